Context: an optimization exercise on an open-source flow, tuned for small area and a short achievable clock period. The choices shown serve that exercise and are no tape-out recipe.
RTL that was checked went through simulation tests only; none was proved equivalent to the original.
Runs are listed by start time; runs that overlapped did not see each other's results, and the first one shown may already differ from the original design.
Not every run is shown, and edits may drop behaviour that the tests do not exercise.
Only the layout flow was run in runs 12, 15 and 16; the RTL was not checked for function there.
Power and IR drop assume default switching activity.

## constraint.sdc

```tcl
create_clock -name core_clock -period 50.0 [get_ports {clk}]
set_input_delay 10.0000 -clock core_clock [delete_from_list [all_inputs] [get_ports {clk}]]
set_output_delay 10.0000 -clock core_clock [all_outputs]
set_load 0.01 [all_outputs]
```

## config.mk

```make
export PLATFORM = sky130hd
export DESIGN_NAME = alu_19bit
export DESIGN_NICKNAME = alu_19bit
export VERILOG_FILES = /design/flow/design.v
export SDC_FILE = /design/flow/constraint.sdc
export NUM_CORES = 4
export LEC_CHECK = 0
export CAP_MARGIN = 20
export CORE_MARGIN = 2
export CORE_UTILIZATION = 40
export SLEW_MARGIN = 20
```

## run.sh

```bash
#!/bin/bash
# synth_recipe.tcl (not shown) runs the flow's synth.tcl, then flattens the netlist and writes it again
# the make line also repeats each setting of config.mk as NAME=value (left out here)
make -C /OpenROAD-flow-scripts/flow DESIGN_CONFIG=/design/flow/config.mk WORK_HOME=/design/flow/orfs CLKGATE_MAP_FILE= SYNTH_SCRIPT=/design/flow/synth_recipe.tcl finish
```

## design.v

```verilog
`timescale 1ns/1ps
package alu19_pkg;
    localparam int          W       = 19;
    localparam logic [18:0] SMAX    = 19'h3FFFF;
    localparam logic [18:0] SMIN    = 19'h40000;
    localparam logic [18:0] ENC_KEY = 19'h0C6FE;
    localparam int          ENC_ROT = 3;
    typedef enum logic [3:0] {
        OP_NONE,
        OP_ADD,
        OP_SUB,
        OP_MUL,
        OP_DIV,
        OP_AND,
        OP_OR,
        OP_XOR,
        OP_NOT,
        OP_INC,
        OP_DEC,
        OP_FFT,
        OP_ENC,
        OP_DNC,
        OP_TNF
    } op_e;
    function automatic logic [W-1:0] bit_reverse(input logic [W-1:0] x);
        logic [W-1:0] r;
        for (int i = 0; i < W; i++) begin
            r[i] = x[W-1-i];
        end
        bit_reverse = r;
    endfunction
    function automatic logic [W-1:0] rotl(input logic [W-1:0] x);
        rotl = (x << ENC_ROT) | (x >> (W - ENC_ROT));
    endfunction
    function automatic logic [W-1:0] rotr(input logic [W-1:0] x);
        rotr = (x >> ENC_ROT) | (x << (W - ENC_ROT));
    endfunction
endpackage
`timescale 1ns/1ps
module alu19_sdiv (
    input  logic [alu19_pkg::W-1:0] dividend,
    input  logic [alu19_pkg::W-1:0] divisor,
    output logic [alu19_pkg::W-1:0] quotient,
    output logic         ovf
);
    logic [alu19_pkg::W-1:0] abs_a;
    logic [alu19_pkg::W-1:0] abs_b;
    logic [alu19_pkg::W-1:0] safe_b;
    logic [alu19_pkg::W-1:0] q_mag;
    logic         q_neg;
    logic         div_zero;
    assign abs_a    = dividend[alu19_pkg::W-1] ? (~dividend + 1'b1) : dividend;
    assign abs_b    = divisor[alu19_pkg::W-1]  ? (~divisor + 1'b1)  : divisor;
    assign div_zero = (divisor == '0);
    assign safe_b   = div_zero ? {{(alu19_pkg::W-1){1'b0}}, 1'b1} : abs_b;
    assign q_mag    = abs_a / safe_b;
    assign q_neg    = dividend[alu19_pkg::W-1] ^ divisor[alu19_pkg::W-1];
    always_comb begin
        quotient = q_neg ? (~q_mag + 1'b1) : q_mag;
        ovf      = 1'b0;
        if (div_zero) begin
            quotient = 19'h7FFFF;
            ovf      = 1'b1;
        end else if (dividend == alu19_pkg::SMIN && divisor == 19'h7FFFF) begin
            quotient = alu19_pkg::SMIN;
            ovf      = 1'b1;
        end
    end
endmodule
`timescale 1ns/1ps
module alu_19bit (
    input  logic          clk,
    input  logic          rst_n,
    input  logic [alu19_pkg::W-1:0]  AC,
    input  logic [alu19_pkg::W-1:0]  DR,
    input  logic          ADD,
    input  logic          SUB,
    input  logic          MUL,
    input  logic          DIV,
    input  logic          AND,
    input  logic          OR,
    input  logic          XOR,
    input  logic          NOT,
    input  logic          INC,
    input  logic          DEC,
    input  logic          FFT,
    input  logic          ENC,
    input  logic          DNC,
    input  logic          TNF,
    output logic [alu19_pkg::W-1:0]  ALU_OP,
    output logic          OVF_FLAG
);
    alu19_pkg::op_e                   op_sel;
    logic [alu19_pkg::W-1:0]          sum;
    logic [alu19_pkg::W-1:0]          diff;
    logic signed [2*alu19_pkg::W-1:0] prod;
    logic [alu19_pkg::W-1:0]          div_q;
    logic                  div_ovf;
    logic                  mul_ovf;
    logic [alu19_pkg::W-1:0]          next_op;
    logic                  next_ovf;
    assign sum     = AC + DR;
    assign diff    = AC - DR;
    assign prod    = $signed(AC) * $signed(DR);
    assign mul_ovf = (prod != {{alu19_pkg::W{prod[alu19_pkg::W-1]}}, prod[alu19_pkg::W-1:0]});
    alu19_sdiv u_sdiv (
        .dividend (AC),
        .divisor  (DR),
        .quotient (div_q),
        .ovf      (div_ovf)
    );
    always_comb begin
        op_sel = alu19_pkg::OP_NONE;
        if      (ADD) op_sel = alu19_pkg::OP_ADD;
        else if (SUB) op_sel = alu19_pkg::OP_SUB;
        else if (MUL) op_sel = alu19_pkg::OP_MUL;
        else if (DIV) op_sel = alu19_pkg::OP_DIV;
        else if (AND) op_sel = alu19_pkg::OP_AND;
        else if (OR)  op_sel = alu19_pkg::OP_OR;
        else if (XOR) op_sel = alu19_pkg::OP_XOR;
        else if (NOT) op_sel = alu19_pkg::OP_NOT;
        else if (INC) op_sel = alu19_pkg::OP_INC;
        else if (DEC) op_sel = alu19_pkg::OP_DEC;
        else if (FFT) op_sel = alu19_pkg::OP_FFT;
        else if (ENC) op_sel = alu19_pkg::OP_ENC;
        else if (DNC) op_sel = alu19_pkg::OP_DNC;
        else if (TNF) op_sel = alu19_pkg::OP_TNF;
    end
    always_comb begin
        next_op  = '0;
        next_ovf = 1'b0;
        case (op_sel)
            alu19_pkg::OP_ADD: begin
                next_op  = sum;
                next_ovf = (AC[alu19_pkg::W-1] == DR[alu19_pkg::W-1]) && (sum[alu19_pkg::W-1] != AC[alu19_pkg::W-1]);
            end
            alu19_pkg::OP_SUB: begin
                next_op  = diff;
                next_ovf = (AC[alu19_pkg::W-1] != DR[alu19_pkg::W-1]) && (diff[alu19_pkg::W-1] != AC[alu19_pkg::W-1]);
            end
            alu19_pkg::OP_MUL: begin
                next_op  = prod[alu19_pkg::W-1:0];
                next_ovf = mul_ovf;
            end
            alu19_pkg::OP_DIV: begin
                next_op  = div_q;
                next_ovf = div_ovf;
            end
            alu19_pkg::OP_AND: next_op = AC & DR;
            alu19_pkg::OP_OR:  next_op = AC | DR;
            alu19_pkg::OP_XOR: next_op = AC ^ DR;
            alu19_pkg::OP_NOT: next_op = ~AC;
            alu19_pkg::OP_INC: begin
                next_op  = AC + 1'b1;
                next_ovf = (AC == alu19_pkg::SMAX);
            end
            alu19_pkg::OP_DEC: begin
                next_op  = AC - 1'b1;
                next_ovf = (AC == alu19_pkg::SMIN);
            end
            alu19_pkg::OP_FFT: next_op = alu19_pkg::bit_reverse(AC);
            alu19_pkg::OP_ENC: next_op = alu19_pkg::rotl(AC) ^ alu19_pkg::ENC_KEY;
            alu19_pkg::OP_DNC: next_op = alu19_pkg::rotr(AC ^ alu19_pkg::ENC_KEY);
            alu19_pkg::OP_TNF: begin
                next_op  = ~AC + 1'b1;
                next_ovf = (AC == alu19_pkg::SMIN);
            end
            default: begin
                next_op  = '0;
                next_ovf = 1'b0;
            end
        endcase
    end
    always_ff @(posedge clk or negedge rst_n) begin
        if (!rst_n) begin
            ALU_OP   <= '0;
            OVF_FLAG <= 1'b0;
        end else begin
            ALU_OP   <= next_op;
            OVF_FLAG <= next_ovf;
        end
    end
endmodule
```

==> results of run 1 <==
-- kinds of logic (layout without fill, tap and decap cells) --
family | count (synthesis) | after routing | synth area share
and+or+nand+nor | 1170 | 1170 | 0.187
AOI/OAI and AO/OA | 811 | 812 | 0.191
adders and majority gates | 757 | 757 | 0.425
buffers and inverters | 693 | 799 | 0.0906
xor gates and xnor gates | 216 | 216 | 0.0656
muxes | 61 | 61 | 0.0235
DFF | 20 | 20 | 0.0173
-- cell type report --
| cell class | instances | area, um2 |
|---|---|---|
| clock buffers | 4 | 88.8 |
| fillers | 7256 | 39500 |
| well taps | 950 | 1190 |
| repair buffers | 260 | 2150 |
| multi-input cells | 3016 | 26100 |
| flip-flops and latches | 20 | 500 |
| inverters | 535 | 2010 |
-- state kept, by name, summed over array words and instances (netlist names) --
name      cells
ALU_OP       19
OVF_FLAG      1
-- routing by layer --
layer	global-route usage	share of wire	up-vias	wire, um
met5	0	0.00044	-	48
met4	0.117	0.053	8	5680
met3	0.0530	0.094	283	10100
met2	0.444	0.43	1374	46000
met1	0.399	0.43	13700	46000
li1	-	-	12900	-
-- timing repair --
item / 4_1_cts / 5_1_grt
hold buffers: 0 / 0
setup buffers: 0 / 14
endpoints found under the setup margin: 18 / 19
pin swaps: 0 / 10
resized for setup: 8 / 55
gates cloned: 0 / 1
-- per-stage QoR --
stage          setup WS (ns)  area [um2]   util
6_report                2.22       32000  0.448
5_1_grt               -0.209       32000  0.448
4_1_cts               0.0887       31700  0.443
3_5_place_dp          -0.971       31500  0.441
3_3_place_gp         -0.0390       31500  0.441
2_1_floorplan          0.168       28800      -
-- worst max-delay path by stage --
stage	startpoint	endpoint	slack (ns)	cells after the start
6_report	DR[1]	ALU_OP[15]	2.22	162
5_1_grt	DR[1]	ALU_OP[8]	-0.21	171
4_1_cts	DR[1]	ALU_OP[16]	0.09	168
3_5_place_dp	DR[1]	ALU_OP[16]	-0.97	168
3_3_place_gp	DR[0]	ALU_OP[16]	-0.04	162
2_1_floorplan	DR[0]	ALU_OP[16]	0.17	176
-- cell usage in the layout (no fill, tap or decap), types with 30 or more instances in the layout --
cell and count:
mux2_2 42, o211ai_1 30, inv_1 526, fa_1 372
clkdlybuf4s50_1 73, o21a_1 69, ha_1 384, nand2_1 340
buf_4 184, xnor2_1 156, a21o_1 69, nand4_1 40
xor2_1 56, nand3_1 59, nor2_1 401, a21oi_1 186
nor3_1 97, o21ai_0 129
==> results.yml, run 1 <==
clock_tree:
  cts_max_level: 1
  cts_tree: "done"
  cts_sinks: 20
  clk_pin_slew_ns: 0.07
  cts_max_path_buffers: 2
  numCtsBuffers: 3
  root_buffer: "clkbuf_16"
worst_setup_path:
  criticalPathCategory: "in -> reg"
  path_buf_inv: 12
  slowest_stage: "or4b_2"
  crit_family: "compound AO/OA/AOI/OAI gates"
  crit_arrival_ns: 47.91
  cp_slowest_stage_delay_ns: 0.62
  start_kind: "input port"
  cp_max_fo: 21
  required_ns: 50.12
  worst_path_most_repeated_cell: "ha_1"
  cp-end-kind: "flip-flop"
timing:
  setup-violations-final: 0
  worst_pin_slew_ns: 1.06
  fin_hold_ws_ns: 10.10
  hold_violations: 0
  slew_viol_final: 0
  slew_headroom: 0.287
  setup_tns_ns: 0
  clock.fmax_ghz: 0.0209
  finalCritPeriodShare: 0.956
  fin_crit_ns: 47.78
yosys:
  synth_top_area_share: 0.258
  ys_top_cells_by_area: "fa_1 26%, ha_1 17%, inv_1 6.8%, nor2_1 5.3%, xnor2_1 4.9%"
  ys.flop_type: "dfrtp_1"
  ys_top_cells_by_count: "526 x inv_1, 405 x nor2_1, 385 x ha_1, 372 x fa_1, 340 x nand2_1"
  syn_avg_cell_area_um2: 7.74
  netlist_area_um2: 28800
  synthCells: 3728
  async_flop_share: 1.00
  synth_top_area_cell: "fa_1"
  synth-seq-area-share: 0.0173
  yosysMostFrequentCell: "inv_1"
  syn-num-nets: 4539
  yosysUniqueCellTypes: 90
  yosys_warnings: 2
  synth_edf_count: 0
  ys_seq_elements: 20
job:
  cap_viol_max_count: 0
finish:
  num_antenna_cells: 0
  final_cells: 4785
  syn_to_final_growth_pct: 11.0
  nets: 4647
  drive_gt1_frac: 0.0902
grt:
  antenna_found_initial: 4
  grt_pass1_wl_um: 167000
  grt_usage: 0.289
  grt_overflow: 0
  first_global_vias: 27900
  grt_max_degree: 34
route:
  vias: 28300
  avgViaCountPerCell: 5.92
  ant_nets: 0
  drt_first_pass_iters: 8
  drt_iter0_drc: 2867
  wire_per_inst_um: 22.6
  drc_errors: 0
  drt-total-wl_um: 108000
die:
  dieHeight_um: 273
  die_x_um: 273
  core_area_um2: 71500
  initial_utilization: 0.404
  pin_count: 74
  die-area_um2: 74300
  core.rowCount: 98
worst_hold_path:
  hold_class: "in -> async"
status:
  status: "timing/DRC/antenna clean"
placement:
  gp_congestion: 1.03
  port_buffers: 73
  detailed_place_hpwl_um: 86400
  place_inst: 4766
Power of run 1 is not shown: the default activity estimate is doubtful for this run.
==> inputs of run 2 (changes only) <==
==> design.v (replaced) <==
`timescale 1ns/1ps
package alu19_pkg;
    localparam int          W       = 19;
    localparam logic [18:0] SMAX    = 19'h3FFFF;
    localparam logic [18:0] SMIN    = 19'h40000;
    localparam logic [18:0] ENC_KEY = 19'h0C6FE;
endpackage
`timescale 1ns/1ps
module alu19_add #(parameter int W = 8, parameter int ARCH = 1) (
    input  logic [W-1:0] x,
    input  logic [W-1:0] y,
    input  logic         ci,
    output logic [W-1:0] s,
    output logic         co
);
    localparam int L = (W >= 16) ? 5 : (W >= 8) ? 4 : (W >= 4) ? 3 : (W >= 2) ? 2 : 1;
    logic [W:0] g [0:L];
    logic [W:0] p [0:L];
    logic [W:0] c;
    assign g[0] = {x & y, ci};
    assign p[0] = {x ^ y, 1'b0};
    generate
        if (ARCH == 0) begin : g_rip
            assign c[0] = ci;
            for (genvar i = 0; i < W; i++) begin : g_b
                assign c[i+1] = g[0][i+1] | (p[0][i+1] & c[i]);
            end
        end else begin : g_pfx
            for (genvar l = 0; l < L; l++) begin : g_lvl
                for (genvar i = 0; i <= W; i++) begin : g_b
                    if (ARCH == 1) begin : g_skl
                        if ((i >> l) & 1) begin : g_op
                            localparam int J = ((i >> l) << l) - 1;
                            assign g[l+1][i] = g[l][i] | (p[l][i] & g[l][J]);
                            assign p[l+1][i] = p[l][i] & p[l][J];
                        end else begin : g_pass
                            assign g[l+1][i] = g[l][i];
                            assign p[l+1][i] = p[l][i];
                        end
                    end else begin : g_ks
                        if (i >= (1 << l)) begin : g_op
                            assign g[l+1][i] = g[l][i] | (p[l][i] & g[l][i - (1 << l)]);
                            assign p[l+1][i] = p[l][i] & p[l][i - (1 << l)];
                        end else begin : g_pass
                            assign g[l+1][i] = g[l][i];
                            assign p[l+1][i] = p[l][i];
                        end
                    end
                end
            end
            assign c = g[L];
        end
    endgenerate
    assign s  = p[0][W:1] ^ c[W-1:0];
    assign co = c[W];
endmodule
module alu19_muldiv #(parameter int ARCH = 1, parameter int RIPW = 0) (
    input  logic        div,   
    input  logic [18:0] a,     
    input  logic [18:0] b,     
    output logic [19:0] p,     
    output logic [18:0] q      
);
    logic [19:0] acc [0:19];
    logic [19:0] bx;           
    logic [20:0] hz;           
    assign bx = {div, b ^ {19{div}}};
    always_comb begin
        hz[20] = 1'b1;
        hz[19] = 1'b1;
        for (int n = 18; n >= 0; n--) hz[n] = hz[n+1] & ~b[n];
    end
    assign acc[19] = {1'b0, a & {19{div}}};
    genvar k;
    generate
        for (k = 18; k >= 0; k--) begin : g_row
            localparam int WD = 20 - k;
            logic [WD-1:0] x, t;
            logic          co, sel;
            assign x = acc[k+1][19:k];
            alu19_add #(.W(WD), .ARCH(WD <= RIPW ? 0 : ARCH)) u_add (
                .x(x), .y(bx[WD-1:0]), .ci(div), .s(t), .co(co));
            assign sel  = div ? (hz[WD] & co) : a[k];
            assign q[k] = sel;
            if (k > 0) begin : g_lo
                assign acc[k] = {sel ? t : x, acc[k+1][k-1:0]};
            end else begin : g_last
                assign acc[k] = sel ? t : x;
            end
        end
    endgenerate
    assign p = acc[0];
endmodule
`timescale 1ns/1ps
module alu_19bit (
    input  logic          clk,
    input  logic          rst_n,
    input  logic [18:0]   AC,
    input  logic [18:0]   DR,
    input  logic          ADD,
    input  logic          SUB,
    input  logic          MUL,
    input  logic          DIV,
    input  logic          AND,
    input  logic          OR,
    input  logic          XOR,
    input  logic          NOT,
    input  logic          INC,
    input  logic          DEC,
    input  logic          FFT,
    input  logic          ENC,
    input  logic          DNC,
    input  logic          TNF,
    output logic [18:0]   ALU_OP,
    output logic          OVF_FLAG
);
    localparam logic [18:0] SMIN    = alu19_pkg::SMIN;
    localparam logic [18:0] ENC_KEY = alu19_pkg::ENC_KEY;
    logic s_add, s_sub, s_mul, s_div, s_and, s_or, s_xor, s_not;
    logic s_inc, s_dec, s_fft, s_enc, s_dnc, s_tnf;
    assign s_add = ADD;
    assign s_sub = ~ADD & SUB;
    assign s_mul = ~ADD & ~SUB & MUL;
    assign s_div = ~ADD & ~SUB & ~MUL & DIV;
    logic hi4;
    assign hi4   = ~ADD & ~SUB & ~MUL & ~DIV;
    assign s_and = hi4 & AND;
    assign s_or  = hi4 & ~AND & OR;
    assign s_xor = hi4 & ~AND & ~OR & XOR;
    assign s_not = hi4 & ~AND & ~OR & ~XOR & NOT;
    logic hi8;
    assign hi8   = hi4 & ~AND & ~OR & ~XOR & ~NOT;
    assign s_inc = hi8 & INC;
    assign s_dec = hi8 & ~INC & DEC;
    assign s_fft = hi8 & ~INC & ~DEC & FFT;
    assign s_enc = hi8 & ~INC & ~DEC & ~FFT & ENC;
    assign s_dnc = hi8 & ~INC & ~DEC & ~FFT & ~ENC & DNC;
    assign s_tnf = hi8 & ~INC & ~DEC & ~FFT & ~ENC & ~DNC & TNF;
    logic [18:0] ax, ay, as;
    logic [19:0] ac;
    assign ax    = AC ^ {19{s_tnf}};
    assign ay    = (DR & {19{s_add | s_sub}}) ^ {19{s_sub | s_dec}};
    assign ac[0] = s_sub | s_inc | s_tnf;
    for (genvar j = 0; j < 19; j++) begin : g_add
        assign as[j]   = ax[j] ^ ay[j] ^ ac[j];
        assign ac[j+1] = (ax[j] & ay[j]) | (ac[j] & (ax[j] ^ ay[j]));
    end
    logic a_ovf;
    assign a_ovf = (ax[18] == ay[18]) && (as[18] != ax[18]);
    function automatic logic [18:0] cneg(input logic [18:0] x, input logic s);
        logic any;
        any = 1'b0;
        for (int i = 0; i < 19; i++) begin
            cneg[i] = x[i] ^ (s & any);
            any = any | x[i];
        end
    endfunction
    logic        sa, sb, sgn;
    logic [18:0] ma, mb;
    assign sa  = AC[18];
    assign sb  = DR[18];
    assign sgn = sa ^ sb;
    assign ma  = cneg(AC, sa);
    assign mb  = cneg(DR, sb);
    logic [19:0] p;
    logic [18:0] qm;
    alu19_muldiv u_md (.div(~MUL), .a(ma), .b(mb), .p(p), .q(qm));
    logic [19:0] sfx;
    logic        big;
    always_comb begin
        sfx[19] = 1'b0;
        for (int n = 18; n >= 0; n--) sfx[n] = sfx[n+1] | mb[n];
        big = 1'b0;
        for (int i = 1; i < 19; i++) big = big | (ma[i] & sfx[19-i]);
    end
    logic dz;
    logic mul_ovf, div_ovf;
    assign dz      = (DR == '0);
    assign mul_ovf = big | p[19] | (p[18] & (~sgn | (|p[17:0])));
    assign div_ovf = dz | (AC == SMIN && DR == 19'h7FFFF);
    logic [18:0] md_r;
    assign md_r = cneg(s_mul ? p[18:0] : qm, sgn & (s_mul | ~dz));
    function automatic logic [18:0] bitrev(input logic [18:0] x);
        for (int i = 0; i < 19; i++) bitrev[i] = x[18-i];
    endfunction
    logic [18:0] ex;
    assign ex = AC ^ ENC_KEY;
    logic [18:0] next_op;
    logic        next_ovf;
    assign next_op =
          ({19{s_add | s_sub | s_inc | s_dec | s_tnf}} & as)
        | ({19{s_mul | s_div}} & md_r)
        | ({19{s_and}} & (AC & DR))
        | ({19{s_or}}  & (AC | DR))
        | ({19{s_xor}} & (AC ^ DR))
        | ({19{s_not}} & ~AC)
        | ({19{s_fft}} & bitrev(AC))
        | ({19{s_enc}} & ({AC[15:0], AC[18:16]} ^ ENC_KEY))
        | ({19{s_dnc}} & {ex[2:0], ex[18:3]});
    assign next_ovf =
          ((s_add | s_sub | s_inc | s_dec | s_tnf) & a_ovf)
        | (s_mul & mul_ovf)
        | (s_div & div_ovf);
    always_ff @(posedge clk or negedge rst_n) begin
        if (!rst_n) begin
            ALU_OP   <= '0;
            OVF_FLAG <= 1'b0;
        end else begin
            ALU_OP   <= next_op;
            OVF_FLAG <= next_ovf;
        end
    end
endmodule
--- a/config.mk
+++ b/config.mk
@@ -5,6 +5,7 @@
 export SDC_FILE = /design/flow/constraint.sdc
 export NUM_CORES = 4
 export LEC_CHECK = 0
+export ABC_AREA = 1
 export CAP_MARGIN = 20
 export CORE_MARGIN = 2
 export CORE_UTILIZATION = 40
==> run 2 against run 1 <==
Against the previous run: still clean on timing, DRC and antenna; non-clock buffer count down 135; cell count down 34%; area after synthesis fell by 41%; fmax rose by 2.6%; wire length fell by 42%; sequential share of layout area up 1.1 points; count of clock-buffer cells in the layout stayed put; synthesized cell count fell by 31%; worst hold slack better by 0.15 ns; highest routed layer is now met4.
==> results.yml, run 2 <==
grt:
  antenna_found_initial: 0
  first_global_vias: 17300
  grt_use_met1: 0.365
  use_met3: 0.0314
  grt_max_degree: 50
  grt_overflow: 0
  grtUsageMet2: 0.468
  busiest_layer: "met2"
  grt_usage: 0.279
  grt_pass1_wl_um: 96500
route:
  vias: 17500
  drt_first_pass_iters: 5
  avgViaCountPerCell: 5.53
  wire_per_inst_um: 19.7
  drt-total-wl_um: 62300
  ant_nets: 0
  drc_errors: 0
  drt_iter0_drc: 1307
timing:
  clock.fmax_ghz: 0.0215
  slew_viol_final: 0
  hold_violations: 0
  setup_tns_ns: 0
  fin_crit_ns: 46.57
  slew_headroom: 0.198
  setup-violations-final: 0
  worst_slack_ns: 3.43
  finalCritPeriodShare: 0.931
  worst_pin_slew_ns: 1.17
clock_tree:
  root_buffer: "clkbuf_16"
  numCtsBuffers: 3
  cts_max_level: 1
  cts_tree: "done"
  clk_pin_slew_ns: 0.05
  cts_sinks: 20
  cts_max_path_buffers: 2
status:
  status: "timing/DRC/antenna clean"
finish:
  regArea_um2: 500
  final_common_cell: "nand2_1"
  nets: 2978
  drive_gt1_frac: 0.163
  fillers: 4431
  fin_util: 0.448
  final_cell_mix: "660 x nand2_1, 247 x inv_1, 231 x nand3_1"
  largest_reg_flops: 19
  syn_to_final_growth_pct: 10.9
  multi_input_area_um2: 15100
  reg_top3: "ALU_OP x19, OVF_FLAG x1"
  regMostFlops: "ALU_OP"
  final_cells: 3166
  num_antenna_cells: 0
yosys:
  yosys_warnings: 60
  synth-seq-area-share: 0.0296
  yosysMostFrequentCell: "nand2_1"
  ys.flop_type: "dfrtp_1"
  ys_top_cells_by_count: "662 x nand2_1, 250 x inv_1, 231 x nand3_1, 225 x ha_1, 146 x xor2_1"
  async_flop_share: 1.00
  netlist_area_um2: 16900
  syn_avg_cell_area_um2: 6.59
  synth_top_area_share: 0.167
  synthCells: 2563
  syn-num-nets: 2913
  ys_top_cells_by_area: "ha_1 17%, nand2_1 15%, fa_1 8.4%, xor2_1 7.6%, nand3_1 6.8%"
  yosysUniqueCellTypes: 68
  ys_seq_elements: 20
  synth_edf_count: 0
  synth_top_area_cell: "ha_1"
die:
  die_x_um: 209
  core.rowCount: 75
  core_area_um2: 41900
  initial_utilization: 0.404
  dieHeight_um: 209
  die-area_um2: 43900
  pin_count: 74
placement:
  detailed_place_hpwl_um: 50800
  place_inst: 3139
  port_buffers: 73
  dpl_worst_slack_ns: -0.686
  gp_congestion: 0.986
worst_setup_path:
  cp_max_fo: 27
  slowest_stage: "fa_1"
  cp_slowest_stage_delay_ns: 0.44
  start_kind: "input port"
  criticalPathCategory: "in -> reg"
  worst_path_most_repeated_cell: "nand2_1"
  cp-end-kind: "flip-flop"
  required_ns: 50.11
  crit_arrival_ns: 46.68
worst_hold_path:
  hold_class: "in -> async"
job:
  cap_viol_max_count: 0
==> run 2: kinds of logic (layout without fill, tap and decap cells) <==
logic type               Yosys count  in the layout  share of synthesized area
adder cells (fa/ha/maj)          296            296                      0.251
buffers and inverters            364            428                     0.0918
XOR/XNOR                         181            181                     0.0961
AO/OA/AOI/OAI                    345            345                      0.134
flip-flops                        20             20                     0.0296
AND/OR/NAND/NOR                 1357           1357                      0.397
==> run 2: path summary, 6_finish.rpt <==
path,start,endpoint,slack [ns],cells past startpoint
hold / removal,rst_n,ALU_OP[1],10.25,1
max in group asynchronous,rst_n,ALU_OP[17],39.22,1
setup / recovery,DR[0],ALU_OP[18],3.43,280
min in group core_clock,AC[5],ALU_OP[13],10.34,3
==> run 2: metrics by stage <==
stage | cell area (um2) | hold slack [ns]
2_1_floorplan | 16900 | 9.70
3_3_place_gp | 18200 | 10.54
3_5_place_dp | 18200 | 10.55
4_1_cts | 18300 | 10.28
5_1_grt | 18700 | 10.34
6_report | 18700 | 10.25
==> run 2: metal layers <==
metal	routed length [um]	part of all wire
met4	3190	0.051
met1	27500	0.44
met3	3450	0.055
met5	0	0
met2	28100	0.45
==> run 2: area by class of cell <==
type,instances,area share
Clock buffer,4,0.00474
Multi-Input combinational cell,2179,0.806
Sequential cell,20,0.0267
Inverter,298,0.0640
Timing Repair Buffer,125,0.0621
Timing Repair inverter,1,0.000267
Tap cell,539,0.0360
==> run 2: timing repair <==
| action | CTS | global route |
|---|---|---|
| resized for setup | 3 | 88 |
| cloned | 0 | 1 |
| setup endpoints to repair | 6 | 20 |
| hold buffers | 0 | 0 |
| setup buffers | 0 | 22 |
| pin swaps | 0 | 7 |
==> run 2: critical path, delay by kind of cell <==
family	cells	cell delay, ns
buffers and inverters	35	3.57
xor gates and xnor gates	2	0.38
adders and majority gates	23	6.82
and+or+nand+nor	173	18.28
AOI/OAI and AO/OA	47	7.51
Power of run 2 is not shown: the default activity estimate is doubtful for this run.
==> inputs of run 3 (changes only) <==
--- a/config.mk
+++ b/config.mk
@@ -8,5 +8,5 @@
 export ABC_AREA = 1
 export CAP_MARGIN = 20
 export CORE_MARGIN = 2
-export CORE_UTILIZATION = 40
+export CORE_UTILIZATION = 60
 export SLEW_MARGIN = 20
==> run 3 against run 2 <==
Against the previous run: worst hold slack improved by 0.023 ns; wire length decreased by 4.4%; via count increased by 3.6%; critical path depth decreased by 4.
==> results.yml, run 3 <==
worst_setup_path:
  cp_max_fo: 27
  crit_arrival_ns: 46.97
  slowest_stage: "clkdlybuf4s50_1"
  cp-end-kind: "flip-flop"
  worst_path_most_repeated_cell: "nand2_1"
  required_ns: 50.05
  path_buf_inv: 37
  start_kind: "input port"
  crit_family: "simple AND/OR/NAND/NOR gates"
  criticalPathCategory: "in -> reg"
  cp_slowest_stage_delay_ns: 0.59
die:
  initial_utilization: 0.608
  core_area_um2: 27800
  die_x_um: 172
  core.rowCount: 61
  pin_count: 74
  dieHeight_um: 172
  die-area_um2: 29500
yosys:
  async_flop_share: 1.00
  synth-seq-area-share: 0.0296
  synthCells: 2563
  syn-num-nets: 2913
  ys_seq_elements: 20
  ys.flop_type: "dfrtp_1"
  syn_avg_cell_area_um2: 6.59
  synth_top_area_share: 0.167
  synth_edf_count: 0
  ys_top_cells_by_count: "662 x nand2_1, 250 x inv_1, 231 x nand3_1, 225 x ha_1, 146 x xor2_1"
  ys_top_cells_by_area: "ha_1 17%, nand2_1 15%, fa_1 8.4%, xor2_1 7.6%, nand3_1 6.8%"
  yosysUniqueCellTypes: 68
  yosysMostFrequentCell: "nand2_1"
  netlist_area_um2: 16900
  yosys_warnings: 60
  synth_top_area_cell: "ha_1"
worst_hold_path:
  hold_class: "in -> async"
timing:
  worst_pin_slew_ns: 1.34
  fin_crit_ns: 46.92
  clock.fmax_ghz: 0.0213
  slew_headroom: 0.0861
  hold_violations: 0
  finalCritPeriodShare: 0.938
  setup-violations-final: 0
  setup_tns_ns: 0
  slew_viol_final: 0
clock_tree:
  clk_pin_slew_ns: 0.06
  cts_max_level: 1
  cts_max_path_buffers: 2
  root_buffer: "clkbuf_16"
  cts_tree: "done"
  numCtsBuffers: 3
  cts_sinks: 20
finish:
  multi_input_area_um2: 15100
  final_cells: 3003
  final_cell_mix: "661 x nand2_1, 249 x inv_1, 231 x nand3_1"
  num_antenna_cells: 0
  regArea_um2: 500
  final_common_cell: "nand2_1"
  regMostFlops: "ALU_OP"
  fillers: 2613
  fin_util: 0.666
  syn_to_final_growth_pct: 9.51
  largest_reg_flops: 19
  design_area_um2: 18500
  reg_top3: "ALU_OP x19, OVF_FLAG x1"
  nets: 2976
  drive_gt1_frac: 0.160
route:
  drt_iter0_drc: 1432
  drt-total-wl_um: 59600
  avgViaCountPerCell: 6.04
  ant_nets: 0
  wire_per_inst_um: 19.8
  drc_errors: 0
  vias: 18100
  drt_first_pass_iters: 6
placement:
  detailed_place_hpwl_um: 47600
  place_inst: 2973
  placed_area_um2: 17900
  gp_congestion: 1.03
  port_buffers: 73
grt:
  grt_max_degree: 36
  antenna_found_initial: 1
  first_global_vias: 17300
  grt_overflow: 0
  grt_usage: 0.395
  grt_pass1_wl_um: 90800
job:
  cap_viol_max_count: 0
status:
  status: "timing/DRC/antenna clean"
-- run 3: what timing repair did --
action                                  4_1_cts  5_1_grt
endpoints found under the setup margin        0       20
gates resized for setup                       0       78
hold buffers                                  0        0
setup buffers                                 0       25
-- run 3: through the flow --
step           hold slack (ns)  setup WS [ns]
2_1_floorplan             9.70           5.11
3_3_place_gp             10.52           1.03
3_5_place_dp             10.55         -0.115
4_1_cts                  10.29         0.0348
5_1_grt                  10.33         -0.272
6_report                 10.27           3.08
-- run 3: cell type report --
type,count,area share
Timing Repair Buffer,123,0.0624
Tap cell,378,0.0256
Multi-Input combinational cell,2180,0.816
Sequential cell,20,0.0271
Inverter,298,0.0643
Clock buffer,4,0.00480
-- run 3: kinds of logic (layout without fill, tap and decap cells) --
logic type,after synthesis,in the layout,share of synthesized area
and+or+nand+nor,1357,1358,0.397
xor gates and xnor gates,181,181,0.0961
adders and majority gates,296,296,0.251
DFF,20,20,0.0296
AOI/OAI and AO/OA,345,345,0.134
buffers and inverters,364,425,0.0918
-- run 3: worst max path at each step --
| stage | startpoint | to | cells past startpoint |
|---|---|---|---|
| after floorplan | MUL | ALU_OP[18] | 266 |
| after CTS | DR[18] | ALU_OP[18] | 279 |
| final | AC[3] | ALU_OP[15] | 276 |
| after global routing | DR[0] | ALU_OP[18] | 293 |
| after detailed placement | DR[18] | ALU_OP[18] | 278 |
| after global placement | AC[4] | ALU_OP[18] | 283 |
-- run 3: layer usage --
metal,GRT usage,vias up,part of all wire
met3,0.0488,222,0.083
met2,0.670,842,0.45
met1,0.492,8430,0.40
met4,0.204,0,0.066
met5,0,-,0
li1,-,8636,-
Power of run 3 is not shown: the default activity estimate is doubtful for this run.
==> inputs of run 4 (changes only) <==
--- a/design.v
+++ b/design.v
@@ -17,21 +17,54 @@
     logic [W:0] g [0:L];
     logic [W:0] p [0:L];
     logic [W:0] c;
-    assign g[0] = {x & y, ci};
-    assign p[0] = {x ^ y, 1'b0};
+    logic [W-1:0] px;
+    for (genvar i = 0; i < W; i++) begin : g_px
+        assign px[i] = x[i] ? ~y[i] : y[i];
+    end
+    assign g[0] = {x, ci};    
+    assign p[0] = {px, 1'b0};
     generate
         if (ARCH == 0) begin : g_rip
             assign c[0] = ci;
             for (genvar i = 0; i < W; i++) begin : g_b
-                assign c[i+1] = g[0][i+1] | (p[0][i+1] & c[i]);
-            end
+                assign c[i+1] = p[0][i+1] ? c[i] : x[i];
+            end
+        end else if (ARCH == 3) begin : g_bk
+            logic [W:0] bg [0:2*L-1];
+            logic [W:0] bp [0:2*L-1];
+            assign bg[0] = g[0];
+            assign bp[0] = p[0];
+            for (genvar l = 0; l < L; l++) begin : g_up
+                for (genvar i = 0; i <= W; i++) begin : g_b
+                    if ((i + 1) % (2 << l) == 0) begin : g_op
+                        assign bg[l+1][i] = bp[l][i] ? bg[l][i - (1 << l)] : bg[l][i];
+                        assign bp[l+1][i] = bp[l][i] & bp[l][i - (1 << l)];
+                    end else begin : g_pass
+                        assign bg[l+1][i] = bg[l][i];
+                        assign bp[l+1][i] = bp[l][i];
+                    end
+                end
+            end
+            for (genvar m = 0; m < L - 1; m++) begin : g_dn
+                localparam int LL = L - 2 - m;
+                for (genvar i = 0; i <= W; i++) begin : g_b
+                    if ((i + 1) % (2 << LL) == (1 << LL) && i >= (2 << LL)) begin : g_op
+                        assign bg[L+m+1][i] = bp[L+m][i] ? bg[L+m][i - (1 << LL)] : bg[L+m][i];
+                        assign bp[L+m+1][i] = bp[L+m][i] & bp[L+m][i - (1 << LL)];
+                    end else begin : g_pass
+                        assign bg[L+m+1][i] = bg[L+m][i];
+                        assign bp[L+m+1][i] = bp[L+m][i];
+                    end
+                end
+            end
+            assign c = bg[2*L-1];
         end else begin : g_pfx
             for (genvar l = 0; l < L; l++) begin : g_lvl
                 for (genvar i = 0; i <= W; i++) begin : g_b
                     if (ARCH == 1) begin : g_skl
                         if ((i >> l) & 1) begin : g_op
                             localparam int J = ((i >> l) << l) - 1;
-                            assign g[l+1][i] = g[l][i] | (p[l][i] & g[l][J]);
+                            assign g[l+1][i] = p[l][i] ? g[l][J] : g[l][i];
                             assign p[l+1][i] = p[l][i] & p[l][J];
                         end else begin : g_pass
                             assign g[l+1][i] = g[l][i];
@@ -39,7 +72,7 @@
                         end
                     end else begin : g_ks
                         if (i >= (1 << l)) begin : g_op
-                            assign g[l+1][i] = g[l][i] | (p[l][i] & g[l][i - (1 << l)]);
+                            assign g[l+1][i] = p[l][i] ? g[l][i - (1 << l)] : g[l][i];
                             assign p[l+1][i] = p[l][i] & p[l][i - (1 << l)];
                         end else begin : g_pass
                             assign g[l+1][i] = g[l][i];
@@ -51,10 +84,12 @@
             assign c = g[L];
         end
     endgenerate
-    assign s  = p[0][W:1] ^ c[W-1:0];
+    for (genvar i = 0; i < W; i++) begin : g_s
+        assign s[i] = c[i] ? ~px[i] : px[i];
+    end
     assign co = c[W];
 endmodule
-module alu19_muldiv #(parameter int ARCH = 1, parameter int RIPW = 0) (
+module alu19_muldiv #(parameter int ARCH = 3, parameter int RIPW = 0) (
     input  logic        div,   
     input  logic [18:0] a,     
     input  logic [18:0] b,     
--- a/config.mk
+++ b/config.mk
@@ -8,5 +8,5 @@
 export ABC_AREA = 1
 export CAP_MARGIN = 20
 export CORE_MARGIN = 2
-export CORE_UTILIZATION = 60
+export CORE_UTILIZATION = 40
 export SLEW_MARGIN = 20
==> run 4 against run 3 <==
Against the previous run: cell count is 40% higher; global-route usage is 11 points lower; still clean; setup slack better by 8.9 ns; critical endpoint is now ALU_OP[16]; non-clock buffer count is 10 lower; critical path depth is 41 lower; sequential share of layout area is 0.30 points lower; die area is 75% higher; core utilization is 24 points lower; fmax is 23% higher.
==> results.yml, run 4 <==
worst_setup_path:
  cp_max_fo: 27
  worst_path_most_repeated_cell: "nand2_1"
  cp-end-kind: "flip-flop"
  crit_arrival_ns: 38.14
  required_ns: 50.09
  slowest_stage: "clkdlybuf4s50_1"
  criticalPathCategory: "in -> reg"
  crit_family: "simple AND/OR/NAND/NOR gates"
  path_buf_inv: 20
  start_kind: "input port"
  cp_slowest_stage_delay_ns: 0.59
grt:
  first_global_vias: 20700
  grt_usage: 0.284
  grt_overflow: 0
  grt_max_degree: 73
  grt_pass1_wl_um: 116000
  antenna_found_initial: 1
yosys:
  ys.flop_type: "dfrtp_1"
  syn-num-nets: 3634
  ys_top_cells_by_area: "nand2_1 21%, nand3_1 12%, nand2_2 8.1%, xor2_1 7.2%, inv_1 6.9%"
  netlist_area_um2: 19900
  synth_top_area_share: 0.208
  yosysMostFrequentCell: "nand2_1"
  ys_seq_elements: 20
  synthCells: 3523
  synth_top_area_cell: "nand2_1"
  ys_top_cells_by_count: "1105 x nand2_1, 476 x nand3_1, 364 x inv_1, 259 x nand2_2, 197 x nor2_1"
  syn_avg_cell_area_um2: 5.65
  async_flop_share: 1.00
  yosys_warnings: 98
  synth-seq-area-share: 0.0251
  yosysUniqueCellTypes: 68
  synth_edf_count: 0
route:
  ant_nets: 0
  avgViaCountPerCell: 5.38
  drt_first_pass_iters: 8
  drt-total-wl_um: 73700
  wire_per_inst_um: 17.5
  drc_errors: 0
  vias: 22600
  drt_iter0_drc: 2299
placement:
  detailed_place_hpwl_um: 58300
  dpl_worst_slack_ns: 12.16
  port_buffers: 73
  gp_congestion: 1.01
timing:
  worst_pin_slew_ns: 1.02
  clock.fmax_ghz: 0.0263
  slew_viol_final: 0
  slew_headroom: 0.319
  finalCritPeriodShare: 0.761
  worst_slack_ns: 11.95
  rsz0062_at_grt: "false"
  setup_tns_ns: 0
  hold_violations: 0
  fin_crit_ns: 38.05
  setup-violations-final: 0
die:
  initial_utilization: 0.406
  core.rowCount: 81
  core_area_um2: 49100
  die-area_um2: 51600
  pin_count: 74
  die_x_um: 227
  dieHeight_um: 227
finish:
  final_common_cell: "nand2_1"
  nets: 3650
  syn_to_final_growth_pct: 4.53
  num_antenna_cells: 0
  fin_util: 0.424
  reg_top3: "ALU_OP x19, OVF_FLAG x1"
  regMostFlops: "ALU_OP"
  final_cell_mix: "1105 x nand2_1, 476 x nand3_1, 364 x inv_1"
  drive_gt1_frac: 0.172
  largest_reg_flops: 19
clock_tree:
  cts_max_level: 1
  ctsHoldBuffers: 0
  cts-resized-gates: 0
  clk_pin_slew_ns: 0.06
  cts_tree: "done"
  cts_sinks: 20
  cts_max_path_buffers: 2
  root_buffer: "clkbuf_16"
  numCtsBuffers: 3
  cts_setup_buffers: 0
power:
  power_leakage_nw: 11.3
  worst_ir_drop_vdd_mv: 0.0342
  power_density_nw_per_um2: 62.9
status:
  status: "timing/DRC/antenna clean"
worst_hold_path:
  hold_class: "in -> async"
job:
  cap_viol_max_count: 0
-- run 4: worst paths after layout --
path / from / slack, ns / endpoint / depth (start not counted)
setup / recovery: AC[1] / 11.95 / ALU_OP[16] / 235
hold / removal: rst_n / 10.27 / ALU_OP[4] / 1
max in group asynchronous: rst_n / 39.16 / ALU_OP[10] / 1
min in group core_clock: AC[12] / 10.59 / ALU_OP[6] / 3
-- run 4: where the power goes --
part | internal [W] | switching (W) | leakage, nW | total [W]
logic | 0.000406 | 0.000859 | 11.0 | 0.00126
registers | 0.0000210 | 0.00000164 | 0.238 | 0.0000227
clock network | 0.0000159 | 0.00000610 | 0.0511 | 0.0000220
total | 0.000443 | 0.000867 | 11.3 | 0.00131
-- run 4: layer usage --
metal	vias to the layer above	GRT usage	share of wire
met4	0	0.0818	0.036
met3	160	0.0312	0.080
met2	864	0.459	0.43
met1	10200	0.398	0.45
met5	-	0	0
li1	11400	-	-
-- run 4: metrics by stage --
| step | hold slack, ns | instances | area, um2 | power, W |
|---|---|---|---|---|
| 2_1_floorplan | 9.70 | 3523 | 19900 | 0.00101 |
| 3_3_place_gp | 10.56 | 4198 | 20700 | 0.00127 |
| 3_5_place_dp | 10.56 | 4198 | 20700 | 0.00126 |
| 4_1_cts | 10.30 | 4202 | 20800 | 0.00129 |
| 5_1_grt | 10.34 | 4202 | 20800 | 0.00146 |
| 6_report | 10.27 | 4202 | 20800 | 0.00131 |
-- run 4: cell type report --
| class | count | area [um2] |
|---|---|---|
| fill | 5551 | 28200 |
| multi-input combinational | 2979 | 16700 |
| inverter | 422 | 1630 |
| timing repair buffer | 113 | 1030 |
| tap | 664 | 831 |
| sequential | 20 | 500 |
| clock buffer | 3 | 75.1 |
| clock inverter | 1 | 30.0 |
-- run 4: cell families after synthesis --
group | count (synthesis) | share of synthesized area
simple gates | 2399 | 0.603
compound gates | 318 | 0.100
xor+xnor | 205 | 0.0902
buf+inv | 524 | 0.138
fa+ha+maj | 57 | 0.0426
flops | 20 | 0.0251
==> inputs of run 5 (changes only) <==
--- a/design.v
+++ b/design.v
@@ -89,7 +89,7 @@
     end
     assign co = c[W];
 endmodule
-module alu19_muldiv #(parameter int ARCH = 3, parameter int RIPW = 0) (
+module alu19_muldiv #(parameter int ARCH = 1, parameter int RIPW = 0) (
     input  logic        div,   
     input  logic [18:0] a,     
     input  logic [18:0] b,     
==> run 5 against run 4 <==
Against the previous run: critical path depth decreased by 7; worst hold slack got worse by 0.012 ns; core utilization decreased by 0.30 points; cell count increased by 5.4%; via count increased by 6.8%; first-iteration DRC count decreased by 2.3%; sequential cell count unchanged; synthesized cell count increased by 6.3%; setup slack got worse by 1.8 ns; power increased by 5.0%; largest cell class unchanged; largest power group unchanged.
==> results.yml, run 5 <==
worst_setup_path:
  crit_start: "AC[0]"
  cp_max_fo: 29
  cp-end-kind: "flip-flop"
  criticalPathCategory: "in -> reg"
  required_ns: 50.13
  crit_arrival_ns: 39.99
  worst_path_most_repeated_cell: "nand2_1"
  slowest_stage: "nand2_2"
  start_kind: "input port"
  cp_slowest_stage_delay_ns: 0.64
route:
  drt-total-wl_um: 78300
  avgViaCountPerCell: 5.45
  wire_per_inst_um: 17.7
  drt_iter0_drc: 2246
  ant_nets: 0
  vias: 24200
  drc_errors: 0
  drt_first_pass_iters: 8
die:
  die-area_um2: 54100
  pin_count: 74
  core_area_um2: 51500
  die_x_um: 233
  core.rowCount: 83
  dieHeight_um: 233
  initial_utilization: 0.406
yosys:
  async_flop_share: 1.00
  ys_top_cells_by_area: "nand2_1 22%, nand3_1 12%, nand2_2 8.4%, xor2_1 6.9%, inv_1 6.4%"
  syn-num-nets: 3857
  synth-seq-area-share: 0.0240
  netlist_area_um2: 20900
  yosysMostFrequentCell: "nand2_1"
  synth_top_area_cell: "nand2_1"
  yosysUniqueCellTypes: 79
  synthCells: 3746
  synth_top_area_share: 0.222
  ys_seq_elements: 20
  ys_top_cells_by_count: "1234 x nand2_1, 498 x nand3_1, 357 x inv_1, 281 x nand2_2, 212 x nor2_1"
  syn_avg_cell_area_um2: 5.58
  synth_edf_count: 0
  yosys_warnings: 60
  ys.flop_type: "dfrtp_1"
grt:
  grt_usage: 0.283
  grt_pass1_wl_um: 123000
  antenna_found_initial: 0
  grt_overflow: 0
  first_global_vias: 22200
  grt_max_degree: 50
timing:
  setup_tns_ns: 0
  finalCritPeriodShare: 0.797
  slew_headroom: 0.254
  hold_violations: 0
  worst_pin_slew_ns: 1.11
  rsz0062_at_grt: "false"
  setup-violations-final: 0
  slew_viol_final: 0
  clock.fmax_ghz: 0.0251
  fin_crit_ns: 39.86
clock_tree:
  cts_setup_buffers: 0
  cts_max_path_buffers: 2
  cts_sinks: 20
  cts_max_level: 1
  numCtsBuffers: 3
  cts_tree: "done"
  clk_pin_slew_ns: 0.05
  ctsHoldBuffers: 0
  cts-resized-gates: 0
  root_buffer: "clkbuf_16"
finish:
  multi_input_area_um2: 17600
  regMostFlops: "ALU_OP"
  fillers: 5767
  regArea_um2: 500
  final_common_cell: "nand2_1"
  syn_to_final_growth_pct: 3.85
  final_cell_mix: "1234 x nand2_1, 498 x nand3_1, 356 x inv_1"
  nets: 3862
  largest_reg_flops: 19
  reg_top3: "ALU_OP x19, OVF_FLAG x1"
  drive_gt1_frac: 0.166
  num_antenna_cells: 0
power:
  power_frac_comb: 0.971
  p_clk_frac: 0.013
  power_leakage_nw: 11.7
  internal_power_w: 0.000461
  worst_ir_drop_vdd_mv: 0.0375
  p_seq_frac: 0.017
  switching_share: 0.665
  power_density_nw_per_um2: 63.4
  power_w: 0.00137
  switching_power_w: 0.000914
placement:
  port_buffers: 73
  detailed_place_hpwl_um: 61800
  gp_congestion: 1.02
status:
  status: "timing/DRC/antenna clean"
worst_hold_path:
  hold_class: "in -> async"
job:
  cap_viol_max_count: 0
-- run 5: cell count changes after synthesis, moves of 8 or more --
cell | before | now
nand2_2 | 259 | 281
nand2_4 | 61 | 49
a21oi_1 | 49 | 64
buf_6 | 19 | 27
nand2_1 | 1105 | 1234
nand3_1 | 476 | 498
nor2_1 | 197 | 212
a21boi_0 | 23 | 34
-- run 5: critical path: cells and delay by family --
family          cells  cell delay [ns]
fa+ha+maj           1             0.22
buf+inv            14             2.13
compound gates      9             1.84
simple gates      204            25.59
-- run 5: logic make-up (layout without fill, tap and decap cells) --
logic type	after synthesis	in the layout	share of synthesized area
compound gates	360	360	0.110
xor+xnor	202	202	0.0847
fa+ha+maj	58	58	0.0411
buf+inv	538	542	0.136
flops	20	20	0.0240
simple gates	2568	2568	0.604
-- run 5: layout make-up --
class	instances	share of cell area
Sequential cell	20	0.0231
Tap cell	680	0.0392
Timing Repair Buffer	109	0.0459
Clock buffer	4	0.00409
Inverter	429	0.0758
Multi-Input combinational cell	3188	0.812
-- run 5: stage by stage --
stage                     hold slack (ns)  instance area [um2]  std cells  utilization  setup WS (ns)
after CTS                           10.30                21700       4430        0.421          10.57
final                               10.26                21700       4430        0.421          10.14
after global placement              10.55                21600       4426        0.419          10.86
after floorplan                      9.70                20900       3746            -          18.71
after detailed placement            10.56                21600       4426        0.419          10.39
after global routing                10.34                21700       4430        0.421           6.87
-- run 5: power by group through the flow --
| stage | logic (W) | clock network, W | registers [W] |
|---|---|---|---|
| floorplan | 0.00105 | 0 | 0.0000256 |
| global placement | 0.00131 | 0 | 0.0000233 |
| detailed placement | 0.00131 | 0 | 0.0000230 |
| CTS | 0.00131 | 0.0000180 | 0.0000231 |
| global route | 0.00149 | 0.0000184 | 0.0000235 |
| finish | 0.00133 | 0.0000175 | 0.0000230 |
-- run 5: layer usage --
| metal | share of wire | track usage |
|---|---|---|
| met1 | 0.45 | 0.381 |
| met2 | 0.43 | 0.458 |
| met3 | 0.070 | 0.0282 |
| met4 | 0.050 | 0.122 |
| met5 | 0 | 0 |
-- run 5: worst paths after layout --
| kind | slack, ns | end | cells past startpoint |
|---|---|---|---|
| max in group asynchronous | 39.19 | ALU_OP[4] | 1 |
| min in group core_clock | 10.59 | ALU_OP[6] | 2 |
| worst max-delay path | 10.14 | ALU_OP[18] | 228 |
| worst min-delay path | 10.26 | ALU_OP[0] | 1 |
==> inputs of run 6 (changes only) <==
--- a/design.v
+++ b/design.v
@@ -89,7 +89,7 @@
     end
     assign co = c[W];
 endmodule
-module alu19_muldiv #(parameter int ARCH = 1, parameter int RIPW = 0) (
+module alu19_muldiv #(parameter int ARCH = 3, parameter int RIPW = 0) (
     input  logic        div,   
     input  logic [18:0] a,     
     input  logic [18:0] b,     
--- a/config.mk
+++ b/config.mk
@@ -8,5 +8,5 @@
 export ABC_AREA = 1
 export CAP_MARGIN = 20
 export CORE_MARGIN = 2
-export CORE_UTILIZATION = 40
+export CORE_UTILIZATION = 55
 export SLEW_MARGIN = 20
==> run 6 against run 5 <==
Against the previous run: sequential power fell by 3%; critical path depth rose by 2; setup slack improved by 1.5 ns; via count fell by 2.6%; wire length fell by 4.4%; critical endpoint is now ALU_OP[13]; power fell by 3.2%; area after synthesis fell by 4.7%; combinational power fell by 3%; synthesized cell count fell by 6.0%; final area fell by 5.4%; worst hold slack got worse by 0.014 ns.
==> results.yml, run 6 <==
clock_tree:
  cts_sinks: 20
  cts_tree: "done"
  cts_max_path_buffers: 2
  cts_setup_buffers: 0
  cts_max_level: 1
  root_buffer: "clkbuf_16"
  cts-resized-gates: 0
  ctsHoldBuffers: 0
  clk_pin_slew_ns: 0.05
  numCtsBuffers: 3
die:
  initial_utilization: 0.560
  core.rowCount: 69
  dieHeight_um: 194
  pin_count: 74
  die-area_um2: 37700
  die_x_um: 194
  core_area_um2: 35600
power:
  worst_ir_drop_vdd_mv: 0.0367
  power_w: 0.00133
  switching_power_w: 0.000889
  power_density_nw_per_um2: 64.9
  p_seq_frac: 0.017
  p_clk_frac: 0.016
  internal_power_w: 0.000442
  power_leakage_nw: 11.3
  switching_share: 0.668
  power_frac_comb: 0.967
yosys:
  synth-adder-area-share: 0.0426
  async_flop_share: 1.00
  synth_top_area_cell: "nand2_1"
  synthMuxAreaShare: 0
  synth_top_area_share: 0.208
  synth_xor_xnor_area_share: 0.0902
  ys.flop_type: "dfrtp_1"
  ys_top_cells_by_count: "1105 x nand2_1, 476 x nand3_1, 364 x inv_1, 259 x nand2_2, 197 x nor2_1"
  ys_seq_elements: 20
  synthCells: 3523
  synth-seq-area-share: 0.0251
  synth_compound_gate_area_share: 0.100
  yosys_warnings: 98
  yosys.area_share.simple: 0.603
  synth_edf_count: 0
  syn_avg_cell_area_um2: 5.65
  synth_comb_area_leader: "simple AND/OR/NAND/NOR gates"
  ys_top_cells_by_area: "nand2_1 21%, nand3_1 12%, nand2_2 8.1%, xor2_1 7.2%, inv_1 6.9%"
  yosysMostFrequentCell: "nand2_1"
  netlist_area_um2: 19900
  syn-num-nets: 3634
  yosysUniqueCellTypes: 68
finish:
  multi_input_area_um2: 16700
  largest_reg_flops: 19
  syn_to_final_growth_pct: 3.12
  design_area_um2: 20500
  final_cell_mix: "1105 x nand2_1, 476 x nand3_1, 364 x inv_1"
  final_common_cell: "nand2_1"
  regArea_um2: 500
  nets: 3646
  fillers: 3633
  drive_gt1_frac: 0.171
  regMostFlops: "ALU_OP"
  reg_top3: "ALU_OP x19, OVF_FLAG x1"
placement:
  port_buffers: 73
  dpl_worst_slack_ns: 11.89
  placed_area_um2: 20400
  gp_congestion: 1.03
  detailed_place_hpwl_um: 59000
route:
  ant_nets: 0
  vias: 23500
  avgViaCountPerCell: 5.89
  drc_errors: 0
  drt_first_pass_iters: 6
  drt-total-wl_um: 74800
  drt_iter0_drc: 2439
  wire_per_inst_um: 18.7
grt:
  grt_max_degree: 38
  antenna_found_initial: 1
  grt_usage: 0.382
  grt_overflow: 0
  first_global_vias: 22200
  grt_pass1_wl_um: 117000
timing:
  setup_tns_ns: 0
  worst_pin_slew_ns: 1.11
  slew_headroom: 0.256
  fin_hold_ws_ns: 10.25
  clock.fmax_ghz: 0.0261
  worst_slack_ns: 11.63
  slew_viol_final: 0
  fin_crit_ns: 38.37
  rsz0062_at_grt: "false"
  hold_violations: 0
  finalCritPeriodShare: 0.767
  setup-violations-final: 0
status:
  status: "timing/DRC/antenna clean"
worst_setup_path:
  cp-end-kind: "flip-flop"
  crit_arrival_ns: 38.46
  slowest_stage: "clkdlybuf4s50_1"
  cp_max_fo: 27
  worst_path_most_repeated_cell: "nand2_1"
  cp_slowest_stage_delay_ns: 0.58
  criticalPathCategory: "in -> reg"
  start_kind: "input port"
  required_ns: 50.08
worst_hold_path:
  hold_class: "in -> async"
job:
  cap_viol_max_count: 0
-- run 6: worst paths after layout --
check	startpoint	end	slack, ns	depth (start not counted)
worst max-delay path	AC[1]	ALU_OP[13]	11.63	230
worst min-delay path	rst_n	ALU_OP[4]	10.25	1
max in group asynchronous	rst_n	ALU_OP[3]	39.21	1
min in group core_clock	AC[12]	ALU_OP[6]	10.61	3
-- run 6: per-stage QoR --
stage / instances / util
after floorplan: 3523 / -
after global placement: 3989 / 0.574
after detailed placement: 3990 / 0.574
after CTS: 3994 / 0.577
after global routing: 3995 / 0.577
final: 3996 / 0.577
-- run 6: area by class of cell --
class,instances,share of cell area
clock inverter,1,0.00146
clock buffer,3,0.00366
timing repair buffer,109,0.0484
antenna,1,0.000122
tap,461,0.0281
multi-input combinational,2979,0.815
inverter,422,0.0792
sequential,20,0.0244
-- run 6: per-layer routing --
| metal | track usage | wire, um | vias up |
|---|---|---|---|
| li1 | - | - | 11400 |
| met1 | 0.480 | 30000 | 10700 |
| met2 | 0.631 | 33100 | 1188 |
| met3 | 0.0423 | 6550 | 300 |
| met4 | 0.227 | 5180 | 2 |
| met5 | 0 | 14 | - |
-- run 6: kinds of logic (layout without fill, tap and decap cells) --
kind of cell,after synthesis,count (layout)
DFF,20,20
adders and majority gates,57,57
xor gates and xnor gates,205,205
AOI/OAI and AO/OA,318,318
buffers and inverters,524,535
other,0,1
and+or+nand+nor,2399,2399
-- run 6: power groups by stage --
stage	Clock [W]	Sequential [W]	Combinational (W)
after floorplan	0	0.0000253	0.000988
after global placement	0	0.0000228	0.00124
after detailed placement	0	0.0000227	0.00126
after CTS	0.0000218	0.0000224	0.00126
after global routing	0.0000224	0.0000227	0.00142
final	0.0000217	0.0000223	0.00129
-- run 6: critical path, delay by kind of cell --
family	cells	cell delay, ns
AO/OA/AOI/OAI	10	2.96
XOR/XNOR	1	0.27
adder cells (fa/ha/maj)	1	0.17
buffers and inverters	13	2.01
AND/OR/NAND/NOR	205	22.95
==> inputs of run 7 (changes only) <==
--- a/config.mk
+++ b/config.mk
@@ -8,5 +8,5 @@
 export ABC_AREA = 1
 export CAP_MARGIN = 20
 export CORE_MARGIN = 2
-export CORE_UTILIZATION = 55
+export CORE_UTILIZATION = 25
 export SLEW_MARGIN = 20
==> run 7 against run 6 <==
Against the previous run: setup slack got worse by 0.12 ns; synthesized cell count did not move; sequential share of layout area fell by 0.084 points; sequential cell count did not move; count of clock-buffer cells in the layout did not move; worst hold slack got worse by 0.0019 ns; sequential power barely moved; core utilization fell by 31 points; largest cell class unchanged; largest power group unchanged.
==> results.yml, run 7 <==
status:
  status: "timing/DRC/antenna clean"
route:
  avgViaCountPerCell: 4.96
  drc_errors: 0
  drt_iter0_drc: 2224
  ant_nets: 0
  drt-total-wl_um: 75200
  drt_first_pass_iters: 6
  wire_per_inst_um: 16.4
  vias: 22700
finish:
  regArea_um2: 500
  multi_input_area_um2: 16700
  drive_gt1_frac: 0.171
  syn_to_final_growth_pct: 6.81
  largest_reg_flops: 19
  final_cell_mix: "1105 x nand2_1, 476 x nand3_1, 364 x inv_1"
  design_area_um2: 21300
  regMostFlops: "ALU_OP"
  nets: 3647
  reg_top3: "ALU_OP x19, OVF_FLAG x1"
  num_antenna_cells: 0
  fillers: 9079
  final_common_cell: "nand2_1"
yosys:
  async_flop_share: 1.00
  syn_avg_cell_area_um2: 5.65
  ys_top_cells_by_count: "1105 x nand2_1, 476 x nand3_1, 364 x inv_1, 259 x nand2_2, 197 x nor2_1"
  synth_top_area_share: 0.208
  synth_edf_count: 0
  synthCells: 3523
  netlist_area_um2: 19900
  synth-seq-area-share: 0.0251
  ys_top_cells_by_area: "nand2_1 21%, nand3_1 12%, nand2_2 8.1%, xor2_1 7.2%, inv_1 6.9%"
  yosysMostFrequentCell: "nand2_1"
  syn-num-nets: 3634
  yosysUniqueCellTypes: 68
  yosys_warnings: 98
  ys.flop_type: "dfrtp_1"
  synth_top_area_cell: "nand2_1"
  ys_seq_elements: 20
worst_setup_path:
  cp_slowest_stage_delay_ns: 0.75
  criticalPathCategory: "in -> reg"
  slowest_stage: "a21boi_0"
  crit_family: "simple AND/OR/NAND/NOR gates"
  start_kind: "input port"
  cp-end-kind: "flip-flop"
  worst_path_most_repeated_cell: "nand2_1"
  cp_max_fo: 27
  crit_arrival_ns: 38.59
  path_buf_inv: 13
  required_ns: 50.10
clock_tree:
  cts_max_path_buffers: 2
  ctsHoldBuffers: 0
  numCtsBuffers: 3
  cts_sinks: 20
  cts-resized-gates: 0
  root_buffer: "clkbuf_16"
  cts_max_level: 1
  cts_tree: "done"
  cts_setup_buffers: 0
  clk_pin_slew_ns: 0.06
placement:
  gp_congestion: 0.988
  placed_area_um2: 21200
  detailed_place_hpwl_um: 59900
  port_buffers: 73
grt:
  grt_use_met1: 0.248
  grt_max_degree: 67
  grt_overflow: 0
  grt_pass1_wl_um: 116000
  first_global_vias: 20400
  grt_usage: 0.176
  grtUsageMet2: 0.276
  busiest_layer: "met2"
  use_met3: 0.0225
  antenna_found_initial: 0
timing:
  finalCritPeriodShare: 0.770
  setup_tns_ns: 0
  slew_headroom: 0.335
  clock.fmax_ghz: 0.0260
  setup-violations-final: 0
  hold_violations: 0
  rsz0062_at_grt: "false"
  fin_crit_ns: 38.49
  worst_pin_slew_ns: 0.973
  slew_viol_final: 0
power:
  power_leakage_nw: 11.3
  power_density_nw_per_um2: 61.5
  worst_ir_drop_vdd_mv: 0.0283
die:
  die_x_um: 286
  pin_count: 74
  core_area_um2: 78900
  initial_utilization: 0.252
  core.rowCount: 103
  die-area_um2: 81900
  dieHeight_um: 286
worst_hold_path:
  hold_class: "in -> async"
job:
  cap_viol_max_count: 0
==> run 7: area by class of cell <==
class,instances,area share
inverters,422,0.0765
clock buffers,3,0.00353
flip-flops and latches,20,0.0235
clock inverters,1,0.00141
repair buffers,110,0.0472
multi-input cells,2979,0.786
well taps,1050,0.0618
==> run 7: path summary, 6_finish.rpt <==
kind                       startpoint         end  slack [ns]  cells after the start
max                             AC[1]  ALU_OP[17]       11.51                    235
min                             rst_n   ALU_OP[0]       10.25                      1
max in group asynchronous       rst_n  ALU_OP[11]       39.21                      1
min in group core_clock        AC[12]   ALU_OP[6]       10.62                      3
==> run 7: logic make-up (layout without fill, tap and decap cells) <==
| group | after synthesis | in the layout | synth area share |
|---|---|---|---|
| and+or+nand+nor | 2399 | 2399 | 0.603 |
| buffers and inverters | 524 | 536 | 0.138 |
| AOI/OAI and AO/OA | 318 | 318 | 0.100 |
| xor gates and xnor gates | 205 | 205 | 0.0902 |
| adders and majority gates | 57 | 57 | 0.0426 |
| DFF | 20 | 20 | 0.0251 |
==> run 7: power breakdown <==
group / switching [W] / internal (W)
Sequential: 0.00000145 / 0.0000210
Combinational: 0.000859 / 0.000405
Clock: 0.00000590 / 0.0000159
==> run 7: stage by stage <==
step	std cells	setup WS [ns]	power, W	utilization	hold slack (ns)
2_1_floorplan	3523	18.56	0.00101	-	9.70
3_3_place_gp	4581	12.35	0.00126	0.268	10.54
3_5_place_dp	4581	11.75	0.00126	0.268	10.55
4_1_cts	4585	11.97	0.00129	0.270	10.28
5_1_grt	4585	8.36	0.00145	0.270	10.33
6_report	4585	11.51	0.00131	0.270	10.25
==> run 7: routing by layer <==
metal	wire length, um	share of wire
met5	0	0
met4	2740	0.036
met1	34000	0.45
met2	31900	0.42
met3	6570	0.087
==> inputs of run 8 (changes only) <==
--- a/design.v
+++ b/design.v
@@ -91,31 +91,37 @@
 endmodule
 module alu19_muldiv #(parameter int ARCH = 3, parameter int RIPW = 0) (
     input  logic        div,   
+    input  logic [18:0] ac,    
     input  logic [18:0] a,     
     input  logic [18:0] b,     
     output logic [19:0] p,     
     output logic [18:0] q      
 );
-    logic [19:0] acc [0:19];
-    logic [19:0] bx;           
+    logic        sb, inv, inv18;
+    logic [19:0] bs;           
     logic [20:0] hz;           
-    assign bx = {div, b ^ {19{div}}};
+    assign sb    = b[18];
+    assign bs    = {sb, b};
+    assign inv   = div & ~sb;
+    assign inv18 = div ? ~sb : 1'b1;
     always_comb begin
         hz[20] = 1'b1;
         hz[19] = 1'b1;
-        for (int n = 18; n >= 0; n--) hz[n] = hz[n+1] & ~b[n];
-    end
+        for (int n = 18; n >= 0; n--) hz[n] = hz[n+1] & ~(b[n] ^ sb);
+    end
+    logic [19:0] acc [0:19];
     assign acc[19] = {1'b0, a & {19{div}}};
     genvar k;
     generate
         for (k = 18; k >= 0; k--) begin : g_row
             localparam int WD = 20 - k;
             logic [WD-1:0] x, t;
-            logic          co, sel;
-            assign x = acc[k+1][19:k];
+            logic          iv, co, sel;
+            assign x  = acc[k+1][19:k];
+            assign iv = (k == 18) ? inv18 : inv;
             alu19_add #(.W(WD), .ARCH(WD <= RIPW ? 0 : ARCH)) u_add (
-                .x(x), .y(bx[WD-1:0]), .ci(div), .s(t), .co(co));
-            assign sel  = div ? (hz[WD] & co) : a[k];
+                .x(x), .y(bs[WD-1:0] ^ {WD{iv}}), .ci(iv), .s(t), .co(co));
+            assign sel  = div ? (hz[WD] & co) : ac[k];
             assign q[k] = sel;
             if (k > 0) begin : g_lo
                 assign acc[k] = {sel ? t : x, acc[k+1][k-1:0]};
@@ -153,17 +159,16 @@
     localparam logic [18:0] ENC_KEY = alu19_pkg::ENC_KEY;
     logic s_add, s_sub, s_mul, s_div, s_and, s_or, s_xor, s_not;
     logic s_inc, s_dec, s_fft, s_enc, s_dnc, s_tnf;
+    logic hi4, hi8;
     assign s_add = ADD;
     assign s_sub = ~ADD & SUB;
     assign s_mul = ~ADD & ~SUB & MUL;
     assign s_div = ~ADD & ~SUB & ~MUL & DIV;
-    logic hi4;
     assign hi4   = ~ADD & ~SUB & ~MUL & ~DIV;
     assign s_and = hi4 & AND;
     assign s_or  = hi4 & ~AND & OR;
     assign s_xor = hi4 & ~AND & ~OR & XOR;
     assign s_not = hi4 & ~AND & ~OR & ~XOR & NOT;
-    logic hi8;
     assign hi8   = hi4 & ~AND & ~OR & ~XOR & ~NOT;
     assign s_inc = hi8 & INC;
     assign s_dec = hi8 & ~INC & DEC;
@@ -171,24 +176,28 @@
     assign s_enc = hi8 & ~INC & ~DEC & ~FFT & ENC;
     assign s_dnc = hi8 & ~INC & ~DEC & ~FFT & ~ENC & DNC;
     assign s_tnf = hi8 & ~INC & ~DEC & ~FFT & ~ENC & ~DNC & TNF;
-    logic [18:0] ax, ay, as;
+    logic [18:0] ax, ay, ap, as;
     logic [19:0] ac;
-    assign ax    = AC ^ {19{s_tnf}};
-    assign ay    = (DR & {19{s_add | s_sub}}) ^ {19{s_sub | s_dec}};
+    assign ax    = AC ^ {19{s_tnf | s_not}};
+    assign ay    = (DR & {19{s_add | s_sub | s_and | s_or | s_xor}}) ^ {19{s_sub | s_dec}};
     assign ac[0] = s_sub | s_inc | s_tnf;
     for (genvar j = 0; j < 19; j++) begin : g_add
-        assign as[j]   = ax[j] ^ ay[j] ^ ac[j];
-        assign ac[j+1] = (ax[j] & ay[j]) | (ac[j] & (ax[j] ^ ay[j]));
+        assign ap[j]   = ax[j] ? ~ay[j] : ay[j];
+        assign as[j]   = ac[j] ? ~ap[j] : ap[j];
+        assign ac[j+1] = ap[j] ? ac[j] : ax[j];
     end
     logic a_ovf;
     assign a_ovf = (ax[18] == ay[18]) && (as[18] != ax[18]);
+    function automatic logic [18:0] por(input logic [18:0] x);
+        por = x;
+        for (int l = 0; l < 5; l++)
+            for (int i = 0; i < 19; i++)
+                if ((i >> l) & 1) por[i] = por[i] | por[((i >> l) << l) - 1];
+    endfunction
     function automatic logic [18:0] cneg(input logic [18:0] x, input logic s);
-        logic any;
-        any = 1'b0;
-        for (int i = 0; i < 19; i++) begin
-            cneg[i] = x[i] ^ (s & any);
-            any = any | x[i];
-        end
+        logic [18:0] o;
+        o = por(x);
+        cneg = x ^ ({o[17:0], 1'b0} & {19{s}});
     endfunction
     logic        sa, sb, sgn;
     logic [18:0] ma, mb;
@@ -199,7 +208,7 @@
     assign mb  = cneg(DR, sb);
     logic [19:0] p;
     logic [18:0] qm;
-    alu19_muldiv u_md (.div(~MUL), .a(ma), .b(mb), .p(p), .q(qm));
+    alu19_muldiv u_md (.div(~MUL), .ac(AC), .a(ma), .b(DR), .p(p), .q(qm));
     logic [19:0] sfx;
     logic        big;
     always_comb begin
@@ -208,13 +217,18 @@
         big = 1'b0;
         for (int i = 1; i < 19; i++) big = big | (ma[i] & sfx[19-i]);
     end
-    logic dz;
+    logic pneg, dz;
     logic mul_ovf, div_ovf;
+    assign pneg    = sgn & (|AC) & (|DR);
+    assign mul_ovf = big | (pneg ? ~(p[19] & p[18]) : (p[19] | p[18]));
     assign dz      = (DR == '0);
-    assign mul_ovf = big | p[19] | (p[18] & (~sgn | (|p[17:0])));
     assign div_ovf = dz | (AC == SMIN && DR == 19'h7FFFF);
-    logic [18:0] md_r;
-    assign md_r = cneg(s_mul ? p[18:0] : qm, sgn & (s_mul | ~dz));
+    logic [18:0] mr, mo, md_r;
+    logic        mneg;
+    assign mr   = s_mul ? p[18:0] : qm;
+    assign mneg = ~s_mul & sgn & ~dz;
+    assign mo   = por({mr[18:1], 1'b0});
+    assign md_r = {mr[18:1] ^ ((mo[17:0] | {18{mr[0]}}) & {18{mneg}}), mr[0]};
     function automatic logic [18:0] bitrev(input logic [18:0] x);
         for (int i = 0; i < 19; i++) bitrev[i] = x[18-i];
     endfunction
@@ -223,12 +237,11 @@
     logic [18:0] next_op;
     logic        next_ovf;
     assign next_op =
-          ({19{s_add | s_sub | s_inc | s_dec | s_tnf}} & as)
+          ({19{s_add | s_sub | s_inc | s_dec | s_tnf | s_not}} & as)
         | ({19{s_mul | s_div}} & md_r)
-        | ({19{s_and}} & (AC & DR))
-        | ({19{s_or}}  & (AC | DR))
-        | ({19{s_xor}} & (AC ^ DR))
-        | ({19{s_not}} & ~AC)
+        | ({19{s_and}} & (ax & ~ap))
+        | ({19{s_or}}  & (ax | ap))
+        | ({19{s_xor}} & ap)
         | ({19{s_fft}} & bitrev(AC))
         | ({19{s_enc}} & ({AC[15:0], AC[18:16]} ^ ENC_KEY))
         | ({19{s_dnc}} & {ex[2:0], ex[18:3]});
--- a/config.mk
+++ b/config.mk
@@ -8,5 +8,5 @@
 export ABC_AREA = 1
 export CAP_MARGIN = 20
 export CORE_MARGIN = 2
-export CORE_UTILIZATION = 25
+export CORE_UTILIZATION = 40
 export SLEW_MARGIN = 20
==> run 8 against run 7 <==
Against the previous run: still clean; setup slack improved by 0.77 ns; worst hold slack worse by 0.0060 ns; sequential power about the same; global-route usage grew 9.4 points; critical path depth is 9 lower; non-clock buffer count shrank 8; synthesized cell count up 4.7%; die area shrank 36%; critical endpoint unchanged.
==> results.yml, run 8 <==
yosys:
  yosysUniqueCellTypes: 85
  ys_top_cells_by_area: "nand2_1 22%, nand3_1 12%, nand2_2 9.7%, inv_1 8.0%, xor2_1 6.8%"
  synth-seq-area-share: 0.0246
  synthCells: 3689
  syn-num-nets: 3782
  ys_top_cells_by_count: "1179 x nand2_1, 487 x nand3_1, 433 x inv_1, 316 x nand2_2, 186 x nor2_1"
  ys_seq_elements: 20
  yosysMostFrequentCell: "nand2_1"
  synth-adder-area-share: 0.0240
  synth_edf_count: 0
  yosys_warnings: 98
  synth_compound_gate_area_share: 0.117
  synth_comb_area_leader: "simple AND/OR/NAND/NOR gates"
  async_flop_share: 1.00
  synth_xor_xnor_area_share: 0.0886
  syn_avg_cell_area_um2: 5.52
  yosys.area_share.simple: 0.585
  ys.flop_type: "dfrtp_1"
  netlist_area_um2: 20400
  synth_top_area_share: 0.217
  synth_top_area_cell: "nand2_1"
  synthMuxAreaShare: 0
route:
  drt_first_pass_iters: 6
  avgViaCountPerCell: 5.29
  wire_per_inst_um: 16.9
  drt_iter0_drc: 2173
  drc_errors: 0
  drt-total-wl_um: 73600
  vias: 23000
  ant_nets: 0
grt:
  first_global_vias: 20700
  antenna_found_initial: 1
  grt_pass1_wl_um: 114000
  grt_usage: 0.270
  grt_overflow: 0
  grt_max_degree: 40
timing:
  slew_headroom: 0.221
  worst_pin_slew_ns: 1.17
  finalCritPeriodShare: 0.755
  hold_violations: 0
  setup_tns_ns: 0
  slew_viol_final: 0
  fin_crit_ns: 37.73
  setup-violations-final: 0
  fin_hold_ws_ns: 10.24
  clock.fmax_ghz: 0.0265
  rsz0062_at_grt: "false"
power:
  power_w: 0.000858
  internal_power_w: 0.000309
  p_clk_frac: 0.025
  power_frac_comb: 0.949
  switching_share: 0.640
  power_density_nw_per_um2: 41.0
  power_leakage_nw: 11.7
  switching_power_w: 0.000549
  p_seq_frac: 0.026
  worst_ir_drop_vdd_mv: 0.0199
worst_setup_path:
  cp-end-kind: "flip-flop"
  crit_arrival_ns: 37.87
  slowest_stage: "nand2_2"
  criticalPathCategory: "in -> reg"
  cp-endpoint: "ALU_OP[17]"
  start_kind: "input port"
  cp_max_fo: 29
  required_ns: 50.14
  crit_start: "AC[18]"
  worst_path_most_repeated_cell: "nand2_2"
  cp_slowest_stage_delay_ns: 0.54
finish:
  largest_reg_flops: 19
  nets: 3775
  fillers: 5602
  drive_gt1_frac: 0.171
  regMostFlops: "ALU_OP"
  final_cells: 4354
  final_cell_mix: "1179 x nand2_1, 487 x nand3_1, 433 x inv_1"
  syn_to_final_growth_pct: 2.69
  final_common_cell: "nand2_1"
  reg_top3: "ALU_OP x19, OVF_FLAG x1"
die:
  core.rowCount: 82
  initial_utilization: 0.406
  pin_count: 74
  die_x_um: 230
  dieHeight_um: 230
  die-area_um2: 52700
  core_area_um2: 50200
worst_hold_path:
  hold_class: "in -> async"
clock_tree:
  cts_sinks: 20
  root_buffer: "clkbuf_16"
  clk_pin_slew_ns: 0.06
  ctsHoldBuffers: 0
  cts_setup_buffers: 0
  cts_max_level: 1
  cts-resized-gates: 0
  numCtsBuffers: 3
  cts_tree: "done"
  cts_max_path_buffers: 2
placement:
  port_buffers: 73
  gp_congestion: 0.970
  place_inst: 4349
  detailed_place_hpwl_um: 57500
status:
  status: "timing/DRC/antenna clean"
job:
  cap_viol_max_count: 0
-- run 8: cell count changes after synthesis, sizes merged, moves of 8 or more --
cell / change
a31oi: -9
o21bai: +9
o211ai: +8
nand2: +103
o21a: +15
a221oi: -14
o21ai: -21
clkinv: -8
a21oi: +56
inv: +81
fa: -18
nand4: -14
nor2: -23
-- run 8: logic make-up after synthesis --
kind of cell	count (synthesis)
adders and majority gates	39
AOI/OAI and AO/OA	368
DFF	20
xor gates and xnor gates	203
and+or+nand+nor	2448
buffers and inverters	611
-- run 8: worst min-delay path by stage --
| stage | start | to | slack, ns |
|---|---|---|---|
| 5_1_grt | rst_n | ALU_OP[7] | 10.35 |
| 3_3_place_gp | rst_n | ALU_OP[0] | 10.54 |
| 4_1_cts | rst_n | ALU_OP[0] | 10.27 |
| 3_5_place_dp | rst_n | ALU_OP[3] | 10.53 |
| 6_report | rst_n | ALU_OP[0] | 10.24 |
| 2_1_floorplan | rst_n | ALU_OP[0] | 9.70 |
-- run 8: final cells by class --
cell class | instances | area [um2] | area share
Multi-Input combinational cell | 3058 | 16600 | 0.793
Clock buffer | 3 | 75.1 | 0.00359
Antenna cell | 1 | 2.50 | 0.000120
Timing Repair Buffer | 102 | 943 | 0.0451
Clock inverter | 1 | 30.0 | 0.00144
Tap cell | 672 | 841 | 0.0402
Inverter | 497 | 1930 | 0.0921
Sequential cell | 20 | 500 | 0.0239
-- run 8: critical path: cells and delay by family --
kind	cells	cell delay, ns
adder cells (fa/ha/maj)	1	0.17
buffers and inverters	12	1.89
AND/OR/NAND/NOR	202	22.93
AO/OA/AOI/OAI	11	2.72
-- run 8: per-stage QoR --
step | worst slack, ns | util | cell area (um2)
3_5_place_dp | 12.48 | 0.414 | 20800
4_1_cts | 12.63 | 0.417 | 20900
3_3_place_gp | 12.61 | 0.414 | 20800
2_1_floorplan | 19.15 | - | 20400
6_report | 12.27 | 0.417 | 20900
5_1_grt | 8.66 | 0.417 | 20900
-- run 8: power groups by stage --
stage / Clock [W] / Sequential (W) / Combinational (W)
3_3_place_gp: 0 / 0.0000229 / 0.000801
6_report: 0.0000214 / 0.0000225 / 0.000814
4_1_cts: 0.0000217 / 0.0000227 / 0.000803
5_1_grt: 0.0000222 / 0.0000230 / 0.000911
2_1_floorplan: 0 / 0.0000254 / 0.000649
3_5_place_dp: 0 / 0.0000229 / 0.000800
-- run 8: routing by layer --
| layer | wire (um) | part of all wire | vias up | GRT usage |
|---|---|---|---|---|
| met2 | 32100 | 0.44 | 877 | 0.433 |
| met5 | 13 | 0.00018 | - | 0 |
| li1 | - | - | 11700 | - |
| met3 | 5720 | 0.078 | 148 | 0.0271 |
| met1 | 33100 | 0.45 | 10300 | 0.376 |
| met4 | 2740 | 0.037 | 2 | 0.0875 |
==> inputs of run 9 (changes only) <==
--- a/config.mk
+++ b/config.mk
@@ -9,4 +9,5 @@
 export CAP_MARGIN = 20
 export CORE_MARGIN = 2
 export CORE_UTILIZATION = 40
+export GPL_TIMING_DRIVEN = 0
 export SLEW_MARGIN = 20
==> run 9 against run 8 <==
Against the previous run: count of clock-buffer cells in the layout up 1; via count down 0.71%; fmax up 4.3%; worst hold slack worse by 0.029 ns; sequential share of layout area down 0.11 points; highest routed layer is now met4.
==> results.yml, run 9 <==
status:
  status: "timing/DRC/antenna clean"
yosys:
  async_flop_share: 1.00
  synth-seq-area-share: 0.0246
  synth_top_area_cell: "nand2_1"
  synth-adder-area-share: 0.0240
  synthMuxAreaShare: 0
  netlist_area_um2: 20400
  ys_top_cells_by_count: "1179 x nand2_1, 487 x nand3_1, 433 x inv_1, 316 x nand2_2, 186 x nor2_1"
  ys.flop_type: "dfrtp_1"
  ys_seq_elements: 20
  yosys_warnings: 98
  ys_top_cells_by_area: "nand2_1 22%, nand3_1 12%, nand2_2 9.7%, inv_1 8.0%, xor2_1 6.8%"
  yosysUniqueCellTypes: 85
  synth_xor_xnor_area_share: 0.0886
  synth_top_area_share: 0.217
  synthCells: 3689
  synth_compound_gate_area_share: 0.117
  yosysMostFrequentCell: "nand2_1"
  synth_edf_count: 0
  synth_comb_area_leader: "simple AND/OR/NAND/NOR gates"
  syn-num-nets: 3782
  syn_avg_cell_area_um2: 5.52
  yosys.area_share.simple: 0.585
job:
  cap_viol_max_count: 0
finish:
  final_cells: 4431
  final_cell_mix: "1179 x nand2_1, 487 x nand3_1, 433 x inv_1"
  reg_top3: "ALU_OP x19, OVF_FLAG x1"
  final_common_cell: "nand2_1"
  nets: 3852
  largest_reg_flops: 19
  regMostFlops: "ALU_OP"
  syn_to_final_growth_pct: 7.78
  drive_gt1_frac: 0.185
grt:
  grtUsageMet2: 0.445
  grt_pass1_wl_um: 115000
  first_global_vias: 21200
  antenna_found_initial: 3
  grt_max_degree: 21
  grt_usage: 0.269
  use_met3: 0.0366
  grt_use_met1: 0.363
  grt_overflow: 0
  busiest_layer: "met2"
worst_setup_path:
  criticalPathCategory: "in -> reg"
  crit_arrival_ns: 36.29
  cp-end-kind: "flip-flop"
  cp_slowest_stage_delay_ns: 0.68
  required_ns: 50.13
  worst_path_most_repeated_cell: "nand2_1"
  slowest_stage: "clkinv_1"
  cp_max_fo: 11
  start_kind: "input port"
die:
  initial_utilization: 0.406
  pin_count: 74
  dieHeight_um: 230
  die_x_um: 230
  core_area_um2: 50200
  core.rowCount: 82
  die-area_um2: 52700
clock_tree:
  cts_max_level: 1
  cts_max_path_buffers: 2
  ctsHoldBuffers: 0
  cts_sinks: 20
  cts-resized-gates: 0
  cts_setup_buffers: 0
  root_buffer: "clkbuf_16"
  numCtsBuffers: 3
  cts_tree: "done"
  clk_pin_slew_ns: 0.05
placement:
  gp_congestion: 0.952
  dpl_worst_slack_ns: 13.88
  detailed_place_hpwl_um: 60200
  place_inst: 4426
  port_buffers: 65
timing:
  fin_hold_ws_ns: 10.21
  fin_crit_ns: 36.16
  rsz0062_at_grt: "false"
  setup-violations-final: 0
  worst_slack_ns: 13.84
  finalCritPeriodShare: 0.723
  slew_viol_final: 0
  hold_violations: 0
  setup_tns_ns: 0
  clock.fmax_ghz: 0.0277
  slew_headroom: 0.398
  worst_pin_slew_ns: 0.903
route:
  drt_first_pass_iters: 6
  vias: 22900
  drc_errors: 0
  ant_nets: 0
  avgViaCountPerCell: 5.16
  wire_per_inst_um: 16.2
  drt_iter0_drc: 1674
  drt-total-wl_um: 71800
power:
  power_w: 0.000865
  power_leakage_nw: 12.2
  worst_ir_drop_vdd_mv: 0.0174
  power_density_nw_per_um2: 39.4
worst_hold_path:
  min_from: "AC[10]"
  whs_endpoint: "ALU_OP[8]"
  hold_class: "in -> reg"
  whs_path_depth: 3
run 9: cell types whose count changed in the layout (fill, tap and decap cells not counted), moves of 2 or more:
| cell | before | now |
|---|---|---|
| clkbuf_8 | 0 | 51 |
| buf_4 | 29 | 8 |
| buf_6 | 0 | 20 |
| clkbuf_1 | 0 | 13 |
| buf_12 | 0 | 7 |
| clkdlybuf4s50_1 | 72 | 65 |
| buf_8 | 0 | 6 |
| buf_2 | 1 | 3 |
run 9: per-stage QoR:
step / utilization / instance area, um2
after global placement: 0.435 / 21800
after detailed placement: 0.435 / 21800
after CTS: 0.437 / 21900
final: 0.437 / 21900
after floorplan: - / 20400
after global routing: 0.437 / 21900
run 9: layout make-up:
class | count | area, um2
inverter | 497 | 1930
multi-input combinational | 3058 | 16600
sequential | 20 | 500
buffer | 114 | 1350
antenna | 1 | 2.50
tap | 672 | 841
fill | 5648 | 28200
timing repair buffer | 65 | 651
clock buffer | 4 | 88.8
run 9: worst max path at each step:
stage	start	end	slack, ns	cells past startpoint
2_1_floorplan	MUL	ALU_OP[17]	19.15	241
3_3_place_gp	DR[0]	ALU_OP[18]	13.93	226
3_5_place_dp	DR[0]	ALU_OP[18]	13.88	228
4_1_cts	DR[0]	ALU_OP[18]	14.05	228
5_1_grt	DR[0]	ALU_OP[18]	10.97	227
6_report	DR[0]	ALU_OP[18]	13.84	228
run 9: critical path, delay by kind of cell:
kind | cells | cell delay [ns]
simple gates | 185 | 17.76
buf+inv | 30 | 5.15
compound gates | 11 | 2.88
xor+xnor | 1 | 0.19
fa+ha+maj | 1 | 0.18
run 9: kinds of logic after synthesis:
group | Yosys count
simple gates | 2448
buf+inv | 611
xor+xnor | 203
flops | 20
compound gates | 368
fa+ha+maj | 39
run 9: report_power, final:
part           internal (W)  switching [W]  total [W]
combinational      0.000287       0.000538   0.000825
sequential        0.0000211     0.00000148  0.0000226
clock             0.0000122     0.00000510  0.0000173
total              0.000321       0.000544   0.000865
run 9: per-layer routing:
metal / up-vias / wire, um
met5: - / 0
li1: 11900 / -
met4: 0 / 2340
met1: 10300 / 33500
met2: 568 / 32000
met3: 119 / 3990
==> inputs of run 10 (changes only) <==
==> flow/run.sh (new file) <==
#!/bin/bash
# The standard ORFS layout, with sky130_fd_sc_hd__buf_8 as the port buffers
# that buffer_ports puts on every input and output.
set -euo pipefail
export BUFFER_PORTS_ARGS="-buffer_cell sky130_fd_sc_hd__buf_8"
bash standard.sh > flow_make.log 2>&1
==> standard.sh (new file) <==
#!/bin/bash
# synth_recipe.tcl (not shown) runs the flow's synth.tcl, then flattens the netlist and writes it again
# the make line also repeats each setting of config.mk as NAME=value (left out here)
make -C /OpenROAD-flow-scripts/flow DESIGN_CONFIG=/design/flow/config.mk WORK_HOME=/design/flow/orfs CLKGATE_MAP_FILE= SYNTH_SCRIPT=/design/flow/synth_recipe.tcl "${@:-finish}"
--- a/config.mk
+++ b/config.mk
@@ -9,5 +9,4 @@
 export CAP_MARGIN = 20
 export CORE_MARGIN = 2
 export CORE_UTILIZATION = 40
-export GPL_TIMING_DRIVEN = 0
 export SLEW_MARGIN = 20
removed: run.sh
==> run 10 against run 9 <==
Against the previous run: sequential cell count is the same; sequential power rose by 8%; area after synthesis is the same; still clean; via count up 0.13%; first-iteration DRC count up 22%; worst hold slack got worse by 0.65 ns; combinational power is 0.5% lower; setup slack lost 0.81 ns; core utilization is 1.4 points lower; die area unchanged; final area decreased by 3.2%; critical endpoint is now ALU_OP[0]; non-clock buffer count shrank 83.
==> results.yml, run 10 <==
status:
  status: "timing/DRC/antenna clean"
clock_tree:
  root_buffer: "clkbuf_16"
  cts-resized-gates: 0
  numCtsBuffers: 3
  clk_pin_slew_ns: 0.05
  cts_setup_buffers: 0
  cts_max_level: 1
  ctsHoldBuffers: 0
  cts_sinks: 20
  cts_max_path_buffers: 2
  cts_tree: "done"
yosys:
  ys_top_cells_by_area: "nand2_1 22%, nand3_1 12%, nand2_2 9.7%, inv_1 8.0%, xor2_1 6.8%"
  synth_top_area_share: 0.217
  synth_edf_count: 0
  synth-seq-area-share: 0.0246
  ys.flop_type: "dfrtp_1"
  ys_seq_elements: 20
  yosysMostFrequentCell: "nand2_1"
  syn_avg_cell_area_um2: 5.52
  synthCells: 3689
  syn-num-nets: 3782
  yosys_warnings: 98
  netlist_area_um2: 20400
  yosysUniqueCellTypes: 85
  async_flop_share: 1.00
  synth_top_area_cell: "nand2_1"
  ys_top_cells_by_count: "1179 x nand2_1, 487 x nand3_1, 433 x inv_1, 316 x nand2_2, 186 x nor2_1"
worst_setup_path:
  crit_arrival_ns: 37.04
  criticalPathCategory: "in -> reg"
  worst_path_most_repeated_cell: "nand2_2"
  cp-end-kind: "flip-flop"
  slowest_stage: "nand2_2"
  cp_max_fo: 29
  cp_slowest_stage_delay_ns: 0.54
  required_ns: 50.07
  start_kind: "input port"
finish:
  fillers: 5635
  regMostFlops: "ALU_OP"
  syn_to_final_growth_pct: 4.29
  drive_gt1_frac: 0.189
  final_cells: 4348
  regArea_um2: 500
  nets: 3769
  final_common_cell: "nand2_1"
  largest_reg_flops: 19
  final_cell_mix: "1179 x nand2_1, 487 x nand3_1, 433 x inv_1"
  multi_input_area_um2: 16600
  reg_top3: "ALU_OP x19, OVF_FLAG x1"
power:
  power_leakage_nw: 11.9
  worst_ir_drop_vdd_mv: 0.0185
  power_density_nw_per_um2: 40.8
worst_hold_path:
  hold_class: "in -> async"
die:
  dieHeight_um: 230
  core_area_um2: 50200
  pin_count: 74
  core.rowCount: 82
  die_x_um: 230
  initial_utilization: 0.406
  die-area_um2: 52700
timing:
  clock.fmax_ghz: 0.0270
  slew_viol_final: 0
  fin_crit_ns: 36.97
  setup-violations-final: 0
  worst_slack_ns: 13.03
  worst_pin_slew_ns: 1.03
  setup_tns_ns: 0
  hold_violations: 0
  finalCritPeriodShare: 0.739
  slew_headroom: 0.311
  rsz0062_at_grt: "false"
route:
  drt_first_pass_iters: 6
  vias: 22900
  drc_errors: 0
  drt_iter0_drc: 2047
  drt-total-wl_um: 74000
  avgViaCountPerCell: 5.27
  wire_per_inst_um: 17.0
  ant_nets: 0
placement:
  dpl_worst_slack_ns: 13.10
  port_buffers: 73
  detailed_place_hpwl_um: 58100
  place_inst: 4343
  gp_congestion: 0.976
grt:
  grt_usage: 0.272
  grt_max_degree: 73
  first_global_vias: 21000
  grt_overflow: 0
  antenna_found_initial: 1
  grt_pass1_wl_um: 115000
job:
  cap_viol_max_count: 0
==> run 10: cell count changes in the layout (fill, tap and decap cells not counted), sizes merged <==
cell / before / now
clkdlybuf4s18: 1 / 0
bufbuf: 1 / 0
dlymetal6s2s: 1 / 0
clkdlybuf4s50: 65 / 0
bufinv: 3 / 4
clkbuf: 69 / 3
buf: 45 / 96
clkdlybuf4s15: 1 / 0
==> run 10: final timing paths <==
check                              to  startpoint  slack, ns
min in group core_clock    ALU_OP[18]       AC[2]      10.11
hold / removal              ALU_OP[0]       rst_n       9.56
max in group asynchronous  ALU_OP[18]       rst_n      40.29
setup / recovery            ALU_OP[0]      AC[14]      13.03
==> run 10: kinds of logic after synthesis <==
| family | Yosys count | synth area share |
|---|---|---|
| compound gates | 368 | 0.117 |
| xor+xnor | 203 | 0.0886 |
| fa+ha+maj | 39 | 0.0240 |
| buf+inv | 611 | 0.161 |
| flops | 20 | 0.0246 |
| simple gates | 2448 | 0.585 |
==> run 10: critical path: cells and delay by family <==
family                     cells  cell delay (ns)
buffers and inverters         12             1.20
adders and majority gates      1             0.18
AOI/OAI and AO/OA             13             2.69
and+or+nand+nor              203            22.95
==> run 10: metrics by stage <==
stage	util	hold slack [ns]	instance area [um2]	total power [W]
after floorplan	-	9.70	20400	0.000675
after global placement	0.421	9.83	21100	0.000835
after detailed placement	0.421	9.83	21100	0.000834
after CTS	0.423	9.56	21200	0.000858
after global routing	0.423	9.56	21200	0.000967
final	0.423	9.56	21200	0.000867
==> run 10: where the power goes <==
part           switching [W]  total (W)  internal, W
Combinational       0.000542   0.000821     0.000279
Clock             0.00000545  0.0000213    0.0000159
Sequential        0.00000327  0.0000245    0.0000212
==> run 10: layout make-up <==
type                            instances  share of cell area
Multi-Input combinational cell       3058               0.781
Inverter                              497              0.0907
Timing Repair Buffer                   96              0.0598
Tap cell                              672              0.0396
Sequential cell                        20              0.0236
Clock buffer                            3             0.00354
Clock inverter                          1             0.00141
Antenna cell                            1            0.000118
==> run 10: per-layer routing <==
layer,up-vias,GRT usage,part of all wire
li1,11700,-,-
met1,10300,0.372,0.45
met2,766,0.463,0.45
met3,119,0.0195,0.067
met4,0,0.0655,0.027
met5,-,0,0
==> inputs of run 11 (changes only) <==
==> flow/run.sh (replaced) <==
#!/bin/bash
# The standard ORFS layout, with sky130_fd_sc_hd__buf_4 as the port buffers
# that buffer_ports puts on every input and output.
set -euo pipefail
export BUFFER_PORTS_ARGS="-buffer_cell sky130_fd_sc_hd__buf_4"
bash standard.sh > flow_make.log 2>&1
==> run 11 against run 10 <==
Against the previous run: critical endpoint is now ALU_OP[15]; die area unchanged; largest cell class unchanged; via count increased by 0.53%; area after synthesis unchanged; global-route usage decreased by 0.50 points.
==> results.yml, run 11 <==
finish:
  final_cells: 4348
  num_antenna_cells: 0
  reg_top3: "ALU_OP x19, OVF_FLAG x1"
  largest_reg_flops: 19
  nets: 3770
  syn_to_final_growth_pct: 1.54
  final_common_cell: "nand2_1"
  fin_util: 0.412
  final_cell_mix: "1179 x nand2_1, 487 x nand3_1, 433 x inv_1"
  drive_gt1_frac: 0.189
  regMostFlops: "ALU_OP"
clock_tree:
  cts_setup_buffers: 0
  clk_pin_slew_ns: 0.05
  ctsHoldBuffers: 0
  root_buffer: "clkbuf_16"
  cts_max_level: 1
  cts_max_path_buffers: 2
  numCtsBuffers: 3
  cts_tree: "done"
  cts-resized-gates: 0
  cts_sinks: 20
route:
  drc_errors: 0
  vias: 23000
  drt_first_pass_iters: 7
  avgViaCountPerCell: 5.30
  drt-total-wl_um: 72400
  wire_per_inst_um: 16.7
  drt_iter0_drc: 1872
  ant_nets: 0
status:
  status: "timing/DRC/antenna clean"
placement:
  port_buffers: 73
  gp_congestion: 0.984
  place_inst: 4344
  detailed_place_hpwl_um: 57500
grt:
  grt_pass1_wl_um: 114000
  antenna_found_initial: 2
  first_global_vias: 20900
  grt_usage: 0.267
  grt_max_degree: 56
  grt_overflow: 0
power:
  worst_ir_drop_vdd_mv: 0.0174
  power_density_nw_per_um2: 41.0
  power_leakage_nw: 11.8
timing:
  rsz0062_at_grt: "false"
  worst_pin_slew_ns: 1.12
  setup-violations-final: 0
  clock.fmax_ghz: 0.0265
  fin_hold_ws_ns: 9.61
  fin_crit_ns: 37.69
  finalCritPeriodShare: 0.754
  setup_tns_ns: 0
  slew_headroom: 0.256
  slew_viol_final: 0
  hold_violations: 0
die:
  dieHeight_um: 230
  core_area_um2: 50200
  die_x_um: 230
  pin_count: 74
  core.rowCount: 82
  initial_utilization: 0.406
  die-area_um2: 52700
worst_setup_path:
  required_ns: 50.13
  cp_slowest_stage_delay_ns: 0.61
  cp-end-kind: "flip-flop"
  crit_arrival_ns: 37.83
  cp_max_fo: 55
  criticalPathCategory: "in -> reg"
  crit_family: "simple AND/OR/NAND/NOR gates"
  worst_path_most_repeated_cell: "nand2_2"
  slowest_stage: "buf_4"
  path_buf_inv: 10
  start_kind: "input port"
yosys:
  yosysUniqueCellTypes: 85
  synth-seq-area-share: 0.0246
  ys_seq_elements: 20
  ys_top_cells_by_count: "1179 x nand2_1, 487 x nand3_1, 433 x inv_1, 316 x nand2_2, 186 x nor2_1"
  ys_top_cells_by_area: "nand2_1 22%, nand3_1 12%, nand2_2 9.7%, inv_1 8.0%, xor2_1 6.8%"
  synth_xor_xnor_area_share: 0.0886
  synth_comb_area_leader: "simple AND/OR/NAND/NOR gates"
  synth_edf_count: 0
  syn-num-nets: 3782
  synthCells: 3689
  netlist_area_um2: 20400
  yosysMostFrequentCell: "nand2_1"
  syn_avg_cell_area_um2: 5.52
  synth_top_area_cell: "nand2_1"
  synth-adder-area-share: 0.0240
  synth_top_area_share: 0.217
  synth_compound_gate_area_share: 0.117
  yosys_warnings: 98
  yosys.area_share.simple: 0.585
  ys.flop_type: "dfrtp_1"
  async_flop_share: 1.00
  synthMuxAreaShare: 0
job:
  cap_viol_max_count: 0
worst_hold_path:
  hold_class: "in -> async"
run 11: kinds of logic after synthesis:
family | Yosys count
compound gates | 368
flops | 20
fa+ha+maj | 39
buf+inv | 611
xor+xnor | 203
simple gates | 2448
run 11: power breakdown:
group          leakage [nW]   total, W  switching (W)  internal, W
Clock                0.0442  0.0000177     0.00000549    0.0000122
Sequential            0.237  0.0000226     0.00000149    0.0000211
Combinational          11.5   0.000807       0.000538     0.000269
run 11: path summary, 6_finish.rpt:
| kind | slack (ns) | cells after the start | startpoint | end |
|---|---|---|---|---|
| setup / recovery | 12.31 | 217 | MUL | ALU_OP[15] |
| hold / removal | 9.61 | 1 | rst_n | ALU_OP[0] |
| max in group asynchronous | 40.19 | 1 | rst_n | ALU_OP[18] |
| min in group core_clock | 10.16 | 4 | AC[2] | ALU_OP[18] |
run 11: layer usage:
layer | global-route usage | wire length (um) | vias to the layer above
met5 | 0 | 13 | -
li1 | - | - | 11700
met2 | 0.440 | 32100 | 729
met4 | 0.0869 | 2630 | 2
met1 | 0.363 | 32600 | 10400
met3 | 0.0274 | 5070 | 142
run 11: cell type report:
type,instances,area (um2)
Timing Repair Buffer,97,728
Inverter,497,1930
Multi-Input combinational cell,3058,16600
Fill cell,5694,29500
Sequential cell,20,500
Clock buffer,4,88.8
Tap cell,672,841
run 11: per-stage QoR:
step	worst slack [ns]	instance area, um2	total power (W)
after floorplan	19.15	20400	0.000675
final	12.31	20700	0.000847
after global routing	9.12	20700	0.000948
after CTS	12.69	20700	0.000838
after detailed placement	12.54	20600	0.000818
after global placement	12.75	20600	0.000817
==> inputs of run 12 (changes only) <==
--- a/design.v
+++ b/design.v
@@ -89,7 +89,7 @@
     end
     assign co = c[W];
 endmodule
-module alu19_muldiv #(parameter int ARCH = 3, parameter int RIPW = 0) (
+module alu19_muldiv #(parameter int ARCH = 3, parameter int RIPW = 5) (
     input  logic        div,   
     input  logic [18:0] ac,    
     input  logic [18:0] a,     
==> run.sh (new file) <==
#!/bin/bash
# synth_recipe.tcl (not shown) runs the flow's synth.tcl, then flattens the netlist and writes it again
# the make line also repeats each setting of config.mk as NAME=value (left out here)
make -C /OpenROAD-flow-scripts/flow DESIGN_CONFIG=/design/flow/config.mk WORK_HOME=/design/flow/orfs CLKGATE_MAP_FILE= SYNTH_SCRIPT=/design/flow/synth_recipe.tcl finish
removed: flow/run.sh
removed: standard.sh
==> run 12 against run 11 <==
Against the previous run: still clean; power rose by 2.6%; fmax rose by 0.56%; critical path depth grew 15; critical path type unchanged; critical endpoint is now OVF_FLAG; highest routed layer is now met4.
==> results.yml, run 12 <==
timing:
  worst_pin_slew_ns: 1.06
  fin_crit_ns: 37.49
  finalCritPeriodShare: 0.750
  rsz0062_at_grt: "false"
  slew_viol_final: 0
  hold_violations: 0
  setup-violations-final: 0
  clock.fmax_ghz: 0.0267
  setup_tns_ns: 0
  slew_headroom: 0.293
finish:
  largest_reg_flops: 19
  syn_to_final_growth_pct: 3.21
  reg_top3: "ALU_OP x19, OVF_FLAG x1"
  final_cell_mix: "1206 x nand2_1, 488 x nand3_1, 434 x inv_1"
  num_antenna_cells: 0
  fin_util: 0.416
  regMostFlops: "ALU_OP"
  nets: 3763
  final_common_cell: "nand2_1"
  multi_input_area_um2: 16500
  drive_gt1_frac: 0.153
  fillers: 5655
  regArea_um2: 500
die:
  dieHeight_um: 228
  die-area_um2: 52100
  initial_utilization: 0.403
  core.rowCount: 82
  die_x_um: 228
  pin_count: 74
  core_area_um2: 49900
worst_setup_path:
  cp-end-kind: "flip-flop"
  crit_arrival_ns: 37.56
  cp_slowest_stage_delay_ns: 0.74
  start_kind: "input port"
  slowest_stage: "clkdlybuf4s50_1"
  cp_max_fo: 30
  criticalPathCategory: "in -> reg"
  worst_path_most_repeated_cell: "nand2_1"
  required_ns: 50.07
placement:
  gp_congestion: 0.978
  detailed_place_hpwl_um: 57600
  port_buffers: 73
clock_tree:
  ctsHoldBuffers: 0
  numCtsBuffers: 3
  cts_max_path_buffers: 2
  cts_max_level: 1
  cts_tree: "done"
  clk_pin_slew_ns: 0.05
  cts_sinks: 20
  root_buffer: "clkbuf_16"
  cts_setup_buffers: 0
  cts-resized-gates: 0
power:
  worst_ir_drop_vdd_mv: 0.0215
  power_density_nw_per_um2: 41.9
  power_leakage_nw: 11.7
grt:
  grt_usage: 0.267
  first_global_vias: 21000
  grt_pass1_wl_um: 113000
  grt_overflow: 0
  grt_max_degree: 52
  antenna_found_initial: 0
yosys:
  yosys_warnings: 90
  ys.flop_type: "dfrtp_1"
  netlist_area_um2: 20100
  async_flop_share: 1.00
  yosysMostFrequentCell: "nand2_1"
  syn_avg_cell_area_um2: 5.46
  synth_top_area_share: 0.225
  ys_seq_elements: 20
  synth_top_area_cell: "nand2_1"
  syn-num-nets: 3773
  synthCells: 3680
  ys_top_cells_by_area: "nand2_1 23%, nand3_1 12%, nand2_2 8.6%, inv_1 8.1%, xor2_1 7.8%"
  ys_top_cells_by_count: "1206 x nand2_1, 488 x nand3_1, 434 x inv_1, 277 x nand2_2, 192 x nor2_1"
  synth_edf_count: 0
  yosysUniqueCellTypes: 75
  synth-seq-area-share: 0.0249
route:
  vias: 23000
  wire_per_inst_um: 16.5
  avgViaCountPerCell: 5.29
  drc_errors: 0
  ant_nets: 0
  drt-total-wl_um: 71500
  drt_first_pass_iters: 6
  drt_iter0_drc: 1750
job:
  cap_viol_max_count: 0
worst_hold_path:
  hold_class: "in -> async"
status:
  status: "timing/DRC/antenna clean"
[run 12: cell count changes in the layout (fill, tap and decap cells not counted), sizes merged, moves of 8 or more]
cell	delta
nand3b	+8
xor2	+21
clkdlybuf4s50	+72
buf	-71
inv	-9
a21oi	+10
nand3	-20
xnor2	-21
[run 12: stage by stage]
stage | setup slack [ns] | std cells | instance area (um2) | hold slack [ns] | total power, W
2_1_floorplan | 19.40 | 3680 | 20100 | 9.70 | 0.000683
3_3_place_gp | 13.23 | 4337 | 20700 | 10.54 | 0.000841
3_5_place_dp | 12.78 | 4337 | 20700 | 10.52 | 0.000839
4_1_cts | 12.97 | 4341 | 20700 | 10.26 | 0.000860
5_1_grt | 9.25 | 4341 | 20700 | 10.32 | 0.000972
6_report | 12.51 | 4341 | 20700 | 10.23 | 0.000869
[run 12: metal layers]
| layer | global-route usage | share of wire | up-vias |
|---|---|---|---|
| met5 | 0 | 0 | - |
| met4 | 0.104 | 0.045 | 0 |
| met2 | 0.437 | 0.44 | 775 |
| met3 | 0.0369 | 0.074 | 172 |
| li1 | - | - | 11700 |
| met1 | 0.353 | 0.44 | 10300 |
[run 12: layout make-up]
type | instances | share of cell area
Tap cell | 672 | 0.0405
Inverter | 490 | 0.0915
Sequential cell | 20 | 0.0241
Multi-Input combinational cell | 3057 | 0.796
Timing Repair Buffer | 98 | 0.0440
Clock buffer | 4 | 0.00428
[run 12: cells by family after synthesis]
| family | share of synthesized area |
|---|---|
| simple gates | 0.590 |
| buf+inv | 0.155 |
| fa+ha+maj | 0.0243 |
| flops | 0.0249 |
| compound gates | 0.115 |
| xor+xnor | 0.0905 |
[run 12: power breakdown]
part | switching (W) | internal (W)
combinational | 0.000554 | 0.000275
sequential | 0.00000164 | 0.0000211
clock | 0.00000537 | 0.0000122
[run 12: worst max-delay path: cells and delay by family]
family	cells	cell delay, ns
compound gates	6	1.40
xor+xnor	2	0.45
fa+ha+maj	1	0.17
buf+inv	14	2.38
simple gates	209	23.01
[run 12: path summary, 6_finish.rpt]
path | from | slack [ns] | end | cells after the start
min | rst_n | 10.23 | ALU_OP[4] | 1
min in group core_clock | MUL | 10.64 | OVF_FLAG | 4
max | AC[0] | 12.51 | OVF_FLAG | 232
max in group asynchronous | rst_n | 39.25 | ALU_OP[9] | 1
==> inputs of run 13 (changes only) <==
--- a/design.v
+++ b/design.v
@@ -89,7 +89,7 @@
     end
     assign co = c[W];
 endmodule
-module alu19_muldiv #(parameter int ARCH = 3, parameter int RIPW = 5) (
+module alu19_muldiv #(parameter int ARCH = 3, parameter int RIPW = 4) (
     input  logic        div,   
     input  logic [18:0] ac,    
     input  logic [18:0] a,     
==> flow/run.sh (new file) <==
#!/bin/bash
# The standard ORFS layout with two changes:
#  - synthesis maps with flow/abc.script (the area script without its buffering and upsizing) in place of
#    ORFS's abc_area.script; everything else in synthesis is synth_recipe.tcl;
#  - buffer_ports uses sky130_fd_sc_hd__buf_4 for the port buffers.
set -euo pipefail
here=$(pwd)
export BUFFER_PORTS_ARGS="-buffer_cell sky130_fd_sc_hd__buf_4"
{
  echo "proc abc {args} {"
  echo "  set i [lsearch -exact \$args -script]"
  echo "  if { \$i >= 0 } { lset args [expr {\$i + 1}] $here/flow/abc.script }"
  echo "  yosys abc {*}\$args"
  echo "}"
  cat synth_recipe.tcl
} > own_synth.tcl
sed "s|SYNTH_SCRIPT=[^ ]*|SYNTH_SCRIPT=$here/own_synth.tcl|" standard.sh > own_standard.sh
grep -q "SYNTH_SCRIPT=$here/own_synth.tcl" own_standard.sh
bash own_standard.sh > flow_make.log 2>&1
==> flow/abc.script (new file) <==
strash
dch
map -B 0.9
topo
stime -c
dnsize -c
==> standard.sh (new file) <==
#!/bin/bash
# synth_recipe.tcl (not shown) runs the flow's synth.tcl, then flattens the netlist and writes it again
# the make line also repeats each setting of config.mk as NAME=value (left out here)
make -C /OpenROAD-flow-scripts/flow DESIGN_CONFIG=/design/flow/config.mk WORK_HOME=/design/flow/orfs CLKGATE_MAP_FILE= SYNTH_SCRIPT=/design/flow/synth_recipe.tcl "${@:-finish}"
removed: run.sh
==> run 13 against run 12 <==
Against the previous run: wire length is 1.6% lower; worst hold slack worse by 0.62 ns; still clean; cell count is 2.4% lower; via count about the same; non-clock buffer count increased by 3; final area down 9.9%; synthesized cell count decreased by 2.4%; first-iteration DRC count grew 22%; area after synthesis is 15% lower; power fell by 12%.
==> results.yml, run 13 <==
yosys:
  ys_top_cells_by_area: "nand2_1 34%, nand3_1 17%, clkinv_1 10%, xor2_1 8.1%, nor2_1 5.4%"
  syn_avg_cell_area_um2: 4.77
  syn-num-nets: 3683
  ys_top_cells_by_count: "1572 x nand2_1, 571 x nand3_1, 475 x clkinv_1, 248 x nor2_1, 159 x xor2_1"
  yosysUniqueCellTypes: 36
  synth_edf_count: 0
  async_flop_share: 1.00
  synth_top_area_cell: "nand2_1"
  synth-seq-area-share: 0.0292
  ys.flop_type: "dfrtp_1"
  synth_top_area_share: 0.344
  yosys_warnings: 92
  netlist_area_um2: 17100
  ys_seq_elements: 20
  yosysMostFrequentCell: "nand2_1"
  synthCells: 3590
placement:
  port_buffers: 73
  gp_congestion: 0.977
  detailed_place_hpwl_um: 55700
  dpl_worst_slack_ns: 4.89
clock_tree:
  numCtsBuffers: 3
  cts_sinks: 20
  root_buffer: "clkbuf_16"
  ctsHoldBuffers: 0
  cts_tree: "done"
  cts_max_path_buffers: 2
  clk_pin_slew_ns: 0.05
  cts_max_level: 1
timing:
  finalCritPeriodShare: 0.900
  fin_hold_ws_ns: 9.62
  slew_viol_final: 0
  setup-violations-final: 0
  clock.fmax_ghz: 0.0222
  worst_pin_slew_ns: 1.11
  hold_violations: 0
  slew_headroom: 0.262
  worst_slack_ns: 4.99
  fin_crit_ns: 45.01
finish:
  fillers: 4888
  final_cell_mix: "1570 x nand2_1, 571 x nand3_1, 475 x clkinv_1"
  nets: 3789
  largest_reg_flops: 19
  regMostFlops: "ALU_OP"
  reg_top3: "ALU_OP x19, OVF_FLAG x1"
  syn_to_final_growth_pct: 9.14
  final_common_cell: "nand2_1"
  drive_gt1_frac: 0.0384
route:
  drt_first_pass_iters: 9
  drt-total-wl_um: 70300
  vias: 23000
  drt_iter0_drc: 2134
  met2_length_um: 29900
  wl_met1_um: 30700
  drc_errors: 0
  ant_nets: 0
  avgViaCountPerCell: 5.42
  wl_met3_um: 6450
  highest_layer: "met4"
  wire_per_inst_um: 16.6
die:
  initial_utilization: 0.407
  die-area_um2: 44500
  dieHeight_um: 211
  core.rowCount: 75
  pin_count: 74
  core_area_um2: 42100
  die_x_um: 211
worst_setup_path:
  required_ns: 50.13
  worst_path_most_repeated_cell: "nand2_1"
  cp-end-kind: "flip-flop"
  cp_slowest_stage_delay_ns: 0.62
  start_kind: "input port"
  cp_max_fo: 27
  crit_arrival_ns: 45.14
  slowest_stage: "nand2_1"
  criticalPathCategory: "in -> reg"
job:
  cap_viol_max_count: 0
grt:
  antenna_found_initial: 2
  grt_usage: 0.312
  grt_max_degree: 66
  grt_pass1_wl_um: 111000
  first_global_vias: 20700
  grt_overflow: 0
power:
  power_leakage_nw: 9.64
  worst_ir_drop_vdd_mv: 0.0227
  power_density_nw_per_um2: 40.8
worst_hold_path:
  hold_class: "in -> async"
status:
  status: "timing/DRC/antenna clean"
-- run 13: cell count changes after synthesis, sizes merged, moves of 8 or more --
cell | before | now
xor2 | 180 | 159
buf | 63 | 0
nand3 | 537 | 571
clkbuf | 49 | 0
xnor2 | 23 | 40
a21oi | 121 | 93
a21boi | 25 | 33
nand2 | 1540 | 1572
clkinv | 18 | 475
nand4 | 37 | 27
inv | 470 | 0
o21ai | 118 | 105
-- run 13: cell type report --
cell class                      instances  area, um2  share of cell area
Antenna cell                            2       5.00            0.000268
Clock buffer                            3       75.1             0.00401
Clock inverter                          1       30.0             0.00161
Inverter                              475       1780              0.0953
Multi-Input combinational cell       3095      14900               0.795
Sequential cell                        20        500              0.0268
Tap cell                              539        674              0.0361
Timing Repair Buffer                  101        758              0.0405
-- run 13: stage by stage --
| stage | instance area (um2) | instances | setup TNS [ns] | power (W) | utilization |
|---|---|---|---|---|---|
| detailed placement | 18600 | 4230 | 0 | 0.000728 | 0.441 |
| floorplan | 17100 | 3590 | 0 | 0.000566 | - |
| CTS | 18700 | 4234 | 0 | 0.000752 | 0.444 |
| global placement | 18600 | 4230 | 0 | 0.000731 | 0.441 |
| global route | 18700 | 4234 | -0.000281 | 0.000863 | 0.444 |
| finish | 18700 | 4236 | 0 | 0.000763 | 0.444 |
-- run 13: critical path, delay by kind of cell --
family	cells	cell delay, ns
and+or+nand+nor	198	29.62
AOI/OAI and AO/OA	9	2.37
buffers and inverters	16	3.04
-- run 13: layer usage --
metal,GRT usage,up-vias
li1,-,11800
met1,0.411,10100
met2,0.503,864
met3,0.0531,181
met4,0.131,0
met5,0,-
-- run 13: how the worst max path moves through the flow --
stage,start,to,cells after the start,slack (ns)
after floorplan,MUL,ALU_OP[6],211,10.96
after CTS,DR[18],ALU_OP[18],215,5.06
final,DR[18],ALU_OP[14],223,4.99
after detailed placement,DR[18],ALU_OP[18],215,4.89
after global routing,DR[18],ALU_OP[14],227,-0.0003
after global placement,DR[18],ALU_OP[18],213,5.58
-- run 13: cells by family (layout without fill, tap and decap cells) --
kind of cell    Yosys count  count (layout)  share of synthesized area
fa+ha+maj                39              39                     0.0285
buf+inv                 475             580                      0.104
compound gates          343             343                      0.123
other cells               0               2                          0
xor+xnor                199             199                      0.102
flops                    20              20                     0.0292
simple gates           2514            2514                      0.613
-- run 13: what timing repair did --
item                                    in CTS  in global routing
resized for setup                            0                  2
endpoints found under the setup margin       0                 18
setup buffers                                0                  0
-- run 13: power by group --
| group | switching [W] | internal, W | total [W] |
|---|---|---|---|
| sequential | 0.00000140 | 0.0000211 | 0.0000225 |
| combinational | 0.000484 | 0.000235 | 0.000719 |
| clock | 0.00000573 | 0.0000159 | 0.0000216 |
==> inputs of run 14 (changes only) <==
--- a/flow/run.sh
+++ b/flow/run.sh
@@ -1,6 +1,6 @@
 #!/bin/bash
 # The standard ORFS layout with two changes:
-#  - synthesis maps with flow/abc.script (the area script without its buffering and upsizing) in place of
+#  - synthesis maps with flow/abc.script (the area script without its buffering step) in place of
 #    ORFS's abc_area.script; everything else in synthesis is synth_recipe.tcl;
 #  - buffer_ports uses sky130_fd_sc_hd__buf_4 for the port buffers.
 set -euo pipefail
==> flow/abc.script (replaced) <==
strash
dch
map -B 0.9
topo
stime -c
upsize -c
dnsize -c
==> run 14 against run 13 <==
Against the previous run: still clean on timing, DRC and antenna; synthesized cell count unchanged; worst hold slack about the same; critical path depth down 3; non-clock buffer count down 7; cell count up 1.4%; wire length up 2.1%; via count up 0.49%; die area up 11%; fmax up 25%; power up 13%; largest cell class unchanged.
==> results.yml, run 14 <==
timing:
  worst_slack_ns: 14.05
  finalCritPeriodShare: 0.719
  worst_pin_slew_ns: 1.09
  rsz0062_at_grt: "false"
  setup-violations-final: 0
  setup_tns_ns: 0
  hold_violations: 0
  fin_crit_ns: 35.95
  clock.fmax_ghz: 0.0278
  slew_viol_final: 0
  slew_headroom: 0.271
grt:
  grt_usage: 0.283
  grt_pass1_wl_um: 113000
  grt_overflow: 0
  antenna_found_initial: 2
  first_global_vias: 20700
  grt_max_degree: 55
clock_tree:
  clk_pin_slew_ns: 0.05
  numCtsBuffers: 3
  ctsHoldBuffers: 0
  cts-resized-gates: 0
  cts_setup_buffers: 0
  cts_tree: "done"
  root_buffer: "clkbuf_16"
  cts_max_level: 1
  cts_max_path_buffers: 2
  cts_sinks: 20
yosys:
  ys_top_cells_by_count: "1235 x nand2_1, 530 x nand3_1, 345 x clkinv_1, 282 x nand2_2, 193 x nor2_1"
  synth_top_area_cell: "nand2_1"
  yosys_warnings: 92
  syn_avg_cell_area_um2: 5.29
  ys.flop_type: "dfrtp_1"
  yosysUniqueCellTypes: 64
  synth-seq-area-share: 0.0264
  netlist_area_um2: 19000
  yosysMostFrequentCell: "nand2_1"
  synth_top_area_share: 0.244
  async_flop_share: 1.00
  ys_seq_elements: 20
  ys_top_cells_by_area: "nand2_1 24%, nand3_1 14%, nand2_2 9.3%, xor2_1 7.3%, clkinv_1 6.8%"
  synthCells: 3590
  synth_edf_count: 0
  syn-num-nets: 3683
placement:
  port_buffers: 73
  gp_congestion: 0.979
  place_inst: 4291
  detailed_place_hpwl_um: 57400
  dpl_worst_slack_ns: 14.19
job:
  cap_viol_max_count: 0
finish:
  largest_reg_flops: 19
  drive_gt1_frac: 0.175
  final_cells: 4297
  syn_to_final_growth_pct: 8.34
  nets: 3782
  fin_util: 0.440
  final_common_cell: "nand2_1"
  regMostFlops: "ALU_OP"
  reg_top3: "ALU_OP x19, OVF_FLAG x1"
  final_cell_mix: "1235 x nand2_1, 530 x nand3_1, 345 x clkinv_1"
power:
  power_leakage_nw: 10.5
  worst_ir_drop_vdd_mv: 0.0174
  power_density_nw_per_um2: 41.8
  power_w: 0.000861
worst_setup_path:
  cp_slowest_stage_delay_ns: 0.54
  criticalPathCategory: "in -> reg"
  cp_max_fo: 25
  slowest_stage: "a21boi_1"
  cp-end-kind: "flip-flop"
  worst_path_most_repeated_cell: "nand2_1"
  crit_arrival_ns: 36.05
  required_ns: 50.10
  start_kind: "input port"
die:
  pin_count: 74
  dieHeight_um: 222
  die_x_um: 222
  core.rowCount: 79
  core_area_um2: 46800
  initial_utilization: 0.406
  die-area_um2: 49200
status:
  status: "timing/DRC/antenna clean"
route:
  drt-total-wl_um: 71900
  avgViaCountPerCell: 5.37
  wire_per_inst_um: 16.7
  drc_errors: 0
  drt_first_pass_iters: 8
  vias: 23100
  drt_iter0_drc: 1813
  ant_nets: 0
worst_hold_path:
  hold_class: "in -> async"
==> run 14: changes by cell type after synthesis, sizes merged <==
cell	delta
clkinv	-125
bufinv	+3
inv	+122
==> run 14: layout make-up <==
class | instances | area [um2]
fill | 5252 | 26200
multi-input combinational | 3095 | 16600
inverter | 475 | 1860
tap | 607 | 759
timing repair buffer | 94 | 706
sequential | 20 | 500
clock buffer | 3 | 75.1
clock inverter | 1 | 30.0
antenna | 2 | 5.00
==> run 14: stage by stage <==
step / area (um2) / hold WS (ns)
finish: 20600 / 9.62
global route: 20600 / 9.64
CTS: 20600 / 9.63
detailed placement: 20500 / 9.89
global placement: 20500 / 9.89
floorplan: 19000 / 9.70
==> run 14: how the worst max path moves through the flow <==
| stage | from | endpoint | depth (start not counted) |
|---|---|---|---|
| final | AC[0] | ALU_OP[16] | 220 |
| after global routing | AC[0] | ALU_OP[17] | 223 |
| after CTS | AC[0] | ALU_OP[16] | 223 |
| after detailed placement | AC[0] | ALU_OP[16] | 223 |
| after global placement | AC[0] | ALU_OP[16] | 223 |
| after floorplan | AC[1] | ALU_OP[17] | 233 |
==> run 14: critical path: cells and delay by family <==
family                     cells  cell delay [ns]
adders and majority gates      1             0.17
buffers and inverters         10             0.99
and+or+nand+nor              196            21.47
AOI/OAI and AO/OA             13             3.19
==> run 14: kinds of logic after synthesis <==
family / share of synthesized area
simple gates: 0.641
buf+inv: 0.0982
compound gates: 0.116
xor+xnor: 0.0928
fa+ha+maj: 0.0257
flops: 0.0264
==> run 14: routing by layer <==
metal,up-vias,wire [um],GRT usage,part of all wire
li1,11800,-,-,-
met1,10300,32300,0.393,0.45
met2,808,31100,0.455,0.43
met3,122,6180,0.0349,0.086
met4,0,2280,0.0883,0.032
met5,-,0,0,0
==> run 14: where the power goes <==
part / switching [W] / internal (W)
registers: 0.00000146 / 0.0000211
clock network: 0.00000560 / 0.0000159
logic: 0.000547 / 0.000269
total: 0.000555 / 0.000306
==> inputs of run 15 (changes only) <==
--- a/design.v
+++ b/design.v
@@ -97,13 +97,13 @@
     output logic [19:0] p,     
     output logic [18:0] q      
 );
-    logic        sb, inv, inv18;
-    logic [19:0] bs;           
+    logic        sb, iv18;
+    logic [19:0] bs, bn;       
     logic [20:0] hz;           
-    assign sb    = b[18];
-    assign bs    = {sb, b};
-    assign inv   = div & ~sb;
-    assign inv18 = div ? ~sb : 1'b1;
+    assign sb   = b[18];
+    assign bs   = {sb, b};
+    assign bn   = bs ^ {20{~sb}};
+    assign iv18 = div ? ~sb : sb;
     always_comb begin
         hz[20] = 1'b1;
         hz[19] = 1'b1;
@@ -115,12 +115,18 @@
     generate
         for (k = 18; k >= 0; k--) begin : g_row
             localparam int WD = 20 - k;
-            logic [WD-1:0] x, t;
-            logic          iv, co, sel;
-            assign x  = acc[k+1][19:k];
-            assign iv = (k == 18) ? inv18 : inv;
+            logic [WD-1:0] x, y, t;
+            logic          ci, co, sel;
+            assign x = acc[k+1][19:k];
+            if (k == 18) begin : g_top
+                assign y  = bs[WD-1:0] ^ {WD{iv18}};
+                assign ci = iv18;
+            end else begin : g_rest
+                assign y  = bn[WD-1:0];
+                assign ci = ~sb;
+            end
             alu19_add #(.W(WD), .ARCH(WD <= RIPW ? 0 : ARCH)) u_add (
-                .x(x), .y(bs[WD-1:0] ^ {WD{iv}}), .ci(iv), .s(t), .co(co));
+                .x(x), .y(y), .ci(ci), .s(t), .co(co));
             assign sel  = div ? (hz[WD] & co) : ac[k];
             assign q[k] = sel;
             if (k > 0) begin : g_lo
@@ -217,18 +223,20 @@
         big = 1'b0;
         for (int i = 1; i < 19; i++) big = big | (ma[i] & sfx[19-i]);
     end
-    logic pneg, dz;
-    logic mul_ovf, div_ovf;
-    assign pneg    = sgn & (|AC) & (|DR);
-    assign mul_ovf = big | (pneg ? ~(p[19] & p[18]) : (p[19] | p[18]));
-    assign dz      = (DR == '0);
-    assign div_ovf = dz | (AC == SMIN && DR == 19'h7FFFF);
+    logic        dz;
     logic [18:0] mr, mo, md_r;
     logic        mneg;
+    assign dz   = (DR == '0);
     assign mr   = s_mul ? p[18:0] : qm;
-    assign mneg = ~s_mul & sgn & ~dz;
+    assign mneg = s_mul ? ~sb : (sgn & ~dz);
     assign mo   = por({mr[18:1], 1'b0});
     assign md_r = {mr[18:1] ^ ((mo[17:0] | {18{mr[0]}}) & {18{mneg}}), mr[0]};
+    logic r19, pneg;
+    logic mul_ovf, div_ovf;
+    assign r19     = p[19] ^ (~sb & (|p[18:0]));
+    assign pneg    = sgn & (|AC) & (|DR);
+    assign mul_ovf = big | (pneg ? ~(r19 & md_r[18]) : (r19 | md_r[18]));
+    assign div_ovf = dz | (AC == SMIN && DR == 19'h7FFFF);
     function automatic logic [18:0] bitrev(input logic [18:0] x);
         for (int i = 0; i < 19; i++) bitrev[i] = x[18-i];
     endfunction
==> run.sh (new file) <==
#!/bin/bash
# synth_recipe.tcl (not shown) runs the flow's synth.tcl, then flattens the netlist and writes it again
# the make line also repeats each setting of config.mk as NAME=value (left out here)
make -C /OpenROAD-flow-scripts/flow DESIGN_CONFIG=/design/flow/config.mk WORK_HOME=/design/flow/orfs CLKGATE_MAP_FILE= SYNTH_SCRIPT=/design/flow/synth_recipe.tcl finish
removed: flow/run.sh
removed: flow/abc.script
removed: standard.sh
==> run 15 against run 14 <==
Against the previous run: critical path depth grew 22; first-iteration DRC count rose by 0.11%; cell count fell by 1.0%; sequential power fell by 3%; wire length is 3.6% higher; die area rose by 12%; core utilization shrank 2.1 points; critical endpoint is now ALU_OP[17].
==> results.yml, run 15 <==
timing:
  clock.fmax_ghz: 0.0260
  worst_slack_ns: 11.47
  slew_headroom: 0.284
  rsz0062_at_grt: "false"
  worst_pin_slew_ns: 1.06
  finalCritPeriodShare: 0.771
  setup_tns_ns: 0
  slew_viol_final: 0
  fin_hold_ws_ns: 10.24
  hold_violations: 0
  setup-violations-final: 0
  fin_crit_ns: 38.53
finish:
  fin_util: 0.419
  final_common_cell: "nand2_1"
  final_cell_mix: "1037 x nand2_1, 442 x nand3_1, 359 x inv_1"
  num_antenna_cells: 0
  nets: 3662
  drive_gt1_frac: 0.236
  regMostFlops: "ALU_OP"
  syn_to_final_growth_pct: 3.26
  largest_reg_flops: 19
  reg_top3: "ALU_OP x19, OVF_FLAG x1"
yosys:
  async_flop_share: 1.00
  ys.flop_type: "dfrtp_1"
  synth_top_area_cell: "nand2_1"
  ys_top_cells_by_area: "nand2_1 18%, nand3_1 10%, nand2_2 8.9%, nand2_4 7.5%, xor2_1 6.6%"
  syn-num-nets: 3653
  synth-seq-area-share: 0.0234
  netlist_area_um2: 21400
  ys_seq_elements: 20
  yosysMostFrequentCell: "nand2_1"
  synth_top_area_share: 0.182
  synth_edf_count: 0
  syn_avg_cell_area_um2: 6.01
  yosys_warnings: 92
  ys_top_cells_by_count: "1037 x nand2_1, 442 x nand3_1, 359 x inv_1, 305 x nand2_2, 169 x nor2_1"
  yosysUniqueCellTypes: 80
  synthCells: 3558
route:
  drt_first_pass_iters: 5
  highest_layer: "met4"
  vias: 22300
  wl_met3_um: 4820
  drt-total-wl_um: 74400
  avgViaCountPerCell: 5.25
  wl_met1_um: 33300
  wire_per_inst_um: 17.5
  drc_errors: 0
  met2_length_um: 32900
  ant_nets: 0
  drt_iter0_drc: 1815
die:
  core.rowCount: 84
  pin_count: 74
  core_area_um2: 52700
  die-area_um2: 55300
  dieHeight_um: 235
  die_x_um: 235
  initial_utilization: 0.406
worst_setup_path:
  required_ns: 50.11
  criticalPathCategory: "in -> reg"
  crit_arrival_ns: 38.64
  cp-end-kind: "flip-flop"
  worst_path_most_repeated_cell: "nand2_2"
  cp_max_fo: 27
  start_kind: "input port"
  slowest_stage: "clkdlybuf4s50_1"
  cp_slowest_stage_delay_ns: 0.68
placement:
  detailed_place_hpwl_um: 58600
  port_buffers: 73
  dpl_worst_slack_ns: 11.51
  gp_congestion: 0.965
grt:
  grt_usage: 0.261
  grt_pass1_wl_um: 116000
  grt_max_degree: 36
  grt_overflow: 0
  first_global_vias: 20600
  antenna_found_initial: 1
clock_tree:
  ctsHoldBuffers: 0
  cts_setup_buffers: 0
  root_buffer: "clkbuf_16"
  cts_sinks: 20
  cts_max_path_buffers: 2
  clk_pin_slew_ns: 0.05
  cts-resized-gates: 0
  numCtsBuffers: 3
  cts_tree: "done"
  cts_max_level: 1
status:
  status: "timing/DRC/antenna clean"
power:
  worst_ir_drop_vdd_mv: 0.0248
  power_leakage_nw: 12.1
  power_density_nw_per_um2: 45.8
job:
  cap_viol_max_count: 0
worst_hold_path:
  hold_class: "in -> async"
==> run 15: power by group <==
part	internal, W	switching [W]
registers	0.0000209	0.00000118
logic	0.000323	0.000647
clock network	0.0000122	0.00000560
total	0.000356	0.000654
==> run 15: cell families after synthesis <==
logic type      count (synthesis)  share of synthesized area
flops                          20                     0.0234
buf+inv                       563                      0.150
simple gates                 2387                      0.601
compound gates                339                      0.108
fa+ha+maj                      41                     0.0240
xor+xnor                      208                     0.0930
==> run 15: worst max-delay path by stage <==
stage               slack, ns   start         end  cells past startpoint
detailed placement      11.51   AC[1]    OVF_FLAG                    246
CTS                     11.70   AC[1]    OVF_FLAG                    246
floorplan               17.45  DR[18]    OVF_FLAG                    246
finish                  11.47   AC[1]  ALU_OP[17]                    242
global placement        12.03   AC[1]    OVF_FLAG                    247
global route             8.27   AC[1]    OVF_FLAG                    248
==> run 15: worst max-delay path: cells and delay by family <==
kind	cells	cell delay, ns
simple gates	216	23.72
compound gates	9	1.64
fa+ha+maj	2	0.34
buf+inv	15	2.79
==> run 15: area by class of cell <==
| cell class | count | area [um2] |
|---|---|---|
| fill | 5721 | 30600 |
| multi-input combinational | 2975 | 17700 |
| inverter | 462 | 1950 |
| timing repair buffer | 105 | 961 |
| tap | 688 | 861 |
| sequential | 20 | 500 |
| clock buffer | 4 | 88.8 |
==> run 15: metal layers <==
| metal | global-route usage | vias to the layer above |
|---|---|---|
| met2 | 0.430 | 764 |
| li1 | - | 11400 |
| met4 | 0.100 | 0 |
| met1 | 0.352 | 10000 |
| met5 | 0 | - |
| met3 | 0.0217 | 156 |
==> run 15: stage by stage <==
step / instances / area (um2) / total power (W)
2_1_floorplan: 3558 / 21400 / 0.000806
3_3_place_gp: 4250 / 22000 / 0.000983
3_5_place_dp: 4250 / 22000 / 0.000980
4_1_cts: 4254 / 22100 / 0.00100
5_1_grt: 4254 / 22100 / 0.00112
6_report: 4254 / 22100 / 0.00101
==> inputs of run 16 (changes only) <==
==> flow/run.sh (new file) <==
#!/bin/bash
# The standard ORFS layout, with sky130_fd_sc_hd__buf_4 as the port buffers
# that buffer_ports puts on every input and output.
set -euo pipefail
export BUFFER_PORTS_ARGS="-buffer_cell sky130_fd_sc_hd__buf_4"
bash standard.sh > flow_make.log 2>&1
==> standard.sh (new file) <==
#!/bin/bash
# synth_recipe.tcl (not shown) runs the flow's synth.tcl, then flattens the netlist and writes it again
# the make line also repeats each setting of config.mk as NAME=value (left out here)
make -C /OpenROAD-flow-scripts/flow DESIGN_CONFIG=/design/flow/config.mk WORK_HOME=/design/flow/orfs CLKGATE_MAP_FILE= SYNTH_SCRIPT=/design/flow/synth_recipe.tcl "${@:-finish}"
removed: run.sh
==> run 16 against run 15 <==
Against the previous run: power fell by 0.30%; global-route usage fell by 0.22 points; wire length is 0.55% lower; cell count barely moved; sequential cell count unchanged; core utilization down 0.37 points; combinational power about the same; critical path depth increased by 6; final area fell by 0.88%; sequential share of layout area is essentially flat; largest power group unchanged; still clean.
==> results.yml, run 16 <==
route:
  wire_per_inst_um: 17.4
  avgViaCountPerCell: 5.29
  ant_nets: 0
  drt_iter0_drc: 1987
  vias: 22500
  drc_errors: 0
  drt-total-wl_um: 74000
  drt_first_pass_iters: 5
yosys:
  ys_top_cells_by_count: "1037 x nand2_1, 442 x nand3_1, 359 x inv_1, 305 x nand2_2, 169 x nor2_1"
  async_flop_share: 1.00
  syn_avg_cell_area_um2: 6.01
  synth_top_area_cell: "nand2_1"
  yosys_warnings: 92
  synth_top_area_share: 0.182
  syn-num-nets: 3653
  ys.flop_type: "dfrtp_1"
  synth-seq-area-share: 0.0234
  netlist_area_um2: 21400
  yosysMostFrequentCell: "nand2_1"
  synthCells: 3558
  synth_edf_count: 0
  ys_top_cells_by_area: "nand2_1 18%, nand3_1 10%, nand2_2 8.9%, nand2_4 7.5%, xor2_1 6.6%"
  yosysUniqueCellTypes: 80
  ys_seq_elements: 20
finish:
  fillers: 5787
  drive_gt1_frac: 0.255
  largest_reg_flops: 19
  final_common_cell: "nand2_1"
  syn_to_final_growth_pct: 2.34
  fin_util: 0.415
  num_antenna_cells: 0
  nets: 3659
  regMostFlops: "ALU_OP"
  final_cell_mix: "1037 x nand2_1, 442 x nand3_1, 359 x inv_1"
  reg_top3: "ALU_OP x19, OVF_FLAG x1"
worst_setup_path:
  slowest_stage: "clkinv_1"
  cp-end-kind: "flip-flop"
  crit_arrival_ns: 38.27
  cp_max_fo: 27
  required_ns: 50.13
  worst_path_most_repeated_cell: "nand2_2"
  cp_slowest_stage_delay_ns: 0.45
  criticalPathCategory: "in -> reg"
  start_kind: "input port"
die:
  pin_count: 74
  dieHeight_um: 235
  die_x_um: 235
  core.rowCount: 84
  die-area_um2: 55300
  initial_utilization: 0.406
  core_area_um2: 52700
grt:
  grt_max_degree: 46
  grt_pass1_wl_um: 115000
  grt_overflow: 0
  first_global_vias: 20400
  grt_usage: 0.258
  antenna_found_initial: 0
power:
  p_seq_frac: 0.022
  power_frac_comb: 0.960
  power_density_nw_per_um2: 46.0
  p_clk_frac: 0.018
  worst_ir_drop_vdd_mv: 0.0218
  switching_share: 0.649
  internal_power_w: 0.000353
  switching_power_w: 0.000654
  power_leakage_nw: 12.1
timing:
  worst_pin_slew_ns: 1.01
  setup-violations-final: 0
  fin_crit_ns: 38.14
  clock.fmax_ghz: 0.0262
  slew_headroom: 0.310
  setup_tns_ns: 0
  slew_viol_final: 0
  finalCritPeriodShare: 0.763
  rsz0062_at_grt: "false"
  hold_violations: 0
worst_hold_path:
  hold_class: "in -> async"
clock_tree:
  cts_max_path_buffers: 2
  clk_pin_slew_ns: 0.06
  numCtsBuffers: 3
  cts_sinks: 20
  root_buffer: "clkbuf_16"
  ctsHoldBuffers: 0
  cts_tree: "done"
  cts_max_level: 1
  cts_setup_buffers: 0
  cts-resized-gates: 0
status:
  status: "timing/DRC/antenna clean"
placement:
  gp_congestion: 0.967
  port_buffers: 73
  detailed_place_hpwl_um: 58400
job:
  cap_viol_max_count: 0
[run 16: cell counts after synthesis]
No cell type changed its count.
[run 16: stage by stage]
stage / std cells / power [W] / setup WS [ns] / area (um2) / hold WS, ns
2_1_floorplan: 3558 / 0.000806 / 17.45 / 21400 / 9.70
3_3_place_gp: 4247 / 0.000981 / 12.12 / 21800 / 9.89
3_5_place_dp: 4247 / 0.000977 / 11.81 / 21800 / 9.89
4_1_cts: 4251 / 0.00100 / 12.02 / 21900 / 9.63
5_1_grt: 4251 / 0.00112 / 8.73 / 21900 / 9.63
6_report: 4251 / 0.00101 / 11.86 / 21900 / 9.62
[run 16: power by group through the flow]
stage / Combinational (W) / Sequential, W / Clock, W
finish: 0.000967 / 0.0000225 / 0.0000177
global placement: 0.000959 / 0.0000227 / 0
detailed placement: 0.000955 / 0.0000227 / 0
floorplan: 0.000781 / 0.0000250 / 0
global route: 0.00108 / 0.0000229 / 0.0000189
CTS: 0.000959 / 0.0000225 / 0.0000181
[run 16: worst max-delay path, delay by kind of cell]
kind,cells,cell delay (ns)
AO/OA/AOI/OAI,11,1.99
XOR/XNOR,1,0.14
adder cells (fa/ha/maj),2,0.34
buffers and inverters,17,2.19
AND/OR/NAND/NOR,217,23.44
[run 16: cell type report]
| cell class | count | area, um2 | share of cell area |
|---|---|---|---|
| Inverter | 462 | 1950 | 0.0892 |
| Tap cell | 688 | 861 | 0.0394 |
| Timing Repair Buffer | 102 | 766 | 0.0350 |
| Sequential cell | 20 | 500 | 0.0229 |
| Clock buffer | 4 | 88.8 | 0.00406 |
| Multi-Input combinational cell | 2975 | 17700 | 0.809 |
[run 16: cell families after synthesis]
group / after synthesis / share of synthesized area
DFF: 20 / 0.0234
buffers and inverters: 563 / 0.150
xor gates and xnor gates: 208 / 0.0930
and+or+nand+nor: 2387 / 0.601
adders and majority gates: 41 / 0.0240
AOI/OAI and AO/OA: 339 / 0.108
[run 16: worst max-delay path by stage]
| stage | to | slack [ns] | start | cells after the start |
|---|---|---|---|---|
| CTS | OVF_FLAG | 12.02 | DR[18] | 241 |
| detailed placement | OVF_FLAG | 11.81 | DR[18] | 243 |
| finish | OVF_FLAG | 11.86 | AC[0] | 248 |
| floorplan | OVF_FLAG | 17.45 | DR[18] | 246 |
| global route | OVF_FLAG | 8.73 | AC[0] | 249 |
| global placement | OVF_FLAG | 12.12 | AC[0] | 250 |
[run 16: per-layer routing]
metal	global-route usage	wire (um)	vias to the layer above
li1	-	-	11400
met1	0.353	33200	10100
met2	0.426	32500	798
met3	0.0223	5120	154
met4	0.0884	3210	0
met5	0	0	-
==> inputs of run 17 (changes only) <==
==> design.v: back to that of run 13 <==
==> run 17 against run 16 <==
Against the previous run: sequential cell count is the same; still clean; synthesized cell count grew 3.9%; largest cell class unchanged; non-clock buffer count shrank 3; combinational power shrank 17%; via count grew 2.5%; first-iteration DRC count grew 17%; worst hold slack lost 0.0049 ns; core utilization shrank 0.25 points.
==> results.yml, run 17 <==
status:
  status: "timing/DRC/antenna clean"
worst_setup_path:
  criticalPathCategory: "in -> reg"
  path_buf_inv: 8
  cp-end-kind: "flip-flop"
  crit_family: "simple AND/OR/NAND/NOR gates"
  start_kind: "input port"
  crit_arrival_ns: 35.89
  slowest_stage: "inv_1"
  worst_path_most_repeated_cell: "nand2_1"
  cp_slowest_stage_delay_ns: 0.74
  cp_max_fo: 33
  required_ns: 50.04
placement:
  gp_congestion: 0.976
  detailed_place_hpwl_um: 58700
  dpl_worst_slack_ns: 14.38
  port_buffers: 73
clock_tree:
  cts_tree: "done"
  cts_max_path_buffers: 2
  root_buffer: "clkbuf_16"
  clk_pin_slew_ns: 0.06
  cts-resized-gates: 0
  ctsHoldBuffers: 0
  numCtsBuffers: 3
  cts_max_level: 1
  cts_setup_buffers: 0
  cts_sinks: 20
route:
  drc_errors: 0
  wire_per_inst_um: 16.9
  drt_iter0_drc: 2331
  drt-total-wl_um: 73600
  drt_first_pass_iters: 6
  ant_nets: 0
  vias: 23000
  avgViaCountPerCell: 5.27
grt:
  grt_overflow: 0
  grt_pass1_wl_um: 115000
  grt_use_met1: 0.378
  use_met3: 0.0314
  grt_max_degree: 47
  grt_usage: 0.272
  antenna_found_initial: 0
  grtUsageMet2: 0.450
  first_global_vias: 20900
  busiest_layer: "met2"
die:
  dieHeight_um: 228
  die-area_um2: 51900
  core.rowCount: 82
  initial_utilization: 0.402
  core_area_um2: 49900
  pin_count: 74
  die_x_um: 228
yosys:
  synthMuxAreaShare: 0
  syn_avg_cell_area_um2: 5.42
  syn-num-nets: 3791
  synth_comb_area_leader: "simple AND/OR/NAND/NOR gates"
  yosysMostFrequentCell: "nand2_1"
  synth-adder-area-share: 0.0243
  synth_edf_count: 0
  synthCells: 3698
  netlist_area_um2: 20000
  ys_top_cells_by_area: "nand2_1 24%, nand3_1 13%, inv_1 8.0%, nand2_2 7.7%, xor2_1 6.9%"
  yosysUniqueCellTypes: 71
  async_flop_share: 1.00
  synth_compound_gate_area_share: 0.112
  yosys_warnings: 92
  synth_top_area_share: 0.237
  synth-seq-area-share: 0.0250
  ys_seq_elements: 20
  yosys.area_share.simple: 0.602
  ys.flop_type: "dfrtp_1"
  ys_top_cells_by_count: "1265 x nand2_1, 523 x nand3_1, 425 x inv_1, 248 x nand2_2, 195 x nor2_1"
  synth_xor_xnor_area_share: 0.0873
  synth_top_area_cell: "nand2_1"
finish:
  reg_top3: "ALU_OP x19, OVF_FLAG x1"
  fillers: 5689
  final_common_cell: "nand2_1"
  regArea_um2: 500
  num_antenna_cells: 0
  syn_to_final_growth_pct: 2.67
  final_cell_mix: "1265 x nand2_1, 523 x nand3_1, 425 x inv_1"
  nets: 3787
  largest_reg_flops: 19
  multi_input_area_um2: 16600
  regMostFlops: "ALU_OP"
  drive_gt1_frac: 0.164
job:
  cap_viol_max_count: 0
timing:
  hold_violations: 0
  slew_headroom: 0.214
  fin_crit_ns: 35.85
  rsz0062_at_grt: "false"
  setup_tns_ns: 0
  finalCritPeriodShare: 0.717
  clock.fmax_ghz: 0.0279
  worst_pin_slew_ns: 1.18
  setup-violations-final: 0
  worst_slack_ns: 14.15
  slew_viol_final: 0
power:
  power_leakage_nw: 11.8
  worst_ir_drop_vdd_mv: 0.0167
  power_density_nw_per_um2: 41.4
worst_hold_path:
  hold_class: "in -> async"
## run 17: layer usage
metal	vias up	wire [um]
li1	11800	-
met1	10400	33600
met2	748	32700
met3	98	5370
met4	0	1880
met5	-	0
## run 17: cells by family after synthesis
group	count (synthesis)
AND/OR/NAND/NOR	2514
XOR/XNOR	199
flip-flops	20
buffers and inverters	583
adder cells (fa/ha/maj)	39
AO/OA/AOI/OAI	343
## run 17: area by class of cell
type | count | area share
sequential | 20 | 0.0243
multi-input combinational | 3095 | 0.806
tap | 672 | 0.0408
inverter | 475 | 0.0878
clock inverter | 1 | 0.00146
timing repair buffer | 99 | 0.0361
clock buffer | 3 | 0.00365
## run 17: through the flow
| stage | hold slack (ns) | utilization | total power (W) | cells | cell area [um2] |
|---|---|---|---|---|---|
| after floorplan | 9.70 | - | 0.000666 | 3698 | 20000 |
| after global placement | 9.89 | 0.411 | 0.000819 | 4361 | 20500 |
| after detailed placement | 9.89 | 0.411 | 0.000817 | 4361 | 20500 |
| after CTS | 9.62 | 0.413 | 0.000842 | 4365 | 20600 |
| after global routing | 9.63 | 0.413 | 0.000951 | 4365 | 20600 |
| final | 9.62 | 0.413 | 0.000851 | 4365 | 20600 |
## run 17: worst max path at each step
stage               start          to  slack (ns)  depth (start not counted)
finish                MUL   ALU_OP[4]       14.15                        212
global route          MUL   ALU_OP[7]       11.11                        214
CTS                   MUL   ALU_OP[4]       14.56                        212
detailed placement    MUL   ALU_OP[4]       14.38                        212
global placement      MUL   ALU_OP[4]       14.62                        213
floorplan           AC[1]  ALU_OP[16]       19.74                        225
## run 17: where the power goes
part | switching, W | leakage [nW] | internal [W]
Sequential | 0.00000181 | 0.237 | 0.0000211
Clock | 0.00000590 | 0.0511 | 0.0000159
Combinational | 0.000541 | 11.5 | 0.000266
==> inputs of run 18 (changes only) <==
==> run.sh (new file) <==
#!/bin/bash
# synth_recipe.tcl (not shown) runs the flow's synth.tcl, then flattens the netlist and writes it again
# the make line also repeats each setting of config.mk as NAME=value (left out here)
make -C /OpenROAD-flow-scripts/flow DESIGN_CONFIG=/design/flow/config.mk WORK_HOME=/design/flow/orfs CLKGATE_MAP_FILE= SYNTH_SCRIPT=/design/flow/synth_recipe.tcl finish
removed: flow/run.sh
removed: standard.sh
==> run 18 against run 17 <==
Against the previous run: critical path type unchanged; highest routed layer unchanged; non-clock buffer count up 5; sequential power about the same; critical endpoint is now ALU_OP[16]; combinational power about the same.
==> results.yml, run 18 <==
clock_tree:
  cts-resized-gates: 0
  cts_sinks: 20
  cts_setup_buffers: 0
  cts_max_level: 1
  cts_tree: "done"
  cts_max_path_buffers: 2
  numCtsBuffers: 3
  clk_pin_slew_ns: 0.06
  root_buffer: "clkbuf_16"
  ctsHoldBuffers: 0
yosys:
  ys_top_cells_by_area: "nand2_1 24%, nand3_1 13%, inv_1 8.0%, nand2_2 7.7%, xor2_1 6.9%"
  ys_top_cells_by_count: "1265 x nand2_1, 523 x nand3_1, 425 x inv_1, 248 x nand2_2, 195 x nor2_1"
  syn_avg_cell_area_um2: 5.42
  async_flop_share: 1.00
  yosysUniqueCellTypes: 71
  syn-num-nets: 3791
  synth-seq-area-share: 0.0250
  yosys_warnings: 92
  netlist_area_um2: 20000
  yosysMostFrequentCell: "nand2_1"
  synth_edf_count: 0
  synthCells: 3698
  ys_seq_elements: 20
  synth_top_area_cell: "nand2_1"
  synth_top_area_share: 0.237
  ys.flop_type: "dfrtp_1"
route:
  drc_errors: 0
  vias: 23100
  wl_met1_um: 33000
  highest_layer: "met4"
  ant_nets: 0
  drt_iter0_drc: 1981
  met2_length_um: 31700
  wl_met3_um: 6030
  drt-total-wl_um: 72900
  avgViaCountPerCell: 5.28
  drt_first_pass_iters: 8
  wire_per_inst_um: 16.7
finish:
  largest_reg_flops: 19
  reg_top3: "ALU_OP x19, OVF_FLAG x1"
  drive_gt1_frac: 0.145
  final_cell_mix: "1265 x nand2_1, 523 x nand3_1, 425 x inv_1"
  syn_to_final_growth_pct: 3.77
  design_area_um2: 20800
  fillers: 5638
  final_common_cell: "nand2_1"
  nets: 3792
  regMostFlops: "ALU_OP"
grt:
  grt_pass1_wl_um: 115000
  antenna_found_initial: 0
  grt_max_degree: 48
  first_global_vias: 21000
  grt_usage: 0.272
  grt_overflow: 0
power:
  power_w: 0.000853
  power_density_nw_per_um2: 41.0
  worst_ir_drop_vdd_mv: 0.0226
  power_leakage_nw: 11.8
die:
  core.rowCount: 82
  pin_count: 74
  die_x_um: 228
  initial_utilization: 0.402
  core_area_um2: 49900
  die-area_um2: 51900
  dieHeight_um: 228
timing:
  setup_tns_ns: 0
  clock.fmax_ghz: 0.0276
  setup-violations-final: 0
  slew_viol_final: 0
  worst_pin_slew_ns: 1.08
  hold_violations: 0
  worst_slack_ns: 13.77
  fin_hold_ws_ns: 10.25
  finalCritPeriodShare: 0.725
  slew_headroom: 0.278
  rsz0062_at_grt: "false"
  fin_crit_ns: 36.23
placement:
  placed_area_um2: 20700
  detailed_place_hpwl_um: 57800
  port_buffers: 73
  gp_congestion: 0.968
  dpl_worst_slack_ns: 14.02
worst_setup_path:
  cp-end-kind: "flip-flop"
  path_buf_inv: 12
  cp_slowest_stage_delay_ns: 0.58
  crit_arrival_ns: 36.33
  cp_max_fo: 27
  crit_family: "simple AND/OR/NAND/NOR gates"
  criticalPathCategory: "in -> reg"
  worst_path_most_repeated_cell: "nand2_1"
  required_ns: 50.10
  slowest_stage: "inv_1"
  start_kind: "input port"
status:
  status: "timing/DRC/antenna clean"
job:
  cap_viol_max_count: 0
worst_hold_path:
  hold_class: "in -> async"
run 18: cell counts after synthesis:
No cell type changed its count.
run 18: worst max path at each step:
stage	start	end	slack (ns)	depth (start not counted)
floorplan	AC[1]	ALU_OP[16]	19.74	225
global placement	DR[18]	ALU_OP[16]	14.23	205
detailed placement	DR[18]	ALU_OP[16]	14.02	209
CTS	DR[18]	ALU_OP[18]	14.23	209
global route	DR[18]	ALU_OP[16]	10.57	222
finish	DR[18]	ALU_OP[16]	13.77	209
run 18: metal layers:
metal | up-vias | GRT usage
met3 | 131 | 0.0363
met1 | 10300 | 0.379
met4 | 0 | 0.0717
met5 | - | 0
met2 | 833 | 0.440
li1 | 11800 | -
run 18: metrics by stage:
stage | cells | utilization
detailed placement | 4366 | 0.415
floorplan | 3698 | -
global placement | 4366 | 0.415
finish | 4371 | 0.417
global route | 4370 | 0.417
CTS | 4370 | 0.417
run 18: kinds of logic (layout without fill, tap and decap cells):
logic type | count (synthesis) | count (layout) | share of synthesized area
XOR/XNOR | 199 | 199 | 0.0873
AND/OR/NAND/NOR | 2514 | 2514 | 0.602
other | 0 | 1 | 0
adder cells (fa/ha/maj) | 39 | 39 | 0.0243
buffers and inverters | 583 | 583 | 0.149
flip-flops | 20 | 20 | 0.0250
AO/OA/AOI/OAI | 343 | 343 | 0.112
run 18: area by class of cell:
type | instances | area (um2) | share of cell area
multi-input combinational | 3095 | 16600 | 0.797
clock inverter | 1 | 30.0 | 0.00144
timing repair buffer | 104 | 961 | 0.0462
sequential | 20 | 500 | 0.0241
antenna | 1 | 2.50 | 0.000120
inverter | 475 | 1810 | 0.0868
tap | 672 | 841 | 0.0404
clock buffer | 3 | 75.1 | 0.00361
run 18: where the power goes:
part / internal [W] / switching [W] / leakage [nW]
Sequential: 0.0000211 / 0.00000170 / 0.237
Combinational: 0.000269 / 0.000539 / 11.5
Clock: 0.0000159 / 0.00000622 / 0.0511
Total: 0.000306 / 0.000547 / 11.8
==> inputs of run 19 (changes only) <==
==> flow/run.sh (new file) <==
#!/bin/bash
# The standard ORFS layout, with sky130_fd_sc_hd__buf_4 as the port buffers
# that buffer_ports puts on every input and output.
set -euo pipefail
export BUFFER_PORTS_ARGS="-buffer_cell sky130_fd_sc_hd__buf_4"
bash standard.sh > flow_make.log 2>&1
==> standard.sh (new file) <==
#!/bin/bash
# synth_recipe.tcl (not shown) runs the flow's synth.tcl, then flattens the netlist and writes it again
# the make line also repeats each setting of config.mk as NAME=value (left out here)
make -C /OpenROAD-flow-scripts/flow DESIGN_CONFIG=/design/flow/config.mk WORK_HOME=/design/flow/orfs CLKGATE_MAP_FILE= SYNTH_SCRIPT=/design/flow/synth_recipe.tcl "${@:-finish}"
--- a/config.mk
+++ b/config.mk
@@ -9,4 +9,5 @@
 export CAP_MARGIN = 20
 export CORE_MARGIN = 2
 export CORE_UTILIZATION = 40
+export PLACE_DENSITY = 0.8
 export SLEW_MARGIN = 20
removed: run.sh
==> run 19 against run 18 <==
Against the previous run: sequential cell count unchanged; wire length is 5.6% lower; largest power group unchanged; core utilization down 0.52 points; area after synthesis stayed put; critical endpoint is now ALU_OP[7]; synthesized cell count is the same; fmax grew 0.92%.
==> results.yml, run 19 <==
die:
  core_area_um2: 49900
  core.rowCount: 82
  dieHeight_um: 228
  die_x_um: 228
  initial_utilization: 0.402
  die-area_um2: 51900
  pin_count: 74
finish:
  syn_to_final_growth_pct: 2.47
  reg_top3: "ALU_OP x19, OVF_FLAG x1"
  fin_util: 0.412
  regMostFlops: "ALU_OP"
  largest_reg_flops: 19
  final_common_cell: "nand2_1"
  final_cell_mix: "1265 x nand2_1, 523 x nand3_1, 425 x inv_1"
  drive_gt1_frac: 0.163
  nets: 3783
  final_cells: 4361
  num_antenna_cells: 0
  design_area_um2: 20500
worst_setup_path:
  worst_path_most_repeated_cell: "nand2_1"
  start_kind: "input port"
  crit_arrival_ns: 35.92
  cp_slowest_stage_delay_ns: 0.61
  cp-endpoint: "ALU_OP[7]"
  crit_family: "simple AND/OR/NAND/NOR gates"
  slowest_stage: "buf_4"
  cp_max_fo: 52
  required_ns: 50.02
  path_depth: 218
  criticalPathCategory: "in -> reg"
  crit_start: "MUL"
  cp-end-kind: "flip-flop"
  path_buf_inv: 10
grt:
  grt_usage: 0.253
  grt_max_degree: 53
  grt_pass1_wl_um: 109000
  antenna_found_initial: 0
  first_global_vias: 21100
  grt_overflow: 0
clock_tree:
  clk_pin_slew_ns: 0.05
  cts_tree: "done"
  cts_sinks: 20
  root_buffer: "clkbuf_16"
  ctsHoldBuffers: 0
  numCtsBuffers: 3
  cts-resized-gates: 0
  cts_max_path_buffers: 2
  cts_max_level: 1
  cts_setup_buffers: 0
route:
  drt_first_pass_iters: 8
  drt_iter0_drc: 2334
  drt-total-wl_um: 68800
  wire_per_inst_um: 15.8
  vias: 23700
  avgViaCountPerCell: 5.43
  drc_errors: 0
  ant_nets: 0
job:
  cap_viol_max_count: 0
yosys:
  synth_compound_gate_area_share: 0.112
  synth_edf_count: 0
  ys_seq_elements: 20
  synth_comb_area_leader: "simple AND/OR/NAND/NOR gates"
  synth-adder-area-share: 0.0243
  syn_avg_cell_area_um2: 5.42
  async_flop_share: 1.00
  synthMuxAreaShare: 0
  synth-seq-area-share: 0.0250
  synth_top_area_share: 0.237
  yosysUniqueCellTypes: 71
  yosysMostFrequentCell: "nand2_1"
  yosys_warnings: 92
  yosys.area_share.simple: 0.602
  ys.flop_type: "dfrtp_1"
  ys_top_cells_by_area: "nand2_1 24%, nand3_1 13%, inv_1 8.0%, nand2_2 7.7%, xor2_1 6.9%"
  netlist_area_um2: 20000
  ys_top_cells_by_count: "1265 x nand2_1, 523 x nand3_1, 425 x inv_1, 248 x nand2_2, 195 x nor2_1"
  synthCells: 3698
  synth_top_area_cell: "nand2_1"
  synth_xor_xnor_area_share: 0.0873
  syn-num-nets: 3791
placement:
  gp_congestion: 0.994
  dpl_worst_slack_ns: 14.59
  placed_area_um2: 20400
  place_inst: 4357
  port_buffers: 73
  detailed_place_hpwl_um: 54100
power:
  power_density_nw_per_um2: 41.2
  worst_ir_drop_vdd_mv: 0.0192
  power_leakage_nw: 11.8
timing:
  finalCritPeriodShare: 0.718
  clock.fmax_ghz: 0.0279
  rsz0062_at_grt: "false"
  setup-violations-final: 0
  worst_pin_slew_ns: 1.03
  worst_slack_ns: 14.10
  slew_viol_final: 0
  setup_tns_ns: 0
  fin_crit_ns: 35.90
  slew_headroom: 0.297
  hold_violations: 0
status:
  status: "timing/DRC/antenna clean"
worst_hold_path:
  hold_class: "in -> async"
[run 19: area by class of cell]
type	instances	area, um2
clock buffers	3	75.1
flip-flops and latches	20	500
clock inverters	1	30.0
inverters	475	1810
well taps	672	841
fillers	5435	29300
multi-input cells	3095	16600
repair buffers	95	713
[run 19: through the flow]
| stage | hold slack, ns | power (W) |
|---|---|---|
| after floorplan | 9.70 | 0.000666 |
| after global placement | 9.88 | 0.000796 |
| after detailed placement | 9.88 | 0.000805 |
| after CTS | 9.62 | 0.000829 |
| after global routing | 9.63 | 0.000942 |
| final | 9.62 | 0.000846 |
[run 19: how the worst min path moves through the flow]
stage / depth (start not counted) / start / to / slack [ns]
6_report: 1 / rst_n / ALU_OP[11] / 9.62
5_1_grt: 1 / rst_n / ALU_OP[0] / 9.63
4_1_cts: 1 / rst_n / ALU_OP[0] / 9.62
3_5_place_dp: 1 / rst_n / ALU_OP[0] / 9.88
3_3_place_gp: 1 / rst_n / ALU_OP[0] / 9.88
2_1_floorplan: 0 / rst_n / ALU_OP[0] / 9.70
[run 19: cells by family after synthesis]
family,count (synthesis)
and+or+nand+nor,2514
buffers and inverters,583
AOI/OAI and AO/OA,343
xor gates and xnor gates,199
adders and majority gates,39
DFF,20
[run 19: layer usage]
layer  track usage  vias to the layer above  wire length [um]
met5             0                        -                 0
met4         0.107                        0              3320
met3        0.0414                      212              7560
met2         0.397                     1150             29000
met1         0.342                    10600             29000
li1              -                    11800                 -
[run 19: power breakdown]
| part | internal [W] | total (W) | switching, W |
|---|---|---|---|
| combinational | 0.000265 | 0.000802 | 0.000537 |
| sequential | 0.0000211 | 0.0000228 | 0.00000170 |
| clock | 0.0000158 | 0.0000211 | 0.00000521 |
| total | 0.000302 | 0.000846 | 0.000543 |
==> inputs of run 20 (changes only) <==
--- a/config.mk
+++ b/config.mk
@@ -8,6 +8,5 @@
 export ABC_AREA = 1
 export CAP_MARGIN = 20
 export CORE_MARGIN = 2
-export CORE_UTILIZATION = 40
-export PLACE_DENSITY = 0.8
+export CORE_UTILIZATION = 60
 export SLEW_MARGIN = 20
==> run 20 against run 19 <==
Against the previous run: critical endpoint unchanged; largest power group unchanged; largest cell class unchanged; sequential power shrank 2%; setup slack worse by 0.13 ns; synthesized cell count is the same; worst hold slack got worse by 0.0028 ns; sequential cell count unchanged; sequential share of layout area hardly changed; final area shrank 1.3%; core utilization is 21 points higher; highest routed layer unchanged.
==> results.yml, run 20 <==
route:
  wire_per_inst_um: 17.7
  ant_nets: 0
  drt-total-wl_um: 73300
  drt_first_pass_iters: 8
  drt_iter0_drc: 2225
  avgViaCountPerCell: 5.86
  drc_errors: 0
  vias: 24300
finish:
  nets: 3789
  num_antenna_cells: 0
  syn_to_final_growth_pct: 1.17
  largest_reg_flops: 19
  final_common_cell: "nand2_1"
  fillers: 3378
  final_cell_mix: "1265 x nand2_1, 523 x nand3_1, 425 x inv_1"
  regMostFlops: "ALU_OP"
  multi_input_area_um2: 16600
  regArea_um2: 500
  reg_top3: "ALU_OP x19, OVF_FLAG x1"
  drive_gt1_frac: 0.164
  final_cells: 4137
yosys:
  syn_avg_cell_area_um2: 5.42
  ys_top_cells_by_count: "1265 x nand2_1, 523 x nand3_1, 425 x inv_1, 248 x nand2_2, 195 x nor2_1"
  synth_top_area_share: 0.237
  syn-num-nets: 3791
  netlist_area_um2: 20000
  ys_seq_elements: 20
  synth_edf_count: 0
  synth-seq-area-share: 0.0250
  yosysUniqueCellTypes: 71
  yosysMostFrequentCell: "nand2_1"
  yosys_warnings: 92
  async_flop_share: 1.00
  synth_top_area_cell: "nand2_1"
  ys_top_cells_by_area: "nand2_1 24%, nand3_1 13%, inv_1 8.0%, nand2_2 7.7%, xor2_1 6.9%"
  synthCells: 3698
  ys.flop_type: "dfrtp_1"
status:
  status: "timing/DRC/antenna clean"
timing:
  setup_tns_ns: 0
  slew_viol_final: 0
  worst_pin_slew_ns: 0.892
  clock.fmax_ghz: 0.0278
  rsz0062_at_grt: "false"
  fin_crit_ns: 36.03
  slew_headroom: 0.405
  finalCritPeriodShare: 0.721
  setup-violations-final: 0
  hold_violations: 0
  fin_hold_ws_ns: 9.61
worst_hold_path:
  hold_class: "in -> async"
die:
  initial_utilization: 0.613
  core.rowCount: 66
  die-area_um2: 34900
  dieHeight_um: 187
  die_x_um: 187
  core_area_um2: 32700
  pin_count: 74
clock_tree:
  ctsHoldBuffers: 0
  cts_max_path_buffers: 2
  cts_setup_buffers: 0
  clk_pin_slew_ns: 0.05
  root_buffer: "clkbuf_16"
  numCtsBuffers: 3
  cts_tree: "done"
  cts_sinks: 20
  cts-resized-gates: 0
  cts_max_level: 1
worst_setup_path:
  worst_path_most_repeated_cell: "nand2_1"
  crit_arrival_ns: 36.07
  slowest_stage: "buf_4"
  start_kind: "input port"
  cp-endpoint: "ALU_OP[7]"
  cp_slowest_stage_delay_ns: 0.56
  criticalPathCategory: "in -> reg"
  cp_max_fo: 50
  cp-end-kind: "flip-flop"
  required_ns: 50.04
  crit_start: "MUL"
grt:
  first_global_vias: 22000
  antenna_found_initial: 0
  grt_overflow: 0
  grt_pass1_wl_um: 114000
  grt_max_degree: 51
  grt_usage: 0.402
job:
  cap_viol_max_count: 0
power:
  internal_power_w: 0.000299
  switching_share: 0.649
  power_frac_comb: 0.953
  switching_power_w: 0.000553
  power_density_nw_per_um2: 42.1
  worst_ir_drop_vdd_mv: 0.0323
  p_seq_frac: 0.026
  power_leakage_nw: 11.8
  p_clk_frac: 0.021
placement:
  place_inst: 4133
  gp_congestion: 1.03
  detailed_place_hpwl_um: 57800
  port_buffers: 73
## run 20: cell types whose count changed in the layout (fill, tap and decap cells not counted)
| cell | change |
|---|---|
| buf_4 | +6 |
| bufinv_16 | -1 |
| clkbuf_8 | +1 |
## run 20: worst min path at each step
stage,start,to,slack (ns)
finish,rst_n,ALU_OP[18],9.61
global route,rst_n,ALU_OP[15],9.63
CTS,rst_n,ALU_OP[13],9.62
detailed placement,rst_n,ALU_OP[13],9.88
global placement,rst_n,ALU_OP[15],9.88
floorplan,rst_n,ALU_OP[0],9.70
## run 20: area by class of cell
cell class | instances | share of cell area
well taps | 442 | 0.0273
flip-flops and latches | 20 | 0.0247
repair buffers | 101 | 0.0374
inverters | 475 | 0.0891
clock buffers | 4 | 0.00438
multi-input cells | 3095 | 0.817
## run 20: per-layer routing
layer | vias up | part of all wire | GRT usage
met5 | - | 0 | 0
met4 | 0 | 0.055 | 0.188
met3 | 273 | 0.10 | 0.0632
met2 | 1233 | 0.44 | 0.654
met1 | 11000 | 0.41 | 0.520
li1 | 11800 | - | -
## run 20: logic make-up after synthesis
family | share of synthesized area
AO/OA/AOI/OAI | 0.112
XOR/XNOR | 0.0873
adder cells (fa/ha/maj) | 0.0243
buffers and inverters | 0.149
flip-flops | 0.0250
AND/OR/NAND/NOR | 0.602
## run 20: through the flow
step                 util  area (um2)  total power [W]  setup slack [ns]
finish              0.620       20300         0.000853             13.97
global route        0.620       20300         0.000944             10.85
CTS                 0.620       20300         0.000836             14.58
detailed placement  0.618       20200         0.000814             14.40
global placement    0.618       20200         0.000801             15.34
floorplan               -       20000         0.000666             19.74
## run 20: power by group through the flow
stage          Combinational [W]  Clock [W]  Sequential [W]
2_1_floorplan           0.000640          0       0.0000254
3_3_place_gp            0.000779          0       0.0000227
3_5_place_dp            0.000792          0       0.0000227
4_1_cts                 0.000795  0.0000178       0.0000224
5_1_grt                 0.000902  0.0000185       0.0000229
6_report                0.000813  0.0000175       0.0000224
## run 20: critical path, delay by kind of cell
family          cells  cell delay [ns]
buf+inv            11             1.55
fa+ha+maj           1             0.17
simple gates      213            23.18
compound gates      6             1.06
==> inputs of run 21 (changes only) <==
==> flow/run.sh (replaced) <==
#!/bin/bash
# The standard ORFS layout with two changes:
#  - buffer_ports uses sky130_fd_sc_hd__buf_4 for the port buffers;
#  - the floorplan step's gate sizing aims for a setup margin
#    (flow/pre_floorplan.tcl); later steps keep the default margin.
set -euo pipefail
here=$(pwd)
export BUFFER_PORTS_ARGS="-buffer_cell sky130_fd_sc_hd__buf_4"
export PRE_FLOORPLAN_TCL="$here/flow/pre_floorplan.tcl"
bash standard.sh > flow_make.log 2>&1
==> flow/pre_floorplan.tcl (new file) <==
# Used only by the floorplan step: its gate sizing (repair_timing with
# unbuffer, sizeup, swap, vt_swap) aims for 21 ns of setup slack.
set ::env(SETUP_SLACK_MARGIN) 21
--- a/config.mk
+++ b/config.mk
@@ -8,5 +8,5 @@
 export ABC_AREA = 1
 export CAP_MARGIN = 20
 export CORE_MARGIN = 2
-export CORE_UTILIZATION = 60
+export CORE_UTILIZATION = 40
 export SLEW_MARGIN = 20
==> run 21 against run 20 <==
Against the previous run: cell count increased by 5.6%; fmax increased by 1.6%; power increased by 2.8%; count of clock-buffer cells in the layout decreased by 1; critical path type unchanged; largest cell class unchanged.
==> results.yml, run 21 <==
finish:
  final_common_cell: "nand2_1"
  largest_reg_flops: 19
  design_area_um2: 21100
  nets: 3788
  syn_to_final_growth_pct: 5.34
  fillers: 5652
  reg_top3: "ALU_OP x19, OVF_FLAG x1"
  drive_gt1_frac: 0.197
  fin_util: 0.424
  final_cell_mix: "1212 x nand2_1, 481 x nand3_1, 423 x inv_1"
  regMostFlops: "ALU_OP"
worst_setup_path:
  criticalPathCategory: "in -> reg"
  cp_slowest_stage_delay_ns: 0.78
  start_kind: "input port"
  crit_arrival_ns: 35.55
  cp_max_fo: 27
  slowest_stage: "inv_1"
  worst_path_most_repeated_cell: "nand2_1"
  cp-end-kind: "flip-flop"
  required_ns: 50.10
placement:
  placed_area_um2: 21000
  gp_congestion: 0.977
  port_buffers: 73
  detailed_place_hpwl_um: 59300
timing:
  finalCritPeriodShare: 0.709
  slew_viol_final: 0
  slew_headroom: 0.336
  fin_crit_ns: 35.45
  setup_tns_ns: 0
  rsz0062_at_grt: "false"
  clock.fmax_ghz: 0.0282
  setup-violations-final: 0
  hold_violations: 0
  worst_pin_slew_ns: 0.995
job:
  cap_viol_max_count: 0
yosys:
  synth_top_area_share: 0.237
  yosys_warnings: 92
  syn_avg_cell_area_um2: 5.42
  syn-num-nets: 3791
  ys_top_cells_by_area: "nand2_1 24%, nand3_1 13%, inv_1 8.0%, nand2_2 7.7%, xor2_1 6.9%"
  ys_seq_elements: 20
  synth_edf_count: 0
  ys_top_cells_by_count: "1265 x nand2_1, 523 x nand3_1, 425 x inv_1, 248 x nand2_2, 195 x nor2_1"
  synth_top_area_cell: "nand2_1"
  netlist_area_um2: 20000
  ys.flop_type: "dfrtp_1"
  async_flop_share: 1.00
  yosysMostFrequentCell: "nand2_1"
  yosysUniqueCellTypes: 71
  synthCells: 3698
  synth-seq-area-share: 0.0250
power:
  power_density_nw_per_um2: 41.5
  worst_ir_drop_vdd_mv: 0.0220
  power_leakage_nw: 12.0
worst_hold_path:
  hold_class: "in -> async"
route:
  drt_iter0_drc: 1977
  drc_errors: 0
  avgViaCountPerCell: 5.32
  drt_first_pass_iters: 6
  wire_per_inst_um: 17.1
  ant_nets: 0
  vias: 23200
  drt-total-wl_um: 74700
grt:
  antenna_found_initial: 2
  grt_overflow: 0
  grt_max_degree: 57
  grt_pass1_wl_um: 117000
  grt_usage: 0.277
  first_global_vias: 21200
clock_tree:
  cts_max_level: 1
  cts_tree: "done"
  clk_pin_slew_ns: 0.06
  cts_max_path_buffers: 2
  cts_sinks: 20
  root_buffer: "clkbuf_16"
  ctsHoldBuffers: 0
  cts-resized-gates: 0
  cts_setup_buffers: 0
  numCtsBuffers: 3
status:
  status: "timing/DRC/antenna clean"
die:
  core_area_um2: 49900
  die_x_um: 228
  pin_count: 74
  initial_utilization: 0.402
  die-area_um2: 51900
  core.rowCount: 82
  dieHeight_um: 228
[run 21: kinds of logic after synthesis]
group	after synthesis	share of synthesized area
AO/OA/AOI/OAI	343	0.112
XOR/XNOR	199	0.0873
adder cells (fa/ha/maj)	39	0.0243
buffers and inverters	583	0.149
flip-flops	20	0.0250
AND/OR/NAND/NOR	2514	0.602
[run 21: how the worst max path moves through the flow]
| stage | start | to | slack [ns] | cells past startpoint |
|---|---|---|---|---|
| finish | MUL | ALU_OP[16] | 14.55 | 223 |
| detailed placement | MUL | ALU_OP[16] | 14.62 | 223 |
| global route | MUL | ALU_OP[18] | 11.53 | 230 |
| floorplan | AC[7] | ALU_OP[16] | 20.07 | 226 |
| global placement | MUL | ALU_OP[16] | 14.93 | 221 |
| CTS | MUL | ALU_OP[16] | 14.82 | 223 |
[run 21: per-stage QoR]
stage | std cells | hold slack [ns] | power, W | setup WS (ns)
after floorplan | 3698 | 9.70 | 0.000691 | 20.07
after global placement | 4362 | 9.90 | 0.000845 | 14.93
after detailed placement | 4362 | 9.90 | 0.000843 | 14.62
after CTS | 4366 | 9.63 | 0.000868 | 14.82
after global routing | 4366 | 9.64 | 0.000977 | 11.53
final | 4367 | 9.62 | 0.000877 | 14.55
[run 21: metal layers]
metal  vias to the layer above  global-route usage  wire (um)
met5                         -                   0          0
met4                         0              0.0837       2520
li1                      11800                   -          -
met3                       130              0.0236       5530
met2                       812               0.452      32700
met1                     10500               0.386      34000
[run 21: area by class of cell]
type	instances	area [um2]	area share
Inverter	475	1810	0.0856
Antenna cell	1	2.50	0.000118
Tap cell	672	841	0.0398
Multi-Input combinational cell	3095	17100	0.810
Timing Repair Buffer	100	751	0.0355
Sequential cell	20	500	0.0237
Clock inverter	1	30.0	0.00142
Clock buffer	3	75.1	0.00355
[run 21: power by group]
part | switching, W | internal (W) | total [W]
clock | 0.00000618 | 0.0000159 | 0.0000221
combinational | 0.000557 | 0.000275 | 0.000832
sequential | 0.00000175 | 0.0000211 | 0.0000229
total | 0.000565 | 0.000312 | 0.000877
[run 21: critical path, delay by kind of cell]
kind            cells  cell delay [ns]
compound gates     10             2.08
fa+ha+maj           1             0.18
buf+inv            10             1.70
simple gates      202            21.50
==> inputs of run 22 (changes only) <==
==> flow/pre_floorplan.tcl (replaced) <==
# Used only by the floorplan step: its gate sizing (repair_timing with
# unbuffer, sizeup, swap, vt_swap) aims for 24 ns of setup slack.
set ::env(SETUP_SLACK_MARGIN) 24
==> run 22 against run 21 <==
Against the previous run: still clean on timing, DRC and antenna; clock power about the same; cell count unchanged; die area is the same; synthesized cell count unchanged; sequential cell count unchanged; critical endpoint unchanged; highest routed layer unchanged.
==> results.yml, run 22 <==
die:
  core_area_um2: 49900
  core.rowCount: 82
  dieHeight_um: 228
  die-area_um2: 51900
  die_x_um: 228
  initial_utilization: 0.402
  pin_count: 74
finish:
  reg_top3: "ALU_OP x19, OVF_FLAG x1"
  largest_reg_flops: 19
  regMostFlops: "ALU_OP"
  final_cell_mix: "1212 x nand2_1, 481 x nand3_1, 423 x inv_1"
  nets: 3788
  drive_gt1_frac: 0.197
  final_common_cell: "nand2_1"
  syn_to_final_growth_pct: 5.34
power:
  worst_ir_drop_vdd_mv: 0.0220
  power_w: 0.000877
  power_leakage_nw: 12.0
  power_density_nw_per_um2: 41.5
clock_tree:
  root_buffer: "clkbuf_16"
  numCtsBuffers: 3
  cts_max_level: 1
  ctsHoldBuffers: 0
  cts_tree: "done"
  cts_sinks: 20
  cts-resized-gates: 0
  clk_pin_slew_ns: 0.06
  cts_max_path_buffers: 2
  cts_setup_buffers: 0
yosys:
  ys_top_cells_by_area: "nand2_1 24%, nand3_1 13%, inv_1 8.0%, nand2_2 7.7%, xor2_1 6.9%"
  ys_top_cells_by_count: "1265 x nand2_1, 523 x nand3_1, 425 x inv_1, 248 x nand2_2, 195 x nor2_1"
  syn_avg_cell_area_um2: 5.42
  netlist_area_um2: 20000
  synth_top_area_share: 0.237
  yosys_warnings: 92
  syn-num-nets: 3791
  synth_top_area_cell: "nand2_1"
  ys_seq_elements: 20
  yosysUniqueCellTypes: 71
  yosysMostFrequentCell: "nand2_1"
  synth_edf_count: 0
  synthCells: 3698
  async_flop_share: 1.00
  synth-seq-area-share: 0.0250
  ys.flop_type: "dfrtp_1"
route:
  drt_iter0_drc: 1977
  drt-total-wl_um: 74700
  drt_first_pass_iters: 6
  avgViaCountPerCell: 5.32
  wire_per_inst_um: 17.1
  ant_nets: 0
  vias: 23200
  drc_errors: 0
worst_hold_path:
  hold_class: "in -> async"
timing:
  finalCritPeriodShare: 0.709
  slew_headroom: 0.336
  hold_violations: 0
  clock.fmax_ghz: 0.0282
  fin_crit_ns: 35.45
  setup-violations-final: 0
  worst_pin_slew_ns: 0.995
  slew_viol_final: 0
  rsz0062_at_grt: "false"
  setup_tns_ns: 0
grt:
  grt_overflow: 0
  first_global_vias: 21200
  grt_max_degree: 57
  grt_usage: 0.277
  antenna_found_initial: 2
  grt_pass1_wl_um: 117000
placement:
  port_buffers: 73
  detailed_place_hpwl_um: 59300
  gp_congestion: 0.977
worst_setup_path:
  slowest_stage: "inv_1"
  crit_arrival_ns: 35.55
  start_kind: "input port"
  required_ns: 50.10
  criticalPathCategory: "in -> reg"
  worst_path_most_repeated_cell: "nand2_1"
  cp-end-kind: "flip-flop"
  cp_max_fo: 27
  cp_slowest_stage_delay_ns: 0.78
status:
  status: "timing/DRC/antenna clean"
job:
  cap_viol_max_count: 0
## run 22: cell counts after synthesis
Identical to the previous run, type by type.
## run 22: metrics by stage
step | instances | setup WS (ns) | hold WS (ns) | utilization | area, um2
finish | 4367 | 14.55 | 9.62 | 0.424 | 21100
CTS | 4366 | 14.82 | 9.63 | 0.424 | 21100
global route | 4366 | 11.53 | 9.64 | 0.424 | 21100
global placement | 4362 | 14.93 | 9.90 | 0.421 | 21000
floorplan | 3698 | 20.07 | 9.70 | - | 20600
detailed placement | 4362 | 14.62 | 9.90 | 0.421 | 21000
## run 22: report_power, final
group | internal, W | total (W) | switching [W]
combinational | 0.000275 | 0.000832 | 0.000557
clock | 0.0000159 | 0.0000221 | 0.00000618
sequential | 0.0000211 | 0.0000229 | 0.00000175
## run 22: per-layer routing
| layer | GRT usage | part of all wire |
|---|---|---|
| met4 | 0.0837 | 0.034 |
| met2 | 0.452 | 0.44 |
| met3 | 0.0236 | 0.074 |
| met5 | 0 | 0 |
| met1 | 0.386 | 0.45 |
## run 22: path summary, 6_finish.rpt
| path | from | end | slack, ns | cells past startpoint |
|---|---|---|---|---|
| max in group asynchronous | rst_n | ALU_OP[4] | 40.17 | 1 |
| hold / removal | rst_n | ALU_OP[6] | 9.62 | 1 |
| setup / recovery | MUL | ALU_OP[16] | 14.55 | 223 |
| min in group core_clock | AC[5] | ALU_OP[8] | 10.19 | 3 |
## run 22: final cells by class
| type | instances | area, um2 |
|---|---|---|
| Clock buffer | 3 | 75.1 |
| Tap cell | 672 | 841 |
| Multi-Input combinational cell | 3095 | 17100 |
| Clock inverter | 1 | 30.0 |
| Sequential cell | 20 | 500 |
| Fill cell | 5652 | 28700 |
| Inverter | 475 | 1810 |
| Antenna cell | 1 | 2.50 |
| Timing Repair Buffer | 100 | 751 |
## run 22: worst max-delay path, delay by kind of cell
family,cells,cell delay [ns]
adders and majority gates,1,0.18
AOI/OAI and AO/OA,10,2.08
buffers and inverters,10,1.70
and+or+nand+nor,202,21.50
## run 22: kinds of logic after synthesis
logic type / Yosys count / share of synthesized area
compound gates: 343 / 0.112
xor+xnor: 199 / 0.0873
fa+ha+maj: 39 / 0.0243
buf+inv: 583 / 0.149
flops: 20 / 0.0250
simple gates: 2514 / 0.602

## static timing again, ports no longer ideal
No port has a modelled driver above. Below, the same layouts with a new extraction and two added sets of constraints. Step 1: set_driving_cell puts a clkbuf_16 on clk and a buf_2 on each other input, an assumption about the parent block. Step 2 times the ports against the registers' clock, not the clock port: input delays grow and output delays shrink by t, the midpoint of the rising clock arrivals with the driver on. Slacks: no drivers / after step 1 / after step 2; pairs: no drivers / after step 1.
run | t, ns | setup WS [ns] | hold slack, ns | latest minus earliest clock arrival (ns)
run 1 | 0.302 | 2.216 / 2.236 / 1.933 | 10.100 / 10.085 / 10.387 | 0.002 / 0.003
run 2 | 0.270 | 3.434 / 3.437 / 3.167 | 10.248 / 10.245 / 10.515 | 0.001 / 0.002
run 3 | 0.282 | 3.076 / 3.086 / 2.804 | 10.272 / 10.264 / 10.546 | 0.004 / 0.004
run 4 | 0.281 | 11.949 / 11.958 / 11.677 | 10.275 / 10.266 / 10.548 | 0.004 / 0.003
run 5 | 0.272 | 10.141 / 10.145 / 9.873 | 10.263 / 10.260 / 10.532 | 0.004 / 0.004
run 6 | 0.280 | 11.625 / 11.631 / 11.351 | 10.249 / 10.241 / 10.521 | 0.002 / 0.002
run 7 | 0.278 | 11.508 / 11.505 / 11.227 | 10.247 / 10.242 / 10.520 | 0.007 / 0.006
run 8 | 0.273 | 12.273 / 12.274 / 12.001 | 10.241 / 10.236 / 10.509 | 0.004 / 0.004
run 9 | 0.268 | 13.837 / 13.836 / 13.568 | 10.211 / 10.223 / 10.491 | 0.002 / 0.002
run 10 | 0.274 | 13.028 / 13.017 / 12.744 | 9.557 / 9.580 / 9.854 | 0.005 / 0.005
run 11 | 0.274 | 12.306 / 12.306 / 12.032 | 9.614 / 9.611 / 9.885 | 0.002 / 0.002
run 12 | 0.274 | 12.514 / 12.519 / 12.245 | 10.234 / 10.230 / 10.503 | 0.001 / 0.001
run 13 | 0.276 | 4.990 / 4.995 / 4.719 | 9.618 / 9.617 / 9.893 | 0.002 / 0.002
run 14 | 0.274 | 14.050 / 14.050 / 13.776 | 9.618 / 9.617 / 9.891 | 0.002 / 0.002
run 15 | 0.279 | 11.475 / 11.481 / 11.202 | 10.235 / 10.232 / 10.511 | 0.004 / 0.004
run 16 | 0.270 | 11.859 / 11.861 / 11.592 | 9.620 / 9.624 / 9.893 | 0.006 / 0.005
run 17 | 0.278 | 14.150 / 14.154 / 13.876 | 9.615 / 9.610 / 9.888 | 0.004 / 0.004
run 18 | 0.284 | 13.772 / 13.776 / 13.491 | 10.249 / 10.240 / 10.524 | 0.005 / 0.005
run 19 | 0.274 | 14.101 / 14.101 / 13.827 | 9.616 / 9.609 / 9.883 | 0.004 / 0.003
run 20 | 0.279 | 13.968 / 13.977 / 13.698 | 9.613 / 9.609 / 9.887 | 0.004 / 0.003
run 21 | 0.280 | 14.551 / 14.558 / 14.278 | 9.619 / 9.613 / 9.893 | 0.002 / 0.002
run 22 | 0.280 | 14.551 / 14.558 / 14.278 | 9.619 / 9.613 / 9.893 | 0.002 / 0.002
After both steps setup and hold are still met in every run listed. The setup slack of run 10, which loses most, moves by -0.011 ns with the drivers and by -0.284 ns with both steps.
